From an optimization exercise on the open Yosys and OpenROAD flow, aimed at small area; shortcuts taken in it are not production practice.
Where RTL was checked, it was by simulation tests only, not by an equivalence proof against the original.
Order is by start time. A run may have started before the one above it ended, and the first run may already hold edits.
Not every run is shown, and edits may drop behaviour that the tests do not exercise.
Only the layout flow was run in runs 6, 7, 22 and 23; the RTL was not checked for function there.

==> design.v <==
package dma_pkg;
	typedef logic [31:0] addr_t;
	typedef logic [31:0] data_t;
	typedef logic [2:0] beat_t;
	typedef logic [3:0] burst_len_t;
	typedef enum logic [1:0] {
		IDLE  = 2'd0,  
		READ  = 2'd1,  
		WRITE = 2'd2,  
		DONE  = 2'd3   
	} dma_state_e;
endpackage
`timescale 1ns/1ps
module dma_regs (
	input  logic            clk,
	input  logic            rst,
	input  logic            cfg_en,
	input  dma_pkg::addr_t  cfg_addr,
	input  dma_pkg::data_t  cfg_data,
	input  logic            busy,
	output logic            enable,
	output dma_pkg::addr_t  src_addr,
	output dma_pkg::addr_t  dst_addr,
	output dma_pkg::data_t  len_words
);
	logic wr_ok;
	assign wr_ok = cfg_en && !busy;
	always_ff @(posedge clk or posedge rst) begin
		if (rst) begin
			enable    <= 1'b0;
			src_addr  <= '0;
			dst_addr  <= '0;
			len_words <= '0;
		end else if (wr_ok) begin
			case (cfg_addr)
				32'h10020100: begin
					enable <= cfg_data[0];  
				end
				32'h10020200: begin
					src_addr <= 32'(cfg_data);
				end
				32'h10020300: begin
					dst_addr <= 32'(cfg_data);
				end
				32'h10020400: begin
					len_words <= cfg_data;  
				end
				default: begin
				end
			endcase
		end
	end
endmodule
`timescale 1ns/1ps
module dma_burst_planner (
	input  logic                 clk,
	input  logic                 rst,
	input  dma_pkg::addr_t       rd_addr,
	input  dma_pkg::addr_t       wr_addr,
	input  dma_pkg::data_t       remaining,
	output dma_pkg::burst_len_t  burst_len
);
	localparam int PAGE_BITS  = $clog2(4096);
	localparam int WORD_BITS  = $clog2(4);
	localparam int PAGE_WORDS = 4096 / 4;
	dma_pkg::data_t rd_left;
	dma_pkg::data_t wr_left;
	dma_pkg::data_t limit;
	assign rd_left = 32'(PAGE_WORDS) - 32'(rd_addr[PAGE_BITS-1:WORD_BITS]);
	assign wr_left = 32'(PAGE_WORDS) - 32'(wr_addr[PAGE_BITS-1:WORD_BITS]);
	always_comb begin
		limit = 32'(4);
		if (remaining < limit) begin
			limit = remaining;
		end
		if (rd_left < limit) begin
			limit = rd_left;  
		end
		if (wr_left < limit) begin
			limit = wr_left;  
		end
	end
	always_ff @(posedge clk or posedge rst) begin
		if (rst) begin
			burst_len <= '0;
		end else if (limit == '0) begin
			burst_len <= '0;  
		end else begin
			burst_len <= 4'(limit - 32'd1);
		end
	end
endmodule
`timescale 1ns/1ps
module dma_burst_buffer (
	input  logic            clk,
	input  logic            rst,
	input  logic            wr_en,
	input  dma_pkg::beat_t  wr_idx,
	input  dma_pkg::data_t  wr_data,
	input  dma_pkg::beat_t  rd_idx,
	input  logic            advance,
	output dma_pkg::data_t  rd_data
);
	localparam int DEPTH = 4;
	localparam int IDX_W = $clog2(DEPTH);
	dma_pkg::data_t              mem [DEPTH];
	logic [DEPTH-1:0]   filled;
	dma_pkg::beat_t              nxt_idx;
	logic [IDX_W-1:0]   sel;
	always_ff @(posedge clk) begin
		if (wr_en) begin
			mem[wr_idx[IDX_W-1:0]] <= wr_data;
		end
	end
	always_ff @(posedge clk or posedge rst) begin
		if (rst) begin
			filled <= '0;
		end else if (wr_en) begin
			filled[wr_idx[IDX_W-1:0]] <= 1'b1;
		end
	end
	assign nxt_idx = rd_idx + 3'(1);
	assign sel     = advance ? nxt_idx[IDX_W-1:0] : rd_idx[IDX_W-1:0];
	assign rd_data = filled[sel] ? mem[sel] : '0;
endmodule
`timescale 1ns/1ps
module dma_engine (
	input  logic                 clk,
	input  logic                 rst,
	input  logic                 enable,
	input  dma_pkg::addr_t       src_addr,
	input  dma_pkg::addr_t       dst_addr,
	input  dma_pkg::data_t       len_words,
	input  dma_pkg::burst_len_t  burst_len,
	input  dma_pkg::data_t       buf_data,
	input  dma_pkg::data_t       mem_rdata,
	input  logic                 mem_rvalid,
	input  logic                 mem_wvalid,
	output logic                 busy,
	output dma_pkg::addr_t       rd_addr,
	output dma_pkg::addr_t       wr_addr,
	output dma_pkg::data_t       remaining,
	output logic                 buf_wr_en,
	output dma_pkg::beat_t       buf_wr_idx,
	output dma_pkg::data_t       buf_wr_data,
	output dma_pkg::beat_t       buf_rd_idx,
	output logic                 buf_advance,
	output dma_pkg::addr_t       mem_addr,
	output logic [3:0]           mem_bweb,
	output dma_pkg::data_t       mem_wdata,
	output dma_pkg::burst_len_t  mem_burst_len,
	output logic                 mem_ceb,
	output logic                 mem_web,
	output logic                 irq
);
	dma_pkg::dma_state_e state;
	dma_pkg::dma_state_e state_nxt;
	dma_pkg::beat_t      cnt;
	logic       plan_wait;  
	logic       last_beat;
	logic       rd_beat;
	logic       wr_beat;
	dma_pkg::data_t      burst_words;
	dma_pkg::addr_t      burst_bytes;
	assign last_beat   = ({1'b0, cnt} == burst_len);
	assign rd_beat     = (state == dma_pkg::READ) && !plan_wait && mem_rvalid;
	assign wr_beat     = (state == dma_pkg::WRITE) && mem_wvalid;
	assign burst_words = 32'(burst_len) + 32'd1;
	assign burst_bytes = 32'(burst_words * 4);
	always_comb begin
		state_nxt = state;
		case (state)
			dma_pkg::IDLE:  if (enable) state_nxt = dma_pkg::READ;
			dma_pkg::READ:  if (rd_beat && last_beat) state_nxt = dma_pkg::WRITE;
			dma_pkg::WRITE: begin
				if (wr_beat && last_beat) begin
					state_nxt = (remaining == burst_words) ? dma_pkg::DONE : dma_pkg::READ;
				end
			end
			dma_pkg::DONE:  if (!enable) state_nxt = dma_pkg::IDLE;
			default: state_nxt = dma_pkg::IDLE;
		endcase
	end
	always_ff @(posedge clk or posedge rst) begin
		if (rst) begin
			state     <= dma_pkg::IDLE;
			cnt       <= '0;
			plan_wait <= 1'b0;
			rd_addr   <= '0;
			wr_addr   <= '0;
			remaining <= '0;
		end else begin
			state <= state_nxt;
			case (state)
				dma_pkg::IDLE: begin
					rd_addr   <= src_addr;  
					wr_addr   <= dst_addr;
					remaining <= len_words;
					cnt       <= '0;
					plan_wait <= 1'b0;
				end
				dma_pkg::READ: begin
					plan_wait <= 1'b0;
					if (rd_beat) begin
						cnt <= last_beat ? 3'(0) : cnt + 3'(1);
					end
				end
				dma_pkg::WRITE: begin
					if (wr_beat) begin
						cnt <= last_beat ? 3'(0) : cnt + 3'(1);
						if (last_beat) begin
							rd_addr   <= rd_addr + burst_bytes;
							wr_addr   <= wr_addr + burst_bytes;
							remaining <= remaining - burst_words;
							plan_wait <= 1'b1;  
						end
					end
				end
				default: begin
					cnt <= '0;
				end
			endcase
		end
	end
	assign busy = (state == dma_pkg::READ) || (state == dma_pkg::WRITE);
	assign buf_wr_en   = rd_beat;
	assign buf_wr_idx  = cnt;
	assign buf_wr_data = mem_rdata;
	assign buf_rd_idx  = cnt;
	assign buf_advance = wr_beat;
	assign mem_ceb       = !(((state == dma_pkg::READ) && !plan_wait) || (state == dma_pkg::WRITE));
	assign mem_web       = (state != dma_pkg::WRITE);
	assign mem_addr      = (state == dma_pkg::WRITE || state == dma_pkg::DONE) ? wr_addr : rd_addr;
	assign mem_bweb      = (state == dma_pkg::WRITE) ? 4'h0 : 4'hf;
	assign mem_wdata     = buf_data;
	assign mem_burst_len = burst_len;
	assign irq           = (state == dma_pkg::DONE);  
endmodule
`timescale 1ns/1ps
module dma_top (
	input  logic                 clk,
	input  logic                 rst,
	input  logic                 cfg_en,
	input  dma_pkg::addr_t       cfg_addr,
	input  dma_pkg::data_t       cfg_data,
	input  dma_pkg::data_t       mem_rdata,
	input  logic                 mem_rvalid,
	input  logic                 mem_wvalid,
	output dma_pkg::addr_t       mem_addr,
	output logic [3:0]           mem_bweb,
	output dma_pkg::data_t       mem_wdata,
	output dma_pkg::burst_len_t  mem_burst_len,
	output logic                 mem_ceb,
	output logic                 mem_web,
	output logic                 irq
);
	logic       enable;
	logic       busy;
	dma_pkg::addr_t      src_addr;
	dma_pkg::addr_t      dst_addr;
	dma_pkg::data_t      len_words;
	dma_pkg::addr_t      rd_addr;
	dma_pkg::addr_t      wr_addr;
	dma_pkg::data_t      remaining;
	dma_pkg::burst_len_t burst_len;
	logic       buf_wr_en;
	dma_pkg::beat_t      buf_wr_idx;
	dma_pkg::data_t      buf_wr_data;
	dma_pkg::beat_t      buf_rd_idx;
	logic       buf_advance;
	dma_pkg::data_t      buf_data;
	dma_regs u_regs (
		.clk       (clk),
		.rst       (rst),
		.cfg_en    (cfg_en),
		.cfg_addr  (cfg_addr),
		.cfg_data  (cfg_data),
		.busy      (busy),
		.enable    (enable),
		.src_addr  (src_addr),
		.dst_addr  (dst_addr),
		.len_words (len_words)
	);
	dma_burst_planner u_planner (
		.clk       (clk),
		.rst       (rst),
		.rd_addr   (rd_addr),
		.wr_addr   (wr_addr),
		.remaining (remaining),
		.burst_len (burst_len)
	);
	dma_burst_buffer u_buffer (
		.clk     (clk),
		.rst     (rst),
		.wr_en   (buf_wr_en),
		.wr_idx  (buf_wr_idx),
		.wr_data (buf_wr_data),
		.rd_idx  (buf_rd_idx),
		.advance (buf_advance),
		.rd_data (buf_data)
	);
	dma_engine u_engine (
		.clk           (clk),
		.rst           (rst),
		.enable        (enable),
		.src_addr      (src_addr),
		.dst_addr      (dst_addr),
		.len_words     (len_words),
		.burst_len     (burst_len),
		.buf_data      (buf_data),
		.mem_rdata     (mem_rdata),
		.mem_rvalid    (mem_rvalid),
		.mem_wvalid    (mem_wvalid),
		.busy          (busy),
		.rd_addr       (rd_addr),
		.wr_addr       (wr_addr),
		.remaining     (remaining),
		.buf_wr_en     (buf_wr_en),
		.buf_wr_idx    (buf_wr_idx),
		.buf_wr_data   (buf_wr_data),
		.buf_rd_idx    (buf_rd_idx),
		.buf_advance   (buf_advance),
		.mem_addr      (mem_addr),
		.mem_bweb      (mem_bweb),
		.mem_wdata     (mem_wdata),
		.mem_burst_len (mem_burst_len),
		.mem_ceb       (mem_ceb),
		.mem_web       (mem_web),
		.irq           (irq)
	);
endmodule
==> run.sh <==
#!/bin/bash
# synth_recipe.tcl (not shown) runs the flow's synth.tcl, then flattens the netlist and writes it again
# the make line also repeats each setting of config.mk as NAME=value (left out here)
make -C /OpenROAD-flow-scripts/flow DESIGN_CONFIG=/design/flow/config.mk WORK_HOME=/design/flow/orfs CLKGATE_MAP_FILE= SYNTH_SCRIPT=/design/flow/synth_recipe.tcl finish
==> config.mk <==
export PLATFORM = sky130hd
export DESIGN_NAME = dma_top
export DESIGN_NICKNAME = dma_top
export VERILOG_FILES = /design/flow/design.v
export SDC_FILE = /design/flow/constraint.sdc
export NUM_CORES = 4
export LEC_CHECK = 0
export CAP_MARGIN = 20
export CORE_MARGIN = 2
export CORE_UTILIZATION = 40
export SLEW_MARGIN = 20
==> constraint.sdc <==
create_clock -name core_clock -period 7.0 [get_ports {clk}]
set_input_delay 1.4000 -clock core_clock [delete_from_list [all_inputs] [get_ports {clk}]]
set_output_delay 1.4000 -clock core_clock [all_outputs]
set_load 0.01 [all_outputs]
==> metrics.md, run 1 <==
| Metric | Value |
|---|---|
| Status | complete, no violations |
| Count leader, synth | dfrtp_1 |
| Detailed Route WL | 46500 microns |
| Post-DP HPWL | 31530 microns |
| Area used by multi-input combinational logic | 0.007789 sq mm |
| Top Ports | 176 |
| Slew headroom | 24.36% |
| Post-synth top area cell | dfrtp_1 |
| DRT Pass-1 Iters | 5 |
| Reg area | 0.009024 sq mm |
| Clock slew at reported path FFs | 0.06 ns |
| Ys async rst share | between 60% and 70% |
| Total CTS buffers | 39 |
| Min-Delay Startpoint | u_buffer.filled[0] |
| CTS Hold Bufs | 0 |
| Setup TNS Final | 0 ns |
| All-layer global routing usage | roughly a fifth |
| Die height | 211.8 microns |
| Hold crit path type | reg2reg |
| Yosys cell types | 83 |
| Clk Latency, worst-skew pair | 0.56 ns |
| Crit path max fanout | 8 |
| Startpoint type of the worst setup path | flip-flop |
| Area contributors post-synth | dfrtp_1, edfxtp_1, mux2_2, mux4_2, ha_1 |
| Post-synth top flop | dfrtp_1 |
| Post-synth EDFFs | 128 |
| Arr. time, crit path | ~6.5 ns |
| Sink Count | 335 |
| DIE AREA | 0.04484 sq mm |
| Starting Density | 40.35% |
| Antenna Cells | 0 |
| Hold Fails Final Rpt | 0 |
| Antenna Nets Post-Route | 0 |
| CP Capture Type | flip-flop |
| Chip Width | 211.8 microns |
| Share of the synthesized area in the top cell type | approximately 30% |
| Vias/cell | 5.677 |
| Number of global-route vias before repair | ~13000 |
| Post-cts repair resize count | 0 |
| WS Path Type | reg2reg |
| FF-to-FF setup slack | 0.98 ns |
| DRT iter0 DRCs | around 1100 |
| Initial antenna violation count | 0 |
| Layout area overhead | 20.58% |
| Reg2reg end | u_planner.burst_len[2] |
| R2R Path Start | u_engine.remaining[24] |
| Avg WL per Cell | 20.95 microns |
| Grt ovf | 0 |
| CTS tree | built |
| Cells after Synth | 1493 |
| Largest net degree at the start of global routing | roughly 170 |
| Hold Path Cell Cnt | 1 |
| Worst EP required | 7.47 ns |
| Fin crit period | around 6 ns |
| Flops & latches, synth | 335 |
| Setup violators final | 0 |
| Syn Std Cell Area | ~0.017 sq mm |
| Share of cells above drive strength 1 | 15.54% |
| Top post-synthesis cells by count | dfrtp_1, edfxtp_1, mux2_2 |
| Root buffer cell | clkbuf_16 |
| Via count | 12600 |
| Final Max Tran Viols | 0 |
| Worst r2r path cells | 23 |
| Fillers | 3804 |
| Clock Skew | ~0.020 ns |
| DRC Markers | 0 |
| Layout net count | 1793 |
| Syn. warnings | 4 |
| Postcts setup bufs | 0 |
| First-pass GRT wire length | between 70000 and 80000 microns |
| Maxcap violations | 0 |
| Clk buf depth | 3 |
| # rows | 76 |
| Avg Inst Size Synth | 11.56 sq um |
| Max Fclk | 166.0 MHz |
| Hold path endpoint | u_buffer.filled[0] |
| Core area | 0.04279 sq mm |
| # port buffers | 175 |
| RSZ-0062 raised after global routing | false |
| Final Cycle Share | between 80% and 90% |
| Placer Congestion | 0.8277 |
| Sequential area share after synthesis | 52.27% |
| Worst-margin pin slew | 1.135 ns |
| CTS H-tree depth | 2 |
-- placed cells by master, fill, tap and decap left out, types with 15 or more instances in the layout --
cell type,synthesis,layout
dfrtp_1,207,207
clkdlybuf4s50_1,0,175
edfxtp_1,128,128
mux2_2,114,114
a21oi_1,112,112
nand2_1,106,105
nor2_1,72,71
o21ai_0,71,70
nand3_1,48,48
ha_1,46,45
inv_1,44,42
clkbuf_16,0,40
nor2b_1,38,38
o22ai_1,32,32
mux4_2,32,32
nor3_1,27,27
xnor2_1,21,20
and3_1,19,18
buf_4,4,18
o22a_1,17,17
mux2i_1,18,17
nor4_1,15,15
a21o_1,15,15
-- flip-flops by register name, summed over array words and instances, names as in the netlist, 2 cells and up --
name and cells:
u_buffer.mem 128, u_engine.rd_addr 32, u_engine.remaining 32, u_engine.wr_addr 32, u_regs.dst_addr 32, u_regs.len_words 32, u_regs.src_addr 32, u_buffer.filled 4
u_planner.burst_len 4, u_engine.cnt 3, u_engine.state 2
-- critical path: stages (launching register included) --
cell      delay, ns
dfrtp_1        0.43
nor4_2         0.62
nand4_1        0.38
nor2_1         0.30
nand2_1        0.11
ha_1           0.30
o21ai_0        0.15
o21ai_0        0.08
or3_1          0.37
o21ai_1        0.39
buf_4          0.24
mux2i_1        0.29
inv_1          0.07
ha_1           0.18
a21o_1         0.15
a211oi_1       0.29
nand2_1        0.15
o211ai_4       0.32
mux2_4         0.34
inv_1          0.06
ha_1           0.25
o211ai_1       0.11
or3_1          0.30
o221ai_1       0.07
-- how the worst max path moves through the flow --
stage / endpoint / start / slack [ns] / depth (start not counted)
after global placement: u_planner.burst_len[2] / u_engine.remaining[24] / 1.11 / 23
after floorplan: u_planner.burst_len[2] / u_engine.rd_addr[4] / 1.37 / 23
after global routing: u_planner.burst_len[2] / u_engine.remaining[24] / 0.46 / 23
after CTS: u_planner.burst_len[2] / u_engine.remaining[24] / 1.0 / 23
final: u_planner.burst_len[2] / u_engine.remaining[24] / 0.98 / 23
after detailed placement: u_planner.burst_len[2] / u_engine.remaining[24] / 1.01 / 23
-- cell families after synthesis --
| logic type | count (synthesis) | synth area share (%) |
|---|---|---|
| xor gates and xnor gates | 33 | 1.674 |
| and+or+nand+nor | 413 | 12.76 |
| other | 1 | 0.02172 |
| AOI/OAI and AO/OA | 350 | 13.07 |
| adders and majority gates | 51 | 3.798 |
| muxes | 173 | 13.26 |
| DFF | 335 | 52.27 |
| buffers and inverters | 137 | 3.145 |
-- metrics by stage --
| stage | utilization (%) | cells | cell area [sq um] | setup WS [ns] | hold slack (ns) |
|---|---|---|---|---|---|
| floorplan | - | 1500 | 17290 | 1.370 | 0.4275 |
| detailed placement | 45.78 | 2148 | 19590 | 1.012 | 0.4491 |
| CTS | 48.65 | 2219 | 20820 | 0.9968 | 0.4664 |
| finish | 48.65 | 2219 | 20820 | 0.9750 | 0.4598 |
| global route | 48.65 | 2219 | 20820 | 0.4596 | 0.4769 |
| global placement | 45.78 | 2148 | 19590 | 1.110 | 0.4531 |
-- final cells by class --
class / count / area share [%]
clock buffer: 50 / 5.181
clock inverter: 21 / 0.7033
inverter: 44 / 0.8114
multi-input combinational: 1028 / 37.42
sequential: 335 / 43.35
tap: 546 / 3.282
timing repair buffer: 195 / 9.256
-- metal layers --
layer	vias up	part of all wire [%]	track usage, %
met1	6289	45	28.77
met4	0	2.2	6.022
met5	-	0	0
met3	66	4.3	2.804
met2	332	48	34.91
li1	5911	-	-
Power of run 1 is not shown: the default activity estimate is doubtful for this run.
==> run 2, diff against run 1 <==
==> design.v (replaced) <==
package dma_pkg;
	typedef logic [31:0] addr_t;
	typedef logic [31:0] data_t;
	typedef logic [2:0] beat_t;
	typedef logic [3:0] burst_len_t;
	typedef enum logic [1:0] {
		IDLE  = 2'd0,  
		READ  = 2'd1,  
		WRITE = 2'd2,  
		DONE  = 2'd3   
	} dma_state_e;
endpackage
`timescale 1ns/1ps
module dma_top (
	input  logic                 clk,
	input  logic                 rst,
	input  logic                 cfg_en,
	input  dma_pkg::addr_t       cfg_addr,
	input  dma_pkg::data_t       cfg_data,
	input  dma_pkg::data_t       mem_rdata,
	input  logic                 mem_rvalid,
	input  logic                 mem_wvalid,
	output dma_pkg::addr_t       mem_addr,
	output logic [3:0]           mem_bweb,
	output dma_pkg::data_t       mem_wdata,
	output dma_pkg::burst_len_t  mem_burst_len,
	output logic                 mem_ceb,
	output logic                 mem_web,
	output logic                 irq
);
	logic        enable;
	logic [31:2] src;
	logic [31:2] dst;
	logic [31:0] len;
	logic [1:0]  state;      
	logic        pw;         
	logic [1:0]  cnt;        
	logic [31:2] rd;
	logic [31:2] wr;
	logic [31:0] rem;
	logic [31:0] mem [4];
	logic idle, st_rd, st_wr, st_done;
	assign idle    = (state == 2'd0);
	assign st_rd   = (state == 2'd1);
	assign st_wr   = (state == 2'd2);
	assign st_done = (state == 2'd3);
	logic wr_ok;
	assign wr_ok = cfg_en && !(st_rd || st_wr);
	always_ff @(posedge clk or posedge rst) begin
		if (rst) begin
			enable <= 1'b0;
			src    <= '0;
			dst    <= '0;
		end else if (wr_ok) begin
			if (cfg_addr == 32'h10020100)  enable <= cfg_data[0];
			if (cfg_addr == 32'h10020200) src    <= cfg_data[31:2];
			if (cfg_addr == 32'h10020300) dst    <= cfg_data[31:2];
		end
	end
	always_ff @(posedge clk) begin
		if (wr_ok && cfg_addr == 32'h10020400) len <= cfg_data;
	end
	logic [1:0] c_rem, c_rd, c_wr, c_min, bl;
	assign c_rem = (rem[31:2] != '0) ? 2'd3 : 2'(rem[1:0] - 2'd1);
	assign c_rd  = (&rd[11:4]) ? ~rd[3:2] : 2'd3;
	assign c_wr  = (&wr[11:4]) ? ~wr[3:2] : 2'd3;
	assign c_min = (c_rd < c_rem) ? c_rd : c_rem;
	assign bl    = (c_wr < c_min) ? c_wr : c_min;
	logic [2:0] n;
	logic       last_beat, rd_beat, wr_beat, adv;
	assign n         = {1'b0, bl} + 3'd1;
	assign last_beat = (cnt == bl);
	assign rd_beat   = st_rd && !pw && mem_rvalid;
	assign wr_beat   = st_wr && mem_wvalid;
	assign adv       = wr_beat && last_beat;
	always_ff @(posedge clk or posedge rst) begin
		if (rst) begin
			state <= 2'd0;
			cnt   <= 2'd0;
		end else begin
			if (rd_beat || wr_beat) cnt <= cnt + 2'd1 & {2{!last_beat}};
			case (state)
				2'd0: if (enable) state <= 2'd1;
				2'd1: if (rd_beat && last_beat) state <= 2'd2;
				2'd2: if (adv) state <= (rem == 32'(n)) ? 2'd3 : 2'd1;
				default: if (!enable) state <= 2'd0;
			endcase
		end
	end
	always_ff @(posedge clk) begin
		pw <= st_wr;
		if (idle) begin
			rd  <= src;
			wr  <= dst;
			rem <= len;
		end else if (adv) begin
			rd  <= rd + 30'(n);
			wr  <= wr + 30'(n);
			rem <= rem - 32'(n);
		end
		if (rd_beat) mem[cnt] <= mem_rdata;
	end
	logic [1:0] sel;
	assign sel = cnt + {1'b0, mem_wvalid};
	assign mem_wdata     = mem[sel];
	assign mem_ceb       = !((st_rd && !pw) || st_wr);
	assign mem_web       = !st_wr;
	assign mem_bweb      = {4{!st_wr}};
	assign mem_addr      = {st_wr ? wr : rd, 2'b00};
	assign mem_burst_len = {2'b00, bl};
	assign irq           = st_done;
endmodule
==> metrics.md, run 2 <==
| Metric | Value |
|---|---|
| Status | complete, no violations |
| Cells after Synth | 1047 |
| Core area | 0.03635 sq mm |
| Most common cell after layout, fill and taps aside | edfxtp_1 |
| Post-DP HPWL | 21970 microns |
| Reg area | around 0.0092 sq mm |
| Grt ovf | 0 |
| # rows | 70 |
| Initial antenna violation count | 1 |
| Clk Latency, worst-skew pair | 0.53 ns |
| Setup violators final | 0 |
| Final Cycle Share | 91.35% |
| Avg Inst Size Synth | 13.98 sq um |
| Clock Skew | 0.01810 ns |
| Post-synth top area cell | edfxtp_1 |
| WS Path Type | reg2reg |
| Yosys cell types | 62 |
| Vias/cell | a little over 5 |
| Most frequent cells in the layout | edfxtp_1, clkdlybuf4s50_1, nand2_1 |
| Reg2reg end | rem[23] |
| Max Fclk | roughly 160 MHz |
| Post-synth top flop | edfxtp_1 |
| Via count | 8898 |
| Fillers | ~3200 |
| Placer Congestion | 0.7991 |
| R2R Path Start | rem[5] |
| Antenna Cells | 0 |
| Area used by multi-input combinational logic | 0.005176 sq mm |
| Number of global-route vias before repair | 9160 |
| Worst r2r path cells | 21 |
| CTS tree | built |
| Arr. time, crit path | ~6.7 ns |
| Sink Count | 318 |
| Chip Width | 195.3 microns |
| DRT Pass-1 Iters | 5 |
| RSZ-0062 raised after global routing | false |
| Area contributors post-synth | edfxtp_1, dfrtp_1, mux4_2, mux2_1, nand2_1 |
| Top post-synthesis cells by count | edfxtp_1, nand2_1, dfrtp_1 |
| Total CTS buffers | 37 |
| Count leader, synth | edfxtp_1 |
| Leading registers by flop count | mem (128), len (32), rem (32) |
| Hold crit path type | reg2reg |
| CTS Hold Bufs | 0 |
| Worst-margin pin slew | slightly below 1 ns |
| Clk buf depth | 3 |
| Slew headroom | 35.65% |
| Avg WL per Cell | 19.29 microns |
| Syn Std Cell Area | roughly 0.015 sq mm |
| Share of cells above drive strength 1 | 12.77% |
| Crit path max fanout | 10 |
| Startpoint type of the worst setup path | flip-flop |
| Postcts setup bufs | 0 |
| Die height | 195.3 microns |
| Sequential area share after synthesis | between 60% and 70% |
| Hold Slack | 0.4893 ns |
| DRC Markers | 0 |
| Starting Density | 40.26% |
| Maxcap violations | 0 |
| # port buffers | 171 |
| Max FFs per register | 128 |
| Final Max Tran Viols | 0 |
| Post-cts repair resize count | 0 |
| Clock slew at reported path FFs | approximately 0.060 ns |
| CTS H-tree depth | 2 |
| Setup TNS Final | 0 ns |
| Min-Delay Startpoint | dst[10] |
| Hold path endpoint | dst[10] |
| Flops & latches, synth | 318 |
| Top Ports | approximately 180 |
| Ys async rst share | 20.44% |
| CP Capture Type | flip-flop |
| Share of the synthesized area in the top cell type | 51.71% |
| DIE AREA | 0.03813 sq mm |
| Post-synth EDFFs | around 250 |
| First-pass GRT wire length | 52010 microns |
| Syn. warnings | 1 |
| Largest net degree at the start of global routing | 114 |
| Antenna Nets Post-Route | 0 |
| All-layer global routing usage | 17.60% |
| Layout net count | 1354 |
| Final core utilization | 49.84% |
| Hold Fails Final Rpt | 0 |
| Root buffer cell | clkbuf_16 |
| FF-to-FF setup slack | 0.61 ns |
| Layout area overhead | 23.79% |
| Hold Path Cell Cnt | 1 |
| Worst EP required | 7.25 ns |
| Fin crit period | 6.394 ns |
| DRT iter0 DRCs | ~670 |
| Detailed Route WL | 33210 microns |
==> run 2: cell types whose count changed after synthesis, moves of 28 or more <==
| cell | change |
|---|---|
| edfxtp_1 | +124 |
| xor2_1 | +35 |
| o21ai_1 | +57 |
| nor2b_1 | -28 |
| a21oi_1 | -104 |
| mux2_1 | +53 |
| o21ai_0 | -38 |
| o22ai_1 | -32 |
| mux2_2 | -83 |
| clkbuf_1 | -38 |
| dfrtp_1 | -142 |
| nor2_1 | -41 |
==> run 2: cell type report <==
type / count / area share, %
sequential: 318 / 50.86
multi-input combinational: 659 / 28.57
timing repair buffer: 186 / 10.23
clock buffer: 44 / 5.491
tap: 468 / 3.232
clock inverter: 22 / 1.119
inverter: 24 / 0.4973
==> run 2: worst max-delay path: stages (launching register included) <==
cell	delay, ns
edfxtp_1	0.49
nor4_4	0.37
and4b_1	0.49
nand3_1	0.18
or4_4	0.56
ha_1	0.22
ha_1	0.26
nor2b_1	0.14
or4_1	0.42
nor4_2	0.30
a211o_2	0.24
inv_1	0.08
ha_1	0.36
inv_1	0.18
ha_1	0.28
nor2b_1	0.14
o21ai_1	0.14
nor4b_2	0.62
buf_4	0.28
nand4b_1	0.13
xor2_1	0.18
o21ai_1	0.07
==> run 2: worst max-delay path by stage <==
stage	start	to	slack (ns)	depth (start not counted)
after global placement	rem[5]	rem[23]	0.82	21
final	rem[5]	rem[23]	0.61	21
after floorplan	rem[17]	rd[10]	0.98	12
after CTS	rem[5]	rem[23]	0.59	21
after detailed placement	rem[5]	rem[29]	0.62	21
after global routing	rem[5]	rem[23]	0.07	21
==> run 2: metal layers <==
metal / wire length [microns] / GRT usage, % / up-vias
met3: 1593 / 3.195 / 51
li1: - / - / 4235
met5: 13 / 0 / -
met2: 15360 / 28.57 / 224
met4: 669 / 4.806 / 2
met1: 15570 / 24.41 / 4386
==> run 2: metrics by stage <==
| stage | setup slack (ns) | instances | cell area, sq um |
|---|---|---|---|
| 3_5_place_dp | 0.6196 | 1655 | 16920 |
| 5_1_grt | 0.06873 | 1721 | 18120 |
| 2_1_floorplan | 0.9801 | 1050 | 14650 |
| 4_1_cts | 0.5937 | 1721 | 18110 |
| 3_3_place_gp | 0.8169 | 1654 | 16900 |
| 6_report | 0.6059 | 1721 | 18120 |
==> run 2: logic make-up (layout without fill, tap and decap cells) <==
family	after synthesis	count (layout)	synth area share, %
AOI/OAI and AO/OA	118	118	4.523
buffers and inverters	73	276	2.146
other	1	4	0.02563
muxes	127	127	12.24
DFF	318	318	62.96
and+or+nand+nor	294	294	10.31
xor gates and xnor gates	89	89	5.327
adders and majority gates	27	27	2.462
Power of run 2 is not shown: the default activity estimate is doubtful for this run.
==> run 3, diff against run 2 <==
--- a/design.v
+++ b/design.v
@@ -31,13 +31,12 @@
 	logic        enable;
 	logic [31:2] src;
 	logic [31:2] dst;
-	logic [31:0] len;
+	logic [31:0] lenr;       
+	logic [31:0] off;        
 	logic [1:0]  state;      
 	logic        pw;         
 	logic [1:0]  cnt;        
-	logic [31:2] rd;
-	logic [31:2] wr;
-	logic [31:0] rem;
+	logic [1:0]  bl;         
 	logic [31:0] mem [4];
 	logic idle, st_rd, st_wr, st_done;
 	assign idle    = (state == 2'd0);
@@ -57,22 +56,24 @@
 			if (cfg_addr == 32'h10020300) dst    <= cfg_data[31:2];
 		end
 	end
-	always_ff @(posedge clk) begin
-		if (wr_ok && cfg_addr == 32'h10020400) len <= cfg_data;
-	end
-	logic [1:0] c_rem, c_rd, c_wr, c_min, bl;
-	assign c_rem = (rem[31:2] != '0) ? 2'd3 : 2'(rem[1:0] - 2'd1);
-	assign c_rd  = (&rd[11:4]) ? ~rd[3:2] : 2'd3;
-	assign c_wr  = (&wr[11:4]) ? ~wr[3:2] : 2'd3;
+	logic [10:0] rd_lo, wr_lo;
+	assign rd_lo = {1'b0, src[11:2]} + {1'b0, off[9:0]};
+	assign wr_lo = {1'b0, dst[11:2]} + {1'b0, off[9:0]};
+	logic [1:0] c_rem, c_rd, c_wr, c_min;
+	assign c_rem = (lenr[31:2] != '0) ? 2'd3 : 2'(lenr[1:0] - 2'd1);
+	assign c_rd  = (&rd_lo[9:2]) ? ~rd_lo[1:0] : 2'd3;
+	assign c_wr  = (&wr_lo[9:2]) ? ~wr_lo[1:0] : 2'd3;
 	assign c_min = (c_rd < c_rem) ? c_rd : c_rem;
-	assign bl    = (c_wr < c_min) ? c_wr : c_min;
-	logic [2:0] n;
-	logic       last_beat, rd_beat, wr_beat, adv;
+	logic [2:0]  n;
+	logic [31:0] off_nxt;
+	logic        last_beat, rd_beat, wr_beat, adv, fin;
 	assign n         = {1'b0, bl} + 3'd1;
+	assign off_nxt   = off + 32'(n);
 	assign last_beat = (cnt == bl);
 	assign rd_beat   = st_rd && !pw && mem_rvalid;
 	assign wr_beat   = st_wr && mem_wvalid;
 	assign adv       = wr_beat && last_beat;
+	assign fin       = (lenr == 32'(n));
 	always_ff @(posedge clk or posedge rst) begin
 		if (rst) begin
 			state <= 2'd0;
@@ -82,31 +83,29 @@
 			case (state)
 				2'd0: if (enable) state <= 2'd1;
 				2'd1: if (rd_beat && last_beat) state <= 2'd2;
-				2'd2: if (adv) state <= (rem == 32'(n)) ? 2'd3 : 2'd1;
+				2'd2: if (adv) state <= fin ? 2'd3 : 2'd1;
 				default: if (!enable) state <= 2'd0;
 			endcase
 		end
 	end
 	always_ff @(posedge clk) begin
 		pw <= st_wr;
-		if (idle) begin
-			rd  <= src;
-			wr  <= dst;
-			rem <= len;
-		end else if (adv) begin
-			rd  <= rd + 30'(n);
-			wr  <= wr + 30'(n);
-			rem <= rem - 32'(n);
-		end
+		bl <= (c_wr < c_min) ? c_wr : c_min;
+		if (idle) off <= '0;
+		else if (adv) off <= off_nxt;
+		if (wr_ok && cfg_addr == 32'h10020400) lenr <= cfg_data;
+		else if (adv) lenr <= fin ? off_nxt : lenr - 32'(n);
 		if (rd_beat) mem[cnt] <= mem_rdata;
 	end
 	logic [1:0] sel;
 	assign sel = cnt + {1'b0, mem_wvalid};
+	logic [31:12] hi;
+	assign hi = (st_wr ? dst[31:12] : src[31:12]) + off[29:10] + 20'(st_wr ? wr_lo[10] : rd_lo[10]);
 	assign mem_wdata     = mem[sel];
 	assign mem_ceb       = !((st_rd && !pw) || st_wr);
 	assign mem_web       = !st_wr;
 	assign mem_bweb      = {4{!st_wr}};
-	assign mem_addr      = {st_wr ? wr : rd, 2'b00};
+	assign mem_addr      = {hi, st_wr ? wr_lo[9:0] : rd_lo[9:0], 2'b00};
 	assign mem_burst_len = {2'b00, bl};
 	assign irq           = st_done;
 endmodule
==> metrics.md, run 3 <==
| Metric | Value |
|---|---|
| CTS H-tree depth | 1 |
| Via count | 9434 |
| Yosys cell types | 70 |
| CTS Hold Bufs | 0 |
| Adder-cell share of the synthesized area | 6.142% |
| Avg Inst Size Synth | 11.99 sq um |
| Worst EP required | 5.60 ns |
| Largest net degree at the start of global routing | 66 |
| Crit path max fanout | 3 |
| Arr. time, crit path | 5.26 ns |
| Reg2reg end | bl[0] |
| Clk Latency, worst-skew pair | 0.55 ns |
| Start point of the critical path | src[2] |
| Chip Width | 189.6 microns |
| Hold path endpoint | dst[14] |
| Number of global-route vias before repair | 9435 |
| Min-Delay Startpoint | dst[14] |
| Worst-margin pin slew | 0.9609 ns |
| Placed insts | 1736 |
| Core area | 0.03370 sq mm |
| Non-filler cells, final | 1792 |
| Compound-cell area share of the yosys netlist | 7.214% |
| Avg WL per Cell | 18.19 microns |
| Antenna Cells | 0 |
| Xor/xnor share of the synthesized area | 7.123% |
| Simple-gate portion of the synthesized area | 12.90% |
| Ys async rst share | 25.00% |
| Sink Count | 260 |
| Grt ovf | 0 |
| Area contributors post-synth | edfxtp_1, dfrtp_1, mux2_2, ha_1, mux4_2 |
| Maxcap violations | 0 |
| Fin crit period | ~6.7 ns |
| Largest family of logic cells by synthesized area | simple AND/OR/NAND/NOR gates |
| Hold Path Cell Cnt | 1 |
| DRT Pass-1 Iters | 5 |
| Startpoint type of the worst setup path | flip-flop |
| # rows | 67 |
| Final Cycle Share | 95.12% |
| Most common cell after layout, fill and taps aside | clkdlybuf4s50_1 |
| Slew headroom | 35.94% |
| Die height | 189.6 microns |
| Worst r2r path cells | 12 |
| Vias/cell | 5.265 |
| Count leader, synth | edfxtp_1 |
| DRT iter0 DRCs | between 500 and 600 |
| Flops & latches, synth | 260 |
| Status | complete, no violations |
| Layout net count | roughly 1500 |
| Antenna Nets Post-Route | 0 |
| DRC Markers | 0 |
| WS Path Type | reg2out |
| Hold crit path type | reg2reg |
| Clock slew at reported path FFs | 0.06 ns |
| All-layer global routing usage | 18.12% |
| Hold Fails Final Rpt | 0 |
| Most frequent cells in the layout | clkdlybuf4s50_1, edfxtp_1, nand2_1 |
| Post-synth EDFFs | 160 |
| DIE AREA | 0.03593 sq mm |
| First-pass GRT wire length | between 50000 and 60000 microns |
| Post-synth top area cell | edfxtp_1 |
| R2R Path Start | off[1] |
| CP Capture Type | output pin |
| Syn Std Cell Area | ~0.014 sq mm |
| Detailed Route WL | 32600 microns |
| Setup violators final | 0 |
| Syn. warnings | 1 |
| Cells after Synth | 1149 |
| Clk buf depth | 3 |
| Mux contribution to synthesized area | between 10% and 20% |
| Top Ports | 176 |
| Total CTS buffers | 29 |
| Layout area overhead | 23.55% |
| FF-to-FF setup slack | roughly 3.2 ns |
| CTS tree | built |
| Post-DP HPWL | 22940 microns |
| Top post-synthesis cells by count | edfxtp_1, nand2_1, mux2_2, nor2_1, dfrtp_1 |
| Starting Density | 40.87% |
| Final Max Tran Viols | 0 |
| Share of the synthesized area in the top cell type | 34.89% |
| Sequential area share after synthesis | 51.79% |
| # port buffers | approximately 170 |
| Clock Skew | 0.007807 ns |
| Post-synth top flop | edfxtp_1 |
| Leading registers by flop count | mem (128), lenr (32), off (32) |
| Max Fclk | 150.2 MHz |
| RSZ-0062 raised after global routing | true |
| Initial antenna violation count | 0 |
| Root buffer cell | clkbuf_16 |
| Share of cells above drive strength 1 | 15.77% |
| Max FFs per register | 128 |
| Placer Congestion | between 0.8 and 0.9 |
[run 3: changes by cell type after synthesis, moves of 12 or more]
| cell | before | now |
|---|---|---|
| mux2_2 | 31 | 83 |
| dfxtp_1 | 1 | 35 |
| edfxtp_1 | 252 | 160 |
| xor2_1 | 47 | 61 |
| nand2_1 | 128 | 92 |
| mux2_1 | 61 | 0 |
| o21ai_1 | 60 | 2 |
| nand3_1 | 24 | 41 |
| a21oi_1 | 8 | 52 |
| a31oi_1 | 0 | 12 |
| nor2_1 | 31 | 83 |
| ha_1 | 24 | 58 |
| o21ai_0 | 33 | 53 |
[run 3: stage by stage]
stage	util [%]	cell area, sq um	worst slack (ns)	TNS [ns]	hold slack (ns)
after floorplan	-	13780	1.235	0	0.4726
after global placement	47.43	15980	0.05570	0	0.4815
after detailed placement	47.43	15980	0.03419	0	0.4926
after CTS	50.37	16970	0.1192	0	0.5057
after global routing	50.49	17020	-0.06423	-0.06423	0.5233
final	50.49	17020	0.3415	0	0.5006
[run 3: cells by family after synthesis]
family / after synthesis
DFF: 260
adders and majority gates: 64
and+or+nand+nor: 345
buffers and inverters: 83
other: 1
xor gates and xnor gates: 112
muxes: 117
AOI/OAI and AO/OA: 167
[run 3: worst max-delay path by stage]
stage	to	slack [ns]
6_report	mem_addr[26]	0.34
5_1_grt	mem_addr[31]	-0.06
4_1_cts	mem_addr[28]	0.12
3_5_place_dp	mem_addr[30]	0.03
3_3_place_gp	mem_addr[30]	0.06
2_1_floorplan	mem_addr[30]	1.24
[run 3: layout make-up]
class	instances	area [sq um]
Fill cell	2979	16680
Sequential cell	260	7132
Multi-Input combinational cell	809	6354
Timing Repair Buffer	191	1892
Clock buffer	36	783.3
Tap cell	448	560.5
Clock inverter	18	181.4
Inverter	30	112.6
[run 3: per-layer routing]
| metal | part of all wire, % | up-vias | global-route usage [%] |
|---|---|---|---|
| li1 | - | 4571 | - |
| met1 | 45 | 4599 | 24.31 |
| met2 | 48 | 221 | 31.16 |
| met3 | 5.1 | 43 | 2.804 |
| met4 | 1.6 | 0 | 3.906 |
| met5 | 0 | - | 0 |
[run 3: repair_timing]
action,in CTS,in global routing
hold endpoints to repair,0,0
gates resized for setup,9,6
pin swaps,2,3
setup buffers,1,0
setup endpoints to repair,3,6
[run 3: critical path, stage by stage, from the launching register on]
cell,delay [ns]
dfrtp_1,0.38
ha_1,0.23
fa_1,0.42
a21o_1,0.19
a41oi_1,0.19
o21ai_1,0.13
o21bai_1,0.20
nor2b_1,0.07
o21a_1,0.16
nor3_1,0.12
a31oi_1,0.08
fa_2,0.38
fa_1,0.43
a21oi_2,0.19
o22ai_2,0.14
o311ai_2,0.27
buf_4,0.17
nand3_1,0.07
a21oi_1,0.18
xnor2_1,0.13
clkdlybuf4s50_1,0.55
Power of run 3 is not shown: the default activity estimate is doubtful for this run.
==> run 4, diff against run 3 <==
--- a/config.mk
+++ b/config.mk
@@ -7,5 +7,6 @@
 export LEC_CHECK = 0
 export CAP_MARGIN = 20
 export CORE_MARGIN = 2
-export CORE_UTILIZATION = 40
+export CORE_UTILIZATION = 60
+export CTS_BUF_LIST = sky130_fd_sc_hd__clkbuf_2 sky130_fd_sc_hd__clkbuf_4
 export SLEW_MARGIN = 20
==> metrics.md, run 4 <==
| Metric | Value |
|---|---|
| Die height | 155.5 microns |
| Syn Std Cell Area | about 0.014 sq mm |
| Avg Inst Size Synth | 11.99 sq um |
| Largest net degree at the start of global routing | 66 |
| Most common cell after layout, fill and taps aside | clkdlybuf4s50_1 |
| Hold Fails Final Rpt | 0 |
| Worst path cell trace | ha_1, inv_1, fa_1, nor2b_1, o31a_1, o31a_1, o21a_1, nor2_2, nor2b_1, o21ai_0, a31oi_1, fa_2, a21oi_1, nor2b_1, a31oi_2, o21ai_2, a21oi_2, a31oi_1, or4_1, nand3_1, clkdlybuf4s50_1 |
| Met3 wire len | 1820 microns |
| Starting Density | 61.01% |
| CP top delay family | compound AO/OA/AOI/OAI gates |
| Total CTS buffers | 70 |
| DRC Markers | 0 |
| Placed insts | 1574 |
| Slew headroom | 29.17% |
| Syn. warnings | 1 |
| Clk buf depth | 3 |
| All-layer global routing usage | between 20% and 30% |
| FF-to-FF setup slack | ~3 ns |
| Core area | ~0.023 sq mm |
| Delay of the slowest cell on the worst path | about 0.53 ns |
| CTS Hold Bufs | 0 |
| Worst EP required | around 5.6 ns |
| Reg2reg end | bl[0] |
| Most used cell, CP | nor2b_1 |
| Clk Latency, worst-skew pair | 0.67 ns |
| Min-Delay Startpoint | dst[12] |
| Worst r2r path cells | 12 |
| R2R Path Start | off[1] |
| CP Capture Type | output pin |
| Antenna Nets Post-Route | 0 |
| Grt ovf | 0 |
| Root buffer cell | clkbuf_4 |
| Count leader, synth | edfxtp_1 |
| Final Cycle Share | 96.19% |
| Sequential area share after synthesis | 51.79% |
| Hold path endpoint | dst[12] |
| Clock slew at reported path FFs | about 0.06 ns |
| DIE AREA | about 0.024 sq mm |
| Flops & latches, synth | 260 |
| Detailed Route WL | 30950 microns |
| Clock Skew | between 0.03 and 0.04 ns |
| # port buffers | 171 |
| Leading registers by flop count | mem (128), lenr (32), off (32) |
| Non-filler cells, final | 1705 |
| Setup violators final | 0 |
| Status | complete, no violations |
| # rows | between 50 and 60 |
| Critical path's slowest cell | clkdlybuf4s50_1 |
| Post-synth top area cell | edfxtp_1 |
| Top Ports | 176 |
| Final Max Tran Viols | 0 |
| Post-DP HPWL | 21460 microns |
| Crit path max fanout | 3 |
| Chip Width | 155.5 microns |
| WL met2 | around 15000 microns |
| Yosys cell types | 70 |
| Number of global-route vias before repair | 9597 |
| Vias/cell | roughly 5.7 |
| First-pass GRT wire length | 48760 microns |
| Sink Count | 260 |
| Maxcap violations | 0 |
| Initial antenna violation count | 2 |
| Layout net count | 1529 |
| CTS tree | built |
| Layout area overhead | 21.83% |
| DRT Pass-1 Iters | 5 |
| Worst path depth | 21 |
| Cells after Synth | 1149 |
| Max FFs per register | 128 |
| Via count | 9769 |
| Post-synth top flop | edfxtp_1 |
| Startpoint type of the worst setup path | flip-flop |
| Share of the synthesized area in the top cell type | 34.89% |
| Worst-margin pin slew | 1.054 ns |
| Most frequent cells in the layout | clkdlybuf4s50_1, edfxtp_1, clkbuf_4 |
| WS Path Type | reg2out |
| WL met1 | 13140 microns |
| Hold Path Cell Cnt | 1 |
| Share of cells above drive strength 1 | between 20% and 30% |
| DRT iter0 DRCs | just under 400 |
| Fin crit period | roughly 6.7 ns |
| Ys async rst share | 25.00% |
| CTS H-tree depth | 3 |
| Placer Congestion | between 0.8 and 0.9 |
| Arr. time, crit path | 5.33 ns |
| Post-synth EDFFs | 160 |
| Hold crit path type | reg2reg |
| Area contributors post-synth | edfxtp_1, dfrtp_1, mux2_2, ha_1, mux4_2 |
| Avg WL per Cell | ~18 microns |
| Max Fclk | 148.5 MHz |
| Top post-synthesis cells by count | edfxtp_1, nand2_1, mux2_2, nor2_1, dfrtp_1 |
| CP bufs+invs | 2 |
| Uppermost layer routed | met5 |
## run 4: cell types whose count changed in the layout (fill, tap and decap cells not counted), moves of 2 or more
cell       delta
clkbuf_4    +106
clkbuf_1      -5
clkbuf_16    -30
buf_4         +4
clkinv_1     +11
o21ai_1       -2
clkinv_2      -6
## run 4: layer usage
metal / GRT usage (%) / vias up
li1: - / 4697
met1: 31.98 / 4725
met2: 44.61 / 284
met3: 5.292 / 61
met4: 9.305 / 2
met5: 0 / -
## run 4: worst max path at each step
stage	startpoint	endpoint	slack, ns
2_1_floorplan	src[2]	mem_addr[30]	1.24
3_3_place_gp	src[2]	mem_addr[30]	0.29
3_5_place_dp	src[2]	mem_addr[30]	0.18
4_1_cts	dst[2]	mem_addr[31]	0.04
5_1_grt	dst[2]	mem_addr[31]	-0.02
6_report	dst[2]	mem_addr[31]	0.27
## run 4: kinds of logic after synthesis
logic type,after synthesis,share of synthesized area (%)
other,1,0.02723
muxes,117,12.17
AOI/OAI and AO/OA,167,7.214
adders and majority gates,64,6.142
buffers and inverters,83,2.644
xor gates and xnor gates,112,7.123
and+or+nand+nor,345,12.90
DFF,260,51.79
## run 4: stage by stage
step | utilization, % | setup TNS, ns | cell area (sq um) | hold WS, ns | setup WS, ns
final | 74.33 | 0 | 16780 | 0.4994 | 0.2664
after global routing | 74.33 | -0.02707 | 16780 | 0.5176 | -0.01580
after CTS | 74.21 | 0 | 16750 | 0.5012 | 0.04414
after detailed placement | 69.86 | 0 | 15770 | 0.4866 | 0.1765
after global placement | 69.86 | 0 | 15770 | 0.4814 | 0.2880
after floorplan | - | 0 | 13780 | 0.4726 | 1.235
## run 4: repair_timing
| item | CTS | global route |
|---|---|---|
| pin swaps | 3 | 3 |
| setup buffers | 2 | 1 |
| endpoints found under the setup margin | 5 | 5 |
| gates resized for setup | 7 | 12 |
| endpoints found under the hold margin | 0 | 0 |
## run 4: area by class of cell
type                            count  area [sq um]
Antenna cell                        1         2.502
Clock buffer                      106         795.8
Clock inverter                     21         166.4
Fill cell                        1586          5793
Inverter                           30         112.6
Multi-Input combinational cell    809          6344
Sequential cell                   260          7132
Tap cell                          285         356.6
Timing Repair Buffer              193          1869
## run 4: worst reg2reg max path: stages (launching register included)
cell and delay [ns]:
dfxtp_1 0.53, ha_1 0.31, a21oi_1 0.20, o211ai_1 0.16
o41ai_1 0.45, o21ai_0 0.20, xor2_1 0.22, nor4bb_1 0.74
nand2_1 0.20, ha_1 0.33, a211oi_1 0.26, a31oi_1 0.08
a2bb2oi_1 0.16
Power of run 4 is not shown: the default activity estimate is doubtful for this run.
==> run 5, diff against run 4 <==
==> flow/run.sh (new file) <==
#!/bin/bash
# Standard layout with two changes: port buffers use the smallest buffer cell,
# and clock tree synthesis uses small clock buffers and no dummy loads.
set -euo pipefail
bash standard.sh \
	"BUFFER_PORTS_ARGS=-buffer_cell sky130_fd_sc_hd__buf_1" \
	"CTS_ARGS=-sink_clustering_enable -repair_clock_nets -dont_use_dummy_load -buf_list {sky130_fd_sc_hd__clkbuf_2 sky130_fd_sc_hd__clkbuf_4}" \
	finish > make_finish.log 2>&1
==> standard.sh (new file) <==
#!/bin/bash
# synth_recipe.tcl (not shown) runs the flow's synth.tcl, then flattens the netlist and writes it again
# the make line also repeats each setting of config.mk as NAME=value (left out here)
make -C /OpenROAD-flow-scripts/flow DESIGN_CONFIG=/design/flow/config.mk WORK_HOME=/design/flow/orfs CLKGATE_MAP_FILE= SYNTH_SCRIPT=/design/flow/synth_recipe.tcl "${@:-finish}"
--- a/config.mk
+++ b/config.mk
@@ -7,6 +7,5 @@
 export LEC_CHECK = 0
 export CAP_MARGIN = 20
 export CORE_MARGIN = 2
-export CORE_UTILIZATION = 60
-export CTS_BUF_LIST = sky130_fd_sc_hd__clkbuf_2 sky130_fd_sc_hd__clkbuf_4
+export CORE_UTILIZATION = 40
 export SLEW_MARGIN = 20
removed: run.sh
==> metrics.md, run 5 <==
| Metric | Value |
|---|---|
| CTS Hold Bufs | 0 |
| Most used cell, CP | fa_2 |
| Most frequent cells in the layout | buf_1, edfxtp_1, nand2_1 |
| Post-synth EDFFs | between 150 and 200 |
| Syn. warnings | 1 |
| Count leader, synth | edfxtp_1 |
| Chip Width | about 190 microns |
| Sequential area share after synthesis | between 50% and 60% |
| GR peak layer | met2 |
| GRT met1 Usage | between 20% and 30% |
| Final Max Tran Viols | 0 |
| Postcts setup bufs | 0 |
| Arr. time, crit path | 5.27 ns |
| DRT Pass-1 Iters | 5 |
| WS Path Type | reg2out |
| Max FFs per register | 128 |
| Maxcap violations | 0 |
| Grt ovf | 0 |
| Hold crit path type | reg2reg |
| Largest net degree at the start of global routing | 66 |
| Clk buf depth | 3 |
| Cells after Synth | between 1000 and 1500 |
| Leading registers by flop count | mem (128), lenr (32), off (32) |
| Layout area overhead | 12.66% |
| Share of cells above drive strength 1 | 17.63% |
| Fin crit period | 6.672 ns |
| DIE AREA | 0.03593 sq mm |
| CTS tree | built |
| Yosys cell types | 70 |
| Detailed Route WL | ~32000 microns |
| Core area | 0.03370 sq mm |
| Post-DP HPWL | 22580 microns |
| Setup violators final | 0 |
| Clock Skew | 0.07804 ns |
| # rows | 67 |
| Delay of the slowest cell on the worst path | 0.42 ns |
| Status | complete, no violations |
| Ys async rst share | 25.00% |
| Share of the synthesized area in the top cell type | 34.89% |
| Crit path max fanout | 3 |
| Syn Std Cell Area | around 0.014 sq mm |
| Avg WL per Cell | 17.72 microns |
| # port buffers | 171 |
| Max Fclk | between 100 and 150 MHz |
| Post-synth top flop | edfxtp_1 |
| Starting Density | 40.87% |
| Worst path cell trace | ha_1, fa_2, a21o_1, a41oi_1, o21ai_1, o21bai_1, nor2b_1, o21a_1, nor3_1, a31oi_1, fa_2, fa_2, a21oi_4, o22ai_2, o311ai_2, buf_4, a31oi_1, o21ai_1, o21bai_1, a21oi_2, xnor2_1, clkbuf_2 |
| Clock slew at reported path FFs | 0.05 ns |
| Total CTS buffers | 74 |
| Setup TNS Final | 0 ns |
| Number of global-route vias before repair | 9776 |
| CP top delay family | compound AO/OA/AOI/OAI gates |
| Via count | 9615 |
| Root buffer cell | clkbuf_4 |
| CTS H-tree depth | 3 |
| DRC Markers | 0 |
| Layout net count | 1528 |
| GR Util met2 | 30.67% |
| Worst EP required | 5.60 ns |
| DRT iter0 DRCs | 570 |
| Area contributors post-synth | edfxtp_1, dfrtp_1, mux2_2, ha_1, mux4_2 |
| Met3 Usage GRT | under 10% |
| Placer Congestion | around 0.8 |
| Top Ports | around 180 |
| Startpoint type of the worst setup path | flip-flop |
| All-layer global routing usage | 17.93% |
| RSZ-0062 raised after global routing | false |
| Critical path's slowest cell | fa_2 |
| CP Capture Type | output pin |
| Avg Inst Size Synth | 11.99 sq um |
| Initial antenna violation count | 1 |
| Clk Latency, worst-skew pair | 0.66 ns |
| Top post-synthesis cells by count | edfxtp_1, nand2_1, mux2_2, nor2_1, dfrtp_1 |
| Antenna Nets Post-Route | 0 |
| Hold Fails Final Rpt | 0 |
| Worst-margin pin slew | 0.9275 ns |
| Vias/cell | about 5.3 |
| Fillers | 3178 |
| Slew headroom | 37.99% |
| Flops & latches, synth | 260 |
| Final Cycle Share | 95.32% |
| Die height | around 190 microns |
| CP bufs+invs | 2 |
| Post-synth top area cell | edfxtp_1 |
| First-pass GRT wire length | 50770 microns |
| Most common cell after layout, fill and taps aside | buf_1 |
| Sink Count | between 200 and 300 |
run 5: changes by cell type in the layout (fill, tap and decap cells not counted), moves of 2 or more:
cell,previous run,this run
bufinv_16,3,0
o21ai_1,4,6
clkbuf_4,106,74
clkdlybuf4s50_1,168,0
nor2_2,3,1
clkinv_1,15,0
clkinvlp_4,2,0
buf_1,0,170
buf_4,22,16
run 5: kinds of logic (layout without fill, tap and decap cells):
family / count (synthesis) / in the layout / synth area share [%]
AOI/OAI and AO/OA: 167 / 167 / 7.214
buffers and inverters: 83 / 292 / 2.644
DFF: 260 / 260 / 51.79
and+or+nand+nor: 345 / 345 / 12.90
adders and majority gates: 64 / 64 / 6.142
other: 1 / 5 / 0.02723
xor gates and xnor gates: 112 / 112 / 7.123
muxes: 117 / 117 / 12.17
run 5: cell type report:
class,count,area (sq um),area share (%)
flip-flops and latches,260,7132,45.97
multi-input cells,809,6361,41.00
repair buffers,188,790.8,5.097
well taps,448,560.5,3.613
clock buffers,74,555.5,3.581
inverters,30,112.6,0.7258
diodes,1,2.502,0.01613
run 5: metrics by stage:
step                std cells  setup slack (ns)  util, %  hold slack, ns  instance area (sq um)
global placement         1734            0.5030    44.17          0.4815                  14890
global route             1810           0.03189    46.04          0.5117                  15510
CTS                      1808           0.01539    45.84          0.5008                  15450
detailed placement       1734            0.3873    44.17          0.4895                  14890
finish                   1810            0.3275    46.04          0.5000                  15510
floorplan                1152             1.235        -          0.4726                  13780
run 5: timing repair:
| item | in CTS | in global routing |
|---|---|---|
| gates resized for setup | 4 | 11 |
| gates cloned | 0 | 0 |
| pin swaps | 2 | 6 |
| setup endpoints to repair | 2 | 2 |
run 5: layer usage:
metal / part of all wire, % / vias up
li1: - / 4646
met1: 44 / 4659
met2: 48 / 256
met3: 5.5 / 54
met4: 2.0 / 0
met5: 0 / -
run 5: worst paths after layout:
path | cells after the start | endpoint | from | slack, ns
setup / recovery | 22 | mem_addr[30] | src[2] | 0.33
hold / removal | 1 | src[25] | src[25] | 0.50
setup reg to reg | 12 | bl[0] | off[1] | 3.18
hold reg to reg | 1 | src[25] | src[25] | 0.50
max in group asynchronous | 3 | src[26] | rst | 5.34
min in group asynchronous | 3 | state[1] | rst | 1.00
Power of run 5 is not shown: the default activity estimate is doubtful for this run.
==> run 6, diff against run 5 <==
--- a/design.v
+++ b/design.v
@@ -45,17 +45,25 @@
 	assign st_done = (state == 2'd3);
 	logic wr_ok;
 	assign wr_ok = cfg_en && !(st_rd || st_wr);
+	logic src_v, dst_v;
 	always_ff @(posedge clk or posedge rst) begin
 		if (rst) begin
 			enable <= 1'b0;
-			src    <= '0;
-			dst    <= '0;
+			src_v  <= 1'b0;
+			dst_v  <= 1'b0;
 		end else if (wr_ok) begin
 			if (cfg_addr == 32'h10020100)  enable <= cfg_data[0];
-			if (cfg_addr == 32'h10020200) src    <= cfg_data[31:2];
-			if (cfg_addr == 32'h10020300) dst    <= cfg_data[31:2];
+			if (cfg_addr == 32'h10020200) src_v  <= 1'b1;
+			if (cfg_addr == 32'h10020300) dst_v  <= 1'b1;
 		end
 	end
+	logic [31:2] src_q, dst_q;
+	always_ff @(posedge clk) begin
+		if (wr_ok && cfg_addr == 32'h10020200) src_q <= cfg_data[31:2];
+		if (wr_ok && cfg_addr == 32'h10020300) dst_q <= cfg_data[31:2];
+	end
+	assign src = src_q & {30{src_v}};
+	assign dst = dst_q & {30{dst_v}};
 	logic [10:0] rd_lo, wr_lo;
 	assign rd_lo = {1'b0, src[11:2]} + {1'b0, off[9:0]};
 	assign wr_lo = {1'b0, dst[11:2]} + {1'b0, off[9:0]};
==> flow/run.sh (replaced) <==
#!/bin/bash
# Standard layout with two changes: port buffers use the smallest buffer cell,
# and clock tree synthesis uses larger sink clusters and no dummy loads.
set -euo pipefail
bash standard.sh \
	"BUFFER_PORTS_ARGS=-buffer_cell sky130_fd_sc_hd__buf_1" \
	"CTS_ARGS=-sink_clustering_enable -repair_clock_nets -dont_use_dummy_load -sink_clustering_size 20 -sink_clustering_max_diameter 60 -buf_list {sky130_fd_sc_hd__clkbuf_16}" \
	finish > make_finish.log 2>&1
==> metrics.md, run 6 <==
| Metric | Value |
|---|---|
| # port buffers | 171 |
| Uppermost layer routed | met4 |
| Fin crit period | about 7 ns |
| Via count | 9099 |
| Top post-synthesis cells by count | edfxtp_1, nand2_1, nor2_1 |
| Min-Delay Startpoint | off[31] |
| Grt ovf | 0 |
| Number of global-route vias before repair | between 9000 and 10000 |
| Initial antenna violation count | 1 |
| RSZ-0062 raised after global routing | true |
| Yosys cell types | 66 |
| CTS Hold Bufs | 0 |
| Arr. time, crit path | 5.64 ns |
| Avg Inst Size Synth | 12.23 sq um |
| Hold path endpoint | off[31] |
| Clk buf depth | 3 |
| Crit path max fanout | 6 |
| Syn. warnings | 1 |
| SO Faults | negative setup slack |
| Chip Width | around 190 microns |
| Core area | 0.03328 sq mm |
| CTS H-tree depth | 1 |
| Post-route cell area | 0.01541 sq mm |
| FF-to-FF setup slack | 2.19 ns |
| CP Capture Type | output pin |
| WS Path Type | reg2out |
| Detailed Route WL | around 32000 microns |
| Pre-CTS WS | 0.07664 ns |
| Post-synth top area cell | edfxtp_1 |
| Final Cycle Share | 100.6% |
| Starting Density | 40.24% |
| DIE AREA | 0.03496 sq mm |
| Post-Place Cell Area | 0.01456 sq mm |
| Max Fclk | 142.1 MHz |
| Sink Count | roughly 260 |
| Hold Fails Final Rpt | 0 |
| Avg WL per Cell | roughly 19 microns |
| Cells after Synth | 1095 |
| Clock Skew | 0.03606 ns |
| Status | complete, but fails checks |
| First-pass GRT wire length | 50940 microns |
| Share of the synthesized area in the top cell type | 49.33% |
| Hold Path Cell Cnt | 2 |
| DRT iter0 DRCs | roughly 640 |
| CTS tree | built |
| Placer Congestion | 0.8108 |
| DRT Pass-1 Iters | 5 |
| Setup violators final | 1 |
| Post-synth EDFFs | 220 |
| Syn Std Cell Area | approximately 0.013 sq mm |
| Setup WS post-layout | -0.03903 ns |
| Flops & latches, synth | about 260 |
| Maxcap violations | 0 |
| # rows | 67 |
| Post-DP HPWL | 22670 microns |
| Vias/cell | 5.247 |
| Post-synth top flop | edfxtp_1 |
| Final Max Tran Viols | 0 |
| Share of cells above drive strength 1 | between 10% and 20% |
| Die height | 187.0 microns |
| Area contributors post-synth | edfxtp_1, ha_1, mux4_2, dfxtp_1, xnor2_1 |
| Clk Latency, worst-skew pair | 0.53 ns |
| R2R Path Start | src_v |
| Top Ports | 176 |
| Clock slew at reported path FFs | 0.07 ns |
| Leading registers by flop count | mem (128), lenr (32), off (32) |
| WL met1 | 13920 microns |
| Hold crit path type | reg2reg |
| Most frequent cells in the layout | edfxtp_1, buf_1, nand2_1 |
| Worst-margin pin slew | 0.8178 ns |
| Layout net count | 1452 |
| All-layer global routing usage | 18.51% |
| Worst EP required | 5.60 ns |
| Antenna Nets Post-Route | 0 |
| Startpoint type of the worst setup path | flip-flop |
| Total CTS buffers | 25 |
| Layout area overhead | 15.06% |
| Slew headroom | 45.48% |
| DRC Markers | 0 |
| Sequential area share after synthesis | 55.87% |
| Worst r2r path cells | 29 |
| Max FFs per register | 128 |
| WL met2 | between 15000 and 20000 microns |
| Count leader, synth | edfxtp_1 |
| Largest net degree at the start of global routing | 36 |
| Met3 wire len | 1900 microns |
| Ys async rst share | under 10% |
| Reg2reg end | bl[0] |
| Root buffer cell | clkbuf_16 |
| Most common cell after layout, fill and taps aside | edfxtp_1 |
==> run 6: cell type report <==
class | count | area (sq um)
well taps | 448 | 560.5
multi-input cells | 752 | 5658
clock buffers | 25 | 625.6
inverters | 34 | 127.6
fillers | 3107 | 17870
repair buffers | 212 | 952.2
diodes | 1 | 2.502
flip-flops and latches | 262 | 7482
==> run 6: cells by family (layout without fill, tap and decap cells) <==
| group | Yosys count | count (layout) | synth area share, % |
|---|---|---|---|
| and+or+nand+nor | 336 | 336 | 12.47 |
| AOI/OAI and AO/OA | 198 | 198 | 9.325 |
| other | 1 | 5 | 0.02800 |
| adders and majority gates | 64 | 64 | 6.316 |
| xor gates and xnor gates | 110 | 110 | 7.194 |
| muxes | 40 | 40 | 6.026 |
| DFF | 262 | 262 | 55.87 |
| buffers and inverters | 84 | 271 | 2.765 |
==> run 6: worst max-delay path, stage by stage, from the launching register on <==
cell      delay [ns]
dfrtp_1         0.43
and2_1          0.16
ha_2            0.17
inv_2           0.05
fa_2            0.20
nor2b_2         0.05
o31a_1          0.27
o31a_1          0.26
o21ai_1         0.12
nand2b_1        0.09
a21o_1          0.19
a21oi_2         0.15
a21oi_2         0.10
fa_2            0.40
fa_2            0.36
a21o_1          0.19
a22o_1          0.23
o41ai_2         0.23
buf_4           0.18
o211ai_1        0.13
or4_4           0.46
a31o_4          0.25
a21oi_2         0.14
xnor2_1         0.13
buf_2           0.15
==> run 6: what timing repair did <==
item	in CTS	in global routing
setup buffers	14	4
cloned	0	0
hold endpoints to repair	0	0
pin swaps	4	5
gates resized for setup	22	2
setup endpoints to repair	3	5
==> run 6: per-stage QoR <==
stage	hold slack (ns)	TNS [ns]	std cells	utilization, %
floorplan	0.4521	0	1098	-
global placement	0.4855	0	1690	43.75
detailed placement	0.4980	0	1690	43.75
CTS	0.5078	-0.1005	1729	46.20
global route	0.5336	-0.5115	1733	46.29
finish	0.5019	-0.03903	1734	46.30
==> run 6: metal layers <==
layer | vias up | GRT usage [%]
li1 | 4421 | -
met1 | 4387 | 24.05
met2 | 237 | 31.78
met3 | 54 | 3.283
met4 | 0 | 5.372
met5 | - | 0
==> run 6: worst max-delay path by stage <==
stage,startpoint,to,cells past startpoint
finish,dst_v,mem_addr[30],24
floorplan,src_v,mem_addr[30],21
CTS,dst_v,mem_addr[30],24
global route,src_v,mem_addr[30],22
detailed placement,src_v,mem_addr[30],22
global placement,src_v,mem_addr[30],22
Power of run 6 is not shown: the default activity estimate is doubtful for this run.
==> run 7, diff against run 6 <==
==> flow/run.sh (replaced) <==
#!/bin/bash
# Standard layout with two changes: port buffers use the smallest buffer cell,
# and clock tree synthesis uses larger sink clusters and no dummy loads.
set -euo pipefail
bash standard.sh \
	"BUFFER_PORTS_ARGS=-buffer_cell sky130_fd_sc_hd__buf_1" \
	"CTS_ARGS=-sink_clustering_enable -repair_clock_nets -dont_use_dummy_load -sink_clustering_size 12 -sink_clustering_max_diameter 50 -buf_list {sky130_fd_sc_hd__clkbuf_8}" \
	finish > make_finish.log 2>&1
==> metrics.md, run 7 <==
| Metric | Value |
|---|---|
| R2R Path Start | src_v |
| Clk Latency, worst-skew pair | 0.55 ns |
| Chip Width | 187.0 microns |
| CP Capture Type | output pin |
| Area contributors post-synth | edfxtp_1, ha_1, mux4_2, dfxtp_1, xnor2_1 |
| Sequential area share after synthesis | 55.87% |
| Layout net count | 1460 |
| Syn. warnings | 1 |
| CTS tree | built |
| Most frequent cells in the layout | edfxtp_1, buf_1, nand2_1 |
| WS Path Type | reg2out |
| Post-synth EDFFs | 220 |
| Number of global-route vias before repair | around 9300 |
| CTS H-tree depth | 2 |
| Reg2reg end | bl[0] |
| # port buffers | 171 |
| Clk buf depth | 3 |
| Vias/cell | ~5.3 |
| Post-synth top area cell | edfxtp_1 |
| Ys async rst share | 2.672% |
| Crit path max fanout | 6 |
| # rows | 67 |
| Cells after Synth | 1095 |
| Grt ovf | 0 |
| Share of cells above drive strength 1 | 11.37% |
| Count leader, synth | edfxtp_1 |
| Final Cycle Share | 100.3% |
| Fin crit period | 7.018 ns |
| Top Ports | around 180 |
| Flops & latches, synth | 262 |
| Initial antenna violation count | 1 |
| Slew headroom | 43.21% |
| Fillers | 3122 |
| Area used by multi-input combinational logic | 0.005660 sq mm |
| Post-DP HPWL | roughly 23000 microns |
| Hold Fails Final Rpt | 0 |
| Avg WL per Cell | 18.73 microns |
| Hold Path Cell Cnt | 2 |
| Syn Std Cell Area | 0.01339 sq mm |
| Detailed Route WL | 32630 microns |
| Starting Density | 40.24% |
| Sink Count | 262 |
| Clock Skew | around 0.070 ns |
| Post-synth top flop | edfxtp_1 |
| Min-Delay Startpoint | off[31] |
| Hold path endpoint | off[31] |
| Most common cell after layout, fill and taps aside | edfxtp_1 |
| DIE AREA | roughly 0.035 sq mm |
| Status | complete, but fails checks |
| DRT Pass-1 Iters | 7 |
| Antenna Nets Post-Route | 0 |
| Core area | 0.03328 sq mm |
| Worst EP required | roughly 5.6 ns |
| Placed insts | 1690 |
| Maxcap violations | 0 |
| DRT iter0 DRCs | 627 |
| Largest net degree at the start of global routing | 36 |
| DRC Markers | 0 |
| First-pass GRT wire length | 51080 microns |
| SO Faults | negative setup slack |
| Setup WS post-layout | -0.01773 ns |
| Placer Congestion | 0.8108 |
| Post-route cell area | ~0.015 sq mm |
| Via count | 9172 |
| Startpoint type of the worst setup path | flip-flop |
| Max Fclk | ~140 MHz |
| Post-Place Cell Area | ~0.015 sq mm |
| Total CTS buffers | 35 |
| Clock slew at reported path FFs | 0.07 ns |
| Layout area overhead | 13.90% |
| Arr. time, crit path | 5.62 ns |
| Share of the synthesized area in the top cell type | 49.33% |
| RSZ-0062 raised after global routing | true |
| Die height | 187.0 microns |
| Hold crit path type | reg2reg |
| Setup violators final | 1 |
| Worst-margin pin slew | 0.8519 ns |
| Yosys cell types | 66 |
| All-layer global routing usage | 18.66% |
| Max FFs per register | 128 |
| Root buffer cell | clkbuf_8 |
| Top post-synthesis cells by count | edfxtp_1, nand2_1, nor2_1 |
| Avg Inst Size Synth | ~12 sq um |
| Reg area | around 0.0075 sq mm |
| Final Max Tran Viols | 0 |
| Worst r2r path cells | 29 |
| Leading registers by flop count | mem (128), lenr (32), off (32) |
| Non-filler cells, final | 1742 |
| FF-to-FF setup slack | 2.18 ns |
run 7: worst max path at each step:
stage                     start      endpoint  slack [ns]  depth (start not counted)
after CTS                 dst_v  mem_addr[30]       -0.08                         24
after global routing      src_v  mem_addr[30]       -0.27                         22
after global placement    src_v  mem_addr[30]        0.06                         22
after floorplan           src_v  mem_addr[30]        0.37                         21
after detailed placement  src_v  mem_addr[30]        0.08                         22
final                     dst_v  mem_addr[30]       -0.02                         24
run 7: repair_timing:
| action | 4_1_cts | 5_1_grt |
|---|---|---|
| setup buffers | 14 | 2 |
| resized for setup | 22 | 4 |
| cloned | 0 | 0 |
| hold buffers | 0 | 0 |
| setup endpoints to repair | 3 | 5 |
| pin swaps | 4 | 5 |
run 7: cell type report:
class | count | area share [%]
multi-input cells | 752 | 37.11
repair buffers | 210 | 6.144
flip-flops and latches | 262 | 49.06
diodes | 1 | 0.01641
clock buffers | 35 | 3.158
inverters | 34 | 0.8367
well taps | 448 | 3.675
run 7: logic make-up (layout without fill, tap and decap cells):
group	Yosys count	in the layout	share of synthesized area, %
other	1	5	0.02800
muxes	40	40	6.026
adders and majority gates	64	64	6.316
AOI/OAI and AO/OA	198	198	9.325
DFF	262	262	55.87
xor gates and xnor gates	110	110	7.194
and+or+nand+nor	336	336	12.47
buffers and inverters	84	279	2.765
run 7: stage by stage:
stage / hold WS, ns / util [%] / setup WS (ns) / TNS (ns)
3_5_place_dp: 0.4980 / 43.75 / 0.07664 / 0
6_report: 0.4996 / 45.83 / -0.01773 / -0.01773
2_1_floorplan: 0.4521 / - / 0.3750 / 0
4_1_cts: 0.5068 / 45.76 / -0.08401 / -0.08401
5_1_grt: 0.5325 / 45.82 / -0.2680 / -0.4499
3_3_place_gp: 0.4855 / 43.75 / 0.06232 / 0
run 7: layer usage:
metal | track usage, % | share of wire [%] | vias up
met4 | 5.708 | 2.6 | 0
li1 | - | - | 4432
met2 | 31.73 | 49 | 270
met1 | 24.08 | 43 | 4411
met3 | 3.771 | 5.9 | 59
met5 | 0 | 0 | -
run 7: critical path, cell delays in order, from the launching register on:
cell	delay [ns]
dfrtp_2	0.44
and2_4	0.15
ha_2	0.17
inv_2	0.05
fa_2	0.21
nor2b_2	0.05
o31a_1	0.27
o31a_1	0.26
o21ai_1	0.12
nand2b_1	0.09
a21o_1	0.19
a21oi_2	0.15
a21oi_2	0.10
fa_2	0.40
fa_2	0.36
a21o_1	0.19
a22o_1	0.23
o41ai_2	0.23
buf_4	0.19
o211ai_1	0.13
or4_4	0.46
a31o_4	0.25
a21oi_2	0.14
xnor2_1	0.13
buf_2	0.15
Power of run 7 is not shown: the default activity estimate is doubtful for this run.
==> run 8, diff against run 7 <==
--- a/design.v
+++ b/design.v
@@ -98,6 +98,8 @@
 	end
 	always_ff @(posedge clk) begin
 		pw <= st_wr;
+		rd_c <= rd_lo[10];
+		wr_c <= wr_lo[10];
 		bl <= (c_wr < c_min) ? c_wr : c_min;
 		if (idle) off <= '0;
 		else if (adv) off <= off_nxt;
@@ -107,8 +109,9 @@
 	end
 	logic [1:0] sel;
 	assign sel = cnt + {1'b0, mem_wvalid};
+	logic rd_c, wr_c;
 	logic [31:12] hi;
-	assign hi = (st_wr ? dst[31:12] : src[31:12]) + off[29:10] + 20'(st_wr ? wr_lo[10] : rd_lo[10]);
+	assign hi = (st_wr ? dst[31:12] : src[31:12]) + off[29:10] + 20'(st_wr ? wr_c : rd_c);
 	assign mem_wdata     = mem[sel];
 	assign mem_ceb       = !((st_rd && !pw) || st_wr);
 	assign mem_web       = !st_wr;
==> flow/run.sh (replaced) <==
#!/bin/bash
# Standard layout with two changes: port buffers use the smallest buffer cell,
# and clock tree synthesis uses larger sink clusters and no dummy loads.
set -euo pipefail
bash standard.sh \
	"BUFFER_PORTS_ARGS=-buffer_cell sky130_fd_sc_hd__buf_1" \
	"CTS_ARGS=-sink_clustering_enable -repair_clock_nets -dont_use_dummy_load -buf_list {sky130_fd_sc_hd__clkbuf_2 sky130_fd_sc_hd__clkbuf_4}" \
	finish > make_finish.log 2>&1
==> metrics.md, run 8 <==
| Metric | Value |
|---|---|
| Layout net count | 1506 |
| All-layer global routing usage | 18.84% |
| Status | complete, no violations |
| Setup TNS Final | 0 ns |
| Worst EP required | 5.60 ns |
| Most frequent cells in the layout | edfxtp_1, buf_1, nor2_1 |
| Maxcap violations | 0 |
| Start point of the critical path | state[0] |
| Cells after Synth | 1126 |
| Post-DP HPWL | 24360 microns |
| Setup violators final | 0 |
| CTS Hold Bufs | 0 |
| Antenna Nets Post-Route | 0 |
| Chip Width | about 190 microns |
| Final Max Tran Viols | 0 |
| Number of global-route vias before repair | 9517 |
| DIE AREA | 0.03609 sq mm |
| Core area | 0.03429 sq mm |
| CTS tree | built |
| Clock Skew | between 0.08 and 0.09 ns |
| Detailed Route WL | between 30000 and 40000 microns |
| Fillers | about 3200 |
| Post-synth top flop | edfxtp_1 |
| Vias/cell | 5.352 |
| Die height | 190.0 microns |
| DRT Pass-1 Iters | 12 |
| Via count | 9622 |
| Largest net degree at the start of global routing | 41 |
| Initial antenna violation count | 3 |
| Sink Count | 264 |
| Count leader, synth | edfxtp_1 |
| Clk Latency, worst-skew pair | 0.70 ns |
| Post-synth top area cell | edfxtp_1 |
| Max Fclk | 157.3 MHz |
| # rows | 68 |
| Root buffer cell | clkbuf_4 |
| Ys async rst share | 2.652% |
| Hold Fails Final Rpt | 0 |
| Layout area overhead | 12.11% |
| CP Capture Type | output pin |
| FF-to-FF setup slack | 3.02 ns |
| Avg Inst Size Synth | approximately 12 sq um |
| Leading registers by flop count | mem (128), lenr (32), off (32) |
| Hold crit path type | reg2reg |
| Slew headroom | 30.12% |
| Syn Std Cell Area | 0.01383 sq mm |
| DRT iter0 DRCs | 685 |
| Worst r2r path cells | 14 |
| Arr. time, crit path | slightly below 5 ns |
| R2R Path Start | src_v |
| Worst setup path end | mem_addr[30] |
| Avg WL per Cell | approximately 19 microns |
| Area contributors post-synth | edfxtp_1, dfxtp_1, ha_1, mux4_2, xor2_1 |
| Post-route cell area | approximately 0.016 sq mm |
| CTS H-tree depth | 3 |
| Syn. warnings | 1 |
| Setup WS post-layout | 0.6439 ns |
| Most common cell after layout, fill and taps aside | edfxtp_1 |
| # port buffers | 171 |
| Grt ovf | 0 |
| Top Ports | 176 |
| Clk buf depth | 3 |
| Post-synth EDFFs | 220 |
| Placer Congestion | 0.8612 |
| Pre-CTS WS | approximately 1.1 ns |
| Flops & latches, synth | ~260 |
| Total CTS buffers | 71 |
| Final Cycle Share | 90.80% |
| Worst-margin pin slew | between 1 and 1.5 ns |
| Share of the synthesized area in the top cell type | 47.75% |
| WS Path Type | reg2out |
| Top post-synthesis cells by count | edfxtp_1, nor2_1, nand2_1 |
| RSZ-0062 raised after global routing | false |
| Fin crit period | 6.356 ns |
| Starting Density | 40.35% |
| Startpoint type of the worst setup path | flip-flop |
| Share of cells above drive strength 1 | 12.25% |
| Clock slew at reported path FFs | roughly 0.060 ns |
| Yosys cell types | 78 |
| Post-cts repair resize count | 0 |
| Sequential area share after synthesis | 54.37% |
| Reg2reg end | bl[0] |
| Crit path max fanout | 24 |
| Post-Place Cell Area | between 0.01 and 0.015 sq mm |
| Max FFs per register | 128 |
| Postcts setup bufs | 0 |
| First-pass GRT wire length | 52110 microns |
| DRC Markers | 0 |
run 8: cell count changes after synthesis, sizes merged, moves of 7 or more:
cell,change
nand2,-20
nor2,+14
nor4,+10
xnor2,-10
a221oi,+9
nor3,+9
a21oi,-8
inv,+7
or2,+7
run 8: worst min-delay path by stage:
| stage | slack [ns] | start | endpoint | cells past startpoint |
|---|---|---|---|---|
| finish | 0.53 | off[0] | off[0] | 2 |
| floorplan | 0.45 | src_v | src_v | 1 |
| detailed placement | 0.52 | off[0] | off[0] | 2 |
| CTS | 0.53 | off[0] | off[0] | 2 |
| global placement | 0.50 | off[0] | off[0] | 2 |
| global route | 0.55 | off[0] | off[0] | 2 |
run 8: layout make-up:
cell class	instances	area, sq um	share of cell area (%)
Multi-Input combinational cell	776	5959	38.42
Inverter	41	153.9	0.9923
Timing Repair Buffer	187	762.0	4.913
Antenna cell	4	10.01	0.06454
Tap cell	455	569.3	3.671
Sequential cell	264	7522	48.50
Clock buffer	71	533.0	3.437
run 8: critical path, stage by stage, from the launching register on:
cell     delay, ns
dfrtp_1       0.44
inv_1         0.11
ha_1          0.15
buf_4         0.26
and2_2        0.47
a22oi_1       0.16
fa_1          0.47
fa_1          0.43
nor2b_1       0.17
o31ai_1       0.12
a21oi_1       0.33
o21ai_0       0.20
a31oi_1       0.41
nor4_1        0.09
a311o_1       0.32
buf_1         0.13
run 8: routing by layer:
metal	vias to the layer above	share of wire, %	routed length, microns	global-route usage [%]
li1	4638	-	-	-
met1	4589	45	15240	25.77
met2	335	45	15070	28.51
met3	60	7.8	2647	5.147
met4	0	2.5	861	7.364
met5	-	0	0	0
run 8: stage by stage:
stage               std cells  utilization, %  hold WS [ns]
floorplan                1129               -        0.4526
global placement         1723           43.65        0.5007
detailed placement       1723           43.65        0.5159
CTS                      1794           45.20        0.5260
global route             1797           45.23        0.5466
finish                   1798           45.23        0.5341
run 8: cell families (layout without fill, tap and decap cells):
family / after synthesis / count (layout) / synth area share, %
simple gates: 364 / 364 / 14.28
compound gates: 196 / 196 / 9.686
mux: 46 / 46 / 6.268
flops: 264 / 264 / 54.37
other cells: 1 / 8 / 0.02711
fa+ha+maj: 64 / 64 / 6.114
xor+xnor: 102 / 102 / 6.457
buf+inv: 89 / 299 / 2.795
Power of run 8 is not shown: the default activity estimate is doubtful for this run.
==> run 9, diff against run 8 <==
==> flow/run.sh (replaced) <==
#!/bin/bash
# Standard layout with two changes: port buffers use the smallest buffer cell,
# and clock tree synthesis uses larger sink clusters and no dummy loads.
set -euo pipefail
bash standard.sh \
	"BUFFER_PORTS_ARGS=-buffer_cell sky130_fd_sc_hd__buf_1" \
	"CTS_ARGS=-sink_clustering_enable -repair_clock_nets -dont_use_dummy_load -sink_clustering_size 12 -sink_clustering_max_diameter 50 -buf_list {sky130_fd_sc_hd__clkbuf_8}" \
	finish > make_finish.log 2>&1
==> metrics.md, run 9 <==
| Metric | Value |
|---|---|
| Status | complete, no violations |
| Simple-gate portion of the synthesized area | 14.28% |
| Cells after Synth | 1126 |
| Post-route cell area | 0.01545 sq mm |
| Ys async rst share | 2.652% |
| CP bufs+invs | 3 |
| Top Ports | 176 |
| Sink Count | 264 |
| Post-Place Cell Area | 0.01497 sq mm |
| All-layer global routing usage | a little under a fifth |
| Post-synth EDFFs | 220 |
| Slew headroom | 30.62% |
| DRT iter0 DRCs | 621 |
| Largest net degree at the start of global routing | 41 |
| Root buffer cell | clkbuf_8 |
| Post-synth top area cell | edfxtp_1 |
| Xor/xnor share of the synthesized area | 6.457% |
| Grt ovf | 0 |
| Chip Width | 190.0 microns |
| Fin crit period | between 6 and 7 ns |
| Delay of the slowest cell on the worst path | around 0.70 ns |
| Layout area overhead | 11.66% |
| Number of global-route vias before repair | 9198 |
| First-pass GRT wire length | about 50000 microns |
| WS Path Type | reg2out |
| WL met2 | 14720 microns |
| Mux contribution to synthesized area | 6.268% |
| Hold Slack | 0.5306 ns |
| Most used cell, CP | fa_1 |
| Total CTS buffers | 35 |
| CP top delay family | compound AO/OA/AOI/OAI gates |
| Worst path cell trace | inv_1, ha_1, buf_4, and2_1, a22oi_1, fa_1, fa_1, nor2b_1, o31ai_1, a21oi_1, o21ai_0, a31oi_1, nor4_1, a311o_1, buf_1 |
| WL met1 | 15160 microns |
| Startpoint type of the worst setup path | flip-flop |
| CTS tree | built |
| Detailed Route WL | 33220 microns |
| Placer Congestion | 0.8612 |
| DRC Markers | 0 |
| Share of the synthesized area in the top cell type | 47.75% |
| Fillers | between 3000 and 4000 |
| Compound-cell area share of the yosys netlist | 9.686% |
| Area contributors post-synth | edfxtp_1, dfxtp_1, ha_1, mux4_2, xor2_1 |
| CTS H-tree depth | 2 |
| Maxcap violations | 0 |
| Most frequent cells in the layout | edfxtp_1, buf_1, nor2_1 |
| Vias/cell | roughly 5.4 |
| Setup violators final | 0 |
| Post-synth top flop | edfxtp_1 |
| Antenna Nets Post-Route | 0 |
| Via count | 9414 |
| Uppermost layer routed | met4 |
| Arr. time, crit path | just over 5 ns |
| Syn. warnings | 1 |
| Leading registers by flop count | mem (128), lenr (32), off (32) |
| CTS Hold Bufs | 0 |
| CP Capture Type | output pin |
| Worst EP required | roughly 5.6 ns |
| Clock Skew | approximately 0.064 ns |
| Met3 wire len | about 2500 microns |
| Max Fclk | between 150 and 200 MHz |
| Core area | between 0.03 and 0.04 sq mm |
| Hold Fails Final Rpt | 0 |
| Hold crit path type | reg2reg |
| Critical path's slowest cell | and2_1 |
| Yosys cell types | 78 |
| Postcts setup bufs | 0 |
| Initial antenna violation count | 0 |
| Largest family of logic cells by synthesized area | simple AND/OR/NAND/NOR gates |
| Pre-CTS WS | 1.079 ns |
| Max FFs per register | 128 |
| DRT Pass-1 Iters | 5 |
| # port buffers | 171 |
| Count leader, synth | edfxtp_1 |
| Antenna Cells | 0 |
| Share of cells above drive strength 1 | about 9.7% |
| Avg Inst Size Synth | 12.29 sq um |
| Clock slew at reported path FFs | 0.05 ns |
| Post-DP HPWL | 24360 microns |
| Final Cycle Share | around 90% |
| RSZ-0062 raised after global routing | false |
| Adder-cell share of the synthesized area | 6.114% |
| Layout net count | 1470 |
| Syn Std Cell Area | roughly 0.014 sq mm |
| Sequential area share after synthesis | about 54% |
| DIE AREA | 0.03609 sq mm |
| Avg WL per Cell | 18.90 microns |
| # rows | 68 |
| Setup TNS Final | 0 ns |
| Clk buf depth | 3 |
| Post-cts repair resize count | 0 |
| Crit path max fanout | 24 |
| Starting Density | 40.35% |
| Setup WS post-layout | 0.5433 ns |
| Worst-margin pin slew | 1.038 ns |
| Top post-synthesis cells by count | edfxtp_1, nor2_1, nand2_1 |
| Most common cell after layout, fill and taps aside | edfxtp_1 |
| Clk Latency, worst-skew pair | 0.52 ns |
| Flops & latches, synth | 264 |
| Final Max Tran Viols | 0 |
| Die height | 190.0 microns |
[run 9: cell counts after synthesis]
No cell type changed its count.
[run 9: path summary, 6_finish.rpt]
kind                       startpoint           end  slack, ns  depth (start not counted)
max in group asynchronous         rst         src_v       5.82                          2
min reg2reg                    off[0]        off[0]       0.53                          2
max reg2reg                     src_v         bl[0]       3.07                         14
min in group asynchronous         rst         dst_v       0.86                          2
max                          state[0]  mem_addr[30]       0.54                         15
min                            off[0]        off[0]       0.53                          2
[run 9: cells by family after synthesis]
kind of cell / after synthesis
xor+xnor: 102
buf+inv: 89
compound gates: 196
flops: 264
simple gates: 364
mux: 46
other cells: 1
fa+ha+maj: 64
[run 9: metrics by stage]
stage          cells  util, %
6_report        1758    45.05
5_1_grt         1758    45.05
4_1_cts         1758    45.05
3_5_place_dp    1723    43.65
3_3_place_gp    1723    43.65
2_1_floorplan   1129        -
[run 9: routing by layer]
metal,track usage [%],vias up
li1,-,4552
met3,3.948,57
met1,25.90,4518
met5,0,-
met2,28.41,287
met4,5.725,0
[run 9: worst reg2reg max path, stage by stage (launching register included)]
cell,delay [ns]
dfrtp_1,0.49
and2_1,0.18
ha_1,0.17
inv_1,0.06
fa_1,0.40
nor2b_1,0.16
o21ai_0,0.10
nor3b_1,0.16
or4_1,0.54
nor4_1,0.38
nand4b_1,0.20
ha_1,0.32
a2111oi_0,0.40
a41oi_1,0.09
o32a_1,0.18
[run 9: layout make-up]
class	instances	area (sq um)	area share, %
multi-input cells	776	5958	38.57
well taps	455	569.3	3.685
inverters	41	153.9	0.9963
repair buffers	187	762.0	4.933
flip-flops and latches	264	7522	48.70
clock buffers	35	481.7	3.118
Power of run 9 is not shown: the default activity estimate is doubtful for this run.
==> run 10, diff against run 9 <==
==> flow/run.sh (replaced) <==
#!/bin/bash
# Standard layout with two changes: port buffers use the smallest buffer cell,
# and clock tree synthesis uses larger sink clusters and no dummy loads.
set -euo pipefail
bash standard.sh \
	"BUFFER_PORTS_ARGS=-buffer_cell sky130_fd_sc_hd__buf_1" \
	"CTS_ARGS=-sink_clustering_enable -repair_clock_nets -dont_use_dummy_load -sink_clustering_size 30 -sink_clustering_max_diameter 80 -buf_list {sky130_fd_sc_hd__clkbuf_16}" \
	finish > make_finish.log 2>&1
--- a/config.mk
+++ b/config.mk
@@ -7,5 +7,5 @@
 export LEC_CHECK = 0
 export CAP_MARGIN = 20
 export CORE_MARGIN = 2
-export CORE_UTILIZATION = 40
+export CORE_UTILIZATION = 65
 export SLEW_MARGIN = 20
==> metrics.md, run 10 <==
| Metric | Value |
|---|---|
| Status | complete, no violations |
| Sink Count | 264 |
| DIE AREA | 0.02247 sq mm |
| Yosys cell types | 78 |
| Worst r2r path cells | 14 |
| DRT iter0 DRCs | 923 |
| Worst EP required | 5.60 ns |
| Share of cells above drive strength 1 | 8.125% |
| Post-synth top area cell | edfxtp_1 |
| Syn Std Cell Area | 0.01383 sq mm |
| Die height | 149.9 microns |
| Placer Congestion | 0.8858 |
| Arr. time, crit path | 4.66 ns |
| DRT Pass-1 Iters | 6 |
| Most frequent cells in the layout | edfxtp_1, buf_1, nor2_1 |
| Number of global-route vias before repair | 8596 |
| Leading registers by flop count | mem (128), lenr (32), off (32) |
| Hold Path Cell Cnt | 2 |
| Count leader, synth | edfxtp_1 |
| Delay of the slowest cell on the worst path | 0.62 ns |
| Core area | 0.02096 sq mm |
| Via count | 9271 |
| Area used by multi-input combinational logic | 0.005958 sq mm |
| All-layer global routing usage | 27.15% |
| Most common cell after layout, fill and taps aside | edfxtp_1 |
| Startpoint type of the worst setup path | flip-flop |
| Top Ports | 176 |
| Total CTS buffers | 14 |
| Post-cts repair resize count | 0 |
| Critical path's slowest cell | and2_1 |
| Chip Width | 149.9 microns |
| Sequential area share after synthesis | a little over half |
| Clk Latency, worst-skew pair | about 0.48 ns |
| Antenna Nets Post-Route | 0 |
| R2R Path Start | src_v |
| Grt ovf | 0 |
| Top post-synthesis cells by count | edfxtp_1, nor2_1, nand2_1 |
| Most used cell, CP | fa_1 |
| Post-Place Cell Area | 0.01473 sq mm |
| Vias/cell | 5.962 |
| CTS tree | built |
| Post-route cell area | 0.01508 sq mm |
| Hold path endpoint | off[10] |
| Final Max Tran Viols | 0 |
| Layout net count | 1447 |
| Detailed Route WL | 30400 microns |
| Clk buf depth | 3 |
| Clock slew at reported path FFs | about 0.10 ns |
| Syn. warnings | 1 |
| Max FFs per register | roughly 130 |
| Hold crit path type | reg2reg |
| Avg WL per Cell | 19.55 microns |
| Slew headroom | 28.45% |
| # port buffers | roughly 170 |
| CTS H-tree depth | 1 |
| Post-synth top flop | edfxtp_1 |
| Final core utilization | between 70% and 80% |
| Crit path max fanout | 20 |
| DRC Markers | 0 |
| Initial antenna violation count | 0 |
| WS Path Type | reg2out |
| Hold Fails Final Rpt | 0 |
| Final Cycle Share | between 80% and 90% |
| Fin crit period | approximately 6.1 ns |
| CP bufs+invs | 2 |
| Min-Delay Startpoint | off[10] |
| FF-to-FF setup slack | 2.93 ns |
| Maxcap violations | 0 |
| Postcts setup bufs | 0 |
| CP top delay family | compound AO/OA/AOI/OAI gates |
| CTS Hold Bufs | 0 |
| Ys async rst share | 2.652% |
| CP Capture Type | output pin |
| # rows | 53 |
| Max Fclk | 165.1 MHz |
| Post-DP HPWL | about 23000 microns |
| Worst path cell trace | inv_1, ha_1, and2_1, a22oi_1, fa_1, fa_1, nor2b_1, o31ai_1, a21oi_1, o21ai_0, a31oi_1, nor4_1, a311o_1, buf_1 |
| Fillers | 1507 |
| Clock Skew | 0.03335 ns |
| Starting Density | roughly 66% |
| Reg area | 0.007522 sq mm |
| Post-synth EDFFs | between 200 and 250 |
| Setup violators final | 0 |
| Flops & latches, synth | ~260 |
| Worst-margin pin slew | approximately 1.1 ns |
| Root buffer cell | clkbuf_16 |
| Cells after Synth | 1126 |
| Area contributors post-synth | edfxtp_1, dfxtp_1, ha_1, mux4_2, xor2_1 |
| Layout area overhead | 8.972% |
| Setup TNS Final | 0 ns |
| RSZ-0062 raised after global routing | false |
| Largest net degree at the start of global routing | 41 |
| Reg2reg end | bl[0] |
| Avg Inst Size Synth | 12.29 sq um |
| Share of the synthesized area in the top cell type | between 40% and 50% |
| Antenna Cells | 0 |
| First-pass GRT wire length | 46940 microns |
==> run 10: cell counts after synthesis <==
No cell type changed its count.
==> run 10: per-stage QoR <==
step	hold slack, ns	worst slack, ns	std cells
3_3_place_gp	0.5020	1.573	1541
2_1_floorplan	0.4526	1.909	1129
5_1_grt	0.5552	0.5537	1555
4_1_cts	0.5202	0.8989	1555
6_report	0.5267	0.9436	1555
3_5_place_dp	0.5095	1.455	1541
==> run 10: cell type report <==
cell class	instances	share of cell area, %
sequential	264	49.90
tap	275	2.282
timing repair buffer	185	4.955
inverter	41	1.021
multi-input combinational	776	39.52
clock buffer	14	2.324
==> run 10: worst register-to-register path, delay by kind of cell (launching register included) <==
family	cells	cell delay, ns
flip-flops	1	0.55
buffers and inverters	1	0.07
AND/OR/NAND/NOR	6	1.65
adder cells (fa/ha/maj)	3	0.90
AO/OA/AOI/OAI	4	0.83
==> run 10: how the worst max path moves through the flow <==
stage                     slack (ns)      endpoint  startpoint  depth (start not counted)
final                           0.94  mem_addr[30]    state[0]                         14
after detailed placement        1.45  mem_addr[30]    state[0]                         14
after floorplan                 1.91  mem_addr[30]    state[0]                         15
after CTS                       0.90  mem_addr[30]    state[0]                         14
after global placement          1.57  mem_addr[30]    state[0]                         14
after global routing            0.55  mem_addr[30]    state[0]                         14
==> run 10: cells by family (layout without fill, tap and decap cells) <==
group	after synthesis	in the layout	share of synthesized area (%)
simple gates	364	364	14.28
flops	264	264	54.37
compound gates	196	196	9.686
xor+xnor	102	102	6.457
buf+inv	89	240	2.795
fa+ha+maj	64	64	6.114
mux	46	46	6.268
other cells	1	4	0.02711
==> run 10: per-layer routing <==
| layer | routed length [microns] | GRT usage [%] | vias up |
|---|---|---|---|
| met5 | 0 | 0 | - |
| met4 | 431 | 4.340 | 0 |
| met3 | 1895 | 2.927 | 32 |
| met2 | 14120 | 43.58 | 325 |
| met1 | 13950 | 41.21 | 4406 |
| li1 | - | - | 4508 |
Power of run 10 is not shown: the default activity estimate is doubtful for this run.
==> run 11, diff against run 10 <==
--- a/design.v
+++ b/design.v
@@ -76,7 +76,7 @@
 	logic [31:0] off_nxt;
 	logic        last_beat, rd_beat, wr_beat, adv, fin;
 	assign n         = {1'b0, bl} + 3'd1;
-	assign off_nxt   = off + 32'(n);
+	assign off_nxt   = off + 32'(adv ? n : 3'd0);  
 	assign last_beat = (cnt == bl);
 	assign rd_beat   = st_rd && !pw && mem_rvalid;
 	assign wr_beat   = st_wr && mem_wvalid;
@@ -101,10 +101,9 @@
 		rd_c <= rd_lo[10];
 		wr_c <= wr_lo[10];
 		bl <= (c_wr < c_min) ? c_wr : c_min;
-		if (idle) off <= '0;
-		else if (adv) off <= off_nxt;
+		off <= idle ? '0 : off_nxt;
 		if (wr_ok && cfg_addr == 32'h10020400) lenr <= cfg_data;
-		else if (adv) lenr <= fin ? off_nxt : lenr - 32'(n);
+		else lenr <= (adv && fin) ? off_nxt : lenr - 32'(adv ? n : 3'd0);
 		if (rd_beat) mem[cnt] <= mem_rdata;
 	end
 	logic [1:0] sel;
==> metrics.md, run 11 <==
| Metric | Value |
|---|---|
| Antenna Cells | 0 |
| DIE AREA | 0.02105 sq mm |
| Antenna Nets Post-Route | 0 |
| Worst path cell trace | inv_1, ha_1, and2_1, a22oi_1, fa_1, fa_1, nor2b_1, o31a_1, o2111ai_1, a21o_1, a21o_1, and3_1, a311o_1, buf_1 |
| Share of the synthesized area in the top cell type | 43.64% |
| Setup violators final | 0 |
| Area contributors post-synth | edfxtp_1, dfxtp_1, ha_1, mux4_2, xnor2_1 |
| Total CTS buffers | 13 |
| Syn. warnings | 1 |
| Via count | roughly 8600 |
| Detailed Route WL | approximately 27000 microns |
| Clk Latency, worst-skew pair | 0.49 ns |
| Startpoint type of the worst setup path | flip-flop |
| DRT iter0 DRCs | 601 |
| Core area | 0.01953 sq mm |
| Final Cycle Share | 85.73% |
| Ys async rst share | 2.652% |
| WS Path Type | reg2out |
| Sequential area share after synthesis | a little under three fifths |
| Most frequent cells in the layout | edfxtp_1, buf_1, nor2_1 |
| Max Fclk | 166.6 MHz |
| CP bufs+invs | 2 |
| Final Max Tran Viols | 0 |
| CTS H-tree depth | 1 |
| Hold crit path type | reg2reg |
| Avg Inst Size Synth | 12.36 sq um |
| Root buffer cell | clkbuf_16 |
| Max FFs per register | 128 |
| Setup TNS Final | 0 ns |
| Clk buf depth | 3 |
| Worst EP required | around 5.6 ns |
| Pre-CTS WS | 1.500 ns |
| Chip Width | 145.1 microns |
| Maxcap violations | 0 |
| Clock Skew | 0.06580 ns |
| Avg WL per Cell | 18.59 microns |
| Share of cells above drive strength 1 | 7.794% |
| Fin crit period | 6.001 ns |
| Layout net count | 1373 |
| Sink Count | 264 |
| # rows | between 50 and 60 |
| Count leader, synth | edfxtp_1 |
| All-layer global routing usage | 25.58% |
| CTS Hold Bufs | 0 |
| RSZ-0062 raised after global routing | false |
| Top post-synthesis cells by count | edfxtp_1, nor2_1, nand2_1 |
| Starting Density | about two thirds |
| Arr. time, crit path | around 4.6 ns |
| DRT Pass-1 Iters | 5 |
| Post-synth EDFFs | 188 |
| Vias/cell | 5.828 |
| Flops & latches, synth | 264 |
| CP top delay family | compound AO/OA/AOI/OAI gates |
| Crit path max fanout | 20 |
| Clock slew at reported path FFs | 0.10 ns |
| CTS tree | built |
| Critical path's slowest cell | and2_1 |
| Initial antenna violation count | 0 |
| Worst-margin pin slew | about 1.0 ns |
| Top Ports | 176 |
| Cells after Synth | ~1000 |
| Syn Std Cell Area | 0.01294 sq mm |
| Delay of the slowest cell on the worst path | 0.74 ns |
| Slew headroom | 30.91% |
| Status | complete, no violations |
| Post-cts repair resize count | 0 |
| # port buffers | 171 |
| Layout area overhead | 9.748% |
| DRC Markers | 0 |
| CP Capture Type | output pin |
| Yosys cell types | 62 |
| Leading registers by flop count | mem (128), lenr (32), off (32) |
| Largest net degree at the start of global routing | between 60 and 70 |
| Grt ovf | 0 |
| Placer Congestion | 0.8505 |
| Hold Fails Final Rpt | 0 |
| Post-synth top flop | edfxtp_1 |
| Die height | 145.1 microns |
| Postcts setup bufs | 0 |
| Post-DP HPWL | 19690 microns |
| Setup WS post-layout | 0.9992 ns |
| First-pass GRT wire length | roughly 43000 microns |
| Most common cell after layout, fill and taps aside | edfxtp_1 |
| Number of global-route vias before repair | roughly 8400 |
| Post-synth top area cell | edfxtp_1 |
## run 11: cells by family after synthesis
logic type,share of synthesized area [%]
AOI/OAI and AO/OA,8.269
xor gates and xnor gates,6.228
adders and majority gates,6.538
buffers and inverters,2.534
DFF,55.67
muxes,7.553
other,0.02899
and+or+nand+nor,13.18
## run 11: cell type report
| type | count | area (sq um) |
|---|---|---|
| well taps | 265 | 331.6 |
| repair buffers | 183 | 752.0 |
| multi-input cells | 710 | 5453 |
| fillers | 1404 | 5328 |
| flip-flops and latches | 264 | 7202 |
| clock buffers | 13 | 325.3 |
| inverters | 36 | 135.1 |
## run 11: metrics by stage
step	hold WS (ns)	area (sq um)	instances	utilization [%]
3_5_place_dp	0.5136	13850	1457	70.91
5_1_grt	0.6079	14200	1471	72.72
2_1_floorplan	0.4526	12950	1050	-
6_report	0.5344	14200	1471	72.72
4_1_cts	0.5454	14170	1470	72.57
3_3_place_gp	0.5031	13850	1457	70.91
## run 11: worst paths after layout
check	startpoint	end	slack, ns	depth (start not counted)
worst min register to register	off[31]	off[31]	0.53	2
worst max register to register	src_v	bl[0]	2.73	16
min in group asynchronous	rst	state[1]	0.79	2
worst max-delay path	state[0]	mem_addr[30]	1.0	14
max in group asynchronous	rst	src_v	5.93	2
worst min-delay path	off[31]	off[31]	0.53	2
## run 11: routing by layer
layer / vias to the layer above / GRT usage (%) / wire length [microns]
met5: - / 0 / 0
met4: 0 / 5.980 / 554
met3: 34 / 2.987 / 1427
met2: 246 / 45.48 / 13610
met1: 4132 / 34.00 / 11750
li1: 4161 / - / -
## run 11: worst register-to-register path, cell delays in order (launching register included)
cell       delay, ns
dfrtp_1         0.60
and2_1          0.20
ha_1            0.18
inv_1           0.06
fa_1            0.43
nor2b_1         0.23
o2111ai_1       0.19
a31oi_1         0.33
xor2_1          0.24
nand2_1         0.10
or4_1           0.52
ha_1            0.24
ha_1            0.27
nand2_1         0.08
o21ai_0         0.12
nor4_1          0.30
a311oi_1        0.09
Power of run 11 is not shown: the default activity estimate is doubtful for this run.
==> run 12, diff against run 11 <==
==> flow/run.sh (replaced) <==
#!/bin/bash
# Standard layout with these changes: port buffers use the smallest buffer cell,
# clock tree synthesis uses larger sink clusters and no dummy loads, and
# other settings given below. make's full output goes to make_finish.log.
set -euo pipefail
bash standard.sh \
	"BUFFER_PORTS_ARGS=-buffer_cell sky130_fd_sc_hd__buf_1" \
	"CTS_ARGS=-sink_clustering_enable -repair_clock_nets -dont_use_dummy_load -sink_clustering_size 30 -sink_clustering_max_diameter 80 -buf_list {sky130_fd_sc_hd__clkbuf_16}" \
	"RECOVER_POWER=100" \
	finish > make_finish.log 2>&1
==> metrics.md, run 12 <==
| Metric | Value |
|---|---|
| GR peak layer | met2 |
| Ys async rst share | 2.652% |
| Via count | 8646 |
| Hold crit path type | reg2reg |
| Worst-margin pin slew | 2.966 ns |
| All-layer global routing usage | about a quarter |
| Max FFs per register | 128 |
| Postcts setup bufs | 0 |
| Vias/cell | 5.878 |
| Compound-cell area share of the yosys netlist | 8.269% |
| WS Path Type | reg2out |
| Flops & latches, synth | 264 |
| Syn. warnings | 1 |
| Post-DP HPWL | approximately 20000 microns |
| Clk buf depth | 3 |
| Sequential area share after synthesis | between 50% and 60% |
| Avg WL per Cell | 18.59 microns |
| Post-Place Cell Area | roughly 0.014 sq mm |
| Share of the synthesized area in the top cell type | a little over two fifths |
| Top post-synthesis cells by count | edfxtp_1, nor2_1, nand2_1 |
| Startpoint type of the worst setup path | flip-flop |
| Die height | 145.1 microns |
| Avg Inst Size Synth | 12.36 sq um |
| Share of cells above drive strength 1 | roughly 7% |
| CTS H-tree depth | 1 |
| GRT met1 Usage | around a third |
| Setup violators final | 0 |
| CP Capture Type | output pin |
| Arr. time, crit path | 4.61 ns |
| Placed insts | 1457 |
| Post-cts repair resize count | 0 |
| Yosys cell types | 62 |
| Leading registers by flop count | mem (128), lenr (32), off (32) |
| Non-filler cells, final | roughly 1500 |
| Final Max Tran Viols | 194 |
| DRC Markers | 0 |
| Max Fclk | between 150 and 200 MHz |
| Fin crit period | 6.006 ns |
| Adder-cell share of the synthesized area | 6.538% |
| Chip Width | 145.1 microns |
| Clk Latency, worst-skew pair | 0.49 ns |
| Clock Skew | 0.06487 ns |
| Layout area overhead | 9.110% |
| Count leader, synth | edfxtp_1 |
| Most frequent cells in the layout | edfxtp_1, buf_1, nor2_1 |
| CTS tree | built |
| Maxcap violations | 6 |
| Largest family of logic cells by synthesized area | simple AND/OR/NAND/NOR gates |
| Status | complete, but fails checks |
| Syn Std Cell Area | 0.01294 sq mm |
| Layout net count | around 1400 |
| Starting Density | 66.26% |
| Mux contribution to synthesized area | under 10% |
| DIE AREA | 0.02105 sq mm |
| RSZ-0062 raised after global routing | false |
| Worst EP required | 5.60 ns |
| Most common cell after layout, fill and taps aside | edfxtp_1 |
| Top Ports | 176 |
| Detailed Route WL | 27340 microns |
| Sink Count | 264 |
| SO Faults | max-capacitance violations, max-slew violations |
| Simple-gate portion of the synthesized area | between 10% and 20% |
| Met3 Usage GRT | 2.987% |
| Post-synth EDFFs | 188 |
| First-pass GRT wire length | 43180 microns |
| Total CTS buffers | 13 |
| Initial antenna violation count | 0 |
| Placer Congestion | 0.8505 |
| Antenna Cells | 0 |
| Post-synth top area cell | edfxtp_1 |
| Final Cycle Share | 85.80% |
| Post-synth top flop | edfxtp_1 |
| Xor/xnor share of the synthesized area | ~6.2% |
| Clock slew at reported path FFs | 0.10 ns |
| Antenna Nets Post-Route | 0 |
| CTS Hold Bufs | 0 |
| Setup TNS Final | 0 ns |
| Root buffer cell | clkbuf_16 |
| GR Util met2 | between 40 and 50% |
| # rows | approximately 50 |
| DRT iter0 DRCs | 635 |
| Number of global-route vias before repair | ~8400 |
| Post-route cell area | 0.01412 sq mm |
| Slew headroom | -98.50% |
| # port buffers | ~170 |
| Area contributors post-synth | edfxtp_1, dfxtp_1, ha_1, mux4_2, xnor2_1 |
| Cells after Synth | 1047 |
| Core area | roughly 0.02 sq mm |
| Largest net degree at the start of global routing | 62 |
| Grt ovf | 0 |
| DRT Pass-1 Iters | 5 |
| Hold Fails Final Rpt | 0 |
| Crit path max fanout | 20 |
run 12: changes by cell type in the layout (fill, tap and decap cells not counted), moves of 2 or more:
cell      change
clkbuf_1      +9
and2_0        +8
buf_1         -2
and2_1        -8
nor2_1        +2
nor2_4        -2
buf_4         -6
o21ai_0       +2
run 12: final timing paths:
check	to	depth (start not counted)	slack, ns	start
setup / recovery	mem_addr[30]	14	0.99	state[0]
hold / removal	off[31]	2	0.54	off[31]
setup reg to reg	lenr[0]	7	2.24	lenr[3]
hold reg to reg	off[31]	2	0.54	off[31]
max in group asynchronous	dst_v	2	5.93	rst
min in group asynchronous	state[1]	2	0.79	rst
run 12: worst max-delay path, stage by stage (launching register included):
cell	delay [ns]
dfrtp_1	0.43
inv_1	0.12
ha_1	0.17
and2_1	0.74
a22oi_1	0.20
fa_1	0.49
fa_1	0.43
nor2b_1	0.18
o31a_1	0.22
o2111ai_1	0.18
a21o_1	0.23
a21o_1	0.17
and3_1	0.14
a311o_1	0.32
buf_1	0.13
run 12: cells by family after synthesis:
group,after synthesis
XOR/XNOR,92
adder cells (fa/ha/maj),64
AND/OR/NAND/NOR,331
other,1
buffers and inverters,76
AO/OA/AOI/OAI,164
multiplexers,55
flip-flops,264
run 12: layout make-up:
class	instances	area [sq um]
fillers	1418	5410
multi-input cells	710	5416
repair buffers	183	705.7
clock buffers	13	325.3
inverters	36	135.1
flip-flops and latches	264	7202
well taps	265	331.6
run 12: metrics by stage:
step / util, % / hold WS (ns) / setup WS, ns
2_1_floorplan: - / 0.4526 / 1.926
3_3_place_gp: 70.91 / 0.5031 / 1.647
4_1_cts: 72.57 / 0.5454 / 1.021
6_report: 72.29 / 0.5384 / 0.9941
3_5_place_dp: 70.91 / 0.5136 / 1.500
5_1_grt: 72.29 / 0.6079 / 0.6709
run 12: per-layer routing:
layer  share of wire, %  wire (microns)
met1                 42           11620
met2                 50           13610
met3                5.7            1564
met4                2.0             554
met5                  0               0
Power of run 12 is not shown: the default activity estimate is doubtful for this run.
==> run 13, diff against run 12 <==
==> flow/run.sh (replaced) <==
#!/bin/bash
# Standard layout with these changes: port buffers use the smallest buffer cell,
# clock tree synthesis uses larger sink clusters and no dummy loads, and
# other settings given below. make's full output goes to make_finish.log.
set -euo pipefail
bash standard.sh \
	"BUFFER_PORTS_ARGS=-buffer_cell sky130_fd_sc_hd__buf_1" \
	"CTS_ARGS=-sink_clustering_enable -repair_clock_nets -dont_use_dummy_load -sink_clustering_size 20 -sink_clustering_max_diameter 60 -buf_list {sky130_fd_sc_hd__clkbuf_8}" \
	finish > make_finish.log 2>&1
--- a/config.mk
+++ b/config.mk
@@ -7,5 +7,5 @@
 export LEC_CHECK = 0
 export CAP_MARGIN = 20
 export CORE_MARGIN = 2
-export CORE_UTILIZATION = 65
+export CORE_UTILIZATION = 70
 export SLEW_MARGIN = 20
==> metrics.md, run 13 <==
| Metric | Value |
|---|---|
| Status | complete, no violations |
| Root buffer cell | clkbuf_8 |
| Startpoint type of the worst setup path | flip-flop |
| Max Fclk | between 150 and 200 MHz |
| Placer Congestion | between 0.8 and 0.9 |
| Flops & latches, synth | 264 |
| Worst-margin pin slew | ~1 ns |
| Number of global-route vias before repair | 8696 |
| Sink Count | 264 |
| DRT iter0 DRCs | 591 |
| Hold Slack | 0.5406 ns |
| Largest family of logic cells by synthesized area | simple AND/OR/NAND/NOR gates |
| Layout net count | 1379 |
| Arr. time, crit path | 4.64 ns |
| Layout area overhead | 9.062% |
| Mux contribution to synthesized area | 7.553% |
| Yosys cell types | 62 |
| Clk Latency, worst-skew pair | 0.55 ns |
| Worst EP required | 5.60 ns |
| CTS tree | built |
| Leading registers by flop count | mem (128), lenr (32), off (32) |
| RSZ-0062 raised after global routing | false |
| CTS Hold Bufs | 0 |
| Clk buf depth | 3 |
| Clock Skew | 0.05690 ns |
| All-layer global routing usage | 27.77% |
| Fin crit period | 6.044 ns |
| Chip Width | 140.0 microns |
| Total CTS buffers | 19 |
| Xor/xnor share of the synthesized area | 6.228% |
| Adder-cell share of the synthesized area | under 10% |
| DRT Pass-1 Iters | 5 |
| Avg Inst Size Synth | 12.36 sq um |
| Via count | 8820 |
| Antenna Nets Post-Route | 0 |
| WS Path Type | reg2out |
| Setup TNS Final | 0 ns |
| Detailed Route WL | 27300 microns |
| Most common cell after layout, fill and taps aside | edfxtp_1 |
| Post-synth top flop | edfxtp_1 |
| Crit path max fanout | 20 |
| Vias/cell | 6.121 |
| Post-synth EDFFs | 188 |
| Avg WL per Cell | between 15 and 20 microns |
| Core area | 0.01802 sq mm |
| Share of the synthesized area in the top cell type | 43.64% |
| Largest net degree at the start of global routing | 62 |
| Maxcap violations | 0 |
| Syn. warnings | 1 |
| Area contributors post-synth | edfxtp_1, dfxtp_1, ha_1, mux4_2, xnor2_1 |
| DRC Markers | 0 |
| CTS H-tree depth | 1 |
| Initial antenna violation count | 0 |
| Postcts setup bufs | 0 |
| Starting Density | between 70% and 80% |
| # rows | around 50 |
| Fillers | 1148 |
| Setup violators final | 0 |
| Share of cells above drive strength 1 | 8.251% |
| # port buffers | 171 |
| Grt ovf | 0 |
| Simple-gate portion of the synthesized area | 13.18% |
| Final Cycle Share | between 80% and 90% |
| Post-synth top area cell | edfxtp_1 |
| Cells after Synth | 1047 |
| Hold Fails Final Rpt | 0 |
| Top Ports | 176 |
| CP Capture Type | output pin |
| Compound-cell area share of the yosys netlist | 8.269% |
| Antenna Cells | 0 |
| Ys async rst share | 2.652% |
| Sequential area share after synthesis | 55.67% |
| Slew headroom | between 30% and 40% |
| Count leader, synth | edfxtp_1 |
| Final Max Tran Viols | 0 |
| Clock slew at reported path FFs | 0.12 ns |
| Hold crit path type | reg2reg |
| Most frequent cells in the layout | edfxtp_1, buf_1, nor2_1 |
| Post-DP HPWL | approximately 20000 microns |
| Max FFs per register | 128 |
| Syn Std Cell Area | around 0.013 sq mm |
| DIE AREA | slightly below 0.02 sq mm |
| Post-cts repair resize count | 0 |
| First-pass GRT wire length | roughly 44000 microns |
| Top post-synthesis cells by count | edfxtp_1, nor2_1, nand2_1 |
| Die height | 140.0 microns |
## run 13: changes by cell type in the layout (fill, tap and decap cells not counted), moves of 2 or more
cell / before / now
clkbuf_16: 13 / 0
buf_1: 169 / 171
clkbuf_8: 0 / 19
nor2_4: 0 / 2
and2_0: 8 / 0
and2_1: 19 / 27
clkbuf_1: 9 / 0
nor2_1: 86 / 84
buf_4: 5 / 10
o21ai_0: 58 / 56
buf_16: 0 / 2
## run 13: worst max-delay path: stages, from the launching register on
cell	delay (ns)
dfrtp_1	0.44
inv_1	0.12
ha_1	0.17
and2_1	0.72
a22oi_1	0.23
fa_1	0.49
fa_1	0.42
nor2b_1	0.18
o31a_1	0.22
o2111ai_1	0.18
a21o_1	0.23
a21o_1	0.17
and3_1	0.14
a311o_1	0.31
buf_1	0.13
## run 13: layout make-up
class,count,area [sq um],share of cell area (%)
clock buffer,19,261.5,1.853
inverter,36,135.1,0.9577
multi-input combinational,710,5453,38.64
tap,229,286.5,2.031
sequential,264,7202,51.04
timing repair buffer,183,772.0,5.471
## run 13: per-stage QoR
stage	util (%)	instance area [sq um]	setup WS (ns)	instances
2_1_floorplan	-	12950	1.926	1050
3_3_place_gp	76.52	13790	1.694	1420
3_5_place_dp	76.52	13790	1.522	1420
4_1_cts	77.97	14050	0.9695	1439
5_1_grt	78.28	14110	0.7169	1441
6_report	78.28	14110	0.9557	1441
## run 13: path summary, 6_finish.rpt
kind / end / slack (ns) / depth (start not counted) / startpoint
worst max register to register: lenr[30] / 2.91 / 15 / state[0]
worst min-delay path: off[31] / 0.54 / 2 / off[31]
max in group asynchronous: dst_v / 5.98 / 2 / rst
min in group asynchronous: state[1] / 0.77 / 2 / rst
worst min register to register: off[31] / 0.54 / 2 / off[31]
worst max-delay path: mem_addr[30] / 0.96 / 14 / state[0]
## run 13: cell families after synthesis
family / after synthesis
other: 1
and+or+nand+nor: 331
xor gates and xnor gates: 92
buffers and inverters: 76
DFF: 264
adders and majority gates: 64
muxes: 55
AOI/OAI and AO/OA: 164
## run 13: metal layers
| layer | global-route usage [%] | vias up | share of wire [%] |
|---|---|---|---|
| met3 | 3.282 | 64 | 6.4 |
| met2 | 49.35 | 331 | 50 |
| met4 | 7.632 | 0 | 2.4 |
| met5 | 0 | - | 0 |
| met1 | 36.60 | 4246 | 41 |
| li1 | - | 4179 | - |
Power of run 13 is not shown: the default activity estimate is doubtful for this run.
==> run 14, diff against run 13 <==
--- a/flow/run.sh
+++ b/flow/run.sh
@@ -5,5 +5,5 @@
 set -euo pipefail
 bash standard.sh \
 	"BUFFER_PORTS_ARGS=-buffer_cell sky130_fd_sc_hd__buf_1" \
-	"CTS_ARGS=-sink_clustering_enable -repair_clock_nets -dont_use_dummy_load -sink_clustering_size 20 -sink_clustering_max_diameter 60 -buf_list {sky130_fd_sc_hd__clkbuf_8}" \
+	"CTS_ARGS=-sink_clustering_enable -repair_clock_nets -dont_use_dummy_load -sink_clustering_size 30 -sink_clustering_max_diameter 80 -buf_list {sky130_fd_sc_hd__clkbuf_8 sky130_fd_sc_hd__clkbuf_16}" \
 	finish > make_finish.log 2>&1
--- a/config.mk
+++ b/config.mk
@@ -7,5 +7,5 @@
 export LEC_CHECK = 0
 export CAP_MARGIN = 20
 export CORE_MARGIN = 2
-export CORE_UTILIZATION = 70
+export CORE_UTILIZATION = 65
 export SLEW_MARGIN = 20
==> metrics.md, run 14 <==
| Metric | Value |
|---|---|
| Status | complete, no violations |
| Final Max Tran Viols | 0 |
| Starting Density | 66.26% |
| Top Ports | 176 |
| Slew headroom | 30.91% |
| Post-route cell area | 0.01420 sq mm |
| Hold Slack | 0.5344 ns |
| RSZ-0062 raised after global routing | false |
| Largest net degree at the start of global routing | 62 |
| Syn Std Cell Area | between 0.01 and 0.015 sq mm |
| Clock Skew | 0.06580 ns |
| Cells after Synth | 1047 |
| Flops & latches, synth | 264 |
| First-pass GRT wire length | between 40000 and 50000 microns |
| Arr. time, crit path | ~4.6 ns |
| Sequential area share after synthesis | 55.67% |
| Antenna Cells | 0 |
| Post-DP HPWL | 19690 microns |
| Yosys cell types | 62 |
| CTS Hold Bufs | 0 |
| DIE AREA | between 0.02 and 0.025 sq mm |
| Die height | 145.1 microns |
| DRT iter0 DRCs | 601 |
| Final Cycle Share | 85.73% |
| Total CTS buffers | 13 |
| Max FFs per register | approximately 130 |
| Share of cells above drive strength 1 | 7.794% |
| Placer Congestion | ~0.85 |
| Setup TNS Final | 0 ns |
| Avg Inst Size Synth | 12.36 sq um |
| CP Capture Type | output pin |
| Syn. warnings | 1 |
| Detailed Route WL | about 27000 microns |
| Post-synth top area cell | edfxtp_1 |
| Number of global-route vias before repair | 8444 |
| CTS H-tree depth | 1 |
| Worst-margin pin slew | 1.034 ns |
| Ys async rst share | 2.652% |
| Maxcap violations | 0 |
| Startpoint type of the worst setup path | flip-flop |
| Crit path max fanout | 20 |
| Post-synth EDFFs | 188 |
| Avg WL per Cell | roughly 19 microns |
| Area contributors post-synth | edfxtp_1, dfxtp_1, ha_1, mux4_2, xnor2_1 |
| Root buffer cell | clkbuf_16 |
| Most frequent cells in the layout | edfxtp_1, buf_1, nor2_1 |
| Clk buf depth | 3 |
| # port buffers | around 170 |
| DRC Markers | 0 |
| Grt ovf | 0 |
| Count leader, synth | edfxtp_1 |
| Post-Place Cell Area | 0.01385 sq mm |
| Placed insts | 1457 |
| Layout net count | about 1400 |
| DRT Pass-1 Iters | 5 |
| Post-synth top flop | edfxtp_1 |
| Vias/cell | about 5.8 |
| CTS tree | built |
| Clk Latency, worst-skew pair | 0.49 ns |
| Non-filler cells, final | 1471 |
| All-layer global routing usage | 25.58% |
| Fin crit period | 6.001 ns |
| Chip Width | about 150 microns |
| Initial antenna violation count | 0 |
| Antenna Nets Post-Route | 0 |
| Clock slew at reported path FFs | ~0.10 ns |
| Worst EP required | 5.60 ns |
| Post-cts repair resize count | 0 |
| Layout area overhead | 9.748% |
| Hold Fails Final Rpt | 0 |
| Leading registers by flop count | mem (128), lenr (32), off (32) |
| Fillers | about 1400 |
| Max Fclk | 166.6 MHz |
| Core area | 0.01953 sq mm |
| Setup violators final | 0 |
| Via count | 8573 |
| Top post-synthesis cells by count | edfxtp_1, nor2_1, nand2_1 |
| # rows | around 50 |
| Postcts setup bufs | 0 |
| WS Path Type | reg2out |
| Sink Count | 264 |
| Hold crit path type | reg2reg |
| Share of the synthesized area in the top cell type | 43.64% |
| Most common cell after layout, fill and taps aside | edfxtp_1 |
==> run 14: cell counts after synthesis <==
Identical to the previous run, type by type.
==> run 14: through the flow <==
| step | worst slack [ns] | util, % |
|---|---|---|
| global placement | 1.647 | 70.91 |
| CTS | 1.021 | 72.57 |
| global route | 0.6709 | 72.72 |
| finish | 0.9992 | 72.72 |
| detailed placement | 1.500 | 70.91 |
| floorplan | 1.926 | - |
==> run 14: worst paths after layout <==
check | startpoint | endpoint | slack, ns | cells past startpoint
min in group asynchronous | rst | state[1] | 0.79 | 2
worst max-delay path | state[0] | mem_addr[30] | 1.0 | 14
max in group asynchronous | rst | src_v | 5.93 | 2
worst max register to register | src_v | bl[0] | 2.73 | 16
worst min register to register | off[31] | off[31] | 0.53 | 2
worst min-delay path | off[31] | off[31] | 0.53 | 2
==> run 14: area by class of cell <==
type / instances / area, sq um / share of cell area [%]
tap: 265 / 331.6 / 2.335
inverter: 36 / 135.1 / 0.9517
clock buffer: 13 / 325.3 / 2.291
timing repair buffer: 183 / 752.0 / 5.296
sequential: 264 / 7202 / 50.72
multi-input combinational: 710 / 5453 / 38.40
==> run 14: worst max-delay path, cell delays in order (launching register included) <==
cell and delay, ns:
dfrtp_1 0.43, inv_1 0.12, ha_1 0.17, and2_1 0.74, a22oi_1 0.20, fa_1 0.49, fa_1 0.43, nor2b_1 0.18
o31a_1 0.22, o2111ai_1 0.18, a21o_1 0.23, a21o_1 0.17, and3_1 0.14, a311o_1 0.32, buf_1 0.13
==> run 14: layer usage <==
layer  GRT usage [%]  vias to the layer above  routed length (microns)
met3           2.987                       34                     1427
met5               0                        -                        0
met4           5.980                        0                      554
met1           34.00                     4132                    11750
met2           45.48                      246                    13610
li1                -                     4161                        -
==> run 14: cell families after synthesis <==
family                   Yosys count  share of synthesized area, %
buffers and inverters             76                         2.534
adder cells (fa/ha/maj)           64                         6.538
XOR/XNOR                          92                         6.228
multiplexers                      55                         7.553
AND/OR/NAND/NOR                  331                         13.18
other                              1                       0.02899
AO/OA/AOI/OAI                    164                         8.269
flip-flops                       264                         55.67
Power of run 14 is not shown: the default activity estimate is doubtful for this run.
==> run 15, diff against run 14 <==
==> flow/run.sh (replaced) <==
#!/bin/bash
# Standard layout with these changes: port buffers use the smallest buffer cell,
# clock tree synthesis uses larger sink clusters and no dummy loads, and
# other settings given below. make's full output goes to make_finish.log.
set -euo pipefail
bash standard.sh \
	"BUFFER_PORTS_ARGS=-buffer_cell sky130_fd_sc_hd__buf_1" \
	"CTS_ARGS=-sink_clustering_enable -repair_clock_nets -dont_use_dummy_load -sink_clustering_size 20 -sink_clustering_max_diameter 60 -buf_list {sky130_fd_sc_hd__clkbuf_8}" \
	finish > make_finish.log 2>&1
--- a/config.mk
+++ b/config.mk
@@ -7,5 +7,6 @@
 export LEC_CHECK = 0
 export CAP_MARGIN = 20
 export CORE_MARGIN = 2
-export CORE_UTILIZATION = 65
+export CORE_UTILIZATION = 70
+export PLACE_DENSITY = 0.8
 export SLEW_MARGIN = 20
==> metrics.md, run 15 <==
| Metric | Value |
|---|---|
| Sequential area share after synthesis | 55.67% |
| Post-cts repair resize count | 0 |
| DIE AREA | between 0.015 and 0.02 sq mm |
| Slew headroom | 27.35% |
| Delay of the slowest cell on the worst path | 0.73 ns |
| Share of the synthesized area in the top cell type | around 44% |
| Crit path max fanout | 20 |
| Leading registers by flop count | mem (128), lenr (32), off (32) |
| Layout area overhead | 8.743% |
| Avg Inst Size Synth | 12.36 sq um |
| # rows | between 40 and 50 |
| Post-DP HPWL | ~20000 microns |
| Postcts setup bufs | 0 |
| Layout net count | 1378 |
| DRC Markers | 0 |
| Antenna Nets Post-Route | 0 |
| Syn Std Cell Area | 0.01294 sq mm |
| Max FFs per register | 128 |
| Final Max Tran Viols | 0 |
| Area contributors post-synth | edfxtp_1, dfxtp_1, ha_1, mux4_2, xnor2_1 |
| Initial antenna violation count | 1 |
| Critical path's slowest cell | and2_1 |
| Worst path cell trace | inv_1, ha_1, and2_1, a22oi_1, fa_1, fa_1, nor2b_1, o31a_1, o2111ai_1, a21o_1, a21o_1, and3_1, a311o_1, buf_1 |
| Post-synth EDFFs | 188 |
| Root buffer cell | clkbuf_8 |
| Share of cells above drive strength 1 | 8.175% |
| Arr. time, crit path | 4.69 ns |
| Die height | 140.0 microns |
| Detailed Route WL | 28320 microns |
| Most frequent cells in the layout | edfxtp_1, buf_1, nor2_1 |
| Clk Latency, worst-skew pair | roughly 0.51 ns |
| CTS tree | built |
| Antenna Cells | 0 |
| Startpoint type of the worst setup path | flip-flop |
| Top Ports | roughly 180 |
| Syn. warnings | 1 |
| DRT Pass-1 Iters | 4 |
| Top post-synthesis cells by count | edfxtp_1, nor2_1, nand2_1 |
| Ys async rst share | around 2.7% |
| Yosys cell types | 62 |
| Fillers | 1205 |
| Worst EP required | 5.60 ns |
| Chip Width | around 140 microns |
| CTS Hold Bufs | 0 |
| Post-synth top flop | edfxtp_1 |
| Grt ovf | 0 |
| Status | complete, no violations |
| CTS H-tree depth | 1 |
| CP Capture Type | output pin |
| Clk buf depth | 3 |
| Starting Density | between 70% and 80% |
| Hold Fails Final Rpt | 0 |
| Cells after Synth | 1047 |
| # port buffers | around 170 |
| Sink Count | ~260 |
| RSZ-0062 raised after global routing | false |
| DRT iter0 DRCs | 623 |
| Most common cell after layout, fill and taps aside | edfxtp_1 |
| Placer Congestion | 0.8474 |
| Total CTS buffers | 18 |
| Flops & latches, synth | 264 |
| Via count | about 8800 |
| Post-synth top area cell | edfxtp_1 |
| Hold crit path type | reg2reg |
| Max Fclk | about 160 MHz |
| Worst-margin pin slew | roughly 1.1 ns |
| WS Path Type | reg2out |
| Maxcap violations | 0 |
| Core area | 0.01802 sq mm |
| Fin crit period | 6.094 ns |
| Avg WL per Cell | approximately 20 microns |
| Largest net degree at the start of global routing | 62 |
| Number of global-route vias before repair | between 8000 and 9000 |
| Vias/cell | roughly 6 |
| Clock Skew | about 0.044 ns |
| Setup TNS Final | 0 ns |
| Count leader, synth | edfxtp_1 |
| All-layer global routing usage | 28.62% |
| Setup violators final | 0 |
| Final Cycle Share | 87.06% |
| Clock slew at reported path FFs | 0.12 ns |
| First-pass GRT wire length | approximately 44000 microns |
run 15: cell count changes in the layout (fill, tap and decap cells not counted), sizes merged:
cell / change
clkbuf: +5
run 15: layout make-up:
| cell class | instances | area, sq um | area share, % |
|---|---|---|---|
| clock buffer | 18 | 247.7 | 1.761 |
| inverter | 36 | 135.1 | 0.9605 |
| multi-input combinational | 710 | 5453 | 38.76 |
| sequential | 264 | 7202 | 51.19 |
| tap | 229 | 286.5 | 2.037 |
| timing repair buffer | 183 | 744.5 | 5.292 |
run 15: metrics by stage:
| step | util (%) | instances | hold slack (ns) | instance area, sq um | worst slack (ns) |
|---|---|---|---|---|---|
| after floorplan | - | 1050 | 0.4526 | 12950 | 1.926 |
| after global placement | 76.57 | 1421 | 0.5052 | 13800 | 1.534 |
| after detailed placement | 76.57 | 1421 | 0.5332 | 13800 | 1.507 |
| after CTS | 77.94 | 1439 | 0.5631 | 14050 | 0.8696 |
| after global routing | 78.05 | 1440 | 0.5873 | 14070 | 0.6583 |
| final | 78.05 | 1440 | 0.5643 | 14070 | 0.9060 |
run 15: cell families after synthesis:
family                     after synthesis  synth area share, %
AOI/OAI and AO/OA                      164                8.269
other                                    1              0.02899
DFF                                    264                55.67
xor gates and xnor gates                92                6.228
muxes                                   55                7.553
buffers and inverters                   76                2.534
adders and majority gates               64                6.538
and+or+nand+nor                        331                13.18
run 15: worst max-delay path: cells and delay by family, from the launching register on:
family,cells,cell delay (ns)
flip-flops,1,0.45
adder cells (fa/ha/maj),3,1.11
buffers and inverters,2,0.26
AND/OR/NAND/NOR,3,1.03
AO/OA/AOI/OAI,6,1.31
run 15: final timing paths:
| path | slack, ns | cells after the start | endpoint | start |
|---|---|---|---|---|
| worst max-delay path | 0.91 | 14 | mem_addr[30] | state[0] |
| worst min-delay path | 0.56 | 2 | off[31] | off[31] |
| worst max register to register | 2.82 | 16 | bl[0] | src_v |
| worst min register to register | 0.56 | 2 | off[31] | off[31] |
| max in group asynchronous | 5.98 | 2 | state[1] | rst |
| min in group asynchronous | 0.77 | 2 | cnt[1] | rst |
run 15: per-layer routing:
| layer | wire length [microns] | vias up | global-route usage [%] |
|---|---|---|---|
| met1 | 11650 | 4257 | 39.33 |
| met2 | 14090 | 336 | 49.37 |
| met4 | 557 | 2 | 6.947 |
| li1 | - | 4184 | - |
| met3 | 2002 | 42 | 3.658 |
| met5 | 13 | - | 0 |
Power of run 15 is not shown: the default activity estimate is doubtful for this run.
==> run 16, diff against run 15 <==
--- a/flow/run.sh
+++ b/flow/run.sh
@@ -5,5 +5,5 @@
 set -euo pipefail
 bash standard.sh \
 	"BUFFER_PORTS_ARGS=-buffer_cell sky130_fd_sc_hd__buf_1" \
-	"CTS_ARGS=-sink_clustering_enable -repair_clock_nets -dont_use_dummy_load -sink_clustering_size 20 -sink_clustering_max_diameter 60 -buf_list {sky130_fd_sc_hd__clkbuf_8}" \
+	"CTS_ARGS=-sink_clustering_enable -repair_clock_nets -dont_use_dummy_load -sink_clustering_size 25 -sink_clustering_max_diameter 70 -buf_list {sky130_fd_sc_hd__clkbuf_16}" \
 	finish > make_finish.log 2>&1
--- a/config.mk
+++ b/config.mk
@@ -8,5 +8,4 @@
 export CAP_MARGIN = 20
 export CORE_MARGIN = 2
 export CORE_UTILIZATION = 70
-export PLACE_DENSITY = 0.8
 export SLEW_MARGIN = 20
==> metrics.md, run 16 <==
| Metric | Value |
|---|---|
| CP Capture Type | output pin |
| Syn Std Cell Area | 0.01294 sq mm |
| Grt ovf | 0 |
| Initial antenna violation count | 0 |
| Die height | around 140 microns |
| Fin crit period | 5.975 ns |
| Slew headroom | between 20 and 30% |
| Post-cts repair resize count | 0 |
| Core area | 0.01802 sq mm |
| Postcts setup bufs | 0 |
| Flops & latches, synth | 264 |
| Number of global-route vias before repair | 8662 |
| Worst EP required | 5.60 ns |
| Placer Congestion | 0.8942 |
| Vias/cell | 6.122 |
| Min-Delay Startpoint | off[31] |
| Share of cells above drive strength 1 | 7.871% |
| CP bufs+invs | 2 |
| Share of the synthesized area in the top cell type | a little over two fifths |
| Max FFs per register | 128 |
| DRT Pass-1 Iters | 7 |
| DIE AREA | 0.01959 sq mm |
| Clk Latency, worst-skew pair | 0.49 ns |
| Critical path's slowest cell | and2_1 |
| CP top delay family | compound AO/OA/AOI/OAI gates |
| DRT iter0 DRCs | 573 |
| Crit path max fanout | 20 |
| Setup TNS Final | 0 ns |
| Leading registers by flop count | mem (128), lenr (32), off (32) |
| Area contributors post-synth | edfxtp_1, dfxtp_1, ha_1, mux4_2, xnor2_1 |
| Avg Inst Size Synth | 12.36 sq um |
| Antenna Nets Post-Route | 0 |
| Total CTS buffers | 15 |
| Setup violators final | 0 |
| Start point of the critical path | state[0] |
| Via count | ~8800 |
| WS Path Type | reg2out |
| FF-to-FF setup slack | 2.88 ns |
| Post-synth top flop | edfxtp_1 |
| Worst path depth | 14 |
| Post-DP HPWL | 19750 microns |
| # rows | around 50 |
| R2R Path Start | cnt[1] |
| Worst path cell trace | inv_1, ha_1, and2_1, a22oi_1, fa_1, fa_1, nor2b_1, o31a_1, o2111ai_1, a21o_1, a21o_1, and3_1, a311o_1, buf_1 |
| Detailed Route WL | ~28000 microns |
| Most common cell after layout, fill and taps aside | edfxtp_1 |
| Ys async rst share | between 2 and 3% |
| Worst-margin pin slew | 1.078 ns |
| Avg WL per Cell | slightly below 20 microns |
| Final Max Tran Viols | 0 |
| Final Cycle Share | 85.35% |
| CTS H-tree depth | 1 |
| Hold crit path type | reg2reg |
| Delay of the slowest cell on the worst path | 0.71 ns |
| Maxcap violations | 0 |
| Startpoint type of the worst setup path | flip-flop |
| Yosys cell types | 62 |
| First-pass GRT wire length | 44030 microns |
| Sink Count | 264 |
| Worst r2r path cells | 14 |
| CTS tree | built |
| Hold Slack | around 0.53 ns |
| Post-synth top area cell | edfxtp_1 |
| Syn. warnings | 1 |
| Starting Density | 71.78% |
| CTS Hold Bufs | 0 |
| Clock slew at reported path FFs | ~0.10 ns |
| Root buffer cell | clkbuf_16 |
| All-layer global routing usage | 28.06% |
| Top Ports | 176 |
| Max Fclk | 167.4 MHz |
| Reg2reg end | lenr[30] |
| # port buffers | 171 |
| Status | complete, no violations |
| DRC Markers | 0 |
| Arr. time, crit path | 4.57 ns |
| Worst setup path end | mem_addr[30] |
| Top post-synthesis cells by count | edfxtp_1, nor2_1, nand2_1 |
| Count leader, synth | edfxtp_1 |
| Clk buf depth | 3 |
| RSZ-0062 raised after global routing | false |
| Sequential area share after synthesis | a little under three fifths |
| Largest net degree at the start of global routing | 62 |
| Most frequent cells in the layout | edfxtp_1, buf_1, nor2_1 |
| Hold Fails Final Rpt | 0 |
| Post-synth EDFFs | 188 |
| Antenna Cells | 0 |
| Layout area overhead | 9.729% |
| Clock Skew | 0.05351 ns |
| Chip Width | 140.0 microns |
| Layout net count | 1374 |
| Cells after Synth | 1047 |
-- run 16: cell counts after synthesis --
No cell type changed its count.
-- run 16: how the worst min path moves through the flow --
stage	slack, ns	endpoint	depth (start not counted)
finish	0.53	off[31]	2
global route	0.59	off[31]	2
CTS	0.54	off[31]	2
detailed placement	0.51	off[31]	2
global placement	0.50	off[31]	2
floorplan	0.45	src_v	1
-- run 16: worst register-to-register path: stages (launching register included) --
cell and delay (ns):
dfrtp_1 0.52, xor2_1 0.22, nor2_1 0.23, nand3_1 0.33
nor2_1 0.24, ha_1 0.23, inv_1 0.07, fa_1 0.40
nor2b_1 0.19, nor2_1 0.13, or3_1 0.55, nor4_1 0.37
xnor2_1 0.16, and2_1 0.18, o31ai_1 0.20
-- run 16: cell families after synthesis --
group / share of synthesized area (%)
compound gates: 8.269
xor+xnor: 6.228
fa+ha+maj: 6.538
buf+inv: 2.534
flops: 55.67
mux: 7.553
other cells: 0.02899
simple gates: 13.18
-- run 16: layout make-up --
type                       count  area, sq um
tap                          229        286.5
multi-input combinational    710         5453
clock buffer                  15        375.4
timing repair buffer         182        744.5
inverter                      36        135.1
sequential                   264         7202
fill                        1138         3829
-- run 16: per-layer routing --
metal | GRT usage (%) | part of all wire, %
met4 | 6.158 | 1.7
met3 | 3.419 | 5.9
met2 | 50.73 | 51
met5 | 0 | 0
met1 | 36.80 | 41
-- run 16: metrics by stage --
stage	util (%)	setup WS [ns]	instance area [sq um]	std cells
2_1_floorplan	-	1.926	12950	1050
3_5_place_dp	76.52	1.522	13790	1420
3_3_place_gp	76.52	1.694	13790	1420
4_1_cts	78.61	1.045	14170	1435
5_1_grt	78.76	0.7966	14200	1436
6_report	78.76	1.025	14200	1436
Power of run 16 is not shown: the default activity estimate is doubtful for this run.
==> run 17, diff against run 16 <==
==> flow/run.sh (replaced) <==
#!/bin/bash
# Standard layout with these changes:
# - synthesis maps logic with flow/abc_map.script (area-recovering ABC mapping,
#   no ABC buffering or upsizing) in place of ORFS's abc_speed.script; the rest of
#   synthesis (and so every register) is unchanged;
# - port buffers use the smallest buffer cell;
# - clock tree synthesis uses larger sink clusters and no dummy loads.
# make's full output goes to make_finish.log.
set -euo pipefail
rm -rf scripts_abc
cp -r "$FLOW_HOME/scripts" scripts_abc
cp flow/abc_map.script scripts_abc/abc_speed.script
bash standard.sh \
	"SCRIPTS_DIR=$PWD/scripts_abc" \
	"BUFFER_PORTS_ARGS=-buffer_cell sky130_fd_sc_hd__buf_1" \
	"CTS_ARGS=-sink_clustering_enable -repair_clock_nets -dont_use_dummy_load -sink_clustering_size 30 -sink_clustering_max_diameter 80 -buf_list {sky130_fd_sc_hd__clkbuf_16}" \
	finish > make_finish.log 2>&1
==> flow/abc_map.script (new file) <==
&get -n
&st
&dch
&nf -R 1000 -p -F 8 -A 4 -a
&st
&syn2
&if -g -K 6
&synch2
&nf -R 1000 -p -F 8 -A 4 -a
&st
&syn2
&if -g -K 6
&synch2
&nf -R 1000 -p -F 8 -A 4 -a
&st
&syn2
&if -g -K 6
&synch2
&nf -R 1000 -p -F 8 -A 4 -a
&st
&syn2
&if -g -K 6
&synch2
&nf -R 1000 -p -F 8 -A 4 -a
&st
&syn2
&if -g -K 6
&synch2
&nf -R 1000 -p -F 8 -A 4 -a
&put
topo
stime -c
--- a/config.mk
+++ b/config.mk
@@ -7,5 +7,5 @@
 export LEC_CHECK = 0
 export CAP_MARGIN = 20
 export CORE_MARGIN = 2
-export CORE_UTILIZATION = 70
+export CORE_UTILIZATION = 65
 export SLEW_MARGIN = 20
==> metrics.md, run 17 <==
| Metric | Value |
|---|---|
| Status | complete, no violations |
| Share of cells above drive strength 1 | 5.513% |
| Core area | roughly 0.019 sq mm |
| Layout area overhead | 11.03% |
| Layout net count | 1346 |
| Pre-CTS WS | between 0.9 and 1 ns |
| Yosys cell types | 50 |
| Hold Fails Final Rpt | 0 |
| Ys async rst share | 2.652% |
| CTS tree | built |
| # rows | 50 |
| Syn. warnings | 1 |
| Post-route cell area | 0.01378 sq mm |
| Final Max Tran Viols | 0 |
| CTS H-tree depth | 1 |
| Top Ports | 176 |
| Antenna Nets Post-Route | 0 |
| RSZ-0062 raised after global routing | false |
| Post-DP HPWL | 18200 microns |
| Cells after Synth | 985 |
| Hold crit path type | reg2reg |
| Die height | around 140 microns |
| Startpoint type of the worst setup path | flip-flop |
| Count leader, synth | edfxtp_1 |
| Met3 Usage GRT | 3.096% |
| Slew headroom | 43.12% |
| GRT met1 Usage | around a third |
| DRT iter0 DRCs | around 500 |
| Area contributors post-synth | edfxtp_1, dfxtp_1, ha_1, mux4_2, xnor2_1 |
| Root buffer cell | clkbuf_16 |
| Detailed Route WL | about 26000 microns |
| Grt ovf | 0 |
| CP Capture Type | output pin |
| Vias/cell | 5.832 |
| Avg Inst Size Synth | 12.60 sq um |
| Syn Std Cell Area | 0.01242 sq mm |
| Via count | 8246 |
| Leading registers by flop count | mem (128), lenr (32), off (32) |
| Post-synth top flop | edfxtp_1 |
| GR Util met2 | 44.70% |
| First-pass GRT wire length | approximately 40000 microns |
| Top post-synthesis cells by count | edfxtp_1, nand2_1, o21ai_0 |
| Setup violators final | 0 |
| Setup WS post-layout | 0.4143 ns |
| Flops & latches, synth | 264 |
| Hold Slack | 0.5143 ns |
| Clk buf depth | 3 |
| Total CTS buffers | 14 |
| Worst EP required | 5.60 ns |
| Chip Width | roughly 140 microns |
| Crit path max fanout | 28 |
| Clock Skew | 0.05022 ns |
| WS Path Type | reg2out |
| Most frequent cells in the layout | edfxtp_1, buf_1, nand2_1 |
| Avg WL per Cell | 18.05 microns |
| Share of the synthesized area in the top cell type | 45.47% |
| Final Cycle Share | 94.08% |
| Setup TNS Final | 0 ns |
| Fin crit period | 6.586 ns |
| Sequential area share after synthesis | between 50 and 60% |
| Post-synth top area cell | edfxtp_1 |
| Post-cts repair resize count | 0 |
| GR peak layer | met2 |
| Clock slew at reported path FFs | ~0.060 ns |
| Sink Count | roughly 260 |
| Worst-margin pin slew | roughly 0.85 ns |
| Most common cell after layout, fill and taps aside | edfxtp_1 |
| Starting Density | ~66% |
| Max FFs per register | 128 |
| Clk Latency, worst-skew pair | 0.50 ns |
| Arr. time, crit path | 5.19 ns |
| DRC Markers | 0 |
| Postcts setup bufs | 0 |
| Largest net degree at the start of global routing | 62 |
| Initial antenna violation count | 1 |
| Max Fclk | 151.8 MHz |
| All-layer global routing usage | 25.12% |
| DRT Pass-1 Iters | 5 |
| DIE AREA | 0.02022 sq mm |
| # port buffers | 171 |
| Post-Place Cell Area | ~0.013 sq mm |
| CTS Hold Bufs | 0 |
| Number of global-route vias before repair | between 7000 and 8000 |
| Maxcap violations | 0 |
| Post-synth EDFFs | 188 |
| Placer Congestion | between 0.8 and 0.9 |
## run 17: changes by cell type in the layout (fill, tap and decap cells not counted), moves of 6 or more
cell      previous run  this run
nand2b_1            10        16
mux2_1               0         6
nand3_1             24        10
xnor2_1             52        46
mux2_2              21         0
and2_0               0        22
nor2_1              84        74
o21ai_0             56        80
nand2_1             77       100
clkinv_1             0        35
inv_1               36         0
and2_1              27         0
## run 17: path summary, 6_finish.rpt
path                                end  cells after the start      from  slack (ns)
min in group asynchronous        cnt[0]                      2       rst        0.79
setup reg to reg                lenr[1]                     11  lenr[19]        1.96
hold / removal                  off[31]                      2   off[31]        0.51
setup / recovery           mem_addr[30]                     23  state[0]        0.41
hold reg to reg                 off[31]                      2   off[31]        0.51
max in group asynchronous      state[0]                      2       rst        5.96
## run 17: cells by family (layout without fill, tap and decap cells)
family / count (synthesis) / count (layout) / share of synthesized area (%)
flip-flops: 264 / 264 / 58.01
AND/OR/NAND/NOR: 319 / 319 / 12.62
XOR/XNOR: 91 / 91 / 6.419
multiplexers: 41 / 41 / 6.591
buffers and inverters: 43 / 234 / 1.542
AO/OA/AOI/OAI: 162 / 162 / 7.982
other: 1 / 5 / 0.03020
adder cells (fa/ha/maj): 64 / 64 / 6.813
## run 17: cell type report
cell class / instances / area (sq um)
Inverter: 35 / 131.4
Tap cell: 234 / 292.8
Antenna cell: 1 / 2.502
Multi-Input combinational cell: 681 / 5059
Clock buffer: 14 / 350.3
Fill cell: 1318 / 4921
Sequential cell: 264 / 7202
Timing Repair Buffer: 185 / 747.0
## run 17: through the flow
| step | std cells | utilization (%) |
|---|---|---|
| 3_5_place_dp | 1399 | 71.81 |
| 2_1_floorplan | 988 | - |
| 3_3_place_gp | 1399 | 71.81 |
| 4_1_cts | 1413 | 73.68 |
| 5_1_grt | 1414 | 73.69 |
| 6_report | 1414 | 73.69 |
## run 17: routing by layer
metal,vias to the layer above,share of wire [%]
li1,4016,-
met1,3985,43
met2,215,50
met3,30,5.1
met4,0,1.6
met5,-,0
## run 17: worst max-delay path, stage by stage, from the launching register on
cell and delay (ns):
dfrtp_1 0.43, clkinv_1 0.15, ha_1 0.23, buf_4 0.23, nor2b_1 0.13, buf_4 0.28
a22oi_1 0.16, fa_1 0.45, fa_1 0.42, nand2b_1 0.16, a21boi_0 0.23, o21a_1 0.19
o41ai_1 0.07, nand2_1 0.12, a21oi_1 0.13, o31ai_1 0.26, a21o_1 0.18, a21oi_1 0.07
nor2b_1 0.15, o21ai_0 0.11, nand2b_1 0.10, a21oi_1 0.08, xnor2_1 0.22, buf_1 0.18
Power of run 17 is not shown: the default activity estimate is doubtful for this run.
==> run 18, diff against run 17 <==
--- a/flow/run.sh
+++ b/flow/run.sh
@@ -13,5 +13,5 @@
 bash standard.sh \
 	"SCRIPTS_DIR=$PWD/scripts_abc" \
 	"BUFFER_PORTS_ARGS=-buffer_cell sky130_fd_sc_hd__buf_1" \
-	"CTS_ARGS=-sink_clustering_enable -repair_clock_nets -dont_use_dummy_load -sink_clustering_size 30 -sink_clustering_max_diameter 80 -buf_list {sky130_fd_sc_hd__clkbuf_16}" \
+	"CTS_ARGS=-sink_clustering_enable -repair_clock_nets -dont_use_dummy_load -sink_clustering_size 20 -sink_clustering_max_diameter 60 -buf_list {sky130_fd_sc_hd__clkbuf_8}" \
 	finish > make_finish.log 2>&1
--- a/config.mk
+++ b/config.mk
@@ -7,5 +7,5 @@
 export LEC_CHECK = 0
 export CAP_MARGIN = 20
 export CORE_MARGIN = 2
-export CORE_UTILIZATION = 65
+export CORE_UTILIZATION = 70
 export SLEW_MARGIN = 20
==> metrics.md, run 18 <==
| Metric | Value |
|---|---|
| Max Fclk | 154.9 MHz |
| Vias/cell | 5.910 |
| Worst path cell trace | clkinv_1, ha_1, nor2b_1, buf_6, a22oi_1, fa_1, fa_1, nand2b_1, a21boi_1, o21a_1, o41ai_1, nand2_1, a21oi_2, o31ai_1, a21o_1, a21oi_1, nor2b_1, o21ai_0, nand2b_1, a21oi_1, xnor2_1, buf_1 |
| Post-synth top flop | edfxtp_1 |
| Avg Inst Size Synth | 12.60 sq um |
| Reg2reg end | lenr[3] |
| Grt ovf | 0 |
| Maxcap violations | 0 |
| # port buffers | 171 |
| Arr. time, crit path | approximately 5 ns |
| Most frequent cells in the layout | edfxtp_1, buf_1, nand2_1 |
| Number of global-route vias before repair | 8155 |
| Initial antenna violation count | 2 |
| DRT Pass-1 Iters | 5 |
| DRC Markers | 0 |
| Post-DP HPWL | roughly 19000 microns |
| Post-synth top area cell | edfxtp_1 |
| Core area | 0.01730 sq mm |
| Hold Path Cell Cnt | 2 |
| Hold Fails Final Rpt | 0 |
| Post-Place Cell Area | about 0.013 sq mm |
| Flops & latches, synth | 264 |
| Worst-margin pin slew | 0.9188 ns |
| Crit path max fanout | 20 |
| Yosys cell types | 50 |
| Count leader, synth | edfxtp_1 |
| Max FFs per register | 128 |
| Via count | roughly 8300 |
| Final Max Tran Viols | 0 |
| Pre-CTS WS | 0.9646 ns |
| Share of cells above drive strength 1 | under 10% |
| Post-route cell area | 0.01369 sq mm |
| Sequential area share after synthesis | 58.01% |
| Hold path endpoint | off[31] |
| Clock Skew | 0.08147 ns |
| Post-synth EDFFs | 188 |
| Syn Std Cell Area | 0.01242 sq mm |
| Chip Width | 137.2 microns |
| Sink Count | 264 |
| All-layer global routing usage | 28.00% |
| Syn. warnings | 1 |
| Placer Congestion | ~0.83 |
| Clk Latency, worst-skew pair | 0.54 ns |
| Leading registers by flop count | mem (128), lenr (32), off (32) |
| WS Path Type | reg2out |
| CP bufs+invs | 3 |
| Clock slew at reported path FFs | 0.12 ns |
| GR Util met2 | roughly 50% |
| Hold Slack | 0.5458 ns |
| Area contributors post-synth | edfxtp_1, dfxtp_1, ha_1, mux4_2, xnor2_1 |
| Slew headroom | 38.68% |
| Startpoint type of the worst setup path | flip-flop |
| CP top delay family | compound AO/OA/AOI/OAI gates |
| DRT iter0 DRCs | 523 |
| GRT met1 Usage | a little over a third |
| Avg WL per Cell | 18.53 microns |
| Cells after Synth | between 900 and 1000 |
| Final Cycle Share | between 90% and 100% |
| Most common cell after layout, fill and taps aside | edfxtp_1 |
| Setup TNS Final | 0 ns |
| Starting Density | 71.78% |
| Post-cts repair resize count | 0 |
| Layout net count | 1350 |
| Top post-synthesis cells by count | edfxtp_1, nand2_1, o21ai_0 |
| Setup violators final | 0 |
| Delay of the slowest cell on the worst path | 0.46 ns |
| CTS Hold Bufs | 0 |
| RSZ-0062 raised after global routing | false |
| Setup WS post-layout | between 0.5 and 0.6 ns |
| CP Capture Type | output pin |
| Top Ports | 176 |
| DIE AREA | 0.01882 sq mm |
| FF-to-FF setup slack | 2.35 ns |
| Total CTS buffers | 18 |
| CTS H-tree depth | 1 |
| Die height | 137.2 microns |
| Ys async rst share | 2.652% |
| Critical path's slowest cell | fa_1 |
| Detailed Route WL | 26120 microns |
| Worst r2r path cells | 12 |
| Worst EP required | ~5.6 ns |
| Clk buf depth | 3 |
| Largest net degree at the start of global routing | 62 |
| CTS tree | built |
| Root buffer cell | clkbuf_8 |
| R2R Path Start | lenr[19] |
| Min-Delay Startpoint | off[31] |
| Fin crit period | between 6 and 7 ns |
| Layout area overhead | 10.29% |
| Postcts setup bufs | 0 |
| GR peak layer | met2 |
| Share of the synthesized area in the top cell type | 45.47% |
| # rows | 48 |
| Status | complete, no violations |
| Hold crit path type | reg2reg |
| Antenna Nets Post-Route | 0 |
| First-pass GRT wire length | ~41000 microns |
| Met3 Usage GRT | slightly above 4% |
run 18: cell types whose count changed in the layout (fill, tap and decap cells not counted), sizes merged:
cell,change
clkbuf,+4
diode,+1
run 18: worst max-delay path by stage:
| stage | depth (start not counted) | slack [ns] | from | end |
|---|---|---|---|---|
| 6_report | 22 | 0.54 | state[0] | mem_addr[30] |
| 3_5_place_dp | 21 | 0.96 | state[0] | mem_addr[30] |
| 5_1_grt | 22 | 0.09 | state[0] | mem_addr[30] |
| 3_3_place_gp | 21 | 1.21 | state[0] | mem_addr[30] |
| 4_1_cts | 21 | 0.36 | state[0] | mem_addr[30] |
| 2_1_floorplan | 20 | 0.97 | state[0] | mem_addr[30] |
run 18: tightest hold or removal path: stages (launching register included):
cell and delay [ns]:
dfxtp_1 0.34, xor2_1 0.09, nor2_1 0.08
run 18: cells by family after synthesis:
| logic type | count (synthesis) | synth area share [%] |
|---|---|---|
| fa+ha+maj | 64 | 6.813 |
| mux | 41 | 6.591 |
| other cells | 1 | 0.03020 |
| flops | 264 | 58.01 |
| xor+xnor | 91 | 6.419 |
| compound gates | 162 | 7.982 |
| simple gates | 319 | 12.62 |
| buf+inv | 43 | 1.542 |
run 18: final cells by class:
type,instances,area (sq um)
fill,1096,3603
timing repair buffer,185,763.2
clock buffer,18,247.7
sequential,264,7202
multi-input combinational,681,5062
antenna,2,5.005
inverter,35,131.4
tap,225,281.5
run 18: per-stage QoR:
step,utilization (%),std cells
after global placement,77.55,1389
final,79.17,1410
after CTS,78.98,1407
after global routing,79.15,1409
after detailed placement,77.55,1389
after floorplan,-,988
run 18: routing by layer:
metal / vias up / routed length [microns]
met5: - / 10
met4: 2 / 403
met3: 37 / 1721
met2: 247 / 13290
met1: 4023 / 10700
li1: 4024 / -
Power of run 18 is not shown: the default activity estimate is doubtful for this run.
==> run 19, diff against run 18 <==
--- a/flow/run.sh
+++ b/flow/run.sh
@@ -13,5 +13,5 @@
 bash standard.sh \
 	"SCRIPTS_DIR=$PWD/scripts_abc" \
 	"BUFFER_PORTS_ARGS=-buffer_cell sky130_fd_sc_hd__buf_1" \
-	"CTS_ARGS=-sink_clustering_enable -repair_clock_nets -dont_use_dummy_load -sink_clustering_size 20 -sink_clustering_max_diameter 60 -buf_list {sky130_fd_sc_hd__clkbuf_8}" \
+	"CTS_ARGS=-sink_clustering_enable -repair_clock_nets -dont_use_dummy_load -sink_clustering_size 32 -sink_clustering_max_diameter 60 -buf_list {sky130_fd_sc_hd__clkbuf_16}" \
 	finish > make_finish.log 2>&1
==> metrics.md, run 19 <==
| Metric | Value |
|---|---|
| Mux contribution to synthesized area | 6.591% |
| CTS tree | built |
| Root buffer cell | clkbuf_16 |
| Arr. time, crit path | 5.20 ns |
| Leading registers by flop count | mem (128), lenr (32), off (32) |
| Post-synth EDFFs | 188 |
| Status | complete, no violations |
| Xor/xnor share of the synthesized area | approximately 6.4% |
| Layout net count | 1347 |
| DIE AREA | 0.01882 sq mm |
| Crit path max fanout | 10 |
| Critical path's slowest cell | dfrtp_1 |
| Startpoint type of the worst setup path | flip-flop |
| Syn Std Cell Area | 0.01242 sq mm |
| Area contributors post-synth | edfxtp_1, dfxtp_1, ha_1, mux4_2, xnor2_1 |
| Antenna Nets Post-Route | 0 |
| Via count | 8443 |
| Initial antenna violation count | 2 |
| Flops & latches, synth | 264 |
| Max Fclk | 151.5 MHz |
| Compound-cell area share of the yosys netlist | 7.981% |
| Chip Width | 137.2 microns |
| First-pass GRT wire length | ~43000 microns |
| Top post-synthesis cells by count | edfxtp_1, nand2_1, o21ai_0 |
| Avg Inst Size Synth | 12.60 sq um |
| Syn. warnings | 1 |
| Post-synth top flop | edfxtp_1 |
| Placer Congestion | between 0.8 and 0.9 |
| WS Path Type | reg2out |
| Setup violators final | 0 |
| Detailed Route WL | ~28000 microns |
| Clock slew at reported path FFs | around 0.080 ns |
| Final Cycle Share | 94.27% |
| Clk buf depth | 3 |
| Delay of the slowest cell on the worst path | 0.43 ns |
| Layout area overhead | 11.37% |
| Sink Count | 264 |
| Top Ports | 176 |
| Die height | 137.2 microns |
| Simple-gate portion of the synthesized area | 12.62% |
| Largest family of logic cells by synthesized area | simple AND/OR/NAND/NOR gates |
| All-layer global routing usage | approximately 30% |
| Core area | 0.01730 sq mm |
| Post-DP HPWL | 18910 microns |
| Fin crit period | 6.599 ns |
| Grt ovf | 0 |
| Total CTS buffers | 15 |
| RSZ-0062 raised after global routing | false |
| Fillers | 1057 |
| Number of global-route vias before repair | 8329 |
| DRC Markers | 0 |
| Worst EP required | 5.60 ns |
| DRT Pass-1 Iters | 5 |
| # port buffers | 171 |
| Count leader, synth | edfxtp_1 |
| Ys async rst share | 2.652% |
| Most common cell after layout, fill and taps aside | edfxtp_1 |
| DRT iter0 DRCs | 577 |
| Hold crit path type | reg2reg |
| Slew headroom | 38.99% |
| Largest net degree at the start of global routing | 62 |
| Yosys cell types | 50 |
| Adder-cell share of the synthesized area | 6.812% |
| Most used cell, CP | a21oi_1 |
| Post-synth top area cell | edfxtp_1 |
| CP Capture Type | output pin |
| Share of the synthesized area in the top cell type | a little under half |
| Share of cells above drive strength 1 | 5.678% |
| Avg WL per Cell | ~20 microns |
| Clock Skew | 0.07371 ns |
| Final Max Tran Viols | 0 |
| Hold Fails Final Rpt | 0 |
| Sequential area share after synthesis | 58.01% |
| CTS Hold Bufs | 0 |
| Starting Density | around 72% |
| Cells after Synth | 985 |
| Vias/cell | between 6 and 7 |
| Max FFs per register | around 130 |
| Clk Latency, worst-skew pair | 0.51 ns |
| Worst-margin pin slew | 0.9141 ns |
| # rows | 48 |
| Maxcap violations | 0 |
| Setup TNS Final | 0 ns |
| Worst path cell trace | clkinv_1, ha_1, and2_1, a22oi_1, fa_1, fa_1, nand2b_1, a21boi_1, o21a_1, o41ai_1, nand2_1, a21oi_1, o31ai_2, a21o_1, a21oi_1, nor2b_1, o21ai_0, nand2b_1, a21oi_1, xnor2_1, buf_1 |
| CTS H-tree depth | 1 |
| Most frequent cells in the layout | edfxtp_1, buf_1, nand2_1 |
## run 19: final timing paths
check | start | to | slack (ns) | cells past startpoint
setup / recovery | state[0] | mem_addr[30] | 0.40 | 21
hold / removal | off[31] | off[31] | 0.57 | 2
setup reg to reg | lenr[19] | lenr[16] | 2.31 | 12
hold reg to reg | off[31] | off[31] | 0.57 | 2
max in group asynchronous | rst | cnt[0] | 6.03 | 2
min in group asynchronous | rst | enable | 0.78 | 2
## run 19: through the flow
stage	instances	worst slack, ns	util (%)	hold WS [ns]	cell area (sq um)
after detailed placement	1389	0.9646	77.55	0.5304	13410
after global routing	1406	0.02260	79.94	0.5834	13830
after global placement	1389	1.207	77.55	0.4903	13410
final	1406	0.4011	79.94	0.5671	13830
after floorplan	988	0.9677	-	0.4720	12430
after CTS	1404	0.2871	79.72	0.5545	13790
## run 19: area by class of cell
type                            instances  area [sq um]  area share (%)
Multi-Input combinational cell        681          5064           36.62
Sequential cell                       264          7202           52.09
Inverter                               35         131.4          0.9501
Antenna cell                            1         2.502         0.01810
Clock buffer                           15         375.4           2.715
Timing Repair Buffer                  185         770.7           5.574
Tap cell                              225         281.5           2.036
## run 19: cell families after synthesis
family | count (synthesis)
simple gates | 319
xor+xnor | 91
compound gates | 162
buf+inv | 43
fa+ha+maj | 64
other cells | 1
flops | 264
mux | 41
## run 19: critical path: cells and delay by family, from the launching register on
kind | cells | cell delay [ns]
compound gates | 10 | 2.27
fa+ha+maj | 3 | 0.72
xor+xnor | 1 | 0.15
flops | 1 | 0.43
buf+inv | 2 | 0.34
simple gates | 5 | 0.80
## run 19: per-layer routing
metal / GRT usage [%] / share of wire (%) / vias to the layer above
met5: 0 / 0.040 / -
met4: 10.08 / 3.0 / 2
met3: 4.305 / 7.1 / 72
met2: 51.33 / 50 / 335
met1: 38.46 / 40 / 4015
li1: - / - / 4019
## run 19: what timing repair did
| action | 4_1_cts | 5_1_grt |
|---|---|---|
| setup endpoints to repair | 0 | 1 |
| setup buffers | 0 | 0 |
| resized for setup | 0 | 4 |
Power of run 19 is not shown: the default activity estimate is doubtful for this run.
==> run 20, diff against run 19 <==
--- a/flow/run.sh
+++ b/flow/run.sh
@@ -13,5 +13,5 @@
 bash standard.sh \
 	"SCRIPTS_DIR=$PWD/scripts_abc" \
 	"BUFFER_PORTS_ARGS=-buffer_cell sky130_fd_sc_hd__buf_1" \
-	"CTS_ARGS=-sink_clustering_enable -repair_clock_nets -dont_use_dummy_load -sink_clustering_size 32 -sink_clustering_max_diameter 60 -buf_list {sky130_fd_sc_hd__clkbuf_16}" \
+	"CTS_ARGS=-sink_clustering_enable -repair_clock_nets -dont_use_dummy_load -sink_clustering_size 12 -sink_clustering_max_diameter 45 -buf_list {sky130_fd_sc_hd__clkbuf_4}" \
 	finish > make_finish.log 2>&1
==> metrics.md, run 20 <==
| Metric | Value |
|---|---|
| Slew headroom | a little under two fifths |
| Max Fclk | 153.5 MHz |
| Worst setup path end | mem_addr[30] |
| Avg WL per Cell | 18.43 microns |
| Most common cell after layout, fill and taps aside | edfxtp_1 |
| DRC Markers | 0 |
| Max FFs per register | 128 |
| DIE AREA | 0.01882 sq mm |
| Via count | 8418 |
| Sequential area share after synthesis | between 50% and 60% |
| Arr. time, crit path | about 5.1 ns |
| CP Capture Type | output pin |
| First-pass GRT wire length | a little over 40000 microns |
| Reg2reg end | lenr[8] |
| Leading registers by flop count | mem (128), lenr (32), off (32) |
| Area used by multi-input combinational logic | about 0.0051 sq mm |
| Postcts setup bufs | 0 |
| Initial antenna violation count | 3 |
| Layout area overhead | 10.08% |
| Top post-synthesis cells by count | edfxtp_1, nand2_1, o21ai_0 |
| CP top delay family | compound AO/OA/AOI/OAI gates |
| Final Cycle Share | 93.06% |
| Starting Density | 71.78% |
| Antenna Nets Post-Route | 0 |
| Largest net degree at the start of global routing | 62 |
| Clk buf depth | 3 |
| Post-Place Cell Area | 0.01341 sq mm |
| CTS tree | built |
| Avg Inst Size Synth | 12.60 sq um |
| CP bufs+invs | 3 |
| Core area | 0.01730 sq mm |
| Maxcap violations | 0 |
| Post-route cell area | 0.01367 sq mm |
| Worst path depth | 22 |
| Die height | around 140 microns |
| Clock slew at reported path FFs | 0.10 ns |
| Pre-CTS WS | 0.9646 ns |
| Sink Count | around 260 |
| DRT iter0 DRCs | between 500 and 600 |
| Syn. warnings | 1 |
| # port buffers | 171 |
| Vias/cell | 5.920 |
| Area contributors post-synth | edfxtp_1, dfxtp_1, ha_1, mux4_2, xnor2_1 |
| Setup TNS Final | 0 ns |
| Crit path max fanout | 10 |
| CTS Hold Bufs | 0 |
| Layout net count | 1361 |
| Status | complete, no violations |
| Clock Skew | 0.08320 ns |
| FF-to-FF setup slack | 2.34 ns |
| R2R Path Start | lenr[21] |
| Cells after Synth | 985 |
| Placer Congestion | approximately 0.83 |
| Total CTS buffers | 28 |
| Worst-margin pin slew | 0.9311 ns |
| Detailed Route WL | about 26000 microns |
| Share of cells above drive strength 1 | 6.951% |
| Startpoint type of the worst setup path | flip-flop |
| Syn Std Cell Area | ~0.012 sq mm |
| Hold Path Cell Cnt | 2 |
| Post-cts repair resize count | 0 |
| Post-DP HPWL | approximately 19000 microns |
| Chip Width | 137.2 microns |
| Yosys cell types | 50 |
| Hold crit path type | reg2reg |
| WS Path Type | reg2out |
| Delay of the slowest cell on the worst path | 0.45 ns |
| Post-synth top flop | edfxtp_1 |
| Final Max Tran Viols | 0 |
| Root buffer cell | clkbuf_4 |
| DRT Pass-1 Iters | 5 |
| Post-synth EDFFs | 188 |
| Count leader, synth | edfxtp_1 |
| Critical path's slowest cell | fa_1 |
| Share of the synthesized area in the top cell type | 45.47% |
| Worst r2r path cells | 12 |
| RSZ-0062 raised after global routing | false |
| Min-Delay Startpoint | off[31] |
| Ys async rst share | under 10% |
| Post-synth top area cell | edfxtp_1 |
| Most frequent cells in the layout | edfxtp_1, buf_1, nand2_1 |
| Flops & latches, synth | 264 |
| Grt ovf | 0 |
| Clk Latency, worst-skew pair | 0.70 ns |
| Fin crit period | around 6.5 ns |
| CTS H-tree depth | 1 |
| Number of global-route vias before repair | 8256 |
| Worst path cell trace | clkinv_1, ha_1, nor2b_2, buf_6, a22oi_1, fa_1, fa_1, nand2b_1, a21boi_1, o21a_1, o41ai_1, nand2_1, a21oi_2, o31ai_1, a21o_1, a21oi_1, nor2b_1, o21ai_0, nand2b_1, a21oi_1, xnor2_1, buf_1 |
| Start point of the critical path | state[0] |
| # rows | 48 |
| Reg area | roughly 0.0072 sq mm |
| Fillers | between 1000 and 1500 |
| Setup WS post-layout | 0.4859 ns |
| All-layer global routing usage | 28.04% |
| Setup violators final | 0 |
| Top Ports | 176 |
| Hold Fails Final Rpt | 0 |
| Worst EP required | 5.60 ns |
-- run 20: per-layer routing --
metal | vias to the layer above | track usage (%) | part of all wire [%]
met3 | 56 | 4.231 | 6.2
li1 | 4047 | - | -
met1 | 4046 | 35.78 | 41
met5 | - | 0 | 0.031
met2 | 267 | 49.78 | 51
met4 | 2 | 8.534 | 2.1
-- run 20: final cells by class --
class | count | share of cell area [%]
multi-input combinational | 681 | 37.07
sequential | 264 | 52.70
timing repair buffer | 186 | 5.621
antenna | 3 | 0.05493
tap | 225 | 2.060
inverter | 35 | 0.9613
clock buffer | 28 | 1.538
-- run 20: cells by family after synthesis --
logic type,Yosys count,share of synthesized area (%)
simple gates,319,12.62
flops,264,58.01
buf+inv,43,1.542
mux,41,6.591
compound gates,162,7.982
other cells,1,0.03020
fa+ha+maj,64,6.813
xor+xnor,91,6.419
-- run 20: stage by stage --
step / utilization, % / std cells / hold WS, ns
5_1_grt: 79.00 / 1421 / 0.5776
6_report: 79.01 / 1422 / 0.5455
3_3_place_gp: 77.55 / 1389 / 0.4903
2_1_floorplan: - / 988 / 0.4720
3_5_place_dp: 77.55 / 1389 / 0.5304
4_1_cts: 78.76 / 1417 / 0.5466
-- run 20: worst min path at each step --
stage                         end  slack, ns
final                     off[31]       0.55
after global routing      off[31]       0.58
after CTS                 off[31]       0.55
after detailed placement  off[31]       0.53
after global placement    off[31]       0.49
after floorplan           off[31]       0.47
-- run 20: worst min-delay path, delay by kind of cell (launching register included) --
family        cells  cell delay (ns)
flops             1             0.34
xor+xnor          1             0.09
simple gates      1             0.08
Power of run 20 is not shown: the default activity estimate is doubtful for this run.
==> run 21, diff against run 20 <==
--- a/design.v
+++ b/design.v
@@ -33,16 +33,13 @@
 	logic [31:2] dst;
 	logic [31:0] lenr;       
 	logic [31:0] off;        
-	logic [1:0]  state;      
+	logic        st_rd, st_wr, st_done;  
 	logic        pw;         
 	logic [1:0]  cnt;        
 	logic [1:0]  bl;         
 	logic [31:0] mem [4];
-	logic idle, st_rd, st_wr, st_done;
-	assign idle    = (state == 2'd0);
-	assign st_rd   = (state == 2'd1);
-	assign st_wr   = (state == 2'd2);
-	assign st_done = (state == 2'd3);
+	logic idle;
+	assign idle = !(st_rd || st_wr || st_done);
 	logic wr_ok;
 	assign wr_ok = cfg_en && !(st_rd || st_wr);
 	logic src_v, dst_v;
@@ -84,16 +81,19 @@
 	assign fin       = (lenr == 32'(n));
 	always_ff @(posedge clk or posedge rst) begin
 		if (rst) begin
-			state <= 2'd0;
-			cnt   <= 2'd0;
+			st_rd   <= 1'b0;
+			st_wr   <= 1'b0;
+			st_done <= 1'b0;
+			cnt     <= 2'd0;
 		end else begin
 			if (rd_beat || wr_beat) cnt <= cnt + 2'd1 & {2{!last_beat}};
-			case (state)
-				2'd0: if (enable) state <= 2'd1;
-				2'd1: if (rd_beat && last_beat) state <= 2'd2;
-				2'd2: if (adv) state <= fin ? 2'd3 : 2'd1;
-				default: if (!enable) state <= 2'd0;
-			endcase
+			if (idle && enable) st_rd <= 1'b1;
+			else if (rd_beat && last_beat) st_rd <= 1'b0;
+			else if (adv && !fin) st_rd <= 1'b1;
+			if (rd_beat && last_beat) st_wr <= 1'b1;
+			else if (adv) st_wr <= 1'b0;
+			if (adv && fin) st_done <= 1'b1;
+			else if (!enable) st_done <= 1'b0;
 		end
 	end
 	always_ff @(posedge clk) begin
--- a/flow/run.sh
+++ b/flow/run.sh
@@ -13,5 +13,5 @@
 bash standard.sh \
 	"SCRIPTS_DIR=$PWD/scripts_abc" \
 	"BUFFER_PORTS_ARGS=-buffer_cell sky130_fd_sc_hd__buf_1" \
-	"CTS_ARGS=-sink_clustering_enable -repair_clock_nets -dont_use_dummy_load -sink_clustering_size 12 -sink_clustering_max_diameter 45 -buf_list {sky130_fd_sc_hd__clkbuf_4}" \
+	"CTS_ARGS=-sink_clustering_enable -repair_clock_nets -dont_use_dummy_load -sink_clustering_size 20 -sink_clustering_max_diameter 60 -buf_list {sky130_fd_sc_hd__clkbuf_8}" \
 	finish > make_finish.log 2>&1
==> metrics.md, run 21 <==
| Metric | Value |
|---|---|
| Count leader, synth | edfxtp_1 |
| Uppermost layer routed | met4 |
| Flops & latches, synth | 265 |
| CP Capture Type | output pin |
| RSZ-0062 raised after global routing | false |
| Root buffer cell | clkbuf_8 |
| Final Cycle Share | around 93% |
| Most used cell, CP | nor2b_1 |
| Crit path max fanout | 27 |
| Yosys cell types | 44 |
| Starting Density | 71.51% |
| Slew headroom | 49.33% |
| Die height | 136.9 microns |
| DRT Pass-1 Iters | 5 |
| Largest net degree at the start of global routing | 64 |
| # port buffers | 171 |
| CTS H-tree depth | 1 |
| Detailed Route WL | 26280 microns |
| First-pass GRT wire length | 41790 microns |
| Met3 wire len | 1501 microns |
| Sequential area share after synthesis | between 50% and 60% |
| Arr. time, crit path | 5.13 ns |
| Worst-margin pin slew | roughly 0.76 ns |
| Setup violators final | 0 |
| Hold Fails Final Rpt | 0 |
| Antenna Cells | 0 |
| Post-DP HPWL | between 15000 and 20000 microns |
| Worst r2r path cells | 20 |
| Syn Std Cell Area | about 0.012 sq mm |
| Post-synth EDFFs | roughly 190 |
| Worst path depth | 26 |
| Layout area overhead | 10.35% |
| Via count | 8272 |
| Cells after Synth | a little under 1000 |
| Most common cell after layout, fill and taps aside | edfxtp_1 |
| Reg2reg end | bl[0] |
| Clock slew at reported path FFs | 0.11 ns |
| WL met1 | 10620 microns |
| Maxcap violations | 0 |
| Max Fclk | 153.1 MHz |
| Fin crit period | 6.533 ns |
| Placed insts | 1379 |
| All-layer global routing usage | between 20 and 30% |
| Status | complete, no violations |
| Core area | 0.01730 sq mm |
| WS Path Type | reg2out |
| WL met2 | approximately 13000 microns |
| DRT iter0 DRCs | approximately 600 |
| Setup TNS Final | 0 ns |
| Clk Latency, worst-skew pair | 0.54 ns |
| Start point of the critical path | st_wr |
| Clock Skew | a little over 0.05 ns |
| Share of cells above drive strength 1 | 6.399% |
| Clk buf depth | 3 |
| CP top delay family | compound AO/OA/AOI/OAI gates |
| Grt ovf | 0 |
| Non-filler cells, final | 1397 |
| Fillers | 1077 |
| Area contributors post-synth | edfxtp_1, dfxtp_1, mux4_2, ha_1, xor2_1 |
| R2R Path Start | src_v |
| Syn. warnings | 1 |
| Leading registers by flop count | mem (128), lenr (32), off (32) |
| Total CTS buffers | 18 |
| Number of global-route vias before repair | about 8400 |
| Startpoint type of the worst setup path | flip-flop |
| Post-synth top flop | edfxtp_1 |
| Post-Place Cell Area | 0.01338 sq mm |
| Layout net count | 1335 |
| Placer Congestion | around 0.84 |
| Final Max Tran Viols | 0 |
| CP bufs+invs | 4 |
| Avg WL per Cell | 18.81 microns |
| Delay of the slowest cell on the worst path | 0.40 ns |
| FF-to-FF setup slack | 2.67 ns |
| Worst setup path end | mem_addr[30] |
| Post-route cell area | 0.01365 sq mm |
| Worst EP required | around 5.6 ns |
| Initial antenna violation count | 0 |
| DIE AREA | 0.01875 sq mm |
| CTS tree | built |
| Critical path's slowest cell | dfrtp_1 |
| # rows | 48 |
| Antenna Nets Post-Route | 0 |
| Share of the synthesized area in the top cell type | 45.64% |
| Top post-synthesis cells by count | edfxtp_1, nand2_1, o21ai_0 |
| Ys async rst share | under 10% |
| DRC Markers | 0 |
| Most frequent cells in the layout | edfxtp_1, buf_1, nand2_1 |
| Sink Count | 265 |
| Avg Inst Size Synth | 12.70 sq um |
| Chip Width | around 140 microns |
| Post-synth top area cell | edfxtp_1 |
| Top Ports | 176 |
| Min-Delay Startpoint | enable |
| Hold crit path type | reg2reg |
| Postcts setup bufs | 0 |
| Vias/cell | 5.921 |
| Max FFs per register | 128 |
run 21: layer usage:
layer	vias to the layer above	track usage (%)
li1	3960	-
met4	0	8.133
met2	256	50.72
met5	-	0
met3	53	3.407
met1	4003	37.27
run 21: what timing repair did:
item                       4_1_cts  5_1_grt
setup endpoints to repair        0        2
gates resized for setup          0        9
hold buffers                     0        0
run 21: cell type report:
cell class / instances / area, sq um / share of cell area (%)
Multi-Input combinational cell: 668 / 5000 / 36.63
Inverter: 36 / 135.1 / 0.9901
Tap cell: 225 / 281.5 / 2.063
Timing Repair Buffer: 185 / 755.7 / 5.537
Sequential cell: 265 / 7228 / 52.96
Clock buffer: 18 / 247.7 / 1.815
run 21: logic make-up after synthesis:
kind of cell / Yosys count / share of synthesized area, %
fa+ha+maj: 60 / 6.434
flops: 265 / 58.43
buf+inv: 44 / 1.578
other cells: 1 / 0.03032
xor+xnor: 95 / 6.727
mux: 40 / 6.525
compound gates: 171 / 8.336
simple gates: 298 / 11.94
run 21: worst reg2reg max path: stages (launching register included):
cell and delay [ns]:
dfrtp_2 0.50, and2_0 0.18, ha_1 0.19, clkinv_1 0.08, fa_1 0.41, clkinv_1 0.06, a21oi_1 0.07, o21ai_0 0.28
a21o_1 0.17, a21o_1 0.15, xnor2_1 0.08, or4_1 0.54, nor4_1 0.19, nand2_1 0.13, or2_0 0.25, ha_1 0.23
ha_1 0.27, nand2b_1 0.10, nand3b_1 0.08, o32ai_1 0.14, a41oi_1 0.07
run 21: through the flow:
step	util, %	hold WS [ns]	setup slack, ns
after floorplan	-	0.4679	1.198
after global placement	77.34	0.4999	0.9669
after detailed placement	77.34	0.5045	0.7327
after CTS	78.78	0.5238	0.03749
after global routing	78.91	0.5493	0.04863
final	78.91	0.5171	0.4674
run 21: worst min path at each step:
| stage | slack [ns] | end | cells after the start |
|---|---|---|---|
| finish | 0.52 | st_done | 1 |
| global route | 0.55 | st_done | 1 |
| CTS | 0.52 | st_done | 1 |
| detailed placement | 0.50 | st_done | 1 |
| global placement | 0.50 | st_done | 1 |
| floorplan | 0.47 | st_rd | 2 |
Power of run 21 is not shown: the default activity estimate is doubtful for this run.
==> run 22, diff against run 21 <==
--- a/design.v
+++ b/design.v
@@ -35,7 +35,7 @@
 	logic [31:0] off;        
 	logic        st_rd, st_wr, st_done;  
 	logic        pw;         
-	logic [1:0]  cnt;        
+	logic [3:0]  cnt;        
 	logic [1:0]  bl;         
 	logic [31:0] mem [4];
 	logic idle;
@@ -74,7 +74,7 @@
 	logic        last_beat, rd_beat, wr_beat, adv, fin;
 	assign n         = {1'b0, bl} + 3'd1;
 	assign off_nxt   = off + 32'(adv ? n : 3'd0);  
-	assign last_beat = (cnt == bl);
+	assign last_beat = cnt[bl];
 	assign rd_beat   = st_rd && !pw && mem_rvalid;
 	assign wr_beat   = st_wr && mem_wvalid;
 	assign adv       = wr_beat && last_beat;
@@ -84,9 +84,9 @@
 			st_rd   <= 1'b0;
 			st_wr   <= 1'b0;
 			st_done <= 1'b0;
-			cnt     <= 2'd0;
+			cnt     <= 4'b0001;
 		end else begin
-			if (rd_beat || wr_beat) cnt <= cnt + 2'd1 & {2{!last_beat}};
+			if (rd_beat || wr_beat) cnt <= last_beat ? 4'b0001 : {cnt[2:0], 1'b0};
 			if (idle && enable) st_rd <= 1'b1;
 			else if (rd_beat && last_beat) st_rd <= 1'b0;
 			else if (adv && !fin) st_rd <= 1'b1;
@@ -104,14 +104,17 @@
 		off <= idle ? '0 : off_nxt;
 		if (wr_ok && cfg_addr == 32'h10020400) lenr <= cfg_data;
 		else lenr <= (adv && fin) ? off_nxt : lenr - 32'(adv ? n : 3'd0);
-		if (rd_beat) mem[cnt] <= mem_rdata;
+		for (int k = 0; k < 4; k++) if (rd_beat && cnt[k]) mem[k] <= mem_rdata;
 	end
-	logic [1:0] sel;
-	assign sel = cnt + {1'b0, mem_wvalid};
+	logic [3:0] sel;
+	assign sel = mem_wvalid ? {cnt[2:0], cnt[3]} : cnt;
+	always_comb begin
+		mem_wdata = '0;
+		for (int k = 0; k < 4; k++) mem_wdata = mem_wdata | (mem[k] & {32{sel[k]}});
+	end
 	logic rd_c, wr_c;
 	logic [31:12] hi;
 	assign hi = (st_wr ? dst[31:12] : src[31:12]) + off[29:10] + 20'(st_wr ? wr_c : rd_c);
-	assign mem_wdata     = mem[sel];
 	assign mem_ceb       = !((st_rd && !pw) || st_wr);
 	assign mem_web       = !st_wr;
 	assign mem_bweb      = {4{!st_wr}};
--- a/flow/run.sh
+++ b/flow/run.sh
@@ -13,5 +13,5 @@
 bash standard.sh \
 	"SCRIPTS_DIR=$PWD/scripts_abc" \
 	"BUFFER_PORTS_ARGS=-buffer_cell sky130_fd_sc_hd__buf_1" \
-	"CTS_ARGS=-sink_clustering_enable -repair_clock_nets -dont_use_dummy_load -sink_clustering_size 20 -sink_clustering_max_diameter 60 -buf_list {sky130_fd_sc_hd__clkbuf_8}" \
+	"CTS_ARGS=-sink_clustering_enable -repair_clock_nets -dont_use_dummy_load -sink_clustering_size 16 -sink_clustering_max_diameter 50 -buf_list {sky130_fd_sc_hd__clkbuf_8}" \
 	finish > make_finish.log 2>&1
==> metrics.md, run 22 <==
| Metric | Value |
|---|---|
| RSZ-0062 raised after global routing | false |
| CTS H-tree depth | 1 |
| Post-route cell area | 0.01368 sq mm |
| DIE AREA | 0.01867 sq mm |
| Starting Density | between 70% and 80% |
| Layout net count | 1420 |
| Number of global-route vias before repair | 8463 |
| Worst EP required | 5.60 ns |
| Vias/cell | about 5.9 |
| Max FFs per register | between 100 and 150 |
| Setup TNS Final | 0 ns |
| Hold Fails Final Rpt | 0 |
| Top post-synthesis cells by count | edfxtp_1, nand2_1, nor2_1 |
| Root buffer cell | clkbuf_8 |
| Most frequent cells in the layout | edfxtp_1, buf_1, nand2_1 |
| Fin crit period | between 6 and 7 ns |
| DRT iter0 DRCs | 459 |
| Syn Std Cell Area | 0.01232 sq mm |
| Syn. warnings | 2 |
| # port buffers | 171 |
| Post-synth EDFFs | 188 |
| Arr. time, crit path | 5.09 ns |
| Max Fclk | 154.0 MHz |
| CTS tree | built |
| Cells after Synth | 1054 |
| Clock slew at reported path FFs | 0.09 ns |
| Clk Latency, worst-skew pair | 0.54 ns |
| Maxcap violations | 0 |
| Sink Count | 267 |
| Final Cycle Share | 92.74% |
| Ys async rst share | 3.745% |
| Delay of the slowest cell on the worst path | 0.57 ns |
| Yosys cell types | 46 |
| Sequential area share after synthesis | 59.09% |
| Post-cts repair resize count | 0 |
| Core area | 0.01724 sq mm |
| DRC Markers | 0 |
| CTS Hold Bufs | 0 |
| DRT Pass-1 Iters | 7 |
| Critical path's slowest cell | dfrtp_1 |
| Clock Skew | 0.04746 ns |
| Die height | 136.6 microns |
| Most common cell after layout, fill and taps aside | edfxtp_1 |
| Layout area overhead | 11.04% |
| Chip Width | between 100 and 150 microns |
| WS Path Type | reg2out |
| Post-Place Cell Area | 0.01335 sq mm |
| Flops & latches, synth | 267 |
| Total CTS buffers | 24 |
| Top Ports | 176 |
| Antenna Nets Post-Route | 0 |
| Fillers | 1138 |
| Status | complete, no violations |
| Share of the synthesized area in the top cell type | 45.84% |
| Most used cell, CP | o21ai_0 |
| Grt ovf | 0 |
| Worst path cell trace | nor2b_1, buf_4, a22o_1, ha_1, nor2b_1, o21ai_0, a21boi_0, o21ai_0, nand2b_1, a211oi_1, o31ai_1, and2_0, nand2_1, a31oi_1, a21o_1, a21oi_1, nor2_1, o21a_1, o21ai_0, nand2b_1, a21oi_1, xnor2_1, buf_1 |
| Initial antenna violation count | 0 |
| Final Max Tran Viols | 0 |
| Post-DP HPWL | 18340 microns |
| Clk buf depth | 3 |
| CP Capture Type | output pin |
| Postcts setup bufs | 0 |
| Setup violators final | 0 |
| Count leader, synth | edfxtp_1 |
| Largest net degree at the start of global routing | 63 |
| Leading registers by flop count | mem (128), lenr (32), off (32) |
| All-layer global routing usage | 28.30% |
| Via count | 8754 |
| Slew headroom | 59.60% |
| # rows | 48 |
| Worst-margin pin slew | 0.6060 ns |
| Reg area | roughly 0.0073 sq mm |
| Share of cells above drive strength 1 | 3.883% |
| Startpoint type of the worst setup path | flip-flop |
| Post-synth top flop | edfxtp_1 |
| Hold crit path type | reg2reg |
| Avg Inst Size Synth | roughly 12 sq um |
| Antenna Cells | 0 |
| Crit path max fanout | 20 |
| Area contributors post-synth | edfxtp_1, dfxtp_1, ha_1, a22oi_1, nand2_1 |
| Placer Congestion | 0.8670 |
| First-pass GRT wire length | 41330 microns |
| Avg WL per Cell | 17.79 microns |
| Detailed Route WL | 26460 microns |
| Post-synth top area cell | edfxtp_1 |
| Area used by multi-input combinational logic | 0.004893 sq mm |
[run 22: cell types whose count changed after synthesis, sizes merged, moves of 8 or more]
cell   change
a22oi     +65
nand2     +48
mux4      -31
a21oi     -12
nor2b     -10
and3       +8
nor2      +13
[run 22: per-stage QoR]
step | util, % | std cells | hold WS [ns] | setup slack (ns)
floorplan | - | 1057 | 0.4559 | 1.211
global placement | 77.43 | 1463 | 0.4829 | 1.186
detailed placement | 77.43 | 1463 | 0.4967 | 1.041
CTS | 79.35 | 1487 | 0.5314 | 0.4857
global route | 79.35 | 1487 | 0.5594 | 0.02791
finish | 79.35 | 1487 | 0.5347 | 0.5085
[run 22: layout make-up]
class,instances,area share [%]
Clock buffer,24,2.415
Inverter,31,0.8508
Multi-Input combinational cell,751,35.78
Sequential cell,267,53.22
Tap cell,225,2.058
Timing Repair Buffer,189,5.681
[run 22: cells by family after synthesis]
| logic type | share of synthesized area (%) |
|---|---|
| AND/OR/NAND/NOR | 14.07 |
| flip-flops | 59.09 |
| AO/OA/AOI/OAI | 12.10 |
| XOR/XNOR | 6.258 |
| adder cells (fa/ha/maj) | 5.953 |
| buffers and inverters | 1.432 |
| multiplexers | 1.067 |
| other | 0.03045 |
[run 22: worst paths after layout]
| path | slack, ns | end | from | cells past startpoint |
|---|---|---|---|---|
| setup / recovery | 0.51 | mem_addr[31] | src_v | 23 |
| hold / removal | 0.53 | st_done | enable | 1 |
| setup reg to reg | 2.32 | bl[0] | src_v | 20 |
| hold reg to reg | 0.53 | st_done | enable | 1 |
| max in group asynchronous | 5.93 | cnt[0] | rst | 2 |
| min in group asynchronous | 0.78 | st_rd | rst | 2 |
[run 22: critical path, delay by kind of cell (launching register included)]
kind / cells / cell delay [ns]
AO/OA/AOI/OAI: 12 / 2.31
buffers and inverters: 2 / 0.46
AND/OR/NAND/NOR: 7 / 0.89
XOR/XNOR: 1 / 0.14
flip-flops: 1 / 0.57
adder cells (fa/ha/maj): 1 / 0.23
[run 22: per-layer routing]
| layer | up-vias | share of wire, % | GRT usage [%] |
|---|---|---|---|
| li1 | 4288 | - | - |
| met5 | - | 0 | 0 |
| met1 | 4124 | 41 | 36.41 |
| met4 | 0 | 1.9 | 7.639 |
| met3 | 44 | 7.4 | 3.926 |
| met2 | 298 | 50 | 50.44 |
Power of run 22 is not shown: the default activity estimate is doubtful for this run.
==> run 23, diff against run 22 <==
--- a/flow/run.sh
+++ b/flow/run.sh
@@ -13,5 +13,5 @@
 bash standard.sh \
 	"SCRIPTS_DIR=$PWD/scripts_abc" \
 	"BUFFER_PORTS_ARGS=-buffer_cell sky130_fd_sc_hd__buf_1" \
-	"CTS_ARGS=-sink_clustering_enable -repair_clock_nets -dont_use_dummy_load -sink_clustering_size 16 -sink_clustering_max_diameter 50 -buf_list {sky130_fd_sc_hd__clkbuf_8}" \
+	"CTS_ARGS=-sink_clustering_enable -repair_clock_nets -dont_use_dummy_load -sink_clustering_size 30 -sink_clustering_max_diameter 80 -buf_list {sky130_fd_sc_hd__clkbuf_16}" \
 	finish > make_finish.log 2>&1
--- a/config.mk
+++ b/config.mk
@@ -7,5 +7,5 @@
 export LEC_CHECK = 0
 export CAP_MARGIN = 20
 export CORE_MARGIN = 2
-export CORE_UTILIZATION = 70
+export CORE_UTILIZATION = 65
 export SLEW_MARGIN = 20
==> metrics.md, run 23 <==
| Metric | Value |
|---|---|
| Chip Width | 141.7 microns |
| Cells after Synth | 1054 |
| DRT iter0 DRCs | 500 |
| Max Fclk | 155.3 MHz |
| CTS Hold Bufs | 0 |
| CP top delay family | compound AO/OA/AOI/OAI gates |
| Layout area overhead | 11.30% |
| Starting Density | 66.07% |
| Syn Std Cell Area | 0.01232 sq mm |
| Share of the synthesized area in the top cell type | 45.84% |
| Setup TNS Final | 0 ns |
| Placer Congestion | 0.8748 |
| CP Capture Type | output pin |
| Sequential area share after synthesis | 59.09% |
| Via count | 8612 |
| Initial antenna violation count | 0 |
| Count leader, synth | edfxtp_1 |
| Largest family of logic cells by synthesized area | simple AND/OR/NAND/NOR gates |
| CP bufs+invs | 2 |
| Worst path cell trace | nor2b_1, buf_4, a22o_1, ha_1, nor2b_1, o21ai_0, a21boi_0, o21ai_0, nand2b_1, a211oi_1, o31ai_1, and2_0, nand2_1, a31oi_1, a21o_1, a21oi_1, nor2_1, o21a_1, o21ai_0, nand2b_1, a21oi_1, xnor2_1, buf_1 |
| Final core utilization | 73.53% |
| Yosys cell types | 46 |
| Final Max Tran Viols | 0 |
| Adder-cell share of the synthesized area | 5.953% |
| Most frequent cells in the layout | edfxtp_1, buf_1, nand2_1 |
| Post-cts repair resize count | 0 |
| Slew headroom | 59.36% |
| Layout net count | approximately 1400 |
| CTS H-tree depth | 1 |
| Clk Latency, worst-skew pair | 0.49 ns |
| Most used cell, CP | o21ai_0 |
| Xor/xnor share of the synthesized area | 6.258% |
| Total CTS buffers | 14 |
| Flops & latches, synth | 267 |
| Delay of the slowest cell on the worst path | between 0.5 and 0.6 ns |
| Final Cycle Share | 92.02% |
| Area contributors post-synth | edfxtp_1, dfxtp_1, ha_1, a22oi_1, nand2_1 |
| Post-DP HPWL | around 18000 microns |
| Clock slew at reported path FFs | 0.10 ns |
| Leading registers by flop count | mem (128), lenr (32), off (32) |
| Avg WL per Cell | 17.66 microns |
| Mux contribution to synthesized area | 1.067% |
| Antenna Nets Post-Route | 0 |
| Startpoint type of the worst setup path | flip-flop |
| Detailed Route WL | 26250 microns |
| First-pass GRT wire length | 41480 microns |
| Share of cells above drive strength 1 | under 10% |
| Simple-gate portion of the synthesized area | 14.07% |
| DRT Pass-1 Iters | 5 |
| Maxcap violations | 0 |
| Core area | 0.01864 sq mm |
| Number of global-route vias before repair | 8339 |
| CTS tree | built |
| Hold crit path type | reg2reg |
| WS Path Type | reg2out |
| Post-synth top area cell | edfxtp_1 |
| Worst-margin pin slew | 0.6096 ns |
| Status | complete, no violations |
| Post-synth top flop | edfxtp_1 |
| Antenna Cells | 0 |
| Setup violators final | 0 |
| RSZ-0062 raised after global routing | false |
| Post-synth EDFFs | 188 |
| DIE AREA | 0.02007 sq mm |
| Fillers | 1343 |
| Top post-synthesis cells by count | edfxtp_1, nand2_1, nor2_1 |
| Largest net degree at the start of global routing | 63 |
| Crit path max fanout | 20 |
| DRC Markers | 0 |
| Clk buf depth | 3 |
| All-layer global routing usage | 26.04% |
| Avg Inst Size Synth | 11.69 sq um |
| Most common cell after layout, fill and taps aside | edfxtp_1 |
| Fin crit period | between 6 and 7 ns |
| Postcts setup bufs | 0 |
| Die height | 141.7 microns |
| Sink Count | 267 |
| # rows | 50 |
| Grt ovf | 0 |
| Max FFs per register | 128 |
| Ys async rst share | 3.745% |
| Root buffer cell | clkbuf_16 |
| Hold Fails Final Rpt | 0 |
| Clock Skew | 0.04224 ns |
| Critical path's slowest cell | dfrtp_1 |
| Vias/cell | 5.795 |
| Worst EP required | about 5.6 ns |
| Arr. time, crit path | 5.04 ns |
| Compound-cell area share of the yosys netlist | 12.10% |
| # port buffers | approximately 170 |
| Top Ports | 176 |
| Syn. warnings | 2 |
-- run 23: worst min-delay path, delay by kind of cell, from the launching register on --
kind	cells	cell delay, ns
AND/OR/NAND/NOR	2	0.10
flip-flops	1	0.41
-- run 23: final cells by class --
type	instances	area [sq um]	share of cell area [%]
inverters	31	116.4	0.8489
multi-input cells	751	4893	35.70
well taps	234	292.8	2.136
clock buffers	14	350.3	2.556
flip-flops and latches	267	7278	53.09
repair buffers	189	777.0	5.668
-- run 23: per-stage QoR --
| stage | worst slack, ns | area [sq um] | cells | hold slack [ns] |
|---|---|---|---|---|
| floorplan | 1.211 | 12330 | 1057 | 0.4559 |
| global placement | 1.162 | 13360 | 1472 | 0.4811 |
| detailed placement | 1.135 | 13360 | 1472 | 0.4880 |
| CTS | 0.6129 | 13710 | 1486 | 0.5037 |
| global route | 0.1333 | 13710 | 1486 | 0.5176 |
| finish | 0.5589 | 13710 | 1486 | 0.5060 |
-- run 23: final timing paths --
check                               end  slack [ns]  cells past startpoint    from
hold reg to reg                  cnt[0]        0.51                      2  cnt[0]
min in group asynchronous        cnt[1]        0.80                      2     rst
hold / removal                   cnt[0]        0.51                      2  cnt[0]
setup / recovery           mem_addr[31]        0.56                     23   src_v
max in group asynchronous        cnt[0]        5.92                      2     rst
setup reg to reg                  bl[0]        2.40                     20   src_v
-- run 23: per-layer routing --
metal / track usage [%] / share of wire, %
met4: 6.211 / 2.0
met5: 0 / 0
met1: 35.15 / 44
met2: 45.94 / 49
met3: 2.666 / 4.4
-- run 23: cell families (layout without fill, tap and decap cells) --
group | after synthesis | count (layout)
adders and majority gates | 55 | 55
buffers and inverters | 39 | 234
xor gates and xnor gates | 88 | 88
and+or+nand+nor | 364 | 364
muxes | 11 | 11
other | 1 | 4
DFF | 267 | 267
AOI/OAI and AO/OA | 229 | 229
Power of run 23 is not shown: the default activity estimate is doubtful for this run.

separate check: timing with driven ports:
Ports are ideal in the flow. The routed layouts listed here were re-timed in OpenROAD. Step 1 sets driving cells, clkbuf_16 on the clock port and buf_2 on the other inputs (assumed; they add their load-dependent delay and slew). Step 2 also shifts input and output timing later by t, the mid clock arrival at the registers, as if the neighbouring blocks saw the same clock. a / b / c = ideal / step 1 / step 2; a / b = the first two.
run	t (ns)	slack for setup (ns)	latest minus earliest clock arrival (ns)	worst register clock-pin slew, ns
run 1	0.604	0.975 / 0.975 / 0.975	0.026 / 0.026	0.06 / 0.06
run 2	0.568	0.606 / 0.606 / 0.606	0.022 / 0.022	0.06 / 0.06
run 3	0.601	0.341 / 0.290 / 0.891	0.010 / 0.009	0.06 / 0.06
run 4	0.693	0.266 / 0.223 / 0.916	0.035 / 0.035	0.07 / 0.07
run 5	0.691	0.328 / 0.278 / 0.969	0.113 / 0.113	0.06 / 0.06
run 6	0.565	-0.039 / -0.091 / 0.474	0.046 / 0.046	0.08 / 0.08
run 7	0.558	-0.018 / -0.063 / 0.495	0.070 / 0.069	0.08 / 0.08
run 8	0.700	0.644 / 0.596 / 1.295	0.087 / 0.087	0.07 / 0.07
run 9	0.546	0.543 / 0.495 / 1.041	0.078 / 0.077	0.08 / 0.08
run 10	0.521	0.944 / 0.898 / 1.419	0.047 / 0.046	0.11 / 0.11
run 11	0.508	0.999 / 0.949 / 1.457	0.066 / 0.067	0.11 / 0.11
run 12	0.508	0.994 / 0.944 / 1.284	0.066 / 0.065	0.11 / 0.11
run 13	0.554	0.956 / 0.912 / 1.466	0.078 / 0.078	0.12 / 0.12
run 14	0.508	0.999 / 0.949 / 1.457	0.066 / 0.067	0.11 / 0.11
run 15	0.538	0.906 / 0.866 / 1.404	0.061 / 0.061	0.12 / 0.12
run 16	0.516	1.025 / 0.976 / 1.492	0.054 / 0.054	0.10 / 0.10
run 17	0.513	0.414 / 0.371 / 0.884	0.050 / 0.050	0.11 / 0.11
run 18	0.546	0.544 / 0.503 / 1.049	0.083 / 0.082	0.12 / 0.12
run 19	0.516	0.401 / 0.357 / 0.873	0.075 / 0.075	0.11 / 0.11
run 20	0.696	0.486 / 0.447 / 1.143	0.083 / 0.084	0.12 / 0.12
run 21	0.548	0.467 / 0.429 / 0.978	0.052 / 0.053	0.11 / 0.11
run 22	0.548	0.508 / 0.471 / 1.019	0.058 / 0.058	0.09 / 0.09
run 23	0.514	0.559 / 0.516 / 1.031	0.042 / 0.043	0.11 / 0.11
